Background: an optimization exercise with open tools, aiming at small area. Do not read the settings as production practice.
Where RTL was checked, it was by simulation tests only, not by an equivalence proof against the original.
The runs stand in the order in which they began. Some may have run side by side, so a run need not build on the results above it, and the first need not be the original design.
Not every run is shown, and edits may drop behaviour that the tests do not exercise.
For runs 3 to 7, only the layout was checked, not whether the RTL still works.
The flow treats the clock pin as an ideal source, which a real chip does not have.
Power and IR drop assume default switching activity.

===== design.v =====
package pq_pkg;
    typedef enum logic [2:0] {
        ROUTE_COMPARE    = 3'b000,
        ROUTE_COUNT_UP   = 3'b001,
        ROUTE_SHIFT      = 3'b010,
        ROUTE_COUNT_DOWN = 3'b011,
        ROUTE_IDLE       = 3'b111
    } router_mode_t;
    typedef enum logic [2:0] {
        IDLE,
        CLEAR,
        INS_READ,
        INS_WRITE,
        INS_COUNT,
        REM_READ,
        REM_WRITE,
        REM_COUNT
    } ctrl_state_t;
endpackage
`timescale 1ns/100ps
module value_router (
    input  logic [32-1:0] bram_out,
    input  logic [32-1:0] reg_out,
    input  pq_pkg::router_mode_t  mode,
    input  logic [8-1:0]  array_size,
    input  logic [8-1:0]  array_cnt_in,
    input  logic                  last_slot,
    output logic [32-1:0] bram_insert,
    output logic [32-1:0] to_register,
    output logic [32-1:0] data_lt_o,
    output logic [8-1:0]  array_cnt_out,
    output logic                  result,
    output logic                  full,
    output logic                  empty
);
    always_comb begin
        bram_insert   = bram_out;
        to_register   = reg_out;
        data_lt_o     = '0;
        array_cnt_out = array_cnt_in;
        result        = 1'b0;
        case (mode)
            pq_pkg::ROUTE_COMPARE: begin
                result = (reg_out > bram_out) || last_slot;
                if (result) begin
                    bram_insert = reg_out;
                    to_register = bram_out;
                end
            end
            pq_pkg::ROUTE_COUNT_UP: begin
                array_cnt_out = array_cnt_in + 1'b1;
            end
            pq_pkg::ROUTE_SHIFT: begin
                bram_insert = bram_out;
                data_lt_o   = reg_out;
            end
            pq_pkg::ROUTE_COUNT_DOWN: begin
                array_cnt_out = array_cnt_in - 1'b1;
            end
            default: begin
            end
        endcase
        full  = (array_cnt_out == array_size);
        empty = (array_cnt_out == '0);
    end
endmodule
`timescale 1ns/100ps
module queue_bram (
    input  logic                  clk,
    input  logic [4-1:0] addr,
    input  logic                  we,
    input  logic [32-1:0] wdata,
    output logic [32-1:0] rdata
);
    logic [32-1:0] mem [16];
    always_ff @(posedge clk) begin
        if (we) begin
            mem[addr] <= wdata;
        end
    end
    always_ff @(posedge clk) begin
        rdata <= mem[addr];
    end
endmodule
`timescale 1ns/100ps
module queue_controller (
    input  logic                  clk,
    input  logic                  reset,
    input  logic                  insert,
    input  logic [32-1:0] insert_data,
    input  logic                  remove,
    input  logic [32-1:0] bram_insert,
    input  logic [32-1:0] to_register,
    input  logic [32-1:0] data_lt_o,
    input  logic [8-1:0]  array_cnt_out,
    input  logic                  result,
    input  logic                  full,
    input  logic                  empty,
    output pq_pkg::router_mode_t  mode,
    output logic [32-1:0] reg_out,
    output logic [8-1:0]  array_size,
    output logic [8-1:0]  array_cnt_in,
    output logic                  last_slot,
    output logic [4-1:0] addr,
    output logic                  we,
    output logic [32-1:0] wdata,
    output logic                  busy,
    output logic [32-1:0] data_out,
    output logic                  data_valid,
    output logic                  full_flag,
    output logic                  empty_flag
);
    localparam int                   PTR_W     = 4 + 1;
    localparam logic [PTR_W-1:0]     DEPTH_PTR = PTR_W'(16);
    localparam logic [8-1:0] DEPTH_CNT = 8'(16);
    pq_pkg::ctrl_state_t       state;
    pq_pkg::ctrl_state_t       state_next;
    logic [PTR_W-1:0]  ptr;
    logic [PTR_W-1:0]  ptr_m1;
    logic [PTR_W-1:0]  cnt_ptr;
    logic [PTR_W-1:0]  cnt_m1;
    logic [8-1:0] cnt_q;
    assign array_size   = DEPTH_CNT;
    assign array_cnt_in = cnt_q;
    assign cnt_ptr      = cnt_q[PTR_W-1:0];
    assign ptr_m1       = ptr - 1'b1;
    assign cnt_m1       = cnt_ptr - 1'b1;
    assign last_slot    = (ptr == cnt_ptr);
    always_comb begin
        state_next = state;
        case (state)
            pq_pkg::IDLE: begin
                if (insert) begin
                    if (!full_flag) state_next = pq_pkg::INS_READ;
                end else if (remove && !empty_flag) begin
                    state_next = pq_pkg::REM_READ;
                end
            end
            pq_pkg::CLEAR:     if (ptr == DEPTH_PTR) state_next = pq_pkg::IDLE;
            pq_pkg::INS_READ:  state_next = pq_pkg::INS_WRITE;
            pq_pkg::INS_WRITE: state_next = (ptr == cnt_ptr) ? pq_pkg::INS_COUNT : pq_pkg::INS_READ;
            pq_pkg::INS_COUNT: state_next = pq_pkg::IDLE;
            pq_pkg::REM_READ:  state_next = (ptr == cnt_ptr) ? pq_pkg::REM_COUNT : pq_pkg::REM_WRITE;
            pq_pkg::REM_WRITE: state_next = pq_pkg::REM_READ;
            pq_pkg::REM_COUNT: state_next = pq_pkg::IDLE;
            default:   state_next = pq_pkg::IDLE;
        endcase
    end
    always_ff @(posedge clk) begin
        if (reset) begin
            state      <= pq_pkg::CLEAR;
            busy       <= 1'b1;
            ptr        <= '0;
            cnt_q      <= '0;
            full_flag  <= 1'b0;
            empty_flag <= 1'b1;
            data_valid <= 1'b0;
        end else begin
            state      <= state_next;
            busy       <= (state_next != pq_pkg::IDLE);
            data_valid <= 1'b0;
            case (state)
                pq_pkg::IDLE: ptr <= '0;
                pq_pkg::CLEAR: begin
                    ptr <= ptr + 1'b1;
                    if (ptr == DEPTH_PTR) begin
                        cnt_q      <= '0;
                        full_flag  <= 1'b0;
                        empty_flag <= 1'b1;
                    end
                end
                pq_pkg::INS_WRITE: ptr <= ptr + 1'b1;
                pq_pkg::INS_COUNT, pq_pkg::REM_COUNT: begin
                    cnt_q      <= array_cnt_out;
                    full_flag  <= full;
                    empty_flag <= empty;
                end
                pq_pkg::REM_READ:  if (ptr == PTR_W'(1)) data_valid <= 1'b1;
                pq_pkg::REM_WRITE: ptr <= ptr + 1'b1;
                default: begin
                end
            endcase
        end
    end
    always_ff @(posedge clk) begin
        if (state == pq_pkg::IDLE && insert && !full_flag) reg_out <= insert_data;
        if (state == pq_pkg::INS_WRITE) reg_out <= to_register;
        if (state == pq_pkg::REM_WRITE && ptr == '0) reg_out <= bram_insert;
        if (state == pq_pkg::REM_READ && ptr == PTR_W'(1)) data_out <= data_lt_o;
    end
    always_comb begin
        mode  = pq_pkg::ROUTE_IDLE;
        addr  = ptr[4-1:0];
        we    = 1'b0;
        wdata = bram_insert;
        case (state)
            pq_pkg::CLEAR: begin
                we    = (ptr != DEPTH_PTR);
                wdata = {32{1'b1}};
            end
            pq_pkg::INS_WRITE: begin
                mode = pq_pkg::ROUTE_COMPARE;
                we   = 1'b1;
            end
            pq_pkg::INS_COUNT: mode = pq_pkg::ROUTE_COUNT_UP;
            pq_pkg::REM_READ:  mode = pq_pkg::ROUTE_SHIFT;
            pq_pkg::REM_WRITE: begin
                mode = pq_pkg::ROUTE_SHIFT;
                we   = (ptr != '0);
                addr = ptr_m1[4-1:0];
            end
            pq_pkg::REM_COUNT: begin
                mode  = pq_pkg::ROUTE_COUNT_DOWN;
                we    = 1'b1;
                addr  = cnt_m1[4-1:0];
                wdata = {32{1'b1}};
            end
            default: begin
            end
        endcase
    end
endmodule
`timescale 1ns/100ps
module priority_queue_top (
    input  logic                  clk,
    input  logic                  reset,
    input  logic                  insert,
    input  logic [32-1:0] insert_data,
    input  logic                  remove,
    output logic                  busy,
    output logic                  full,
    output logic                  empty,
    output logic [32-1:0] data_out,
    output logic                  data_valid
);
    pq_pkg::router_mode_t          mode;
    logic [32-1:0] reg_out;
    logic [8-1:0]  array_size;
    logic [8-1:0]  array_cnt_in;
    logic                  last_slot;
    logic [32-1:0] bram_insert;
    logic [32-1:0] to_register;
    logic [32-1:0] data_lt_o;
    logic [8-1:0]  array_cnt_out;
    logic                  result;
    logic                  router_full;
    logic                  router_empty;
    logic [4-1:0] addr;
    logic                  we;
    logic [32-1:0] wdata;
    logic [32-1:0] bram_out;
    queue_controller u_ctrl (
        .clk           (clk),
        .reset         (reset),
        .insert        (insert),
        .insert_data   (insert_data),
        .remove        (remove),
        .bram_insert   (bram_insert),
        .to_register   (to_register),
        .data_lt_o     (data_lt_o),
        .array_cnt_out (array_cnt_out),
        .result        (result),
        .full          (router_full),
        .empty         (router_empty),
        .mode          (mode),
        .reg_out       (reg_out),
        .array_size    (array_size),
        .array_cnt_in  (array_cnt_in),
        .last_slot     (last_slot),
        .addr          (addr),
        .we            (we),
        .wdata         (wdata),
        .busy          (busy),
        .data_out      (data_out),
        .data_valid    (data_valid),
        .full_flag     (full),
        .empty_flag    (empty)
    );
    value_router u_router (
        .bram_out      (bram_out),
        .reg_out       (reg_out),
        .mode          (mode),
        .array_size    (array_size),
        .array_cnt_in  (array_cnt_in),
        .last_slot     (last_slot),
        .bram_insert   (bram_insert),
        .to_register   (to_register),
        .data_lt_o     (data_lt_o),
        .array_cnt_out (array_cnt_out),
        .result        (result),
        .full          (router_full),
        .empty         (router_empty)
    );
    queue_bram u_bram (
        .clk   (clk),
        .addr  (addr),
        .we    (we),
        .wdata (wdata),
        .rdata (bram_out)
    );
endmodule

===== run.sh =====
#!/bin/bash
# synth_recipe.tcl (not shown) runs the flow's synth.tcl, then flattens the netlist and writes it again
# the make line also repeats each setting of config.mk as NAME=value (left out here)
make -C /OpenROAD-flow-scripts/flow DESIGN_CONFIG=/design/flow/config.mk WORK_HOME=/design/flow/orfs CLKGATE_MAP_FILE= SYNTH_SCRIPT=/design/flow/synth_recipe.tcl finish

===== config.mk =====
export PLATFORM = sky130hd
export DESIGN_NAME = priority_queue_top
export DESIGN_NICKNAME = priority_queue_top
export VERILOG_FILES = /design/flow/design.v
export SDC_FILE = /design/flow/constraint.sdc
export NUM_CORES = 4
export LEC_CHECK = 0
export CAP_MARGIN = 20
export CORE_MARGIN = 2
export CORE_UTILIZATION = 40
export PLACE_DENSITY = 0.6
export SLEW_MARGIN = 20

===== constraint.sdc =====
create_clock -name core_clock -period 6.0 [get_ports {clk}]
set_input_delay 1.2000 -clock core_clock [delete_from_list [all_inputs] [get_ports {clk}]]
set_output_delay 1.2000 -clock core_clock [all_outputs]
set_load 0.01 [all_outputs]

==> flow_summary_export.csv, run 1 <==
group,metric,value,unit
yosys,yosysWarnings,3,
clock_tree,max-clock-path-buffers,3,
final_layout,syn2layout_area_growth,14.0,%
yosys,synth-seq-cells,628,
run,maxCapViolations,0,
power_and_ir_drop,p_int,9.09,mW
die,core-area,65600,µm²
routing,first_pass_iters,7,
place,place_hpwl,36600,µm
worst_setup_path,worstSetupEndpointType,"register",
global_route,grt_overflow_total,0,
power_and_ir_drop,pwr-share-comb,31.3,%
global_route,grt_pass1_vias,15900,
die,num_io_pins,72,
final_layout,drive_above_1_share,9.95,%
routing,via_per_inst,5.60,
worst_setup_path,crit_fanout,32,
yosys,synthCells,1999,
final_layout,fin_nets,2110,
final_layout,num_antenna_cells,0,
power_and_ir_drop,switching_share,35.3,%
sta,setup_ws,1640,ps
clock_tree,cts_root_buf,"clkbuf_16",
sta,tightest_slew,1040,ps
yosys,ys_types,66,
outcome,status,"complete, no violations",
clock_tree,cts_tree,"done",
power_and_ir_drop,pwr-share-seq,42.2,%
routing,drt_first_iter_violations,1663,
clock_tree,cts_resized,0,
yosys,syn_nets,2078,
yosys,ys_seq_area_share,69.3,%
clock_tree,clkLatencyLatePin,630,ps
global_route,antenna_found_initial,0,
global_route,grt_max_degree,109,
clock_tree,post_cts_buffers,0,
clock_tree,clk_pin_slew,60,ps
power_and_ir_drop,power_frac_clock,26.6,%
hold_path,hp-class,"reg -> reg",
die,rows,94,
global_route,global_route.usage.met2,28.4,%
power_and_ir_drop,power_density,466,nW/µm²
global_route,busiest_layer,"met2",
die,die_x,261,µm
clock_tree,holdBufCountCts,0,
clock_tree,cts_buffers,59,
yosys,syn_area,26500,µm²
die,die_area,68200,µm²
global_route,grt_usage,17.9,%
place,pre_cts_slack,1710,ps
sta,slew_violations,0,
place,port-buffer-count,71,
sta,grt_setup_unrepaired,"false",
power_and_ir_drop,ir_drop,0.327,mV
sta,tns,0,ps
routing,antenna_left,0,
clock_tree,clkSinkCount,628,
sta,hold_viol,0,
worst_setup_path,cp.arrival,4610,ps
sta,min_period,4360,ps
die,die_y,261,µm
final_layout,utilization,46.0,%
clock_tree,htree_levels,2,
worst_setup_path,required,6250,ps
yosys,synth-main-ff-cell,"edfxtp_1",
yosys,ys_async_sr_fraction,0,%
yosys,synth_edf_count,576,
global_route,use_met3,2.76,%
routing,drt-wirelength-per-cell,20.9,µm
sta,min_period_over_period,72.7,%
sta,fmax,229,MHz
worst_setup_path,startpoint_type,"register",
yosys,avgSynthCellArea,13.2,µm²
sta,skew,25.2,ps
global_route,met1_usage,26.0,%
worst_setup_path,critical_path_class,"reg -> reg",
place,gp_congestion,0.879,
power_and_ir_drop,p_sw,4.96,mW
sta,setup_viol,0,
die,start_util,40.3,%
power_and_ir_drop,leakage,9.60,nW
routing,vias,16500,
routing,drc,0,
global_route,grt_pass1_wl,94400,µm
routing,wirelength,61600,µm
power_and_ir_drop,total_power,14.1,mW
sta,slew_headroom,30.4,%
## cells in the final DEF (no fill, tap or decap), types with 30 or more instances in the layout
master             n
edfxtp_1         576
nand2_1          309
a211oi_1         164
and2_1           157
a21oi_1          101
clkdlybuf4s50_1   71
a31oi_1           65
a311oi_1          65
clkbuf_16         60
dfxtp_1           52
o21ai_0           44
ha_1              42
inv_1             39
nor2_1            39
buf_4             39
a211o_1           33
a21oi_2           30
## synthesized netlist by cell type, types with 11 or more instances
cell type	count	area [µm²]
edfxtp_1	576	17300
nand2_1	309	1160
a211oi_1	164	1230
and2_1	157	982
a21oi_1	102	510
clkbuf_1	80	300
a31oi_1	66	413
a311oi_1	65	569
dfxtp_1	52	1040
o21ai_0	44	220
ha_1	42	526
buf_2	40	200
nor2_1	40	150
inv_1	39	146
a211o_1	33	289
a21oi_2	31	272
nor3_1	19	95.1
nor4_1	11	68.8
## registers in the layout, indices dropped and copies added, names as in the netlist
register	flops
u_ctrl.data_valid	1
u_ctrl.cnt_q	8
u_ctrl.reg_out	32
u_ctrl.empty_flag	1
u_bram.rdata	32
u_ctrl.ptr	5
u_ctrl.busy	1
u_ctrl.data_out	32
u_ctrl.state	3
u_bram.mem	512
u_ctrl.full_flag	1
## cell type report
type	count	area (µm²)
sequential	628	18300
tap	864	1080
multi-input combinational	1186	7480
inverter	39	146
clock buffer	78	1600
clock inverter	33	363
timing repair buffer	117	1150
fill	5748	35500
## per-layer routing
layer	wire (µm)	vias up	part of all wire, %
met3	3790	77	6.2
met5	0	-	0
li1	-	7660	-
met2	28300	497	46
met4	1090	0	1.8
met1	28400	8251	46
## final timing paths
path / start / to / slack, ps / cells past startpoint
worst max-delay path: u_ctrl.state[1]$_SDFF_PP0_ / u_bram.mem[9][13]$_DFFE_PP_ / 1640 / 11
worst min-delay path: u_ctrl.full_flag$_SDFFE_PP0P_ / u_ctrl.full_flag$_SDFFE_PP0P_ / 490 / 2
worst max register to register: u_ctrl.state[1]$_SDFF_PP0_ / u_bram.mem[9][13]$_DFFE_PP_ / 1640 / 11
worst min register to register: u_ctrl.full_flag$_SDFFE_PP0P_ / u_ctrl.full_flag$_SDFFE_PP0P_ / 490 / 2
## per-stage QoR
step / std cells / cell area (µm²) / hold WS, ps
after floorplan: 1999 / 26500 / 468
after global routing: 2945 / 30200 / 532
after detailed placement: 2833 / 28200 / 482
after CTS: 2944 / 30100 / 497
final: 2945 / 30200 / 495
after global placement: 2833 / 28100 / 478
## critical path: stages (launching register included)
cell and delay [ps]:
dfxtp_1 860, nand3_1 280, inv_1 410, nor2_1 80
a21oi_1 140, ha_1 270, nor2_1 60, o21ai_0 310
o311ai_4 350, buf_4 380, nor4_2 290, buf_4 530
## kinds of logic after synthesis
| family | after synthesis | synth area share [%] |
|---|---|---|
| fa+ha+maj | 43 | 2.06 |
| xor+xnor | 10 | 0.331 |
| flops | 628 | 69.3 |
| buf+inv | 185 | 3.18 |
| mux | 2 | 0.0804 |
| compound gates | 541 | 14.4 |
| simple gates | 590 | 10.7 |
## power groups by stage
stage               clock network [mW]  registers (mW)  logic [mW]
floorplan                            0            5.90        3.05
global placement                     0            6.01        4.26
detailed placement                   0            6.01        4.36
CTS                               3.82            5.92        4.38
global route                      3.97            5.96        4.84
finish                            3.73            5.93        4.39
==> run 2, diff against run 1 <==
==> design.v (replaced) <==
package pq_pkg;
    typedef enum logic [1:0] {
        IDLE = 2'b00,
        INS  = 2'b01,
        REM  = 2'b10
    } ctrl_state_t;
endpackage
`timescale 1ns/100ps
module value_router (
    input  logic [32-1:0] slot_key,
    input  logic [32-1:0] carry_key,
    input  logic                  compare_en,
    input  logic                  force_swap,
    output logic                  swap
);
    assign swap = force_swap | (compare_en & (slot_key < carry_key));
endmodule
`timescale 1ns/100ps
module queue_bram (
    input  logic                  clk,
    input  logic                  load,
    input  logic [32-1:0] load_data,
    input  logic                  swap,
    output logic [32-1:0] head,
    output logic [32-1:0] carry
);
    localparam int RING = 16 - 1;
    logic [32-1:0] ring [RING];
    assign head = ring[0];
    always_ff @(posedge clk) begin
        for (int i = 0; i < RING - 1; i++) ring[i] <= ring[i+1];
        ring[RING-1] <= swap ? carry : ring[0];
    end
    always_ff @(posedge clk) begin
        if (load)      carry <= load_data;
        else if (swap) carry <= ring[0];
    end
endmodule
`timescale 1ns/100ps
module queue_controller (
    input  logic       clk,
    input  logic       reset,
    input  logic       insert,
    input  logic       remove,
    output logic       load,
    output logic       compare_en,
    output logic       force_swap,
    output logic       busy,
    output logic       full,
    output logic       empty,
    output logic       data_valid
);
    localparam logic [3:0] LAST = 4'(16 - 2);
    pq_pkg::ctrl_state_t state;
    logic                run;
    logic [3:0]          ofs;
    logic [4:0]          cnt;
    logic idle, acc_rem, active, at_cnt, done, take;
    assign idle    = (state == pq_pkg::IDLE);
    assign full    = cnt[4];
    assign empty   = (cnt == '0);
    assign busy    = !idle;
    assign load    = idle && insert && !full;
    assign acc_rem = idle && remove && !empty;
    assign active     = (state == pq_pkg::INS) && (run || ofs == '0);
    assign at_cnt     = (ofs == cnt[3:0]);
    assign done       = active && (at_cnt || ofs == LAST);
    assign compare_en = active;
    assign force_swap = (active && at_cnt) || (data_valid && full);
    assign take       = data_valid;
    always_ff @(posedge clk) begin
        if (reset) begin
            state      <= pq_pkg::IDLE;
            run        <= 1'b0;
            ofs        <= '0;
            cnt        <= '0;
            data_valid <= 1'b0;
        end else begin
            run        <= active && !done;
            data_valid <= (acc_rem || (state == pq_pkg::REM && !data_valid)) && ofs == LAST;
            if (!take) ofs <= (ofs == LAST) ? '0 : ofs + 1'b1;
            case (state)
                pq_pkg::IDLE: begin
                    if (load)         state <= pq_pkg::INS;
                    else if (acc_rem) state <= pq_pkg::REM;
                end
                pq_pkg::INS: if (done) begin
                    state <= pq_pkg::IDLE;
                    cnt   <= cnt + 1'b1;
                end
                pq_pkg::REM: if (take) begin
                    state <= pq_pkg::IDLE;
                    cnt   <= cnt - 1'b1;
                end
                default: state <= pq_pkg::IDLE;
            endcase
        end
    end
endmodule
`timescale 1ns/100ps
module priority_queue_top (
    input  logic                  clk,
    input  logic                  reset,
    input  logic                  insert,
    input  logic [32-1:0] insert_data,
    input  logic                  remove,
    output logic                  busy,
    output logic                  full,
    output logic                  empty,
    output logic [32-1:0] data_out,
    output logic                  data_valid
);
    logic                  load;
    logic                  compare_en;
    logic                  force_swap;
    logic                  swap;
    logic [32-1:0] head;
    logic [32-1:0] carry;
    queue_controller u_ctrl (
        .clk        (clk),
        .reset      (reset),
        .insert     (insert),
        .remove     (remove),
        .load       (load),
        .compare_en (compare_en),
        .force_swap (force_swap),
        .busy       (busy),
        .full       (full),
        .empty      (empty),
        .data_valid (data_valid)
    );
    value_router u_router (
        .slot_key   (head),
        .carry_key  (carry),
        .compare_en (compare_en),
        .force_swap (force_swap),
        .swap       (swap)
    );
    queue_bram u_bram (
        .clk       (clk),
        .load      (load),
        .load_data (insert_data),
        .swap      (swap),
        .head      (head),
        .carry     (carry)
    );
    assign data_out = head;
endmodule
==> run 2 against run 1 <==
  * Die area is 50% lower
  * Via count is 66% lower
  * Final area is 47% lower
==> flow_summary_export.csv, run 2 <==
group,metric,value,unit
outcome,status,"complete, no violations",
sta,fmax,297,MHz
sta,skew,10.6,ps
clock_tree,cts_resized,0,
yosys,syn_nets,860,
routing,via_per_inst,4.11,
place,place_hpwl,11300,µm
yosys,yosysMostFrequentCell,"dfxtp_1",
worst_setup_path,crit_fanout,5,
die,rows,65,
final_layout,mostFrequentLayoutCells,"dfxtp_1 (493), clkdlybuf4s50_1 (71), mux2_2 (57), clkbuf_16 (54), inv_1 (38)",
routing,first_pass_iters,4,
yosys,synth-main-ff-cell,"dfxtp_1",
power_and_ir_drop,pwr-share-comb,11.7,%
final_layout,regMostFlops,"u_bram.ring",
yosys,syn_area,13000,µm²
routing,drt-wirelength-per-cell,13.3,µm
global_route,grt_max_degree,36,
sta,grt_setup_unrepaired,"false",
clock_tree,clk_pin_slew,60,ps
die,die_area,33900,µm²
yosys,yosysWarnings,3,
routing,wirelength,18300,µm
power_and_ir_drop,p_int,7.09,mW
clock_tree,clkSinkCount,525,
worst_setup_path,worstSetupEndpointType,"output port",
final_layout,final_common_cell,"dfxtp_1",
final_layout,num_antenna_cells,0,
clock_tree,post_cts_buffers,0,
power_and_ir_drop,switching_share,23.3,%
yosys,ys_seq_area_share,83.4,%
sta,slew_headroom,58.0,%
place,gp_congestion,0.722,
place,pre_cts_slack,2700,ps
die,die_y,184,µm
hold_path,min_from,"u_bram.ring[4][2]$_DFF_P_",
routing,drt_first_iter_violations,359,
worst_setup_path,reg2reg_from,"u_bram.carry[6]$_DFFE_PP_",
worst_setup_path,startpoint,"u_ctrl.cnt[0]$_SDFFE_PP0P_",
power_and_ir_drop,power_density,581,nW/µm²
final_layout,drive_above_1_share,17.1,%
global_route,grt_pass1_vias,5759,
final_layout,reg_top3,"u_bram.ring x480, u_bram.carry x32, u_ctrl.cnt x5",
clock_tree,cts_buffers,50,
run,maxCapViolations,0,
routing,antenna_left,0,
power_and_ir_drop,power_frac_clock,33.1,%
final_layout,largest_register_ffs,480,
global_route,grt_usage,11.3,%
sta,setup_viol,0,
clock_tree,cts_root_buf,"clkbuf_16",
yosys,synth-seq-cells,525,
yosys,netlist.area_leader.share,76.0,%
power_and_ir_drop,ir_drop,0.293,mV
power_and_ir_drop,pwr-share-seq,55.2,%
final_layout,fin_nets,976,
die,num_io_pins,72,
yosys,synthCells,786,
clock_tree,max-clock-path-buffers,3,
yosys,ys_async_sr_fraction,0,%
sta,min_period,3370,ps
power_and_ir_drop,leakage,6.54,nW
worst_setup_path,cp.arrival,2170,ps
routing,drc,0,
yosys,ys_types,51,
yosys,synth_top_cell_by_area,"dfxtp_1",
worst_setup_path,required,4800,ps
global_route,grt_overflow_total,0,
final_layout,utilization,50.1,%
place,port-buffer-count,71,
die,die_x,184,µm
hold_path,hp-class,"reg -> reg",
sta,min_period_over_period,56.2,%
clock_tree,htree_levels,2,
yosys,synth_common_cells,"dfxtp_1 (493), mux2_2 (57), inv_1 (38)",
sta,setup_ws,2630,ps
yosys,avgSynthCellArea,16.5,µm²
global_route,antenna_found_initial,0,
yosys,synth_edf_count,32,
power_and_ir_drop,total_power,9.24,mW
clock_tree,clkLatencyLatePin,550,ps
clock_tree,holdBufCountCts,0,
sta,tns,0,ps
global_route,grt_pass1_wl,29700,µm
die,start_util,40.8,%
final_layout,syn2layout_area_growth,22.6,%
sta,hold_viol,0,
worst_setup_path,startpoint_type,"register",
sta,slew_violations,0,
clock_tree,cts_tree,"done",
die,core-area,31800,µm²
yosys,synth_top_cells_by_area,"dfxtp_1 (76%), edfxtp_1 (7.4%), mux2_2 (4.9%), ha_1 (3.6%), inv_1 (1.1%)",
worst_setup_path,critical_path_class,"reg -> out",
routing,vias,5664,
power_and_ir_drop,p_sw,2.15,mW
sta,tightest_slew,627,ps
-- run 2: layout make-up --
class                           count  area, µm²
Fill cell                        2694      15900
Inverter                           38        143
Timing Repair Buffer               74        773
Clock inverter                     23        181
Tap cell                          435        544
Clock buffer                       69       1490
Sequential cell                   525      10800
Multi-Input combinational cell    213       1960
-- run 2: logic make-up after synthesis --
logic type,share of synthesized area [%]
flops,83.4
buf+inv,1.59
simple gates,2.24
xor+xnor,0.607
fa+ha+maj,3.72
mux,5.91
compound gates,2.53
-- run 2: worst max-delay path, stage by stage, from the launching register on --
cell and delay [ps]:
dfxtp_1 370, or4_1 590, nor2_1 130, clkdlybuf4s50_1 540
-- run 2: stage by stage --
step | area [µm²] | std cells | hold slack (ps)
after floorplan | 13000 | 786 | 310
after global placement | 14200 | 1283 | 310
after detailed placement | 14200 | 1284 | 312
after CTS | 15900 | 1376 | 324
after global routing | 15900 | 1377 | 327
final | 15900 | 1377 | 315
-- run 2: worst paths after layout --
path / slack, ps / endpoint / depth (start not counted)
max: 2630 / empty / 3
min: 320 / u_bram.ring[3][2]$_DFF_P_ / 0
max reg2reg: 3070 / u_bram.ring[14][16]$_DFF_P_ / 9
min reg2reg: 320 / u_bram.ring[3][2]$_DFF_P_ / 0
-- run 2: per-layer routing --
| metal | vias to the layer above | global-route usage, % | share of wire, % |
|---|---|---|---|
| met5 | - | 0 | 0 |
| met2 | 108 | 16.7 | 41 |
| met3 | 45 | 3.04 | 4.8 |
| met4 | 0 | 4.99 | 3.1 |
| li1 | 2843 | - | - |
| met1 | 2668 | 15.6 | 51 |
-- run 2: power groups by stage --
stage          Clock (mW)  Combinational, mW  Sequential, mW
2_1_floorplan           0              0.700            5.04
3_3_place_gp            0               1.04            5.15
3_5_place_dp            0               1.08            5.18
4_1_cts              3.15               1.09            5.13
5_1_grt              3.29               1.22            5.23
6_report             3.06               1.08            5.10
==> run 3, diff against run 2 <==
--- a/design.v
+++ b/design.v
@@ -14,5 +14,12 @@
     output logic                  swap
 );
-    assign swap = force_swap | (compare_en & (slot_key < carry_key));
+    logic lt;
+    always_comb begin
+        lt = 1'b0;
+        for (int i = 0; i < 32; i++) begin
+            lt = (slot_key[i] != carry_key[i]) ? carry_key[i] : lt;
+        end
+    end
+    assign swap = force_swap | (compare_en & lt);
 endmodule
 `timescale 1ns/100ps
--- a/config.mk
+++ b/config.mk
@@ -6,7 +6,9 @@
 export NUM_CORES = 4
 export LEC_CHECK = 0
+export ABC_AREA = 1
 export CAP_MARGIN = 20
 export CORE_MARGIN = 2
-export CORE_UTILIZATION = 40
-export PLACE_DENSITY = 0.6
+export CORE_UTILIZATION = 70
+export CTS_BUF_LIST = sky130_fd_sc_hd__clkbuf_4 sky130_fd_sc_hd__clkbuf_8
+export PLACE_DENSITY = 0.8
 export SLEW_MARGIN = 20
==> run 3 against run 2 <==
  * Still clean
  * Synthesized area decreased by 0.83%
  * Clock skew increased by 8.3 ps
  * Sequential share of layout area increased by 2.4 points
  * Final area decreased by 3.4%
  * Via count increased by 17%
  * Largest power group unchanged
==> flow_summary_export.csv, run 3 <==
group,metric,value,unit
worst_setup_path,crit_path_frequent_cell,"nand2_1",
routing,first_pass_iters,5,
place,port-buffer-count,71,
worst_setup_path,required,6040,ps
outcome,status,"complete, no violations",
sta,fmax,269,MHz
worst_setup_path,worstSetupEndpointType,"register",
routing,antenna_left,0,
clock_tree,post_cts_buffers,0,
clock_tree,clkLatencyLatePin,570,ps
sta,grt_setup_unrepaired,"false",
yosys,synthCells,955,
routing,met2_length,10700,µm
sta,skew,18.9,ps
routing,top_layer,"met4",
clock_tree,cts_buffers,73,
yosys,synth_top_cells_by_area,"dfxtp_1 (77%), edfxtp_1 (7.5%), nand2_1 (5.5%), nand3_1 (1.6%), inv_1 (1.5%)",
power_and_ir_drop,ir_drop,0.481,mV
yosys,synth-main-ff-cell,"dfxtp_1",
sta,min_period_over_period,62.0,%
power_and_ir_drop,total_power,9.79,mW
power_and_ir_drop,power_density,637,nW/µm²
hold_path,hp-class,"reg -> reg",
clock_tree,clkSinkCount,525,
global_route,grt_pass1_wl,34800,µm
clock_tree,cts_tree,"done",
yosys,netlist.area_leader.share,76.6,%
final_layout,seq_area,10800,µm²
yosys,synth_common_cells,"dfxtp_1 (493), nand2_1 (187), inv_1 (50)",
yosys,syn_nets,998,
routing,vias,6603,
yosys,yosysMostFrequentCell,"dfxtp_1",
final_layout,fin_nets,1131,
final_layout,fillers,821,
sta,tns,0,ps
die,die_y,140,µm
sta,hold_viol,0,
routing,wirelength,21800,µm
final_layout,multi_input_area,1630,µm²
global_route,grt_overflow_total,0,
yosys,ys_async_sr_fraction,0,%
die,rows,49,
clock_tree,cts_resized,0,
yosys,synth-seq-cells,525,
clock_tree,cts_root_buf,"clkbuf_8",
place,gp_congestion,0.782,
global_route,grt_max_degree,36,
clock_tree,holdBufCountCts,0,
final_layout,largest_register_ffs,480,
yosys,ys_types,31,
global_route,grt_pass1_vias,7080,
clock_tree,clk_pin_slew,70,ps
final_layout,num_antenna_cells,0,
yosys,yosysWarnings,4,
die,start_util,71.4,%
routing,drc,0,
routing,drt_first_iter_violations,359,
worst_setup_path,critPathMaxStageDelay,770,ps
clock_tree,htree_levels,3,
sta,min_period,3720,ps
yosys,avgSynthCellArea,13.5,µm²
die,core-area,18000,µm²
sta,slew_violations,0,
global_route,antenna_found_initial,0,
worst_setup_path,startpoint_type,"register",
power_and_ir_drop,leakage,6.72,nW
die,die_area,19500,µm²
worst_setup_path,crit_fanout,34,
final_layout,reg_top3,"u_bram.ring x480, u_bram.carry x32, u_ctrl.cnt x5",
routing,wl_met1,9470,µm
final_layout,mostFrequentLayoutCells,"dfxtp_1 (493), nand2_1 (187), clkbuf_8 (96), clkdlybuf4s50_1 (71), inv_1 (50)",
worst_setup_path,cp_slowest_cell,"nand3_2",
final_layout,utilization,85.3,%
routing,via_per_inst,4.81,
final_layout,drive_above_1_share,16.8,%
final_layout,final_common_cell,"dfxtp_1",
final_layout,regMostFlops,"u_bram.ring",
worst_setup_path,reg2reg_setup_slack,2280,ps
routing,wl_met3,1080,µm
sta,setup_viol,0,
sta,tightest_slew,862,ps
place,place_hpwl,12100,µm
yosys,synth_top_cell_by_area,"dfxtp_1",
die,die_x,140,µm
die,num_io_pins,72,
run,maxCapViolations,0,
clock_tree,max-clock-path-buffers,3,
sta,slew_headroom,42.5,%
global_route,grt_usage,23.1,%
worst_setup_path,cp.arrival,3760,ps
worst_setup_path,critical_path_class,"reg -> reg",
yosys,synth_edf_count,32,
final_layout,syn2layout_area_growth,19.5,%
yosys,syn_area,12900,µm²
yosys,ys_seq_area_share,84.1,%
routing,drt-wirelength-per-cell,15.9,µm
==> run 3: changes by cell type after synthesis, moves of 21 or more <==
cell     delta
nand2_1   +178
mux2_2     -57
nand3_1    +40
inv_2      +34
ha_1       -31
nand2_2    +21
==> run 3: power by group <==
group	switching, mW	leakage [nW]	internal, mW
clock network	1.24	0.847	1.61
registers	0.592	4.35	5.19
logic	0.687	1.52	0.465
==> run 3: critical path: cells and delay by family (launching register included) <==
family                 cells  cell delay (ps)
buffers and inverters      2              120
flip-flops                 1              420
AND/OR/NAND/NOR           34             2640
==> run 3: cell families (layout without fill, tap and decap cells) <==
logic type | after synthesis | count (layout) | synth area share [%]
adders and majority gates | 7 | 7 | 0.738
DFF | 525 | 525 | 84.1
AOI/OAI and AO/OA | 57 | 57 | 2.81
xor gates and xnor gates | 6 | 6 | 0.408
buffers and inverters | 100 | 288 | 3.28
and+or+nand+nor | 260 | 260 | 8.66
==> run 3: cell type report <==
class                   count  area share (%)
multi-input cells         330            10.6
inverters                  85            2.07
clock buffers             117            9.61
well taps                 229            1.86
clock inverters            13           0.700
flip-flops and latches    525            70.4
repair buffers             73            4.72
==> run 3: worst paths after layout <==
check,start,end,depth (start not counted)
max,u_bram.carry[2]$_DFFE_PP_,u_bram.carry[11]$_DFFE_PP_,36
min,u_bram.ring[9][0]$_DFF_P_,u_bram.ring[8][0]$_DFF_P_,0
max reg2reg,u_bram.carry[2]$_DFFE_PP_,u_bram.carry[11]$_DFFE_PP_,36
min reg2reg,u_bram.ring[9][0]$_DFF_P_,u_bram.ring[8][0]$_DFF_P_,0
==> run 3: stage by stage <==
step / std cells / hold WS (ps) / instance area, µm² / setup slack (ps)
global route: 1372 / 317 / 15400 / 1740
floorplan: 955 / 310 / 12900 / 2550
CTS: 1372 / 312 / 15400 / 2240
global placement: 1242 / 310 / 13800 / 2420
detailed placement: 1242 / 312 / 13800 / 2280
finish: 1372 / 315 / 15400 / 2280
==> run 3: layer usage <==
layer  up-vias  track usage (%)
li1       3269                -
met1      3106             29.1
met2       181             38.4
met3        47             5.92
met4         0             10.0
met5         -                0
==> run 4, diff against run 3 <==
--- a/config.mk
+++ b/config.mk
@@ -6,9 +6,10 @@
 export NUM_CORES = 4
 export LEC_CHECK = 0
-export ABC_AREA = 1
 export CAP_MARGIN = 20
 export CORE_MARGIN = 2
 export CORE_UTILIZATION = 70
-export CTS_BUF_LIST = sky130_fd_sc_hd__clkbuf_4 sky130_fd_sc_hd__clkbuf_8
+export CTS_BUF_LIST = sky130_fd_sc_hd__clkbuf_8
+export CTS_CLUSTER_DIAMETER = 40
+export CTS_CLUSTER_SIZE = 18
 export PLACE_DENSITY = 0.8
 export SLEW_MARGIN = 20
==> run 4 against run 3 <==
  * Still clean
  * Clock power shrank 27%
  * Wire length shrank 13%
  * Die area shrank 0.37%
  * Largest power group unchanged
==> flow_summary_export.csv, run 4 <==
group,metric,value,unit
die,start_util,71.4,%
final_layout,num_antenna_cells,0,
sta,setup_viol,0,
hold_path,hp-class,"reg -> reg",
sta,min_period,3340,ps
sta,hold_viol,0,
worst_setup_path,crit_fanout,5,
routing,drt_first_iter_violations,258,
final_layout,fin_area,14700,µm²
yosys,synth_common_cells,"dfxtp_1 (493), inv_1 (35), mux2_2 (35)",
final_layout,fin_nets,916,
routing,via_per_inst,4.95,
place,placed_cell_area,13800,µm²
yosys,yosysMostFrequentCell,"dfxtp_1",
sta,fmax,299,MHz
clock_tree,max-clock-path-buffers,3,
worst_setup_path,critPathMaxStageDelay,560,ps
power_and_ir_drop,total_power,8.23,mW
global_route,antenna_found_initial,0,
routing,wirelength,19000,µm
routing,antenna_left,0,
final_layout,syn2layout_area_growth,14.9,%
routing,vias,5588,
final_layout,mostFrequentLayoutCells,"dfxtp_1 (493), clkdlybuf4s50_1 (71), clkbuf_8 (45), inv_1 (39), mux2_2 (35)",
final_layout,reg_top3,"u_bram.ring x480, u_bram.carry x32, u_ctrl.cnt x5",
global_route,grt_usage,20.2,%
sta,slew_headroom,33.2,%
die,die_area,19400,µm²
sta,tightest_slew,999,ps
clock_tree,cts_resized,0,
die,num_io_pins,72,
sta,slew_violations,0,
power_and_ir_drop,ir_drop,0.358,mV
clock_tree,clk_pin_slew,100,ps
routing,drt-wirelength-per-cell,16.8,µm
final_layout,fillers,902,
run,maxCapViolations,0,
clock_tree,clkLatencyLatePin,570,ps
worst_setup_path,crit_chain,"or4_1 > nor2_1 > clkdlybuf4s50_1",
place,gp_congestion,0.827,
sta,skew,20.7,ps
yosys,avgSynthCellArea,16.7,µm²
yosys,yosysWarnings,4,
die,core-area,18000,µm²
yosys,synth_top_cells_by_area,"dfxtp_1 (77%), edfxtp_1 (7.5%), mux2_2 (3.1%), mux2_4 (3.0%), inv_1 (1.0%)",
routing,drc,0,
worst_setup_path,worstSetupEndpointType,"output port",
power_and_ir_drop,power_density,559,nW/µm²
clock_tree,post_cts_buffers,0,
routing,first_pass_iters,4,
worst_setup_path,cp.arrival,2140,ps
clock_tree,holdBufCountCts,0,
sta,grt_setup_unrepaired,"false",
power_and_ir_drop,leakage,6.11,nW
yosys,synth_top_cell_by_area,"dfxtp_1",
yosys,ys_types,55,
outcome,status,"complete, no violations",
worst_setup_path,cp_slowest_cell,"or4_1",
final_layout,regMostFlops,"u_bram.ring",
worst_setup_path,required,4800,ps
die,die_y,139,µm
die,rows,49,
worst_setup_path,startpoint_type,"register",
sta,tns,0,ps
final_layout,largest_register_ffs,480,
yosys,ys_seq_area_share,84.4,%
yosys,synth-main-ff-cell,"dfxtp_1",
sta,setup_ws,2660,ps
clock_tree,htree_levels,2,
clock_tree,cts_buffers,41,
final_layout,utilization,82.1,%
global_route,grt_max_degree,29,
global_route,grt_overflow_total,0,
final_layout,drive_above_1_share,16.2,%
yosys,synthCells,766,
final_layout,final_common_cell,"dfxtp_1",
global_route,grt_pass1_wl,30600,µm
yosys,synth_edf_count,32,
place,place_hpwl,11900,µm
clock_tree,cts_tree,"done",
die,die_x,139,µm
yosys,syn_nets,809,
global_route,grt_pass1_vias,5944,
yosys,synth-seq-cells,525,
yosys,netlist.area_leader.share,76.9,%
place,pre_cts_slack,2270,ps
clock_tree,cts_root_buf,"clkbuf_8",
yosys,ys_async_sr_fraction,0,%
sta,min_period_over_period,55.7,%
place,port-buffer-count,71,
yosys,syn_area,12800,µm²
worst_setup_path,critical_path_class,"reg -> out",
clock_tree,clkSinkCount,525,
## run 4: changes by cell type after synthesis, moves of 10 or more
cell,previous run,this run
a22o_1,13,0
inv_1,50,35
inv_2,34,0
mux2_2,0,35
mux2_4,0,26
nand2_1,187,6
nand2_2,21,0
nand2b_1,0,10
nand3_1,40,1
nor2b_1,0,11
o22ai_1,14,4
## run 4: layout make-up
cell class	count	area, µm²	area share, %
multi-input combinational	196	1810	12.3
inverter	35	131	0.891
sequential	525	10800	73.5
timing repair buffer	74	733	4.97
clock buffer	45	619	4.20
tap	229	287	1.94
clock inverter	26	332	2.25
## run 4: per-layer routing
metal	routed length [µm]	track usage, %	vias to the layer above
li1	-	-	2739
met1	8570	26.8	2702
met2	9260	33.0	110
met3	728	4.16	37
met4	451	7.76	0
met5	0	0	-
## run 4: report_power, final
| part | internal, mW | leakage (nW) | total (mW) | switching [mW] |
|---|---|---|---|---|
| logic | 0.576 | 1.22 | 1.07 | 0.490 |
| clock network | 0.989 | 0.496 | 2.09 | 1.10 |
| registers | 4.66 | 4.39 | 5.08 | 0.417 |
## run 4: cell families after synthesis
kind of cell    count (synthesis)  synth area share, %
flops                         525                 84.4
mux                            66                 6.51
simple gates                   55                 2.75
compound gates                 52                 2.88
buf+inv                        45                 1.52
fa+ha+maj                      14                 1.30
xor+xnor                        9                0.614
## run 4: worst max-delay path, delay by kind of cell (launching register included)
kind,cells,cell delay (ps)
buffers and inverters,1,540
AND/OR/NAND/NOR,2,670
flip-flops,1,370
## run 4: path summary, 6_finish.rpt
path | from | cells after the start | end | slack (ps)
worst max-delay path | u_ctrl.cnt[1]$_SDFFE_PP0P_ | 3 | empty | 2660
worst min-delay path | u_bram.ring[6][30]$_DFF_P_ | 0 | u_bram.ring[5][30]$_DFF_P_ | 320
worst max register to register | u_bram.ring[0][17]$_DFF_P_ | 7 | u_bram.ring[14][0]$_DFF_P_ | 2760
worst min register to register | u_bram.ring[6][30]$_DFF_P_ | 0 | u_bram.ring[5][30]$_DFF_P_ | 320
## run 4: metrics by stage
stage | std cells | hold slack, ps
final | 1130 | 319
after global routing | 1130 | 321
after CTS | 1130 | 326
after detailed placement | 1059 | 312
after global placement | 1059 | 310
after floorplan | 766 | 310
==> run 5, diff against run 4 <==
--- a/config.mk
+++ b/config.mk
@@ -9,7 +9,7 @@
 export CORE_MARGIN = 2
 export CORE_UTILIZATION = 70
-export CTS_BUF_LIST = sky130_fd_sc_hd__clkbuf_8
-export CTS_CLUSTER_DIAMETER = 40
-export CTS_CLUSTER_SIZE = 18
+export CTS_BUF_LIST = sky130_fd_sc_hd__clkbuf_16
+export CTS_CLUSTER_DIAMETER = 50
+export CTS_CLUSTER_SIZE = 30
 export PLACE_DENSITY = 0.8
 export SLEW_MARGIN = 20
==> run 5 against run 4 <==
  * Final area is 1.0% higher
  * Largest cell class unchanged
  * Die area stayed put
  * Global-route usage is 1.3 points higher
  * Via count hardly changed
==> flow_summary_export.csv, run 5 <==
group,metric,value,unit
clock_tree,clk_pin_slew,100,ps
yosys,synthAdderAreaFrac,1.30,%
clock_tree,holdBufCountCts,0,
worst_setup_path,critical_path_class,"reg -> reg",
place,placed_cell_area,13800,µm²
die,die_area,19400,µm²
power_and_ir_drop,power_frac_clock,27.2,%
final_layout,regMostFlops,"u_bram.ring",
yosys,synth_compound_area_share,2.88,%
sta,min_period,3380,ps
yosys,avgSynthCellArea,16.7,µm²
sta,skew,26.5,ps
yosys,synth-main-ff-cell,"dfxtp_1",
clock_tree,cts_buffers,30,
final_layout,fin_nets,905,
global_route,grt_overflow_total,0,
global_route,busiest_layer,"met2",
routing,via_per_inst,5.01,
worst_setup_path,startpoint_type,"register",
final_layout,drive_above_1_share,14.9,%
power_and_ir_drop,power_density,572,nW/µm²
routing,drt_first_iter_violations,256,
routing,first_pass_iters,4,
global_route,global_route.usage.met2,37.4,%
yosys,syn_area,12800,µm²
die,die_x,139,µm
power_and_ir_drop,pwr-share-comb,12.8,%
yosys,synth_top_cell_by_area,"dfxtp_1",
power_and_ir_drop,total_power,8.51,mW
yosys,ys_types,55,
place,place_hpwl,11900,µm
die,rows,49,
sta,tightest_slew,1090,ps
clock_tree,cts_tree,"done",
place,port-buffer-count,71,
power_and_ir_drop,switching_share,26.3,%
run,maxCapViolations,0,
global_route,met1_usage,28.3,%
final_layout,mostFrequentLayoutCells,"dfxtp_1 (493), clkdlybuf4s50_1 (71), inv_1 (38), mux2_2 (35), edfxtp_1 (32)",
clock_tree,max-clock-path-buffers,3,
yosys,synthCells,766,
routing,wirelength,20500,µm
sta,slew_headroom,27.1,%
power_and_ir_drop,pwr-share-seq,60.0,%
power_and_ir_drop,p_int,6.28,mW
yosys,ys_async_sr_fraction,0,%
routing,vias,5585,
yosys,synth-xor-area-share,0.615,%
final_layout,largest_register_ffs,480,
power_and_ir_drop,leakage,6.15,nW
final_layout,num_antenna_cells,0,
yosys,synth_top_cells_by_area,"dfxtp_1 (77%), edfxtp_1 (7.5%), mux2_2 (3.1%), mux2_4 (3.0%), inv_1 (1.0%)",
final_layout,fin_area,14900,µm²
power_and_ir_drop,p_sw,2.24,mW
sta,hold_viol,0,
yosys,synth-seq-cells,525,
die,start_util,71.4,%
sta,min_period_over_period,56.4,%
outcome,status,"complete, no violations",
sta,grt_setup_unrepaired,"false",
sta,slew_violations,0,
power_and_ir_drop,ir_drop,0.611,mV
clock_tree,clkLatencyLatePin,580,ps
clock_tree,post_cts_buffers,0,
die,core-area,18000,µm²
global_route,antenna_found_initial,0,
clock_tree,cts_root_buf,"clkbuf_16",
die,num_io_pins,72,
worst_setup_path,required,6460,ps
die,die_y,139,µm
sta,fmax,296,MHz
global_route,use_met3,3.68,%
clock_tree,cts_resized,0,
place,gp_congestion,0.827,
yosys,yosysWarnings,4,
sta,setup_viol,0,
yosys,netlist.area_leader.share,76.9,%
final_layout,final_common_cell,"dfxtp_1",
yosys,yosys.area_share.simple,2.75,%
yosys,synth_comb_area_leader,"multiplexers",
final_layout,reg_top3,"u_bram.ring x480, u_bram.carry x32, u_ctrl.cnt x5",
yosys,yosysMostFrequentCell,"dfxtp_1",
clock_tree,clkSinkCount,525,
routing,drc,0,
worst_setup_path,worstSetupEndpointType,"register",
global_route,grt_pass1_vias,6047,
yosys,synth_edf_count,32,
global_route,grt_usage,21.5,%
global_route,grt_pass1_wl,32600,µm
clock_tree,htree_levels,1,
yosys,muxShareOfSynthArea,6.51,%
yosys,syn_nets,809,
worst_setup_path,cp.arrival,3840,ps
yosys,ys_seq_area_share,84.4,%
routing,drt-wirelength-per-cell,18.4,µm
hold_path,hp-class,"reg -> reg",
routing,antenna_left,0,
final_layout,syn2layout_area_growth,16.1,%
global_route,grt_max_degree,32,
yosys,synth_common_cells,"dfxtp_1 (493), inv_1 (35), mux2_2 (35)",
worst_setup_path,crit_fanout,27,
sta,tns,0,ps
run 5: cell count changes in the layout (fill, tap and decap cells not counted), sizes merged:
| cell | before | now |
|---|---|---|
| bufinv | 6 | 0 |
| clkbuf | 45 | 30 |
| clkinv | 7 | 8 |
| clkinvlp | 2 | 0 |
| inv | 46 | 53 |
run 5: cell type report:
type | instances | area, µm²
Clock buffer | 30 | 751
Clock inverter | 26 | 348
Fill cell | 855 | 3080
Inverter | 35 | 131
Multi-Input combinational cell | 196 | 1810
Sequential cell | 525 | 10800
Tap cell | 229 | 287
Timing Repair Buffer | 74 | 733
run 5: power groups by stage:
stage               Combinational (mW)  Sequential [mW]  Clock, mW
floorplan                        0.729             4.98          0
global placement                  1.01             5.07          0
detailed placement                1.06             5.14          0
CTS                               1.10             5.12       2.35
global route                      1.17             5.21       2.47
finish                            1.09             5.11       2.31
run 5: worst paths after layout:
path	start	endpoint	slack (ps)	cells past startpoint
max	u_bram.ring[0][17]$_DFF_P_	u_bram.ring[14][3]$_DFF_P_	2620	7
min	u_bram.ring[8][28]$_DFF_P_	u_bram.ring[7][28]$_DFF_P_	310	0
max reg2reg	u_bram.ring[0][17]$_DFF_P_	u_bram.ring[14][3]$_DFF_P_	2620	7
min reg2reg	u_bram.ring[8][28]$_DFF_P_	u_bram.ring[7][28]$_DFF_P_	310	0
run 5: per-stage QoR:
step,utilization [%],hold slack (ps),worst slack [ps],cells
2_1_floorplan,-,310,3050,766
3_3_place_gp,76.8,310,2440,1059
3_5_place_dp,76.8,312,2270,1059
4_1_cts,82.9,317,2580,1115
5_1_grt,82.9,310,2450,1115
6_report,82.9,314,2620,1115
run 5: per-layer routing:
| layer | routed length (µm) | vias to the layer above |
|---|---|---|
| li1 | - | 2720 |
| met5 | 0 | - |
| met2 | 10200 | 98 |
| met4 | 435 | 0 |
| met3 | 677 | 39 |
| met1 | 9130 | 2728 |
run 5: cells by family (layout without fill, tap and decap cells):
| kind of cell | count (synthesis) | in the layout |
|---|---|---|
| compound gates | 52 | 52 |
| xor+xnor | 9 | 9 |
| fa+ha+maj | 14 | 14 |
| buf+inv | 45 | 165 |
| flops | 525 | 525 |
| mux | 66 | 66 |
| simple gates | 55 | 55 |
run 5: critical path, stage by stage (launching register included):
cell	delay [ps]
dfxtp_1	470
and2b_2	270
a2111oi_1	510
nor4b_1	480
o221ai_1	250
nor2_4	330
buf_4	530
mux2_2	400
==> run 6, diff against run 5 <==
--- a/config.mk
+++ b/config.mk
@@ -9,7 +9,7 @@
 export CORE_MARGIN = 2
 export CORE_UTILIZATION = 70
-export CTS_BUF_LIST = sky130_fd_sc_hd__clkbuf_16
-export CTS_CLUSTER_DIAMETER = 50
-export CTS_CLUSTER_SIZE = 30
+export CTS_BUF_LIST = sky130_fd_sc_hd__clkbuf_8
+export CTS_CLUSTER_DIAMETER = 35
+export CTS_CLUSTER_SIZE = 22
 export PLACE_DENSITY = 0.8
 export SLEW_MARGIN = 20
==> run 6 against run 5 <==
  * Still clean
  * Synthesized area stayed put
  * First-iteration DRC count is 11% lower
  * Critical path depth is 4 lower
  * Count of clock-buffer cells in the layout is 21 higher
  * Critical path type is now reg -> out
  * Largest cell class unchanged
  * Largest power group unchanged
==> flow_summary_export.csv, run 6 <==
group,metric,value,unit
outcome,status,"complete, no violations",
worst_setup_path,cp_slowest_cell,"or4_1",
global_route,antenna_found_initial,0,
routing,vias,5611,
final_layout,fin_nets,921,
final_layout,fillers,855,
final_layout,drive_above_1_share,17.4,%
sta,skew,23.2,ps
power_and_ir_drop,ir_drop,0.401,mV
yosys,avgSynthCellArea,16.7,µm²
worst_setup_path,required,4800,ps
yosys,synth_top_cell_by_area,"dfxtp_1",
die,die_area,19400,µm²
clock_tree,post_cts_buffers,0,
die,core-area,18000,µm²
clock_tree,holdBufCountCts,0,
die,start_util,71.4,%
sta,setup_viol,0,
routing,drc,0,
worst_setup_path,startpoint_type,"register",
worst_setup_path,crit_chain,"or4_1 > nor2_1 > clkdlybuf4s50_1",
clock_tree,clk_pin_slew,110,ps
yosys,yosysMostFrequentCell,"dfxtp_1",
sta,min_period,3340,ps
final_layout,utilization,83.0,%
clock_tree,clkLatencyLatePin,570,ps
routing,drt-wirelength-per-cell,16.9,µm
power_and_ir_drop,power_density,568,nW/µm²
die,die_y,139,µm
sta,slew_violations,0,
global_route,grt_pass1_vias,6046,
place,place_hpwl,11900,µm
sta,grt_setup_unrepaired,"false",
yosys,synth-main-ff-cell,"dfxtp_1",
sta,fmax,300,MHz
yosys,synth_top_cells_by_area,"dfxtp_1 (77%), edfxtp_1 (7.5%), mux2_2 (3.1%), mux2_4 (3.0%), inv_1 (1.0%)",
clock_tree,cts_buffers,46,
routing,via_per_inst,4.90,
yosys,ys_types,55,
routing,wirelength,19400,µm
yosys,ys_async_sr_fraction,0,%
final_layout,final_common_cell,"dfxtp_1",
global_route,grt_usage,20.4,%
clock_tree,cts_root_buf,"clkbuf_8",
worst_setup_path,reg2reg_from,"u_bram.ring[0][17]$_DFF_P_",
final_layout,mostFrequentLayoutCells,"dfxtp_1 (493), clkdlybuf4s50_1 (71), clkbuf_8 (51), inv_1 (39), mux2_2 (35)",
clock_tree,cts_resized,0,
worst_setup_path,crit_fanout,5,
clock_tree,clkSinkCount,525,
clock_tree,cts_tree,"done",
worst_setup_path,worstSetupEndpointType,"output port",
worst_setup_path,cp.arrival,2140,ps
power_and_ir_drop,leakage,6.19,nW
hold_path,min_from,"u_bram.ring[10][16]$_DFF_P_",
sta,min_period_over_period,55.6,%
sta,tns,0,ps
yosys,syn_area,12800,µm²
yosys,ys_seq_area_share,84.4,%
sta,slew_headroom,31.6,%
yosys,synth_common_cells,"dfxtp_1 (493), inv_1 (35), mux2_2 (35)",
yosys,syn_nets,809,
final_layout,reg_top3,"u_bram.ring x480, u_bram.carry x32, u_ctrl.cnt x5",
routing,drt_first_iter_violations,227,
sta,tightest_slew,1020,ps
clock_tree,htree_levels,2,
clock_tree,max-clock-path-buffers,3,
power_and_ir_drop,total_power,8.47,mW
place,pre_cts_slack,2270,ps
yosys,synth-seq-cells,525,
die,num_io_pins,72,
die,rows,49,
final_layout,regMostFlops,"u_bram.ring",
place,port-buffer-count,71,
sta,setup_ws,2660,ps
yosys,synthCells,766,
final_layout,syn2layout_area_growth,16.2,%
worst_setup_path,critical_path_class,"reg -> out",
yosys,netlist.area_leader.share,76.9,%
run,maxCapViolations,0,
global_route,grt_pass1_wl,31000,µm
worst_setup_path,startpoint,"u_ctrl.cnt[1]$_SDFFE_PP0P_",
final_layout,largest_register_ffs,480,
worst_setup_path,critPathMaxStageDelay,560,ps
global_route,grt_overflow_total,0,
routing,antenna_left,0,
yosys,synth_edf_count,32,
place,gp_congestion,0.827,
yosys,yosysWarnings,4,
routing,first_pass_iters,4,
global_route,grt_max_degree,29,
final_layout,num_antenna_cells,0,
die,die_x,139,µm
hold_path,hp-class,"reg -> reg",
sta,hold_viol,0,
==> run 6: cell count changes in the layout (fill, tap and decap cells not counted), moves of 2 or more <==
cell        delta
inv_16         -3
inv_4          +2
inv_8          +2
clkinvlp_4     +2
bufinv_16      +6
inv_6          +3
clkinv_4       -3
clkinv_2       +4
clkbuf_8      +51
clkbuf_16     -30
inv_12         -5
==> run 6: where the power goes <==
| part | internal [mW] | switching (mW) |
|---|---|---|
| sequential | 4.66 | 0.418 |
| combinational | 0.576 | 0.497 |
| clock | 1.11 | 1.20 |
==> run 6: kinds of logic (layout without fill, tap and decap cells) <==
kind of cell,after synthesis,count (layout),share of synthesized area [%]
flip-flops,525,525,84.4
XOR/XNOR,9,9,0.614
AND/OR/NAND/NOR,55,55,2.75
multiplexers,66,66,6.51
AO/OA/AOI/OAI,52,52,2.88
buffers and inverters,45,194,1.52
adder cells (fa/ha/maj),14,14,1.30
==> run 6: metal layers <==
layer  GRT usage (%)  part of all wire (%)  vias to the layer above
li1                -                     -                     2765
met1            26.8                    46                     2711
met2            34.2                    49                      107
met3            4.34                   3.7                       28
met4            7.18                   1.8                        0
met5               0                     0                        -
==> run 6: final cells by class <==
cell class | instances | area (µm²) | area share, %
repair buffers | 74 | 733 | 4.92
multi-input cells | 196 | 1810 | 12.1
inverters | 35 | 131 | 0.881
flip-flops and latches | 525 | 10800 | 72.6
clock buffers | 51 | 702 | 4.71
clock inverters | 34 | 418 | 2.80
well taps | 229 | 287 | 1.92
==> run 6: worst paths after layout <==
| check | depth (start not counted) | slack, ps | end |
|---|---|---|---|
| max | 3 | 2660 | empty |
| min | 0 | 310 | u_bram.ring[9][16]$_DFF_P_ |
| max reg2reg | 7 | 2720 | u_bram.ring[14][0]$_DFF_P_ |
| min reg2reg | 0 | 310 | u_bram.ring[9][16]$_DFF_P_ |
==> run 6: critical path, delay by kind of cell, from the launching register on <==
| family | cells | cell delay [ps] |
|---|---|---|
| buffers and inverters | 1 | 540 |
| DFF | 1 | 370 |
| and+or+nand+nor | 2 | 670 |
==> run 6: metrics by stage <==
step / hold WS, ps / instances / instance area [µm²]
after detailed placement: 312 / 1059 / 13800
final: 309 / 1144 / 14900
after CTS: 312 / 1144 / 14900
after global placement: 310 / 1059 / 13800
after global routing: 310 / 1144 / 14900
after floorplan: 310 / 766 / 12800
==> run 7, diff against run 6 <==
==> flow/run.sh (new file) <==
#!/bin/bash
# Standard layout, with the port buffers taken from the smallest buffer cell.
set -euo pipefail
export BUFFER_PORTS_ARGS="-buffer_cell sky130_fd_sc_hd__buf_1"
bash standard.sh > standard.log 2>&1
==> standard.sh (new file) <==
#!/bin/bash
# synth_recipe.tcl (not shown) runs the flow's synth.tcl, then flattens the netlist and writes it again
# the make line also repeats each setting of config.mk as NAME=value (left out here)
make -C /OpenROAD-flow-scripts/flow DESIGN_CONFIG=/design/flow/config.mk WORK_HOME=/design/flow/orfs CLKGATE_MAP_FILE= SYNTH_SCRIPT=/design/flow/synth_recipe.tcl "${@:-finish}"
--- a/config.mk
+++ b/config.mk
@@ -10,6 +10,6 @@
 export CORE_UTILIZATION = 70
 export CTS_BUF_LIST = sky130_fd_sc_hd__clkbuf_8
-export CTS_CLUSTER_DIAMETER = 35
-export CTS_CLUSTER_SIZE = 22
+export CTS_CLUSTER_DIAMETER = 40
+export CTS_CLUSTER_SIZE = 18
 export PLACE_DENSITY = 0.8
 export SLEW_MARGIN = 20
removed: run.sh
==> run 7 against run 6 <==
  * Combinational power decreased by 9%
  * Non-clock buffer count is the same
  * Core utilization shrank 4.1 points
  * Count of clock-buffer cells in the layout is 7 lower
  * Sequential share of layout area up 3.8 points
  * Wire length down 5.5%
  * Global-route usage down 1.1 points
  * Critical endpoint is now u_bram.ring[14][0]$_DFF_P_
  * Highest routed layer unchanged
  * Synthesized cell count did not move
  * Die area did not move
  * Total power down 6.3%
  * Sequential cell count did not move
==> flow_summary_export.csv, run 7 <==
group,metric,value,unit
yosys,avgSynthCellArea,16.7,µm²
sta,tns,0,ps
routing,drt-wirelength-per-cell,16.3,µm
routing,via_per_inst,4.86,
clock_tree,cts_resized,0,
worst_setup_path,startpoint_type,"register",
yosys,ys_types,55,
routing,drc,0,
yosys,synth-main-ff-cell,"dfxtp_1",
final_layout,num_antenna_cells,0,
worst_setup_path,crit_fanout,27,
clock_tree,cts_root_buf,"clkbuf_8",
hold_path,hp-class,"reg -> reg",
global_route,grt_overflow_total,0,
global_route,grt_pass1_vias,5746,
final_layout,largest_register_ffs,480,
sta,min_period_over_period,50.7,%
outcome,status,"complete, no violations",
routing,drt_first_iter_violations,230,
power_and_ir_drop,ir_drop,0.376,mV
run,maxCapViolations,0,
global_route,grt_pass1_wl,29600,µm
sta,fmax,329,MHz
final_layout,syn2layout_area_growth,10.4,%
final_layout,mostFrequentLayoutCells,"dfxtp_1 (493), buf_1 (71), inv_1 (44), clkbuf_8 (44), mux2_2 (35)",
sta,setup_viol,0,
die,die_x,139,µm
yosys,synth_top_cells_by_area,"dfxtp_1 (77%), edfxtp_1 (7.5%), mux2_2 (3.1%), mux2_4 (3.0%), inv_1 (1.0%)",
routing,antenna_left,0,
sta,slew_violations,0,
power_and_ir_drop,power_density,560,nW/µm²
worst_setup_path,worstSetupEndpointType,"register",
final_layout,final_common_cell,"dfxtp_1",
yosys,synth-seq-cells,525,
place,place_hpwl,11700,µm
clock_tree,htree_levels,2,
worst_setup_path,reg2reg_from,"u_bram.ring[0][17]$_DFF_P_",
clock_tree,holdBufCountCts,0,
worst_setup_path,cp.arrival,3480,ps
final_layout,fin_nets,915,
yosys,netlist.area_leader.share,76.9,%
yosys,yosysMostFrequentCell,"dfxtp_1",
die,start_util,71.4,%
hold_path,min_from,"u_bram.ring[5][24]$_DFF_P_",
yosys,syn_nets,809,
sta,tightest_slew,743,ps
worst_setup_path,required,6440,ps
sta,min_period,3040,ps
sta,slew_headroom,49.2,%
global_route,grt_usage,19.4,%
place,port-buffer-count,71,
die,core-area,18000,µm²
die,die_area,19400,µm²
global_route,antenna_found_initial,0,
worst_setup_path,critical_path_class,"reg -> reg",
die,die_y,139,µm
worst_setup_path,startpoint,"u_bram.ring[0][17]$_DFF_P_",
yosys,synth_edf_count,32,
yosys,ys_seq_area_share,84.4,%
yosys,yosysWarnings,4,
clock_tree,cts_buffers,40,
sta,skew,20.0,ps
routing,first_pass_iters,4,
routing,vias,5477,
yosys,syn_area,12800,µm²
yosys,synthCells,766,
clock_tree,cts_tree,"done",
clock_tree,post_cts_buffers,0,
clock_tree,clk_pin_slew,110,ps
sta,grt_setup_unrepaired,"false",
sta,hold_viol,0,
yosys,synth_top_cell_by_area,"dfxtp_1",
routing,wirelength,18300,µm
sta,whs,316,ps
yosys,synth_common_cells,"dfxtp_1 (493), inv_1 (35), mux2_2 (35)",
die,num_io_pins,72,
final_layout,drive_above_1_share,15.3,%
clock_tree,clkSinkCount,525,
clock_tree,clkLatencyLatePin,560,ps
final_layout,reg_top3,"u_bram.ring x480, u_bram.carry x32, u_ctrl.cnt x5",
clock_tree,max-clock-path-buffers,3,
power_and_ir_drop,leakage,5.88,nW
die,rows,49,
final_layout,regMostFlops,"u_bram.ring",
global_route,grt_max_degree,36,
yosys,ys_async_sr_fraction,0,%
place,gp_congestion,0.817,
## run 7: cell counts after synthesis
No cell type changed its count.
## run 7: layout make-up
type                            instances  area, µm²
Clock inverter                         23        216
Inverter                               35        131
Sequential cell                       525      10800
Clock buffer                           44        606
Fill cell                             968       3800
Tap cell                              229        287
Timing Repair Buffer                   74        289
Multi-Input combinational cell        196       1810
## run 7: final timing paths
check / end / slack, ps / cells after the start
setup / recovery: u_bram.ring[14][0]$_DFF_P_ / 2960 / 7
hold / removal: u_bram.ring[4][24]$_DFF_P_ / 320 / 0
setup reg to reg: u_bram.ring[14][0]$_DFF_P_ / 2960 / 7
hold reg to reg: u_bram.ring[4][24]$_DFF_P_ / 320 / 0
## run 7: layer usage
metal | wire (µm) | GRT usage, % | share of wire, % | vias up
met2 | 8570 | 30.9 | 47 | 104
met5 | 0 | 0 | 0 | -
met3 | 859 | 3.82 | 4.7 | 32
li1 | - | - | - | 2728
met4 | 378 | 7.07 | 2.1 | 0
met1 | 8500 | 26.8 | 46 | 2613
## run 7: logic make-up after synthesis
group                    synth area share (%)
AO/OA/AOI/OAI                            2.88
XOR/XNOR                                0.614
adder cells (fa/ha/maj)                  1.30
buffers and inverters                    1.52
flip-flops                               84.4
multiplexers                             6.51
AND/OR/NAND/NOR                          2.75
## run 7: critical path, stage by stage (launching register included)
cell	delay (ps)
dfxtp_1	420
and2b_2	260
a2111oi_1	400
nor4b_1	400
o221ai_1	230
nor2_4	280
buf_4	490
mux2_2	410
## run 7: power by group
part,internal (mW),leakage (nW),switching [mW]
Clock,0.832,0.449,1.06
Sequential,4.66,4.39,0.406
Combinational,0.479,1.04,0.494
Total,5.97,5.88,1.96
## run 7: stage by stage
step / total power, mW / utilization (%) / worst slack [ps] / instances / cell area [µm²]
CTS: 8.01 / 78.9 / 2900 / 1126 / 14200
floorplan: 5.71 / - / 3050 / 766 / 12800
detailed placement: 6.11 / 74.3 / 2920 / 1059 / 13300
global route: 8.31 / 78.9 / 2720 / 1126 / 14200
global placement: 6.00 / 74.3 / 3050 / 1059 / 13300
finish: 7.93 / 78.9 / 2960 / 1126 / 14200
==> run 8, diff against run 7 <==
--- a/design.v
+++ b/design.v
@@ -39,7 +39,12 @@
         ring[RING-1] <= swap ? carry : ring[0];
     end
+    logic sel_load, sel_swap, sel_hold;
+    assign sel_load = load;
+    assign sel_swap = swap & ~load;
+    assign sel_hold = ~(swap | load);
     always_ff @(posedge clk) begin
-        if (load)      carry <= load_data;
-        else if (swap) carry <= ring[0];
+        carry <= ({32{sel_load}} & load_data)
+               | ({32{sel_swap}} & ring[0])
+               | ({32{sel_hold}} & carry);
     end
 endmodule
==> flow/run.sh (replaced) <==
#!/bin/bash
# Standard layout with three changes: the port buffers use the smallest
# buffer cell, the clock tree uses clkbuf_8 leaves without dummy loads, and
# cells with slack to spare are sized down after placement.
set -euo pipefail
here=$(pwd)
export BUFFER_PORTS_ARGS="-buffer_cell sky130_fd_sc_hd__buf_1"
export CTS_ARGS="-sink_clustering_enable -repair_clock_nets -sink_clustering_size 18 -sink_clustering_max_diameter 40 -buf_list sky130_fd_sc_hd__clkbuf_8 -dont_use_dummy_load"
export POST_RESIZE_TCL="$here/flow/downsize.tcl"
bash standard.sh > standard.log 2>&1
==> flow/downsize.tcl (new file) <==
# Size down cells that have slack to spare
log_cmd repair_timing -recover_power 100
--- a/config.mk
+++ b/config.mk
@@ -9,7 +9,4 @@
 export CORE_MARGIN = 2
 export CORE_UTILIZATION = 70
-export CTS_BUF_LIST = sky130_fd_sc_hd__clkbuf_8
-export CTS_CLUSTER_DIAMETER = 40
-export CTS_CLUSTER_SIZE = 18
 export PLACE_DENSITY = 0.8
 export SLEW_MARGIN = 20
==> run 8 against run 7 <==
  * Largest power group unchanged
  * Non-clock buffer count unchanged
  * Still clean
  * Die area decreased by 1.2%
  * Core utilization decreased by 2.0 points
  * Global-route usage decreased by 0.38 points
  * Clock power decreased by 17%
==> flow_summary_export.csv, run 8 <==
group,metric,value,unit
outcome,status,"complete, no violations",
sta,whs,284,ps
worst_setup_path,cp.arrival,3730,ps
yosys,synth_edf_count,0,
final_layout,num_antenna_cells,0,
yosys,synth_top_cells_by_area,"dfxtp_1 (83%), mux2i_1 (2.4%), a21oi_1 (1.9%), nor2_1 (1.4%), mux2_1 (1.2%)",
place,place_hpwl,11700,µm
die,die_y,139,µm
worst_setup_path,crit_fanout,44,
routing,drt-wirelength-per-cell,15.1,µm
yosys,syn_nets,913,
routing,drc,0,
sta,skew,62.2,ps
yosys,ys_seq_area_share,82.9,%
power_and_ir_drop,total_power,7.94,mW
die,core-area,17800,µm²
die,start_util,71.0,%
routing,first_pass_iters,4,
sta,hold_viol,0,
hold_path,hp-class,"reg -> reg",
sta,grt_setup_unrepaired,"false",
final_layout,utilization,76.9,%
final_layout,final_common_cell,"dfxtp_1",
worst_setup_path,worstSetupEndpointType,"register",
yosys,synth_top_cell_by_area,"dfxtp_1",
worst_setup_path,reg2reg_from,"u_bram.ring[0][22]$_DFF_P_",
power_and_ir_drop,power_density,579,nW/µm²
final_layout,syn2layout_area_growth,8.22,%
clock_tree,clk_pin_slew,100,ps
worst_setup_path,critical_path_class,"reg -> reg",
sta,fmax,297,MHz
yosys,syn_area,12700,µm²
power_and_ir_drop,ir_drop,0.387,mV
sta,tightest_slew,838,ps
final_layout,fillers,1070,
yosys,ys_types,50,
yosys,avgSynthCellArea,14.6,µm²
yosys,yosysWarnings,4,
final_layout,reg_top3,"u_bram.ring x480, u_bram.carry x32, u_ctrl.cnt x5",
final_layout,drive_above_1_share,5.50,%
worst_setup_path,startpoint_type,"register",
clock_tree,cts_resized,0,
clock_tree,cts_buffers,41,
die,rows,49,
clock_tree,cts_tree,"done",
global_route,antenna_found_initial,1,
global_route,grt_max_degree,64,
yosys,synth_common_cells,"dfxtp_1 (525), nor2_1 (48), a21oi_1 (47)",
global_route,grt_usage,19.0,%
run,maxCapViolations,0,
final_layout,mostFrequentLayoutCells,"dfxtp_1 (525), buf_1 (70), nor2_1 (48), a21oi_1 (47), clkbuf_8 (41)",
global_route,grt_pass1_wl,28600,µm
clock_tree,cts_root_buf,"clkbuf_8",
die,num_io_pins,72,
sta,min_period,3370,ps
routing,vias,5824,
yosys,synth-main-ff-cell,"dfxtp_1",
clock_tree,post_cts_buffers,0,
sta,slew_violations,0,
clock_tree,clkSinkCount,525,
clock_tree,htree_levels,2,
hold_path,min_from,"u_bram.ring[13][28]$_DFF_P_",
sta,tns,0,ps
yosys,ys_async_sr_fraction,0,%
routing,drt_first_iter_violations,208,
routing,wirelength,18000,µm
sta,min_period_over_period,56.2,%
yosys,yosysMostFrequentCell,"dfxtp_1",
clock_tree,holdBufCountCts,0,
yosys,synth-seq-cells,525,
sta,setup_viol,0,
clock_tree,max-clock-path-buffers,3,
worst_setup_path,startpoint,"u_bram.ring[0][22]$_DFF_P_",
final_layout,regMostFlops,"u_bram.ring",
die,die_x,139,µm
die,die_area,19200,µm²
routing,antenna_left,0,
power_and_ir_drop,leakage,5.83,nW
yosys,synthCells,870,
yosys,netlist.area_leader.share,82.9,%
worst_setup_path,required,6350,ps
sta,slew_headroom,42.7,%
clock_tree,clkLatencyLatePin,560,ps
place,port-buffer-count,71,
routing,via_per_inst,4.88,
final_layout,fin_nets,1009,
place,gp_congestion,0.767,
global_route,grt_overflow_total,0,
global_route,grt_pass1_vias,5771,
final_layout,largest_register_ffs,480,
## run 8: changes by cell type after synthesis, sizes merged, moves of 5 or more
| cell | previous run | this run |
|---|---|---|
| dfxtp | 493 | 525 |
| nor2b | 11 | 16 |
| o21ai | 5 | 22 |
| a21oi | 15 | 47 |
| mux2i | 5 | 31 |
| nand2 | 6 | 29 |
| mux2 | 61 | 14 |
| clkbuf | 4 | 13 |
| nor2 | 7 | 48 |
| edfxtp | 32 | 0 |
## run 8: worst paths after layout
kind                                               endpoint  slack [ps]  cells past startpoint
worst max-delay path               u_bram.carry[30]$_DFF_P_        2630                     10
worst min-delay path            u_bram.ring[12][28]$_DFF_P_         280                      0
worst max register to register     u_bram.carry[30]$_DFF_P_        2630                     10
worst min register to register  u_bram.ring[12][28]$_DFF_P_         280                      0
## run 8: stage by stage
stage / cells / setup WS [ps] / cell area, µm²
floorplan: 870 / 3670 / 12700
global placement: 1151 / 2300 / 13100
detailed placement: 1151 / 2020 / 13100
CTS: 1192 / 2010 / 13700
global route: 1193 / 2350 / 13700
finish: 1193 / 2630 / 13700
## run 8: layout make-up
cell class                 count  area [µm²]  area share, %
sequential                   525       10500           76.6
timing repair buffer          74         309           2.25
inverter                      33         124          0.903
multi-input combinational    291        1920           14.0
tap                          229         287           2.09
clock buffer                  41         564           4.11
## run 8: layer usage
metal	vias to the layer above	part of all wire [%]	track usage, %
met1	2719	49	26.9
met2	84	45	29.1
met4	0	2.6	7.57
met5	-	0	0
met3	39	3.8	4.04
li1	2982	-	-
## run 8: where the power goes
group          internal, mW  total [mW]  switching, mW
Clock                 0.614        1.57          0.955
Sequential             5.00        5.55          0.541
Combinational         0.352       0.828          0.476
Total                  5.97        7.94           1.97
## run 8: critical path: stages (launching register included)
cell,delay [ps]
dfxtp_1,410
nor2b_1,200
a2111oi_0,130
a211oi_1,430
o2111ai_1,190
o2111ai_1,220
o2111ai_1,190
a21boi_4,450
buf_4,560
mux2i_1,260
a21oi_1,90
## run 8: kinds of logic (layout without fill, tap and decap cells)
group,Yosys count,after routing,synth area share [%]
adder cells (fa/ha/maj),15,15,1.40
buffers and inverters,54,148,1.94
AND/OR/NAND/NOR,116,116,4.30
XOR/XNOR,9,9,0.622
multiplexers,45,45,3.69
flip-flops,525,525,82.9
AO/OA/AOI/OAI,106,106,5.11
==> run 9, diff against run 8 <==
--- a/design.v
+++ b/design.v
@@ -63,48 +63,54 @@
     output logic       data_valid
 );
-    localparam logic [3:0] LAST = 4'(16 - 2);
-    pq_pkg::ctrl_state_t state;
-    logic                run;
-    logic [3:0]          ofs;
-    logic [4:0]          cnt;
-    logic idle, acc_rem, active, at_cnt, done, take;
-    assign idle    = (state == pq_pkg::IDLE);
-    assign full    = cnt[4];
-    assign empty   = (cnt == '0);
+    localparam logic [3:0] S0  = 4'b0001;
+    localparam logic [3:0] S1  = 4'b0010;
+    localparam logic [3:0] S14 = 4'b1000;
+    function automatic logic [3:0] step_up(input logic [3:0] s);
+        step_up = {s[2:0], s[3] ^ s[2]};
+    endfunction
+    function automatic logic [3:0] step_down(input logic [3:0] s);
+        step_down = {s[0] ^ s[3], s[3:1]};
+    endfunction
+    logic       ins;
+    logic       run;
+    logic       rem;
+    logic [3:0] ofs;
+    logic [3:0] cnt_code;
+    logic       cnt_hi;
+    logic idle, acc_rem, at_head, at_last, at_cnt, active, done;
+    assign idle    = !(ins || rem);
+    assign full    = cnt_hi && (cnt_code == S1);
+    assign empty   = !cnt_hi && (cnt_code == S0);
     assign busy    = !idle;
+    assign at_head = (ofs == S0);
+    assign at_last = (ofs == S14);
+    assign at_cnt  = !cnt_hi && (ofs == cnt_code);
     assign load    = idle && insert && !full;
     assign acc_rem = idle && remove && !empty;
-    assign active     = (state == pq_pkg::INS) && (run || ofs == '0);
-    assign at_cnt     = (ofs == cnt[3:0]);
-    assign done       = active && (at_cnt || ofs == LAST);
+    assign data_valid = rem && at_head;
+    assign active     = ins && (run || at_head);
+    assign done       = active && (at_cnt || at_last);
     assign compare_en = active;
     assign force_swap = (active && at_cnt) || (data_valid && full);
-    assign take       = data_valid;
     always_ff @(posedge clk) begin
         if (reset) begin
-            state      <= pq_pkg::IDLE;
-            run        <= 1'b0;
-            ofs        <= '0;
-            cnt        <= '0;
-            data_valid <= 1'b0;
+            ins      <= 1'b0;
+            run      <= 1'b0;
+            rem      <= 1'b0;
+            ofs      <= S0;
+            cnt_code <= S0;
+            cnt_hi   <= 1'b0;
         end else begin
-            run        <= active && !done;
-            data_valid <= (acc_rem || (state == pq_pkg::REM && !data_valid)) && ofs == LAST;
-            if (!take) ofs <= (ofs == LAST) ? '0 : ofs + 1'b1;
-            case (state)
-                pq_pkg::IDLE: begin
-                    if (load)         state <= pq_pkg::INS;
-                    else if (acc_rem) state <= pq_pkg::REM;
-                end
-                pq_pkg::INS: if (done) begin
-                    state <= pq_pkg::IDLE;
-                    cnt   <= cnt + 1'b1;
-                end
-                pq_pkg::REM: if (take) begin
-                    state <= pq_pkg::IDLE;
-                    cnt   <= cnt - 1'b1;
-                end
-                default: state <= pq_pkg::IDLE;
-            endcase
+            ins <= load || (ins && !done);
+            run <= active && !done;
+            rem <= acc_rem || (rem && !data_valid);
+            ofs <= data_valid ? S0 : step_up(ofs);
+            if (done) begin
+                cnt_code <= step_up(cnt_code);
+                if (cnt_code == S14) cnt_hi <= 1'b1;
+            end else if (data_valid) begin
+                cnt_code <= step_down(cnt_code);
+                if (cnt_code == S0) cnt_hi <= 1'b0;
+            end
         end
     end
==> flow/run.sh (replaced) <==
#!/bin/bash
# Standard layout with three changes: the port buffers use the smallest
# buffer cell, the clock tree uses clkbuf_4 leaves without dummy loads, and
# cells with slack to spare are sized down after placement.
set -euo pipefail
here=$(pwd)
export BUFFER_PORTS_ARGS="-buffer_cell sky130_fd_sc_hd__buf_1"
export CTS_ARGS="-sink_clustering_enable -repair_clock_nets -sink_clustering_size 12 -sink_clustering_max_diameter 30 -buf_list sky130_fd_sc_hd__clkbuf_4 -dont_use_dummy_load"
export POST_RESIZE_TCL="$here/flow/downsize.tcl"
bash standard.sh > standard.log 2>&1
==> run 9 against run 8 <==
  * Critical endpoint is now u_bram.carry[6]$_DFF_P_
  * Critical path type unchanged
  * Critical path depth up 1
  * Fmax shrank 20%
  * Clock power down 14%
  * Total power is 18% lower
  * Synthesized cell count shrank 5.7%
  * Die area fell by 0.45%
  * Still clean
  * Final cell count decreased by 2.8%
==> flow_summary_export.csv, run 9 <==
group,metric,value,unit
yosys,synth-seq-cells,524,
sta,whs,275,ps
die,die_x,138,µm
sta,setup_ws,1790,ps
worst_setup_path,cp.arrival,4790,ps
routing,wirelength,19500,µm
yosys,netlist.area_leader.share,83.2,%
worst_setup_path,cp_slowest_cell,"or4b_1",
worst_setup_path,required,6580,ps
yosys,ys_async_sr_fraction,0,%
worst_setup_path,critPathMaxStageDelay,920,ps
sta,grt_setup_unrepaired,"false",
clock_tree,clkLatencyLatePin,700,ps
clock_tree,clk_pin_slew,110,ps
final_layout,syn2layout_area_growth,7.03,%
place,place_hpwl,12900,µm
yosys,yosysMostFrequentCell,"dfxtp_1",
final_layout,reg_top3,"u_bram.ring x480, u_bram.carry x32",
yosys,yosysWarnings,4,
yosys,synthCells,820,
routing,vias,6056,
die,core-area,17800,µm²
clock_tree,cts_resized,0,
sta,slew_headroom,36.2,%
place,gp_congestion,0.853,
clock_tree,cts_buffers,56,
power_and_ir_drop,total_power,6.54,mW
run,maxCapViolations,0,
global_route,grt_overflow_total,0,
worst_setup_path,startpoint_type,"register",
worst_setup_path,critical_path_class,"reg -> reg",
place,pre_cts_slack,1210,ps
place,port-buffer-count,71,
worst_setup_path,crit_fanout,19,
yosys,synth_top_cells_by_area,"dfxtp_1 (83%), a221o_1 (2.6%), mux2_2 (2.3%), inv_1 (1.0%), and2_1 (0.84%)",
global_route,grt_max_degree,39,
die,rows,49,
sta,min_period,4210,ps
routing,drt_first_iter_violations,354,
routing,antenna_left,0,
final_layout,fillers,1015,
yosys,avgSynthCellArea,15.4,µm²
place,placed_cell_area,13100,µm²
final_layout,largest_register_ffs,480,
clock_tree,cts_root_buf,"clkbuf_4",
clock_tree,post_cts_buffers,0,
final_layout,final_common_cell,"dfxtp_1",
sta,fmax,237,MHz
final_layout,fin_area,13500,µm²
global_route,busiest_layer,"met2",
clock_tree,max-clock-path-buffers,3,
worst_setup_path,crit_chain,"inv_1 > ha_1 > and3b_1 > nand2_4 > clkinvlp_2 > and2_1 > or4_1 > a211o_1 > or4b_1 > nand2_1 > a221o_1",
routing,first_pass_iters,5,
hold_path,hp-class,"reg -> reg",
yosys,syn_nets,860,
final_layout,num_antenna_cells,0,
final_layout,mostFrequentLayoutCells,"dfxtp_1 (524), buf_1 (70), clkbuf_4 (56), inv_1 (35), a221o_1 (33)",
global_route,met1_usage,26.3,%
sta,setup_viol,0,
final_layout,fin_nets,973,
yosys,ys_seq_area_share,83.2,%
yosys,syn_area,12600,µm²
yosys,ys_types,55,
die,start_util,70.7,%
outcome,status,"complete, no violations",
final_layout,drive_above_1_share,9.24,%
sta,tns,0,ps
clock_tree,holdBufCountCts,0,
die,die_area,19100,µm²
yosys,synth-main-ff-cell,"dfxtp_1",
global_route,grt_usage,20.9,%
sta,min_period_over_period,70.2,%
yosys,synth_common_cells,"dfxtp_1 (524), inv_1 (35), a221o_1 (33)",
global_route,global_route.usage.met2,34.8,%
final_layout,regMostFlops,"u_bram.ring",
sta,slew_violations,0,
yosys,synth_edf_count,0,
final_layout,utilization,75.7,%
place,place_inst,1104,
sta,hold_viol,0,
die,num_io_pins,72,
routing,drc,0,
routing,drt-wirelength-per-cell,16.9,µm
global_route,antenna_found_initial,0,
clock_tree,clkSinkCount,524,
global_route,use_met3,5.33,%
die,die_y,138,µm
routing,via_per_inst,5.22,
sta,skew,85.3,ps
power_and_ir_drop,power_density,484,nW/µm²
global_route,grt_pass1_vias,6325,
clock_tree,cts_tree,"done",
sta,tightest_slew,956,ps
worst_setup_path,worstSetupEndpointType,"register",
clock_tree,htree_levels,2,
power_and_ir_drop,leakage,5.49,nW
global_route,grt_pass1_wl,31500,µm
final_layout,final_cell_count_no_fill,1160,
yosys,synth_top_cell_by_area,"dfxtp_1",
power_and_ir_drop,ir_drop,0.328,mV
run 9: cell count changes in the layout (fill, tap and decap cells not counted), moves of 13 or more:
cell	delta
a21oi_1	-29
a221o_1	+33
and2_1	+17
clkbuf_4	+55
clkbuf_8	-41
mux2_2	+13
mux2i_1	-25
nand2_1	-19
nor2_1	-33
o21ai_0	-17
run 9: final timing paths:
check	depth (start not counted)	endpoint	slack, ps	start
worst max register to register	11	u_bram.carry[6]$_DFF_P_	1790	u_ctrl.ofs[3]$_SDFF_PP0_
worst min register to register	0	u_bram.ring[10][3]$_DFF_P_	280	u_bram.ring[11][3]$_DFF_P_
worst max-delay path	11	u_bram.carry[6]$_DFF_P_	1790	u_ctrl.ofs[3]$_SDFF_PP0_
worst min-delay path	0	u_bram.ring[10][3]$_DFF_P_	280	u_bram.ring[11][3]$_DFF_P_
run 9: routing by layer:
layer | share of wire (%) | wire [µm]
met1 | 43 | 8360
met2 | 48 | 9410
met3 | 6.4 | 1260
met4 | 2.7 | 520
met5 | 0 | 0
run 9: kinds of logic after synthesis:
family	Yosys count	synth area share [%]
flops	524	83.2
fa+ha+maj	10	0.873
compound gates	98	6.33
simple gates	98	4.59
xor+xnor	5	0.347
buf+inv	53	1.89
mux	32	2.80
run 9: critical path, delay by kind of cell, from the launching register on:
kind,cells,cell delay (ps)
AO/OA/AOI/OAI,2,500
AND/OR/NAND/NOR,6,2720
adder cells (fa/ha/maj),1,180
buffers and inverters,2,340
flip-flops,1,390
run 9: where the power goes:
group          leakage, nW  switching, mW  total, mW  internal (mW)
registers             4.30          0.314       4.59           4.28
logic                0.935          0.328      0.590          0.262
clock network        0.258          0.924       1.35          0.430
total                 5.49           1.57       6.54           4.97
run 9: cell type report:
type	instances	area (µm²)	share of cell area (%)
clock buffer	56	420	3.11
sequential	524	10500	77.7
multi-input combinational	243	1890	14.0
timing repair buffer	72	274	2.03
inverter	36	136	1.01
tap	229	287	2.12
==> run 10, diff against run 9 <==
==> flow/run.sh (replaced) <==
#!/bin/bash
# Standard layout with four changes: synthesis maps the logic with an
# area-oriented ABC script, the port buffers use the smallest buffer cell,
# the clock tree uses small clkbuf_4 leaves without dummy loads, and cells
# with slack to spare are sized down after placement.
set -euo pipefail
here=$(pwd)
# ORFS scripts as shipped, but with ABC's mapping script replaced
cp -r "$FLOW_HOME/scripts" "$here/orfs_scripts"
cp "$here/flow/abc_area.script" "$here/orfs_scripts/abc_speed.script"
export SCRIPTS_DIR="$here/orfs_scripts"
export BUFFER_PORTS_ARGS="-buffer_cell sky130_fd_sc_hd__buf_1"
export CTS_ARGS="-sink_clustering_enable -repair_clock_nets -sink_clustering_size 12 -sink_clustering_max_diameter 30 -buf_list sky130_fd_sc_hd__clkbuf_4 -dont_use_dummy_load"
export POST_RESIZE_TCL="$here/flow/downsize.tcl"
bash standard.sh > standard.log 2>&1
==> flow/abc_area.script (new file) <==
strash
dc2
dch -f
map -a
topo
stime -c
==> run 10 against run 9 <==
  * Global-route usage down 0.053 points
  * Synthesized area fell by 4.4%
  * Wire length decreased by 5.8%
  * Die area down 4.2%
  * Sequential share of layout area up 2.6 points
  * Synthesized cell count up 2.2%
  * Final cell count up 2.9%
  * Non-clock buffer count up 2
  * Sequential power fell by 2%
  * Final area down 3.3%
  * Largest cell class unchanged
  * Largest power group unchanged
  * Highest routed layer unchanged
==> flow_summary_export.csv, run 10 <==
group,metric,value,unit
place,place_hpwl,11600,µm
power_and_ir_drop,p_sw,1.46,mW
power_and_ir_drop,power_frac_clock,21.9,%
yosys,netlist.area_leader.share,87.0,%
clock_tree,clkSinkCount,524,
die,die_y,135,µm
power_and_ir_drop,switching_share,23.4,%
sta,tns,0,ps
yosys,synth_common_cells,"dfxtp_1 (524), nand2_1 (97), clkinv_1 (55)",
yosys,synth_top_cell_by_area,"dfxtp_1",
global_route,met1_usage,28.7,%
yosys,synth-seq-cells,524,
worst_setup_path,crit_end,"u_bram.carry[26]$_DFF_P_",
worst_setup_path,cp_slowest_cell,"clkbuf_1",
yosys,avgSynthCellArea,14.4,µm²
sta,skew,63.7,ps
power_and_ir_drop,ir_drop,0.254,mV
global_route,grt_usage,20.8,%
hold_path,hp-class,"reg -> reg",
die,num_io_pins,72,
global_route,global_route.usage.met2,31.9,%
die,die_area,18300,µm²
global_route,antenna_found_initial,1,
sta,tightest_slew,1060,ps
final_layout,regMostFlops,"u_bram.ring",
sta,setup_ws,766,ps
global_route,grt_pass1_wl,29300,µm
routing,antenna_left,0,
global_route,grt_overflow_total,0,
clock_tree,post_cts_buffers,0,
power_and_ir_drop,power_density,478,nW/µm²
clock_tree,max-clock-path-buffers,3,
routing,drc,0,
sta,grt_setup_unrepaired,"false",
routing,drt_first_iter_violations,326,
routing,vias,6014,
final_layout,reg_top3,"u_bram.ring x480, u_bram.carry x32",
place,pre_cts_slack,642,ps
place,port-buffer-count,71,
worst_setup_path,reg2reg_to,"u_bram.carry[26]$_DFF_P_",
worst_setup_path,startpoint,"u_bram.carry[1]$_DFF_P_",
final_layout,mostFrequentLayoutCells,"dfxtp_1 (524), nand2_1 (97), buf_1 (70), clkbuf_4 (56), clkinv_1 (54)",
routing,first_pass_iters,4,
yosys,ys_types,21,
final_layout,syn2layout_area_growth,8.27,%
clock_tree,clkLatencyLatePin,690,ps
routing,wirelength,18400,µm
final_layout,drive_above_1_share,6.61,%
yosys,synth_edf_count,0,
clock_tree,cts_root_buf,"clkbuf_4",
worst_setup_path,rr_worst_depth,31,
sta,setup_viol,0,
power_and_ir_drop,p_int,4.79,mW
yosys,syn_area,12100,µm²
final_layout,final_common_cell,"dfxtp_1",
worst_setup_path,cp.arrival,5760,ps
sta,min_period,5230,ps
yosys,synth_top_cells_by_area,"dfxtp_1 (87%), nand2_1 (3.0%), a22oi_1 (2.7%), clkinv_1 (1.7%), o21ai_0 (1.6%)",
power_and_ir_drop,total_power,6.24,mW
global_route,use_met3,5.27,%
clock_tree,holdBufCountCts,0,
die,core-area,17100,µm²
final_layout,fin_nets,1010,
clock_tree,cts_tree,"done",
worst_setup_path,reg2reg_from,"u_bram.carry[1]$_DFF_P_",
power_and_ir_drop,pwr-share-seq,71.7,%
power_and_ir_drop,leakage,5.21,nW
die,rows,48,
yosys,yosysMostFrequentCell,"dfxtp_1",
global_route,grt_pass1_vias,5961,
sta,slew_violations,0,
worst_setup_path,reg2reg_setup_slack,770,ps
outcome,status,"complete, no violations",
clock_tree,cts_buffers,56,
routing,via_per_inst,5.04,
yosys,synthCells,838,
yosys,ys_async_sr_fraction,0,%
worst_setup_path,startpoint_type,"register",
global_route,busiest_layer,"met2",
sta,hold_viol,0,
routing,drt-wirelength-per-cell,15.4,µm
clock_tree,cts_resized,0,
clock_tree,htree_levels,2,
worst_setup_path,worstSetupEndpointType,"register",
clock_tree,clk_pin_slew,120,ps
sta,min_period_over_period,87.2,%
sta,fmax,191,MHz
die,die_x,135,µm
yosys,synth-main-ff-cell,"dfxtp_1",
place,gp_congestion,0.792,
run,maxCapViolations,0,
final_layout,largest_register_ffs,480,
worst_setup_path,crit_fanout,17,
worst_setup_path,critPathMaxStageDelay,430,ps
worst_setup_path,required,6530,ps
yosys,yosysWarnings,4,
yosys,ys_seq_area_share,87.0,%
sta,slew_headroom,29.1,%
power_and_ir_drop,pwr-share-comb,6.4,%
global_route,grt_max_degree,69,
yosys,syn_nets,878,
die,start_util,70.7,%
worst_setup_path,critical_path_class,"reg -> reg",
[run 10: critical path, delay by kind of cell (launching register included)]
family                 cells  cell delay [ps]
AO/OA/AOI/OAI             22             3640
buffers and inverters      3              590
AND/OR/NAND/NOR            6              490
flip-flops                 1              360
[run 10: through the flow]
stage                     utilization [%]  instance area (µm²)  cells  hold slack [ps]
after floorplan                         -                12100    838              310
after global placement               74.1                12600   1137              310
after detailed placement             74.1                12600   1137              312
after CTS                            76.5                13100   1193              264
after global routing                 76.6                13100   1194              241
final                                76.6                13100   1194              261
[run 10: worst min-delay path by stage]
stage                                      from                          end  slack, ps  cells after the start
global route        u_bram.ring[12][29]$_DFF_P_  u_bram.ring[11][29]$_DFF_P_        240                      0
detailed placement   u_bram.ring[1][17]$_DFF_P_   u_bram.ring[0][17]$_DFF_P_        310                      0
floorplan             u_bram.ring[1][0]$_DFF_P_    u_bram.ring[0][0]$_DFF_P_        310                      0
finish              u_bram.ring[12][29]$_DFF_P_  u_bram.ring[11][29]$_DFF_P_        260                      0
CTS                 u_bram.ring[12][29]$_DFF_P_  u_bram.ring[11][29]$_DFF_P_        260                      0
global placement    u_bram.ring[13][27]$_DFF_P_  u_bram.ring[12][27]$_DFF_P_        310                      0
[run 10: kinds of logic after synthesis]
group,Yosys count,synth area share [%]
flip-flops,524,87.0
AO/OA/AOI/OAI,127,6.78
adder cells (fa/ha/maj),4,0.415
buffers and inverters,55,1.71
AND/OR/NAND/NOR,128,4.14
[run 10: final cells by class]
class,count,area [µm²]
multi-input combinational,259,1380
inverter,55,206
timing repair buffer,74,283
clock buffer,56,420
sequential,524,10500
tap,225,282
fill,1046,4000
antenna,1,2.50
[run 10: metal layers]
metal  share of wire (%)  up-vias
met1                  47     2812
met2                  45      171
met3                 5.3       44
li1                    -     2987
met5                   0        -
met4                 2.5        0
[run 10: power by group through the flow]
stage	clock network, mW	logic (mW)	registers (mW)
2_1_floorplan	0	0.252	4.45
3_3_place_gp	0	0.381	4.51
3_5_place_dp	0	0.396	4.55
4_1_cts	1.41	0.401	4.49
5_1_grt	1.55	0.455	4.55
6_report	1.37	0.401	4.48
==> run 11, diff against run 10 <==
--- a/flow/run.sh
+++ b/flow/run.sh
@@ -11,5 +11,5 @@
 export SCRIPTS_DIR="$here/orfs_scripts"
 export BUFFER_PORTS_ARGS="-buffer_cell sky130_fd_sc_hd__buf_1"
-export CTS_ARGS="-sink_clustering_enable -repair_clock_nets -sink_clustering_size 12 -sink_clustering_max_diameter 30 -buf_list sky130_fd_sc_hd__clkbuf_4 -dont_use_dummy_load"
+export CTS_ARGS="-sink_clustering_enable -repair_clock_nets -sink_clustering_size 12 -sink_clustering_max_diameter 40 -buf_list sky130_fd_sc_hd__clkbuf_4 -dont_use_dummy_load"
 export POST_RESIZE_TCL="$here/flow/downsize.tcl"
 bash standard.sh > standard.log 2>&1
--- a/config.mk
+++ b/config.mk
@@ -8,5 +8,5 @@
 export CAP_MARGIN = 20
 export CORE_MARGIN = 2
-export CORE_UTILIZATION = 70
-export PLACE_DENSITY = 0.8
+export CORE_UTILIZATION = 85
+export PLACE_DENSITY = 0.92
 export SLEW_MARGIN = 20
==> run 11 against run 10 <==
  * Synthesized cell count did not move
  * The run now fails in 3_5_place_dp
  * Synthesized area did not move
==> flow_summary_export.csv, run 11 <==
group,metric,value,unit
yosys,synth-main-ff-cell,"dfxtp_1",
die,die_y,123,µm
yosys,synth_common_cells,"dfxtp_1 (524), nand2_1 (97), clkinv_1 (55)",
yosys,syn_nets,878,
yosys,synth_edf_count,0,
yosys,synth_top_cell_by_area,"dfxtp_1",
yosys,yosysMostFrequentCell,"dfxtp_1",
yosys,synth_top_cells_by_area,"dfxtp_1 (87%), nand2_1 (3.0%), a22oi_1 (2.7%), clkinv_1 (1.7%), o21ai_0 (1.6%)",
die,start_util,86.9,%
yosys,avgSynthCellArea,14.4,µm²
place,port-buffer-count,71,
die,num_io_pins,72,
place,gp_congestion,0.857,
yosys,synth-seq-cells,524,
place,place_hpwl,17100,µm
yosys,synthCells,838,
yosys,ys_async_sr_fraction,0,%
outcome,status,"aborted with a tool error",
die,die_x,123,µm
yosys,ys_seq_area_share,87.0,%
die,rows,43,
outcome,error,"[ERROR DPL-0033] detailed placement checks failed during check placement.",
yosys,syn_area,12100,µm²
yosys,yosysWarnings,4,
yosys,netlist.area_leader.share,87.0,%
outcome,lastStage,"3_5_place_dp",
yosys,ys_types,21,
run 11: power groups by stage:
stage	sequential (mW)	clock, mW	combinational [mW]
floorplan	4.45	0	0.252
global placement	4.51	0	0.376
run 11: worst max path at each step:
stage | startpoint | cells past startpoint | slack [ps] | end
floorplan | u_bram.ring[0][2]$_DFF_P_ | 29 | 90 | u_bram.carry[26]$_DFF_P_
global placement | u_bram.carry[2]$_DFF_P_ | 31 | 1240 | u_bram.carry[26]$_DFF_P_
run 11: cells by family after synthesis:
kind of cell / Yosys count / share of synthesized area [%]
AO/OA/AOI/OAI: 127 / 6.78
adder cells (fa/ha/maj): 4 / 0.415
buffers and inverters: 55 / 1.71
flip-flops: 524 / 87.0
AND/OR/NAND/NOR: 128 / 4.14
run 11: metrics by stage:
step / worst slack (ps) / total power, mW / instance area, µm² / cells / hold WS [ps]
floorplan: 93.3 / 4.71 / 12100 / 838 / 310
global placement: 1240 / 4.88 / 12600 / 1092 / 310
==> run 12, diff against run 11 <==
--- a/config.mk
+++ b/config.mk
@@ -8,5 +8,5 @@
 export CAP_MARGIN = 20
 export CORE_MARGIN = 2
-export CORE_UTILIZATION = 85
-export PLACE_DENSITY = 0.92
+export CORE_UTILIZATION = 78
+export PLACE_DENSITY = 0.86
 export SLEW_MARGIN = 20
==> run 12 against run 11 <==
  * Now clean on timing, DRC and antenna
  * Synthesized area unchanged
  * Synthesized cell count unchanged
==> flow_summary_export.csv, run 12 <==
group,metric,value,unit
routing,via_per_inst,5.48,
sta,skew,51.5,ps
sta,grt_setup_unrepaired,"false",
clock_tree,max-clock-path-buffers,3,
yosys,synthCells,838,
worst_setup_path,crit_fanout,24,
yosys,synth-seq-cells,524,
yosys,yosysWarnings,4,
sta,tns,0,ps
clock_tree,holdBufCountCts,0,
yosys,ys_seq_area_share,87.0,%
power_and_ir_drop,ir_drop,0.311,mV
die,num_io_pins,72,
place,gp_congestion,0.910,
worst_setup_path,required,6540,ps
final_layout,regMostFlops,"u_bram.ring",
place,port-buffer-count,71,
run,maxCapViolations,0,
clock_tree,clk_pin_slew,120,ps
die,start_util,79.7,%
routing,drc,0,
global_route,grt_overflow_total,0,
yosys,synth_top_cells_by_area,"dfxtp_1 (87%), nand2_1 (3.0%), a22oi_1 (2.7%), clkinv_1 (1.7%), o21ai_0 (1.6%)",
die,die_x,128,µm
clock_tree,htree_levels,2,
global_route,grt_pass1_vias,6522,
power_and_ir_drop,power_density,481,nW/µm²
die,rows,45,
final_layout,largest_register_ffs,480,
worst_setup_path,critPathMaxStageDelay,360,ps
clock_tree,cts_tree,"done",
yosys,synth_edf_count,0,
final_layout,drive_above_1_share,6.02,%
sta,min_period,5500,ps
routing,drt-wirelength-per-cell,18.0,µm
sta,slew_violations,0,
final_layout,mostFrequentLayoutCells,"dfxtp_1 (524), nand2_1 (97), buf_1 (70), clkinv_1 (55), clkbuf_4 (50)",
routing,first_pass_iters,5,
yosys,netlist.area_leader.share,87.0,%
die,core-area,15100,µm²
clock_tree,clkLatencyLatePin,700,ps
routing,antenna_left,0,
final_layout,utilization,85.8,%
sta,min_period_over_period,91.7,%
worst_setup_path,critical_path_class,"reg -> reg",
worst_setup_path,cp_slowest_cell,"dfxtp_1",
sta,hold_viol,0,
global_route,grt_max_degree,69,
global_route,antenna_found_initial,1,
clock_tree,cts_resized,0,
hold_path,hp-class,"reg -> reg",
die,die_y,128,µm
clock_tree,cts_root_buf,"clkbuf_4",
global_route,grt_pass1_wl,32700,µm
clock_tree,clkSinkCount,524,
worst_setup_path,startpoint_type,"register",
final_layout,fin_nets,1005,
yosys,yosysMostFrequentCell,"dfxtp_1",
final_layout,fin_area,13000,µm²
final_layout,syn2layout_area_growth,7.75,%
yosys,synth-main-ff-cell,"dfxtp_1",
routing,vias,6318,
final_layout,reg_top3,"u_bram.ring x480, u_bram.carry x32",
clock_tree,cts_buffers,49,
outcome,status,"complete, no violations",
place,placed_cell_area,12600,µm²
worst_setup_path,worstSetupEndpointType,"register",
global_route,grt_usage,25.9,%
sta,tightest_slew,606,ps
yosys,ys_async_sr_fraction,0,%
sta,setup_viol,0,
routing,wirelength,20700,µm
routing,drt_first_iter_violations,436,
die,die_area,16500,µm²
power_and_ir_drop,leakage,5.20,nW
clock_tree,post_cts_buffers,0,
yosys,synth_common_cells,"dfxtp_1 (524), nand2_1 (97), clkinv_1 (55)",
sta,fmax,182,MHz
yosys,syn_nets,878,
yosys,ys_types,21,
sta,slew_headroom,59.4,%
yosys,synth_top_cell_by_area,"dfxtp_1",
final_layout,final_common_cell,"dfxtp_1",
place,place_hpwl,13500,µm
yosys,syn_area,12100,µm²
yosys,avgSynthCellArea,14.4,µm²
worst_setup_path,cp.arrival,6050,ps
[run 12: per-layer routing]
| layer | share of wire (%) | wire length [µm] | global-route usage [%] |
|---|---|---|---|
| met5 | 0 | 0 | 0 |
| met2 | 49 | 10100 | 43.1 |
| met1 | 41 | 8510 | 33.0 |
| met4 | 3.8 | 782 | 12.0 |
| met3 | 6.3 | 1310 | 5.57 |
[run 12: final cells by class]
cell class / instances / area, µm²
multi-input cells: 259 / 1380
diodes: 1 / 2.50
repair buffers: 76 / 322
inverters: 55 / 206
flip-flops and latches: 524 / 10500
well taps: 188 / 235
clock buffers: 49 / 368
fillers: 680 / 2150
[run 12: worst paths after layout]
kind / from / to / slack (ps) / cells after the start
hold reg to reg: u_bram.ring[7][18]$_DFF_P_ / u_bram.ring[6][18]$_DFF_P_ / 300 / 0
setup reg to reg: u_bram.carry[2]$_DFF_P_ / u_bram.carry[27]$_DFF_P_ / 500 / 31
setup / recovery: u_bram.carry[2]$_DFF_P_ / u_bram.carry[27]$_DFF_P_ / 500 / 31
hold / removal: u_bram.ring[7][18]$_DFF_P_ / u_bram.ring[6][18]$_DFF_P_ / 300 / 0
[run 12: metrics by stage]
stage / power, mW / hold slack, ps / std cells / setup slack [ps]
6_report: 6.25 / 299 / 1152 / 496
5_1_grt: 6.51 / 302 / 1152 / 13.8
4_1_cts: 6.27 / 307 / 1150 / 95.8
3_5_place_dp: 4.99 / 312 / 1101 / 201
3_3_place_gp: 4.88 / 310 / 1101 / 1250
2_1_floorplan: 4.71 / 310 / 838 / 93.3
[run 12: where the power goes]
group | total, mW | internal, mW | switching, mW
Sequential | 4.50 | 4.21 | 0.283
Clock | 1.31 | 0.378 | 0.934
Combinational | 0.441 | 0.151 | 0.289
[run 12: worst max-delay path, delay by kind of cell, from the launching register on]
family                 cells  cell delay, ps
AO/OA/AOI/OAI             22            3950
buffers and inverters      3             510
AND/OR/NAND/NOR            6             510
flip-flops                 1             360
[run 12: cell families after synthesis]
group                      share of synthesized area (%)
DFF                                                 87.0
and+or+nand+nor                                     4.14
AOI/OAI and AO/OA                                   6.78
buffers and inverters                               1.71
adders and majority gates                          0.415
==> run 13, diff against run 12 <==
==> design.v (replaced) <==
package pq_pkg;
    typedef enum logic [1:0] {
        IDLE = 2'b00,
        INS  = 2'b01,
        REM  = 2'b10
    } ctrl_state_t;
endpackage
`timescale 1ns/100ps
module value_router (
    input  logic [32-1:0] slot_key,
    input  logic [32-1:0] carry_n,
    input  logic                  compare_en,
    input  logic                  force_swap,
    output logic                  swap
);
    localparam int HALF = 32 / 2;
    logic ge_lo, ge_hi0, ge_hi1, ge;
    always_comb begin
        ge_lo  = 1'b1;
        ge_hi0 = 1'b0;
        ge_hi1 = 1'b1;
        for (int i = 0; i < HALF; i++) begin
            ge_lo = (slot_key[i] & carry_n[i]) | (ge_lo & (slot_key[i] | carry_n[i]));
        end
        for (int i = HALF; i < 32; i++) begin
            ge_hi0 = (slot_key[i] & carry_n[i]) | (ge_hi0 & (slot_key[i] | carry_n[i]));
            ge_hi1 = (slot_key[i] & carry_n[i]) | (ge_hi1 & (slot_key[i] | carry_n[i]));
        end
        ge = ge_lo ? ge_hi1 : ge_hi0;
    end
    assign swap = force_swap | (compare_en & ~ge);
endmodule
`timescale 1ns/100ps
module queue_bram (
    input  logic                  clk,
    input  logic                  load,
    input  logic [32-1:0] load_data,
    input  logic                  swap,
    output logic [32-1:0] head,
    output logic [32-1:0] carry_n
);
    localparam int RING = 16 - 1;
    logic [32-1:0] ring [RING];
    logic [32-1:0] carry;
    assign head  = ring[0];
    assign carry = ~carry_n;
    always_ff @(posedge clk) begin
        for (int i = 0; i < RING - 1; i++) ring[i] <= ring[i+1];
        ring[RING-1] <= swap ? carry : ring[0];
    end
    logic sel_load, sel_swap, sel_hold;
    assign sel_load = load;
    assign sel_swap = swap & ~load;
    assign sel_hold = ~(swap | load);
    always_ff @(posedge clk) begin
        carry_n <= ~(({32{sel_load}} & load_data)
                   | ({32{sel_swap}} & ring[0])
                   | ({32{sel_hold}} & carry));
    end
endmodule
`timescale 1ns/100ps
module queue_controller (
    input  logic       clk,
    input  logic       reset,
    input  logic       insert,
    input  logic       remove,
    output logic       load,
    output logic       compare_en,
    output logic       force_swap,
    output logic       busy,
    output logic       full,
    output logic       empty,
    output logic       data_valid
);
    localparam logic [3:0] S0   = 4'b0001;
    localparam logic [3:0] S14  = 4'b1000;
    localparam logic [3:0] ZERO = 4'b0000;
    logic       st_ins;
    logic       st_alt;
    logic [3:0] ofs;
    logic [3:0] cnt;
    logic       cnt_full;
    logic idle, ins_wait, ins_run, rem;
    logic acc_rem, at_head, at_last, at_cnt, active, done;
    logic cnt_last, cnt_zero;
    assign idle     = !st_ins && !st_alt;
    assign ins_wait = st_ins && !st_alt;
    assign ins_run  = st_ins && st_alt;
    assign rem      = !st_ins && st_alt;
    assign full     = cnt_full;
    assign empty    = (cnt == S0);
    assign busy     = !idle;
    assign at_head  = (ofs == S0);
    assign at_last  = (ofs == S14);
    assign at_cnt   = (ofs == cnt);
    assign cnt_last = (cnt == S14);
    assign cnt_zero = (cnt == ZERO);
    assign load     = idle && insert && !full;
    assign acc_rem  = idle && remove && !empty;
    assign data_valid = rem && at_head;
    assign active     = ins_run || (ins_wait && at_head);
    assign done       = active && (at_cnt || at_last);
    assign compare_en = active;
    assign force_swap = (active && at_cnt) || (data_valid && full);
    always_ff @(posedge clk) begin
        if (reset) begin
            st_ins   <= 1'b0;
            st_alt   <= 1'b0;
            ofs      <= S0;
            cnt      <= S0;
            cnt_full <= 1'b0;
        end else begin
            st_ins <= load || (st_ins && !done);
            st_alt <= acc_rem || (rem && !data_valid) || (active && !done);
            ofs <= data_valid ? S0 : {ofs[2:0], ofs[3] ^ ofs[2]};
            if (done) begin
                cnt <= {cnt[2:0], (cnt[3] ^ cnt[2]) && !cnt_last};
                if (cnt_zero) cnt_full <= 1'b1;
            end else if (data_valid) begin
                if (cnt_full) cnt_full <= 1'b0;
                else          cnt <= {(cnt[0] ^ cnt[3]) || cnt_zero, cnt[3:1]};
            end
        end
    end
endmodule
`timescale 1ns/100ps
module priority_queue_top (
    input  logic                  clk,
    input  logic                  reset,
    input  logic                  insert,
    input  logic [32-1:0] insert_data,
    input  logic                  remove,
    output logic                  busy,
    output logic                  full,
    output logic                  empty,
    output logic [32-1:0] data_out,
    output logic                  data_valid
);
    logic                  load;
    logic                  compare_en;
    logic                  force_swap;
    logic                  swap;
    logic [32-1:0] head;
    logic [32-1:0] carry_n;
    queue_controller u_ctrl (
        .clk        (clk),
        .reset      (reset),
        .insert     (insert),
        .remove     (remove),
        .load       (load),
        .compare_en (compare_en),
        .force_swap (force_swap),
        .busy       (busy),
        .full       (full),
        .empty      (empty),
        .data_valid (data_valid)
    );
    value_router u_router (
        .slot_key   (head),
        .carry_n    (carry_n),
        .compare_en (compare_en),
        .force_swap (force_swap),
        .swap       (swap)
    );
    queue_bram u_bram (
        .clk       (clk),
        .load      (load),
        .load_data (insert_data),
        .swap      (swap),
        .head      (head),
        .carry_n   (carry_n)
    );
    assign data_out = head;
endmodule
==> flow/abc_area.script (replaced) <==
strash
dc2
&get -n
&dch -f
&nf -a -R 1000
&put
topo
stime -c
--- a/config.mk
+++ b/config.mk
@@ -8,5 +8,5 @@
 export CAP_MARGIN = 20
 export CORE_MARGIN = 2
-export CORE_UTILIZATION = 78
-export PLACE_DENSITY = 0.86
+export CORE_UTILIZATION = 70
+export PLACE_DENSITY = 0.8
 export SLEW_MARGIN = 20
==> run 13 against run 12 <==
  * Via count decreased by 9.9%
  * Fmax increased by 9.2%
  * Worst setup slack improved by 460 ps
==> flow_summary_export.csv, run 13 <==
group,metric,value,unit
worst_setup_path,startpoint_type,"register",
clock_tree,clk_pin_slew,110,ps
clock_tree,cts_resized,0,
routing,vias,5692,
routing,via_per_inst,5.15,
global_route,grt_pass1_wl,27900,µm
power_and_ir_drop,ir_drop,0.308,mV
run,maxCapViolations,0,
yosys,avgSynthCellArea,15.5,µm²
power_and_ir_drop,power_density,534,nW/µm²
final_layout,mostFrequentLayoutCells,"dfxtp_1 (523), nor2_1 (79), buf_1 (70), clkbuf_4 (50), a21oi_1 (44)",
yosys,synth-main-ff-cell,"dfxtp_1",
sta,fmax,198,MHz
sta,skew,79.6,ps
yosys,synth-seq-cells,523,
die,core-area,16500,µm²
place,gp_congestion,0.796,
final_layout,syn2layout_area_growth,8.27,%
sta,grt_setup_unrepaired,"false",
routing,drc,0,
sta,slew_violations,0,
clock_tree,cts_buffers,50,
yosys,yosysMostFrequentCell,"dfxtp_1",
routing,antenna_left,0,
yosys,synthCells,760,
hold_path,min_from,"u_bram.ring[11][30]$_DFF_P_",
final_layout,drive_above_1_share,6.33,%
sta,min_period,5040,ps
yosys,synth_common_cells,"dfxtp_1 (523), nor2_1 (80), a21oi_1 (44)",
worst_setup_path,critPathMaxStageDelay,580,ps
clock_tree,cts_root_buf,"clkbuf_4",
worst_setup_path,reg2reg_to,"u_bram.carry_n[3]$_DFF_P_",
worst_setup_path,cp.arrival,5570,ps
die,start_util,71.4,%
place,port-buffer-count,71,
global_route,grt_usage,19.8,%
clock_tree,cts_tree,"done",
sta,tns,0,ps
power_and_ir_drop,switching_share,23.8,%
yosys,ys_seq_area_share,88.8,%
final_layout,regMostFlops,"u_bram.ring",
place,placed_cell_area,12400,µm²
worst_setup_path,cp_slowest_cell,"or2_2",
final_layout,fin_area,12800,µm²
power_and_ir_drop,p_int,5.19,mW
yosys,synth_edf_count,0,
place,place_inst,1053,
yosys,synth_top_cell_by_area,"dfxtp_1",
routing,first_pass_iters,5,
worst_setup_path,reg2reg_from,"u_bram.ring[0][2]$_DFF_P_",
final_layout,reg_top3,"u_bram.ring x480, u_bram.carry_n x32",
sta,tightest_slew,676,ps
yosys,yosysWarnings,4,
yosys,syn_area,11800,µm²
power_and_ir_drop,p_sw,1.63,mW
place,place_hpwl,10800,µm
hold_path,hold_path_end,"u_bram.ring[10][30]$_DFF_P_",
worst_setup_path,critical_path_class,"reg -> reg",
global_route,grt_overflow_total,0,
clock_tree,holdBufCountCts,0,
die,die_area,17900,µm²
final_layout,largest_register_ffs,480,
final_layout,final_common_cell,"dfxtp_1",
global_route,antenna_found_initial,1,
power_and_ir_drop,leakage,5.11,nW
die,rows,47,
worst_setup_path,crit_fanout,32,
power_and_ir_drop,pwr-share-comb,7.3,%
worst_setup_path,crit_path_frequent_cell,"o21ai_0",
power_and_ir_drop,power_frac_clock,19.1,%
hold_path,worst_hold_path.num_cells,0,
sta,setup_viol,0,
clock_tree,clkSinkCount,523,
die,die_x,134,µm
die,num_io_pins,72,
yosys,synth_top_cells_by_area,"dfxtp_1 (89%), a221oi_1 (2.9%), nor2_1 (2.5%), a21oi_1 (1.9%), a22oi_1 (0.64%)",
yosys,syn_nets,798,
routing,drt_first_iter_violations,352,
clock_tree,htree_levels,2,
worst_setup_path,reg2reg_setup_slack,960,ps
outcome,status,"complete, no violations",
die,die_y,134,µm
worst_setup_path,rr_worst_depth,28,
sta,min_period_over_period,84.0,%
routing,drt-wirelength-per-cell,15.5,µm
yosys,ys_types,24,
yosys,ys_async_sr_fraction,0,%
worst_setup_path,required,6530,ps
final_layout,utilization,77.3,%
worst_setup_path,worstSetupEndpointType,"register",
clock_tree,post_cts_buffers,0,
sta,hold_viol,0,
clock_tree,clkLatencyLatePin,680,ps
final_layout,final_cell_count_no_fill,1105,
hold_path,hp-class,"reg -> reg",
global_route,grt_max_degree,97,
routing,wirelength,17200,µm
clock_tree,max-clock-path-buffers,3,
yosys,netlist.area_leader.share,88.8,%
global_route,grt_pass1_vias,5815,
power_and_ir_drop,pwr-share-seq,73.6,%
sta,slew_headroom,54.9,%
final_layout,fin_nets,924,
[run 13: cell types whose count changed in the layout (fill, tap and decap cells not counted), moves of 3 or more]
cell,previous run,this run
nor2_1,19,79
xor2_1,0,4
nand2_1,97,11
clkinv_1,55,5
a22oi_1,43,10
a221oi_1,6,39
nor2b_1,0,3
o21ai_0,39,10
a21oi_1,17,44
nand3_1,5,0
[run 13: cell type report]
cell class	count	area, µm²
Inverter	5	18.8
Clock buffer	50	375
Tap cell	220	275
Fill cell	952	3750
Multi-Input combinational cell	232	1320
Timing Repair Buffer	74	309
Sequential cell	523	10500
Antenna cell	1	2.50
[run 13: worst max path at each step]
| stage | from | end | slack, ps | cells past startpoint |
|---|---|---|---|---|
| final | u_bram.ring[0][2]$_DFF_P_ | u_bram.carry_n[3]$_DFF_P_ | 960 | 28 |
| after global routing | u_bram.ring[0][2]$_DFF_P_ | u_bram.carry_n[30]$_DFF_P_ | 460 | 28 |
| after CTS | u_bram.ring[0][2]$_DFF_P_ | u_bram.carry_n[28]$_DFF_P_ | 290 | 27 |
| after detailed placement | u_bram.ring[0][2]$_DFF_P_ | u_bram.ring[14][0]$_DFF_P_ | 450 | 27 |
| after global placement | u_bram.carry_n[2]$_DFF_P_ | u_bram.carry_n[28]$_DFF_P_ | 1190 | 28 |
| after floorplan | u_bram.ring[0][2]$_DFF_P_ | u_bram.carry_n[0]$_DFF_P_ | 470 | 28 |
[run 13: power groups by stage]
stage	clock [mW]	combinational (mW)	sequential, mW
global route	1.48	0.555	5.13
finish	1.30	0.494	5.02
global placement	0	0.459	5.03
detailed placement	0	0.487	5.10
CTS	1.35	0.494	5.03
floorplan	0	0.298	4.95
[run 13: layer usage]
layer | vias to the layer above | wire (µm) | GRT usage, %
li1 | 2800 | - | -
met1 | 2691 | 8140 | 27.3
met2 | 157 | 7680 | 30.4
met3 | 44 | 941 | 5.71
met4 | 0 | 418 | 7.57
met5 | - | 0 | 0
[run 13: kinds of logic after synthesis]
group	count (synthesis)	share of synthesized area, %
buffers and inverters	5	0.159
AO/OA/AOI/OAI	121	6.87
adder cells (fa/ha/maj)	2	0.212
flip-flops	523	88.8
XOR/XNOR	5	0.371
AND/OR/NAND/NOR	104	3.61
[run 13: worst max-delay path: cells and delay by family, from the launching register on]
kind             cells  cell delay (ps)
AND/OR/NAND/NOR      3              930
AO/OA/AOI/OAI       25             3500
flip-flops           1              430
[run 13: metrics by stage]
stage | hold slack (ps) | power (mW) | setup WS (ps)
detailed placement | 312 | 5.59 | 449
floorplan | 310 | 5.25 | 473
global route | 300 | 7.17 | 459
global placement | 310 | 5.49 | 1190
finish | 304 | 6.82 | 960
CTS | 299 | 6.88 | 290
==> run 14, diff against run 13 <==
--- a/design.v
+++ b/design.v
@@ -51,5 +51,5 @@
     logic sel_load, sel_swap, sel_hold;
     assign sel_load = load;
-    assign sel_swap = swap & ~load;
+    assign sel_swap = swap;
     assign sel_hold = ~(swap | load);
     always_ff @(posedge clk) begin
@@ -82,5 +82,5 @@
     logic       cnt_full;
     logic idle, ins_wait, ins_run, rem;
-    logic acc_rem, at_head, at_last, at_cnt, active, done;
+    logic start_ins, acc_rem, at_head, at_last, at_cnt, active, done;
     logic cnt_last, cnt_zero;
     assign idle     = !st_ins && !st_alt;
@@ -96,6 +96,7 @@
     assign cnt_last = (cnt == S14);
     assign cnt_zero = (cnt == ZERO);
-    assign load     = idle && insert && !full;
-    assign acc_rem  = idle && remove && !empty;
+    assign load     = idle && !full;
+    assign start_ins = load && insert;
+    assign acc_rem  = idle && remove && !insert && !empty;
     assign data_valid = rem && at_head;
     assign active     = ins_run || (ins_wait && at_head);
@@ -111,5 +112,5 @@
             cnt_full <= 1'b0;
         end else begin
-            st_ins <= load || (st_ins && !done);
+            st_ins <= start_ins || (st_ins && !done);
             st_alt <= acc_rem || (rem && !data_valid) || (active && !done);
             ofs <= data_valid ? S0 : {ofs[2:0], ofs[3] ^ ofs[2]};
==> run 14 against run 13 <==
  * Still clean
  * Sequential share of layout area decreased by 0.072 points
  * Count of clock-buffer cells in the layout down 1
  * Die area hardly changed
  * Non-clock buffer count did not move
  * Fmax up 9.1%
  * Final cell count is essentially flat
  * Worst setup slack better by 420 ps
  * Core utilization is 0.068 points higher
  * Critical path depth is 1 higher
  * Synthesized area about the same
  * Register-to-register slack improved by 420 ps
  * Sequential cell count stayed put
  * Critical path type unchanged
  * Largest cell class unchanged
  * Largest power group unchanged
  * Highest routed layer unchanged
==> flow_summary_export.csv, run 14 <==
group,metric,value,unit
clock_tree,clkLatencyLatePin,670,ps
yosys,muxShareOfSynthArea,0,%
final_layout,fin_area,12800,µm²
global_route,grt_max_degree,97,
sta,min_period_over_period,77.0,%
die,num_io_pins,72,
routing,antenna_left,0,
clock_tree,cts_root_buf,"clkbuf_4",
yosys,synth-xor-area-share,0.371,%
clock_tree,cts_tree,"done",
sta,min_period,4620,ps
sta,fmax,216,MHz
yosys,syn_nets,797,
sta,slew_violations,0,
clock_tree,post_cts_buffers,0,
worst_setup_path,cp_slowest_cell,"dfxtp_1",
yosys,yosysWarnings,4,
global_route,antenna_found_initial,1,
die,core-area,16500,µm²
yosys,synth_compound_area_share,6.94,%
run,maxCapViolations,0,
worst_setup_path,startpoint_type,"register",
final_layout,utilization,77.3,%
yosys,netlist.area_leader.share,88.7,%
routing,drc,0,
place,gp_congestion,0.826,
sta,tns,0,ps
worst_setup_path,crit_path_frequent_cell,"a21oi_1",
final_layout,syn2layout_area_growth,8.27,%
final_layout,regMostFlops,"u_bram.ring",
worst_setup_path,crit_fanout,83,
sta,hold_viol,0,
routing,vias,5743,
sta,slew_headroom,36.3,%
yosys,ys_types,25,
die,start_util,71.4,%
yosys,ys_async_sr_fraction,0,%
final_layout,reg_top3,"u_bram.ring x480, u_bram.carry_n x32",
yosys,synth_top_cells_by_area,"dfxtp_1 (89%), a221oi_1 (2.9%), nor2_1 (2.4%), a21oi_1 (1.9%), o22ai_1 (0.58%)",
yosys,synth_edf_count,0,
outcome,status,"complete, no violations",
clock_tree,cts_resized,0,
final_layout,largest_register_ffs,480,
sta,tightest_slew,953,ps
routing,drt-wirelength-per-cell,16.0,µm
sta,setup_viol,0,
sta,grt_setup_unrepaired,"false",
final_layout,fin_nets,922,
power_and_ir_drop,power_density,504,nW/µm²
global_route,grt_overflow_total,0,
routing,drt_first_iter_violations,571,
routing,via_per_inst,5.20,
worst_setup_path,critPathMaxStageDelay,370,ps
die,die_x,134,µm
die,rows,47,
worst_setup_path,worstSetupEndpointType,"register",
final_layout,multi_input_area,1340,µm²
worst_setup_path,required,6570,ps
final_layout,fillers,980,
yosys,synth-main-ff-cell,"dfxtp_1",
routing,wirelength,17600,µm
place,port-buffer-count,71,
worst_setup_path,cp.arrival,5190,ps
final_layout,mostFrequentLayoutCells,"dfxtp_1 (523), nor2_1 (74), buf_1 (70), clkbuf_4 (49), a21oi_1 (45)",
final_layout,seq_area,10500,µm²
yosys,avgSynthCellArea,15.6,µm²
clock_tree,cts_buffers,49,
clock_tree,holdBufCountCts,0,
final_layout,final_common_cell,"dfxtp_1",
place,place_hpwl,11100,µm
yosys,synthAdderAreaFrac,0.212,%
routing,first_pass_iters,6,
yosys,ys_seq_area_share,88.7,%
sta,skew,42.8,ps
yosys,yosysMostFrequentCell,"dfxtp_1",
global_route,grt_pass1_wl,28700,µm
power_and_ir_drop,leakage,5.09,nW
power_and_ir_drop,ir_drop,0.352,mV
global_route,grt_pass1_vias,5748,
clock_tree,htree_levels,2,
final_layout,final_cell_count_no_fill,1104,
clock_tree,clk_pin_slew,110,ps
final_layout,drive_above_1_share,6.12,%
die,die_area,17900,µm²
yosys,synthCells,759,
hold_path,hp-class,"reg -> reg",
clock_tree,max-clock-path-buffers,3,
global_route,grt_usage,20.5,%
yosys,synth-seq-cells,523,
place,placed_cell_area,12400,µm²
clock_tree,clkSinkCount,523,
worst_setup_path,critical_path_class,"reg -> reg",
die,die_y,134,µm
yosys,synth_comb_area_leader,"compound AO/OA/AOI/OAI gates",
yosys,synth_top_cell_by_area,"dfxtp_1",
yosys,syn_area,11800,µm²
yosys,synth_common_cells,"dfxtp_1 (523), nor2_1 (75), a21oi_1 (45)",
yosys,yosys.area_share.simple,3.66,%
place,place_inst,1052,
==> run 14: cell types whose count changed in the layout (fill, tap and decap cells not counted), moves of 2 or more <==
cell	before	now
nor2_1	79	74
xnor2_1	1	5
xor2_1	4	0
nand2_1	11	9
o21ai_0	10	12
or2_0	0	2
==> run 14: through the flow <==
step           total power [mW]  hold WS [ps]  setup WS, ps
6_report                   6.45           309          1380
5_1_grt                    6.76           306           842
4_1_cts                    6.51           297           527
3_5_place_dp               5.23           312           565
3_3_place_gp               5.15           310          1420
2_1_floorplan              4.94           310           488
==> run 14: worst max-delay path, delay by kind of cell (launching register included) <==
| kind | cells | cell delay, ps |
|---|---|---|
| flip-flops | 1 | 370 |
| AO/OA/AOI/OAI | 25 | 3440 |
| AND/OR/NAND/NOR | 2 | 150 |
| buffers and inverters | 2 | 540 |
==> run 14: cell type report <==
cell class | instances | share of cell area, %
inverter | 4 | 0.117
antenna | 2 | 0.0392
sequential | 523 | 81.9
timing repair buffer | 74 | 2.42
multi-input combinational | 232 | 10.5
tap | 220 | 2.15
clock buffer | 49 | 2.88
==> run 14: power breakdown <==
group          switching, mW  internal, mW  leakage, nW
Sequential             0.362          4.41         4.36
Clock                  0.913         0.378        0.225
Combinational          0.221         0.161        0.505
==> run 14: worst paths after layout <==
check                           depth (start not counted)  slack (ps)                          end                        from
worst min-delay path                                    0         310   u_bram.ring[4][19]$_DFF_P_  u_bram.ring[5][19]$_DFF_P_
worst min register to register                          0         310   u_bram.ring[4][19]$_DFF_P_  u_bram.ring[5][19]$_DFF_P_
worst max-delay path                                   29        1380  u_bram.ring[14][14]$_DFF_P_   u_bram.ring[0][1]$_DFF_P_
worst max register to register                         29        1380  u_bram.ring[14][14]$_DFF_P_   u_bram.ring[0][1]$_DFF_P_
==> run 14: cells by family (layout without fill, tap and decap cells) <==
kind of cell             count (synthesis)  after routing
flip-flops                             523            523
AO/OA/AOI/OAI                          123            123
AND/OR/NAND/NOR                        102            102
XOR/XNOR                                 5              5
buffers and inverters                    4            127
adder cells (fa/ha/maj)                  2              2
other                                    0              2
==> run 14: metal layers <==
layer	part of all wire, %	global-route usage, %	up-vias
met2	47	32.4	189
li1	-	-	2802
met3	6.7	5.52	48
met4	2.8	7.98	0
met1	44	27.2	2704
met5	0	0	-
==> run 15, diff against run 14 <==
==> flow/run.sh (replaced) <==
#!/bin/bash
# Standard layout with four changes: synthesis maps the logic with an
# area-oriented ABC script, the port buffers use the smallest buffer cell,
# the clock tree uses small clkbuf_4 leaves without dummy loads (upsized
# where a leaf's flip-flops would see a slow clock edge), and cells
# with slack to spare are sized down after placement.
set -euo pipefail
here=$(pwd)
# ORFS scripts as shipped, but with ABC's mapping script replaced
cp -r "$FLOW_HOME/scripts" "$here/orfs_scripts"
cp "$here/flow/abc_area.script" "$here/orfs_scripts/abc_speed.script"
export SCRIPTS_DIR="$here/orfs_scripts"
export BUFFER_PORTS_ARGS="-buffer_cell sky130_fd_sc_hd__buf_1"
export CTS_ARGS="-sink_clustering_enable -repair_clock_nets -sink_clustering_size 12 -sink_clustering_max_diameter 35 -buf_list sky130_fd_sc_hd__clkbuf_4 -dont_use_dummy_load"
export POST_RESIZE_TCL="$here/flow/downsize.tcl"
export POST_CTS_TCL="$here/flow/clock_fix.tcl"
bash standard.sh > standard.log 2>&1
==> flow/clock_fix.tcl (new file) <==
estimate_parasitics -placement
set fixed 0
foreach inst [get_cells clkbuf_*] {
  if {[get_property $inst ref_name] ne "sky130_fd_sc_hd__clkbuf_4"} { continue }
  set worst 0
  foreach pin [get_pins -of_objects $inst -filter "direction==output"] {
    foreach load [get_pins -of_objects [get_nets -of_objects $pin] -filter "direction==input"] {
      set s [get_property $load slew_max]
      if {$s > $worst} { set worst $s }
    }
  }
  if {$worst > 0.110} {
    replace_cell $inst sky130_fd_sc_hd__clkbuf_8
    incr fixed
  }
}
puts "clock_fix: upsized $fixed clock buffers"
if {$fixed > 0} {
  detailed_placement
  check_placement -verbose
  estimate_parasitics -placement
}
==> run 15 against run 14 <==
  * Still clean on timing, DRC and antenna
  * Fmax decreased by 3.9%
  * Synthesized area unchanged
  * Final cell count barely moved
  * Hold slack got worse by 73 ps
  * Final area increased by 1.1%
  * Non-clock buffer count is the same
  * Critical path type unchanged
  * Largest cell class unchanged
  * Highest routed layer unchanged
==> flow_summary_export.csv, run 15 <==
group,metric,value,unit
yosys,ys_seq_area_share,88.7,%
power_and_ir_drop,power_density,517,nW/µm²
routing,drt-wirelength-per-cell,16.9,µm
die,die_x,134,µm
sta,slew_headroom,35.0,%
yosys,synth_top_cells_by_area,"dfxtp_1 (89%), a221oi_1 (2.9%), nor2_1 (2.4%), a21oi_1 (1.9%), o22ai_1 (0.58%)",
worst_setup_path,startpoint_type,"register",
final_layout,mostFrequentLayoutCells,"dfxtp_1 (523), nor2_1 (74), buf_1 (70), a21oi_1 (45), a221oi_1 (39)",
worst_setup_path,worstSetupEndpointType,"register",
routing,antenna_left,0,
final_layout,largest_register_ffs,480,
yosys,yosysMostFrequentCell,"dfxtp_1",
yosys,synth_common_cells,"dfxtp_1 (523), nor2_1 (75), a21oi_1 (45)",
routing,via_per_inst,5.25,
clock_tree,cts_tree,"done",
final_layout,reg_top3,"u_bram.ring x480, u_bram.carry_n x32",
worst_setup_path,critPathMaxStageDelay,490,ps
final_layout,num_antenna_cells,0,
final_layout,syn2layout_area_growth,9.42,%
power_and_ir_drop,p_sw,1.56,mW
power_and_ir_drop,leakage,5.15,nW
yosys,muxShareOfSynthArea,0,%
yosys,syn_nets,797,
global_route,grt_pass1_vias,5871,
yosys,netlist.area_leader.share,88.7,%
worst_setup_path,required,6530,ps
outcome,status,"complete, no violations",
routing,first_pass_iters,5,
power_and_ir_drop,ir_drop,0.331,mV
yosys,syn_area,11800,µm²
place,port-buffer-count,71,
die,core-area,16500,µm²
place,gp_congestion,0.826,
yosys,synth-xor-area-share,0.371,%
yosys,synth-seq-cells,523,
sta,min_period_over_period,80.1,%
final_layout,regMostFlops,"u_bram.ring",
yosys,yosys.area_share.simple,3.66,%
final_layout,drive_above_1_share,6.44,%
sta,grt_setup_unrepaired,"false",
die,rows,47,
clock_tree,clk_pin_slew,120,ps
yosys,synthAdderAreaFrac,0.212,%
place,place_inst,1052,
final_layout,seq_area,10500,µm²
die,die_area,17900,µm²
yosys,synth_comb_area_leader,"compound AO/OA/AOI/OAI gates",
yosys,synthCells,759,
routing,drc,0,
worst_setup_path,crit_buf_inv,2,
yosys,synth_edf_count,0,
global_route,grt_usage,21.3,%
power_and_ir_drop,power_frac_clock,22.5,%
routing,drt_first_iter_violations,461,
yosys,yosysWarnings,4,
global_route,grt_max_degree,97,
power_and_ir_drop,p_int,5.11,mW
worst_setup_path,cp_slowest_cell,"a221oi_1",
clock_tree,clkSinkCount,523,
sta,setup_viol,0,
routing,vias,5803,
sta,slew_violations,0,
die,num_io_pins,72,
worst_setup_path,critical_path_class,"reg -> reg",
power_and_ir_drop,pwr-share-seq,71.7,%
yosys,synth_top_cell_by_area,"dfxtp_1",
final_layout,final_cell_count_no_fill,1105,
sta,hold_viol,0,
run,maxCapViolations,0,
sta,min_period,4810,ps
global_route,antenna_found_initial,0,
power_and_ir_drop,pwr-share-comb,5.8,%
sta,skew,136,ps
yosys,avgSynthCellArea,15.6,µm²
place,place_hpwl,11100,µm
die,die_y,134,µm
hold_path,hp-class,"reg -> reg",
final_layout,fillers,938,
yosys,synth_compound_area_share,6.94,%
sta,tns,0,ps
final_layout,fin_nets,925,
sta,tightest_slew,973,ps
yosys,ys_types,25,
final_layout,multi_input_area,1340,µm²
power_and_ir_drop,switching_share,23.4,%
sta,fmax,208,MHz
final_layout,final_common_cell,"dfxtp_1",
worst_setup_path,crit_fanout,83,
die,start_util,71.4,%
global_route,grt_pass1_wl,29600,µm
worst_setup_path,crit_family,"compound AO/OA/AOI/OAI gates",
worst_setup_path,cp.arrival,5340,ps
yosys,synth-main-ff-cell,"dfxtp_1",
routing,wirelength,18600,µm
global_route,grt_overflow_total,0,
yosys,ys_async_sr_fraction,0,%
clock_tree,clkLatencyLatePin,670,ps
-- run 15: cell counts after synthesis --
Identical to the previous run, type by type.
-- run 15: metal layers --
| metal | vias to the layer above | track usage, % | routed length (µm) |
|---|---|---|---|
| li1 | 2803 | - | - |
| met5 | - | 0 | 0 |
| met2 | 222 | 34.0 | 8690 |
| met3 | 63 | 5.59 | 1210 |
| met1 | 2715 | 27.7 | 8120 |
| met4 | 0 | 9.28 | 618 |
-- run 15: cell type report --
cell class	instances	area share, %
clock buffers	52	3.94
inverters	4	0.116
multi-input cells	232	10.4
flip-flops and latches	523	81.1
well taps	220	2.13
repair buffers	74	2.39
-- run 15: path summary, 6_finish.rpt --
check                           slack (ps)  cells past startpoint                         end                  startpoint
worst max-delay path                  1190                     28   u_bram.carry_n[0]$_DFF_P_   u_bram.ring[0][2]$_DFF_P_
worst min register to register         240                      0  u_bram.ring[7][26]$_DFF_P_  u_bram.ring[8][26]$_DFF_P_
worst min-delay path                   240                      0  u_bram.ring[7][26]$_DFF_P_  u_bram.ring[8][26]$_DFF_P_
worst max register to register        1190                     28   u_bram.carry_n[0]$_DFF_P_   u_bram.ring[0][2]$_DFF_P_
-- run 15: cells by family after synthesis --
group / count (synthesis)
buf+inv: 4
compound gates: 123
simple gates: 102
xor+xnor: 5
flops: 523
fa+ha+maj: 2
-- run 15: metrics by stage --
stage               util (%)  hold WS, ps  instance area (µm²)  worst slack (ps)  power, mW
floorplan                  -          310                11800               488       4.94
global placement        74.9          310                12400              1420       5.15
detailed placement      74.9          312                12400               565       5.23
global route            78.2          224                12900               691       6.97
finish                  78.2          236                12900              1190       6.67
-- run 15: power groups by stage --
| stage | Combinational, mW | Clock, mW | Sequential (mW) |
|---|---|---|---|
| finish | 0.388 | 1.50 | 4.79 |
| global route | 0.430 | 1.67 | 4.87 |
| detailed placement | 0.377 | 0 | 4.85 |
| global placement | 0.355 | 0 | 4.79 |
| floorplan | 0.228 | 0 | 4.72 |
==> run 16, diff against run 15 <==
==> flow/run.sh (replaced) <==
#!/bin/bash
# Standard layout with four changes: synthesis maps the logic with an
# area-oriented ABC script, the port buffers use the smallest buffer cell,
# the clock tree uses small clkbuf_4 leaves without dummy loads, and cells
# with slack to spare are sized down after placement.
set -euo pipefail
here=$(pwd)
# ORFS scripts as shipped, but with ABC's mapping script replaced
cp -r "$FLOW_HOME/scripts" "$here/orfs_scripts"
cp "$here/flow/abc_area.script" "$here/orfs_scripts/abc_speed.script"
export SCRIPTS_DIR="$here/orfs_scripts"
export BUFFER_PORTS_ARGS="-buffer_cell sky130_fd_sc_hd__buf_1"
export CTS_ARGS="-sink_clustering_enable -repair_clock_nets -sink_clustering_size 12 -sink_clustering_max_diameter 30 -buf_list sky130_fd_sc_hd__clkbuf_4 -dont_use_dummy_load"
export POST_RESIZE_TCL="$here/flow/downsize.tcl"
bash standard.sh > standard.log 2>&1
removed: flow/clock_fix.tcl
==> run 16 against run 15 <==
  * Critical path depth stayed put
  * Clock power is about 10% lower
  * Total power is 2.4% lower
  * Core utilization is 0.57 points lower
  * Largest power group unchanged
  * Highest routed layer unchanged
==> flow_summary_export.csv, run 16 <==
group,metric,value,unit
final_layout,final_common_cell,"dfxtp_1",
yosys,avgSynthCellArea,15.6,µm²
hold_path,hp-class,"reg -> reg",
worst_setup_path,critPathMaxStageDelay,420,ps
run,maxCapViolations,0,
sta,tns,0,ps
die,die_y,134,µm
clock_tree,cts_buffers,55,
yosys,ys_async_sr_fraction,0,%
final_layout,fin_nets,928,
final_layout,utilization,77.6,%
clock_tree,clk_pin_slew,110,ps
sta,grt_setup_unrepaired,"false",
routing,first_pass_iters,6,
sta,slew_violations,0,
global_route,grt_pass1_wl,28900,µm
yosys,yosysMostFrequentCell,"dfxtp_1",
die,start_util,71.4,%
final_layout,final_cell_count_no_fill,1109,
final_layout,drive_above_1_share,6.76,%
yosys,synthCells,759,
sta,fmax,213,MHz
clock_tree,cts_tree,"done",
clock_tree,htree_levels,2,
clock_tree,max-clock-path-buffers,3,
yosys,synth-main-ff-cell,"dfxtp_1",
worst_setup_path,reg2reg_to,"u_bram.carry_n[5]$_DFF_P_",
worst_setup_path,crit_fanout,83,
sta,slew_headroom,36.0,%
yosys,synth_edf_count,0,
power_and_ir_drop,pwr-share-comb,5.9,%
hold_path,worst_hold_path.num_cells,0,
outcome,status,"complete, no violations",
die,core-area,16500,µm²
final_layout,reg_top3,"u_bram.ring x480, u_bram.carry_n x32",
worst_setup_path,critical_path_class,"reg -> reg",
final_layout,largest_register_ffs,480,
sta,hold_viol,0,
die,rows,47,
routing,vias,5811,
place,gp_congestion,0.826,
routing,drt_first_iter_violations,500,
yosys,synth_common_cells,"dfxtp_1 (523), nor2_1 (75), a21oi_1 (45)",
sta,min_period,4690,ps
die,die_area,17900,µm²
power_and_ir_drop,leakage,5.12,nW
worst_setup_path,startpoint_type,"register",
global_route,grt_overflow_total,0,
worst_setup_path,cp_slowest_cell,"dfxtp_1",
place,place_inst,1052,
worst_setup_path,reg2reg_from,"u_bram.ring[0][2]$_DFF_P_",
global_route,grt_max_degree,97,
yosys,syn_area,11800,µm²
final_layout,syn2layout_area_growth,8.63,%
sta,skew,53.1,ps
power_and_ir_drop,power_frac_clock,20.8,%
worst_setup_path,cp.arrival,5250,ps
routing,drt-wirelength-per-cell,16.1,µm
die,die_x,134,µm
die,num_io_pins,72,
power_and_ir_drop,pwr-share-seq,73.3,%
global_route,grt_pass1_vias,5837,
clock_tree,cts_resized,0,
clock_tree,clkSinkCount,523,
final_layout,fin_area,12800,µm²
yosys,synth_top_cells_by_area,"dfxtp_1 (89%), a221oi_1 (2.9%), nor2_1 (2.4%), a21oi_1 (1.9%), o22ai_1 (0.58%)",
place,port-buffer-count,71,
hold_path,min_from,"u_bram.ring[5][31]$_DFF_P_",
routing,via_per_inst,5.24,
clock_tree,clkLatencyLatePin,690,ps
worst_setup_path,rr_worst_depth,28,
routing,wirelength,17900,µm
clock_tree,cts_root_buf,"clkbuf_4",
routing,antenna_left,0,
yosys,ys_seq_area_share,88.7,%
yosys,netlist.area_leader.share,88.7,%
clock_tree,post_cts_buffers,0,
sta,min_period_over_period,78.2,%
power_and_ir_drop,ir_drop,0.280,mV
yosys,yosysWarnings,4,
routing,drc,0,
place,place_hpwl,11100,µm
final_layout,regMostFlops,"u_bram.ring",
worst_setup_path,required,6560,ps
sta,tightest_slew,958,ps
power_and_ir_drop,p_int,5.00,mW
clock_tree,holdBufCountCts,0,
worst_setup_path,reg2reg_setup_slack,1310,ps
hold_path,hold_path_end,"u_bram.ring[4][31]$_DFF_P_",
yosys,ys_types,25,
power_and_ir_drop,switching_share,23.3,%
final_layout,mostFrequentLayoutCells,"dfxtp_1 (523), nor2_1 (74), buf_1 (70), clkbuf_4 (55), a21oi_1 (45)",
power_and_ir_drop,p_sw,1.52,mW
sta,setup_viol,0,
yosys,synth-seq-cells,523,
yosys,syn_nets,797,
power_and_ir_drop,total_power,6.51,mW
place,placed_cell_area,12400,µm²
yosys,synth_top_cell_by_area,"dfxtp_1",
global_route,antenna_found_initial,1,
global_route,grt_usage,20.6,%
worst_setup_path,worstSetupEndpointType,"register",
power_and_ir_drop,power_density,508,nW/µm²
==> run 16: cell counts after synthesis <==
Identical to the previous run, type by type.
==> run 16: cell type report <==
| cell class | count | area [µm²] |
|---|---|---|
| multi-input combinational | 232 | 1340 |
| sequential | 523 | 10500 |
| inverter | 4 | 15.0 |
| tap | 220 | 275 |
| antenna | 1 | 2.50 |
| fill | 954 | 3700 |
| clock buffer | 55 | 413 |
| timing repair buffer | 74 | 309 |
==> run 16: per-layer routing <==
| metal | vias up | share of wire (%) | GRT usage [%] |
|---|---|---|---|
| met3 | 70 | 6.1 | 5.44 |
| met1 | 2723 | 45 | 27.2 |
| met4 | 0 | 3.3 | 8.98 |
| met2 | 207 | 46 | 32.3 |
| li1 | 2811 | - | - |
| met5 | - | 0 | 0 |
==> run 16: worst max-delay path by stage <==
stage / start / endpoint / cells after the start
after global placement: u_bram.carry_n[2]$_DFF_P_ / u_bram.ring[14][12]$_DFF_P_ / 27
after CTS: u_bram.ring[0][1]$_DFF_P_ / u_bram.ring[14][14]$_DFF_P_ / 27
after floorplan: u_bram.ring[0][2]$_DFF_P_ / u_bram.carry_n[0]$_DFF_P_ / 28
after global routing: u_bram.ring[0][1]$_DFF_P_ / u_bram.ring[14][14]$_DFF_P_ / 29
final: u_bram.ring[0][2]$_DFF_P_ / u_bram.carry_n[5]$_DFF_P_ / 28
after detailed placement: u_bram.ring[0][1]$_DFF_P_ / u_bram.carry_n[27]$_DFF_P_ / 27
==> run 16: logic make-up after synthesis <==
family                   share of synthesized area (%)
AO/OA/AOI/OAI                                     6.94
buffers and inverters                            0.127
AND/OR/NAND/NOR                                   3.66
flip-flops                                        88.7
adder cells (fa/ha/maj)                          0.212
XOR/XNOR                                         0.371
==> run 16: power by group through the flow <==
stage	sequential [mW]	combinational, mW	clock [mW]
after detailed placement	4.85	0.377	0
after global routing	4.87	0.427	1.52
final	4.78	0.384	1.35
after global placement	4.79	0.355	0
after floorplan	4.72	0.228	0
after CTS	4.79	0.382	1.39
==> run 16: metrics by stage <==
step / hold WS [ps] / setup slack (ps)
2_1_floorplan: 310 / 488
3_3_place_gp: 310 / 1420
3_5_place_dp: 312 / 565
4_1_cts: 284 / 452
5_1_grt: 289 / 796
6_report: 279 / 1310
==> run 16: critical path: cells and delay by family, from the launching register on <==
family	cells	cell delay, ps
and+or+nand+nor	1	90
AOI/OAI and AO/OA	25	3540
buffers and inverters	2	440
DFF	1	420
==> run 17, diff against run 16 <==
--- a/flow/run.sh
+++ b/flow/run.sh
@@ -11,5 +11,5 @@
 export SCRIPTS_DIR="$here/orfs_scripts"
 export BUFFER_PORTS_ARGS="-buffer_cell sky130_fd_sc_hd__buf_1"
-export CTS_ARGS="-sink_clustering_enable -repair_clock_nets -sink_clustering_size 12 -sink_clustering_max_diameter 30 -buf_list sky130_fd_sc_hd__clkbuf_4 -dont_use_dummy_load"
+export CTS_ARGS="-sink_clustering_enable -repair_clock_nets -sink_clustering_size 11 -sink_clustering_max_diameter 40 -buf_list sky130_fd_sc_hd__clkbuf_4 -dont_use_dummy_load"
 export POST_RESIZE_TCL="$here/flow/downsize.tcl"
 bash standard.sh > standard.log 2>&1
==> run 17 against run 16 <==
  * Still clean on timing, DRC and antenna
  * Combinational power barely moved
  * Final area fell by 0.12%
  * Die area did not move
  * Non-clock buffer count did not move
  * Final cell count fell by 0.18%
  * Register-to-register slack improved by 60 ps
  * Synthesized area did not move
  * Sequential power barely moved
  * Clock power barely moved
  * Via count fell by 0.36%
  * Core utilization fell by 0.091 points
  * Largest power group unchanged
==> flow_summary_export.csv, run 17 <==
group,metric,value,unit
outcome,status,"complete, no violations",
global_route,grt_pass1_vias,5841,
hold_path,hp-class,"reg -> reg",
sta,slew_headroom,35.9,%
final_layout,drive_above_1_share,6.55,%
sta,tightest_slew,960,ps
clock_tree,clk_pin_slew,100,ps
die,die_x,134,µm
global_route,grt_overflow_total,0,
worst_setup_path,reg2reg_from,"u_bram.ring[0][2]$_DFF_P_",
yosys,ys_async_sr_fraction,0,%
clock_tree,max-clock-path-buffers,3,
yosys,netlist.area_leader.share,88.7,%
power_and_ir_drop,leakage,5.11,nW
clock_tree,clkSinkCount,523,
place,place_hpwl,11100,µm
clock_tree,cts_root_buf,"clkbuf_4",
die,rows,47,
routing,drc,0,
power_and_ir_drop,power_density,506,nW/µm²
yosys,synth_common_cells,"dfxtp_1 (523), nor2_1 (75), a21oi_1 (45)",
clock_tree,htree_levels,2,
worst_setup_path,cp_slowest_cell,"dfxtp_1",
clock_tree,cts_resized,0,
yosys,synth_top_cell_by_area,"dfxtp_1",
final_layout,mostFrequentLayoutCells,"dfxtp_1 (523), nor2_1 (74), buf_1 (70), clkbuf_4 (53), a21oi_1 (45)",
yosys,ys_types,25,
yosys,syn_nets,797,
power_and_ir_drop,p_int,4.98,mW
power_and_ir_drop,p_sw,1.51,mW
worst_setup_path,startpoint,"u_bram.ring[0][2]$_DFF_P_",
worst_setup_path,critical_path_class,"reg -> reg",
yosys,yosysWarnings,4,
final_layout,reg_top3,"u_bram.ring x480, u_bram.carry_n x32",
routing,antenna_left,0,
die,core-area,16500,µm²
yosys,synth_edf_count,0,
yosys,ys_seq_area_share,88.7,%
worst_setup_path,reg2reg_setup_slack,1370,ps
yosys,synth-main-ff-cell,"dfxtp_1",
sta,tns,0,ps
final_layout,largest_register_ffs,480,
sta,hold_viol,0,
worst_setup_path,worstSetupEndpointType,"register",
die,die_y,134,µm
global_route,grt_pass1_wl,29000,µm
final_layout,final_cell_count_no_fill,1107,
routing,wirelength,17600,µm
power_and_ir_drop,pwr-share-comb,5.9,%
worst_setup_path,reg2reg_to,"u_bram.carry_n[6]$_DFF_P_",
routing,drt-wirelength-per-cell,15.9,µm
sta,grt_setup_unrepaired,"false",
run,maxCapViolations,0,
place,place_inst,1052,
clock_tree,clkLatencyLatePin,700,ps
place,gp_congestion,0.826,
power_and_ir_drop,switching_share,23.2,%
yosys,yosysMostFrequentCell,"dfxtp_1",
sta,min_period,4630,ps
routing,vias,5790,
hold_path,hold_path_end,"u_bram.ring[4][13]$_DFF_P_",
worst_setup_path,required,6540,ps
yosys,avgSynthCellArea,15.6,µm²
final_layout,final_common_cell,"dfxtp_1",
sta,setup_viol,0,
worst_setup_path,cp.arrival,5170,ps
worst_setup_path,startpoint_type,"register",
die,start_util,71.4,%
die,num_io_pins,72,
worst_setup_path,crit_buf_inv,2,
yosys,synth-seq-cells,523,
yosys,synth_top_cells_by_area,"dfxtp_1 (89%), a221oi_1 (2.9%), nor2_1 (2.4%), a21oi_1 (1.9%), o22ai_1 (0.58%)",
worst_setup_path,rr_worst_depth,28,
clock_tree,post_cts_buffers,0,
clock_tree,cts_tree,"done",
final_layout,syn2layout_area_growth,8.50,%
routing,first_pass_iters,5,
power_and_ir_drop,pwr-share-seq,73.6,%
worst_setup_path,critPathMaxStageDelay,420,ps
global_route,grt_usage,20.7,%
global_route,antenna_found_initial,1,
power_and_ir_drop,ir_drop,0.280,mV
place,pre_cts_slack,565,ps
final_layout,fin_nets,926,
routing,via_per_inst,5.23,
clock_tree,holdBufCountCts,0,
sta,skew,73.7,ps
sta,min_period_over_period,77.2,%
worst_setup_path,crit_fanout,90,
hold_path,min_from,"u_bram.ring[5][13]$_DFF_P_",
yosys,syn_area,11800,µm²
clock_tree,cts_buffers,53,
yosys,synthCells,759,
global_route,grt_max_degree,97,
sta,fmax,216,MHz
power_and_ir_drop,power_frac_clock,20.5,%
hold_path,worst_hold_path.num_cells,0,
die,die_area,17900,µm²
routing,drt_first_iter_violations,486,
sta,slew_violations,0,
place,port-buffer-count,71,
final_layout,utilization,77.5,%
final_layout,regMostFlops,"u_bram.ring",
worst_setup_path,crit_family,"compound AO/OA/AOI/OAI gates",
sta,setup_ws,1370,ps
-- run 17: cell counts after synthesis --
Identical to the previous run, type by type.
-- run 17: kinds of logic (layout without fill, tap and decap cells) --
group / Yosys count / after routing / synth area share (%)
fa+ha+maj: 2 / 2 / 0.212
flops: 523 / 523 / 88.7
other cells: 0 / 1 / 0
buf+inv: 4 / 131 / 0.127
xor+xnor: 5 / 5 / 0.371
compound gates: 123 / 123 / 6.94
simple gates: 102 / 102 / 3.66
-- run 17: metrics by stage --
step / instance area (µm²) / hold WS (ps) / total power [mW]
detailed placement: 12400 / 312 / 5.23
finish: 12800 / 280 / 6.49
CTS: 12800 / 294 / 6.54
global placement: 12400 / 310 / 5.15
global route: 12800 / 305 / 6.80
floorplan: 11800 / 310 / 4.94
-- run 17: area by class of cell --
| type | instances | area [µm²] |
|---|---|---|
| timing repair buffer | 74 | 309 |
| clock buffer | 53 | 398 |
| inverter | 4 | 15.0 |
| sequential | 523 | 10500 |
| multi-input combinational | 232 | 1340 |
| antenna | 1 | 2.50 |
| fill | 979 | 3720 |
| tap | 220 | 275 |
-- run 17: power groups by stage --
stage	logic (mW)	clock network, mW	registers (mW)
4_1_cts	0.381	1.37	4.79
2_1_floorplan	0.228	0	4.72
3_5_place_dp	0.377	0	4.85
6_report	0.383	1.33	4.77
5_1_grt	0.427	1.51	4.87
3_3_place_gp	0.355	0	4.79
-- run 17: worst register-to-register path, delay by kind of cell, from the launching register on --
family / cells / cell delay [ps]
AO/OA/AOI/OAI: 25 / 3570
flip-flops: 1 / 420
buffers and inverters: 2 / 410
AND/OR/NAND/NOR: 1 / 90
-- run 17: per-layer routing --
metal | share of wire, % | track usage [%]
met1 | 44 | 27.5
met2 | 47 | 32.4
met3 | 6.0 | 5.14
met4 | 2.9 | 9.40
met5 | 0 | 0
-- run 17: worst max-delay path by stage --
stage / end / slack (ps) / cells past startpoint
finish: u_bram.carry_n[6]$_DFF_P_ / 1370 / 28
global route: u_bram.carry_n[6]$_DFF_P_ / 830 / 28
CTS: u_bram.carry_n[27]$_DFF_P_ / 450 / 27
detailed placement: u_bram.carry_n[27]$_DFF_P_ / 570 / 27
global placement: u_bram.ring[14][12]$_DFF_P_ / 1420 / 27
floorplan: u_bram.carry_n[0]$_DFF_P_ / 490 / 28
==> run 18, diff against run 17 <==
--- a/config.mk
+++ b/config.mk
@@ -9,4 +9,6 @@
 export CORE_MARGIN = 2
 export CORE_UTILIZATION = 70
+export GPL_ROUTABILITY_DRIVEN = 0
+export GPL_TIMING_DRIVEN = 0
 export PLACE_DENSITY = 0.8
 export SLEW_MARGIN = 20
==> run 18 against run 17 <==
  * Still clean on timing, DRC and antenna
  * Total power rose by 0.27%
  * Fmax shrank 15%
  * Global-route usage shrank 1.0 points
  * Die area stayed put
  * Via count decreased by 0.83%
  * Sequential share of layout area down 0.21 points
  * Core utilization increased by 0.20 points
  * Clock power is essentially flat
  * Synthesized cell count did not move
  * Critical path depth unchanged
  * Clock skew is 6.8 ps lower
  * Largest power group unchanged
==> flow_summary_export.csv, run 18 <==
group,metric,value,unit
outcome,status,"complete, no violations",
clock_tree,cts_buffers,54,
yosys,syn_area,11800,µm²
yosys,yosysMostFrequentCell,"dfxtp_1",
sta,slew_headroom,51.0,%
die,core-area,16500,µm²
yosys,synthCells,759,
worst_setup_path,startpoint,"u_bram.carry_n[1]$_DFF_P_",
final_layout,regMostFlops,"u_bram.ring",
sta,slew_violations,0,
sta,setup_viol,0,
routing,first_pass_iters,5,
global_route,grt_pass1_vias,5727,
yosys,synth_edf_count,0,
final_layout,largest_register_ffs,480,
place,place_hpwl,10800,µm
place,placed_cell_area,12400,µm²
clock_tree,clkLatencyLatePin,670,ps
final_layout,mostFrequentLayoutCells,"dfxtp_1 (523), nor2_1 (74), buf_1 (70), clkbuf_4 (54), a21oi_1 (45)",
final_layout,drive_above_1_share,6.87,%
clock_tree,post_cts_buffers,0,
yosys,synth-seq-cells,523,
global_route,grt_pass1_wl,27800,µm
sta,grt_setup_unrepaired,"false",
worst_setup_path,reg2reg_setup_slack,540,ps
final_layout,reg_top3,"u_bram.ring x480, u_bram.carry_n x32",
global_route,grt_overflow_total,0,
sta,tns,0,ps
yosys,synth-main-ff-cell,"dfxtp_1",
die,die_x,134,µm
final_layout,fin_area,12800,µm²
power_and_ir_drop,power_density,507,nW/µm²
yosys,synth_common_cells,"dfxtp_1 (523), nor2_1 (75), a21oi_1 (45)",
routing,via_per_inst,5.18,
clock_tree,max-clock-path-buffers,3,
sta,skew,66.9,ps
worst_setup_path,reg2reg_from,"u_bram.carry_n[1]$_DFF_P_",
clock_tree,cts_tree,"done",
sta,tightest_slew,735,ps
sta,hold_viol,0,
worst_setup_path,critical_path_class,"reg -> reg",
routing,antenna_left,0,
worst_setup_path,reg2reg_to,"u_bram.carry_n[9]$_DFF_P_",
yosys,yosysWarnings,4,
clock_tree,clkSinkCount,523,
worst_setup_path,crit_fanout,31,
yosys,ys_seq_area_share,88.7,%
yosys,ys_async_sr_fraction,0,%
routing,wirelength,17300,µm
yosys,synth_top_cell_by_area,"dfxtp_1",
yosys,netlist.area_leader.share,88.7,%
worst_setup_path,rr_worst_depth,28,
routing,drt_first_iter_violations,300,
clock_tree,htree_levels,2,
final_layout,fin_nets,928,
yosys,ys_types,25,
yosys,synth_top_cells_by_area,"dfxtp_1 (89%), a221oi_1 (2.9%), nor2_1 (2.4%), a21oi_1 (1.9%), o22ai_1 (0.58%)",
die,num_io_pins,72,
final_layout,syn2layout_area_growth,8.78,%
power_and_ir_drop,leakage,5.13,nW
final_layout,utilization,77.7,%
clock_tree,cts_root_buf,"clkbuf_4",
final_layout,final_common_cell,"dfxtp_1",
final_layout,fillers,977,
clock_tree,clk_pin_slew,110,ps
die,start_util,71.4,%
worst_setup_path,crit_end,"u_bram.carry_n[9]$_DFF_P_",
sta,min_period_over_period,91.0,%
sta,fmax,183,MHz
run,maxCapViolations,0,
worst_setup_path,cp.arrival,6010,ps
place,port-buffer-count,71,
global_route,antenna_found_initial,1,
global_route,grt_usage,19.7,%
yosys,syn_nets,797,
hold_path,hp-class,"reg -> reg",
die,die_y,134,µm
worst_setup_path,worstSetupEndpointType,"register",
sta,whs,263,ps
worst_setup_path,required,6560,ps
power_and_ir_drop,ir_drop,0.300,mV
worst_setup_path,startpoint_type,"register",
routing,vias,5742,
yosys,avgSynthCellArea,15.6,µm²
routing,drt-wirelength-per-cell,15.6,µm
global_route,grt_max_degree,37,
worst_setup_path,cp_slowest_cell,"a221oi_1",
sta,min_period,5460,ps
worst_setup_path,critPathMaxStageDelay,440,ps
die,rows,47,
routing,drc,0,
die,die_area,17900,µm²
run 18: cell counts after synthesis:
Identical to the previous run, type by type.
run 18: power by group:
| part | switching (mW) | internal (mW) |
|---|---|---|
| Sequential | 0.347 | 4.41 |
| Clock | 0.925 | 0.415 |
| Combinational | 0.237 | 0.167 |
| Total | 1.51 | 4.99 |
run 18: through the flow:
| stage | instances | setup slack [ps] | power, mW |
|---|---|---|---|
| 2_1_floorplan | 759 | 488 | 4.94 |
| 3_3_place_gp | 1050 | -1670 | 5.15 |
| 3_5_place_dp | 1054 | 38.2 | 5.24 |
| 4_1_cts | 1108 | 8.05 | 6.56 |
| 5_1_grt | 1109 | 40.1 | 6.83 |
| 6_report | 1109 | 543 | 6.50 |
run 18: routing by layer:
layer | track usage, % | wire length, µm
met3 | 4.95 | 770
met5 | 0 | 0
met4 | 7.62 | 357
met1 | 26.9 | 8080
met2 | 30.7 | 8050
run 18: worst max-delay path: cells and delay by family (launching register included):
family	cells	cell delay (ps)
buf+inv	2	590
flops	1	410
compound gates	25	4150
simple gates	1	160
run 18: layout make-up:
cell class,instances,area (µm²),area share [%]
Sequential cell,523,10500,81.5
Timing Repair Buffer,75,332,2.58
Tap cell,220,275,2.14
Clock buffer,54,405,3.16
Inverter,4,15.0,0.117
Multi-Input combinational cell,232,1340,10.4
Antenna cell,1,2.50,0.0195
run 18: cells by family after synthesis:
logic type	Yosys count	synth area share, %
compound gates	123	6.94
xor+xnor	5	0.371
fa+ha+maj	2	0.212
buf+inv	4	0.127
flops	523	88.7
simple gates	102	3.66
run 18: worst min path at each step:
stage / start / end / slack, ps / cells after the start
floorplan: u_bram.ring[1][0]$_DFF_P_ / u_bram.ring[0][0]$_DFF_P_ / 310 / 0
global placement: u_bram.ring[1][26]$_DFF_P_ / u_bram.ring[0][26]$_DFF_P_ / 310 / 0
detailed placement: u_bram.ring[9][21]$_DFF_P_ / u_bram.ring[8][21]$_DFF_P_ / 310 / 0
CTS: u_bram.ring[2][29]$_DFF_P_ / u_bram.ring[1][29]$_DFF_P_ / 280 / 0
global route: u_bram.ring[2][29]$_DFF_P_ / u_bram.ring[1][29]$_DFF_P_ / 280 / 0
finish: u_bram.ring[2][29]$_DFF_P_ / u_bram.ring[1][29]$_DFF_P_ / 260 / 0
run 18: repair_timing:
| action | CTS | global route |
|---|---|---|
| hold endpoints to repair | 0 | 0 |
| hold buffers | 0 | 0 |
| gates resized for setup | 0 | 1 |
| setup endpoints to repair | 0 | 29 |
==> run 19, diff against run 18 <==
--- a/config.mk
+++ b/config.mk
@@ -8,7 +8,5 @@
 export CAP_MARGIN = 20
 export CORE_MARGIN = 2
-export CORE_UTILIZATION = 70
-export GPL_ROUTABILITY_DRIVEN = 0
-export GPL_TIMING_DRIVEN = 0
-export PLACE_DENSITY = 0.8
+export CORE_UTILIZATION = 75
+export PLACE_DENSITY = 0.85
 export SLEW_MARGIN = 20
==> run 19 against run 18 <==
  * Core utilization is 5.9 points higher
  * Fmax is 0.85% lower
  * Non-clock buffer count is 1 lower
  * Critical path depth is 1 higher
  * Worst setup slack worse by 47 ps
  * Sequential power hardly changed
  * Critical endpoint is now u_bram.carry_n[22]$_DFF_P_
  * Highest routed layer unchanged
==> flow_summary_export.csv, run 19 <==
group,metric,value,unit
clock_tree,htree_levels,2,
routing,wirelength,20000,µm
hold_path,hp-class,"reg -> reg",
yosys,syn_nets,797,
clock_tree,holdBufCountCts,0,
yosys,yosysWarnings,4,
clock_tree,cts_resized,0,
sta,min_period_over_period,91.7,%
final_layout,largest_register_ffs,480,
clock_tree,max-clock-path-buffers,3,
sta,slew_violations,0,
sta,skew,40.9,ps
sta,fmax,182,MHz
global_route,grt_usage,24.5,%
global_route,grt_overflow_total,0,
die,num_io_pins,72,
clock_tree,cts_root_buf,"clkbuf_4",
sta,slew_headroom,37.7,%
worst_setup_path,reg2reg_to,"u_bram.carry_n[22]$_DFF_P_",
global_route,grt_pass1_vias,6146,
yosys,synth-seq-cells,523,
clock_tree,cts_buffers,54,
global_route,grt_pass1_wl,31200,µm
power_and_ir_drop,power_density,512,nW/µm²
yosys,synthCells,759,
final_layout,regMostFlops,"u_bram.ring",
clock_tree,clk_pin_slew,110,ps
clock_tree,clkLatencyLatePin,670,ps
final_layout,final_cell_count_no_fill,1099,
final_layout,mostFrequentLayoutCells,"dfxtp_1 (523), nor2_1 (74), buf_1 (70), clkbuf_4 (54), a21oi_1 (45)",
worst_setup_path,cp_slowest_cell,"or2_1",
hold_path,worst_hold_path.num_cells,0,
yosys,synth_edf_count,0,
die,die_x,129,µm
final_layout,final_common_cell,"dfxtp_1",
yosys,ys_async_sr_fraction,0,%
sta,tns,0,ps
final_layout,syn2layout_area_growth,8.47,%
outcome,status,"complete, no violations",
yosys,avgSynthCellArea,15.6,µm²
die,die_y,129,µm
worst_setup_path,reg2reg_from,"u_bram.carry_n[2]$_DFF_P_",
run,maxCapViolations,0,
place,gp_congestion,0.839,
sta,tightest_slew,932,ps
worst_setup_path,crit_family,"compound AO/OA/AOI/OAI gates",
global_route,grt_max_degree,97,
yosys,netlist.area_leader.share,88.7,%
hold_path,hold_path_end,"u_bram.ring[11][5]$_DFF_P_",
routing,vias,5932,
clock_tree,clkSinkCount,523,
yosys,synth_top_cells_by_area,"dfxtp_1 (89%), a221oi_1 (2.9%), nor2_1 (2.4%), a21oi_1 (1.9%), o22ai_1 (0.58%)",
worst_setup_path,crit_fanout,18,
final_layout,drive_above_1_share,6.65,%
worst_setup_path,startpoint_type,"register",
yosys,synth_top_cell_by_area,"dfxtp_1",
global_route,antenna_found_initial,1,
place,port-buffer-count,71,
die,core-area,15300,µm²
worst_setup_path,reg2reg_setup_slack,500,ps
routing,first_pass_iters,6,
routing,via_per_inst,5.40,
place,place_hpwl,12700,µm
routing,drc,0,
die,rows,45,
yosys,synth-main-ff-cell,"dfxtp_1",
die,die_area,16800,µm²
power_and_ir_drop,ir_drop,0.337,mV
worst_setup_path,critical_path_class,"reg -> reg",
die,start_util,77.1,%
sta,setup_viol,0,
final_layout,reg_top3,"u_bram.ring x480, u_bram.carry_n x32",
routing,drt_first_iter_violations,507,
worst_setup_path,cp.arrival,6040,ps
worst_setup_path,worstSetupEndpointType,"register",
worst_setup_path,rr_worst_depth,29,
yosys,yosysMostFrequentCell,"dfxtp_1",
worst_setup_path,crit_buf_inv,1,
clock_tree,post_cts_buffers,0,
routing,drt-wirelength-per-cell,18.2,µm
final_layout,fin_nets,927,
power_and_ir_drop,leakage,5.11,nW
sta,hold_viol,0,
yosys,synth_common_cells,"dfxtp_1 (523), nor2_1 (75), a21oi_1 (45)",
sta,min_period,5500,ps
yosys,ys_types,25,
worst_setup_path,required,6540,ps
worst_setup_path,critPathMaxStageDelay,540,ps
hold_path,min_from,"u_bram.ring[12][5]$_DFF_P_",
yosys,ys_seq_area_share,88.7,%
place,place_inst,1043,
yosys,syn_area,11800,µm²
clock_tree,cts_tree,"done",
routing,antenna_left,0,
run 19: cell count changes in the layout (fill, tap and decap cells not counted), sizes merged:
cell,before,now
clkbuf,57,55
buf,72,73
run 19: cell type report:
class	instances	area (µm²)
inverter	4	15.0
antenna	1	2.50
multi-input combinational	232	1340
timing repair buffer	74	309
fill	755	2510
tap	211	264
sequential	523	10500
clock buffer	54	405
run 19: cell families after synthesis:
kind of cell | after synthesis | share of synthesized area (%)
simple gates | 102 | 3.66
flops | 523 | 88.7
compound gates | 123 | 6.94
fa+ha+maj | 2 | 0.212
buf+inv | 4 | 0.127
xor+xnor | 5 | 0.371
run 19: routing by layer:
layer	global-route usage [%]	wire, µm	up-vias
li1	-	-	2810
met1	31.5	8560	2836
met2	39.2	9670	221
met3	6.28	995	65
met4	12.1	724	0
met5	0	0	-
run 19: report_power, final:
group,total (mW),switching (mW),internal (mW)
clock,1.35,0.931,0.416
sequential,4.79,0.377,4.41
combinational,0.421,0.260,0.161
run 19: worst reg2reg max path: cells and delay by family, from the launching register on:
family | cells | cell delay, ps
AND/OR/NAND/NOR | 3 | 700
buffers and inverters | 1 | 370
AO/OA/AOI/OAI | 25 | 3900
flip-flops | 1 | 370
run 19: worst max path at each step:
stage	start	end	cells past startpoint
detailed placement	u_bram.carry_n[2]$_DFF_P_	u_bram.ring[14][15]$_DFF_P_	27
CTS	u_bram.carry_n[2]$_DFF_P_	u_bram.ring[14][15]$_DFF_P_	27
floorplan	u_bram.ring[0][2]$_DFF_P_	u_bram.carry_n[0]$_DFF_P_	28
global placement	u_bram.carry_n[2]$_DFF_P_	u_bram.carry_n[19]$_DFF_P_	29
finish	u_bram.carry_n[2]$_DFF_P_	u_bram.carry_n[22]$_DFF_P_	29
global route	u_bram.carry_n[2]$_DFF_P_	u_bram.carry_n[22]$_DFF_P_	29
run 19: stage by stage:
stage	total power [mW]	utilization, %	setup WS [ps]	hold WS (ps)	cell area (µm²)
after floorplan	4.94	-	488	310	11800
after global placement	5.14	80.8	1370	310	12400
after detailed placement	5.26	80.8	325	312	12400
after CTS	6.59	83.4	202	294	12800
after global routing	6.86	83.6	-79.1	285	12800
final	6.56	83.6	496	291	12800
==> run 20, diff against run 19 <==
--- a/config.mk
+++ b/config.mk
@@ -8,5 +8,5 @@
 export CAP_MARGIN = 20
 export CORE_MARGIN = 2
-export CORE_UTILIZATION = 75
-export PLACE_DENSITY = 0.85
+export CORE_UTILIZATION = 60
+export PLACE_DENSITY = 0.7
 export SLEW_MARGIN = 20
==> run 20 against run 19 <==
  * Still clean
  * Synthesized cell count unchanged
  * Clock skew grew 16 ps
  * Count of clock-buffer cells in the layout is the same
  * Non-clock buffer count unchanged
  * Largest cell class unchanged
==> flow_summary_export.csv, run 20 <==
group,metric,value,unit
global_route,antenna_found_initial,2,
yosys,yosysWarnings,4,
clock_tree,clk_pin_slew,100,ps
yosys,netlist.area_leader.share,88.7,%
clock_tree,clkLatencyLatePin,680,ps
power_and_ir_drop,ir_drop,0.292,mV
sta,tightest_slew,904,ps
final_layout,final_cell_count_no_fill,1153,
clock_tree,cts_root_buf,"clkbuf_4",
die,die_area,20800,µm²
clock_tree,cts_buffers,54,
worst_setup_path,crit_fanout,22,
sta,whs,283,ps
yosys,synth_top_cell_by_area,"dfxtp_1",
worst_setup_path,worstSetupEndpointType,"register",
final_layout,mostFrequentLayoutCells,"dfxtp_1 (523), nor2_1 (74), buf_1 (70), clkbuf_4 (54), a21oi_1 (45)",
routing,vias,5652,
final_layout,largest_register_ffs,480,
place,place_hpwl,10700,µm
die,core-area,19400,µm²
global_route,grt_pass1_vias,5757,
worst_setup_path,cp.arrival,5340,ps
sta,min_period,4800,ps
worst_setup_path,startpoint_type,"register",
routing,drt_first_iter_violations,429,
yosys,avgSynthCellArea,15.6,µm²
yosys,yosysMostFrequentCell,"dfxtp_1",
routing,drc,0,
sta,fmax,208,MHz
clock_tree,cts_resized,0,
clock_tree,htree_levels,2,
global_route,grt_overflow_total,0,
place,port-buffer-count,71,
global_route,grt_max_degree,97,
sta,min_period_over_period,79.9,%
sta,setup_viol,0,
yosys,synth_common_cells,"dfxtp_1 (523), nor2_1 (75), a21oi_1 (45)",
clock_tree,clkSinkCount,523,
yosys,synth_edf_count,0,
die,num_io_pins,72,
worst_setup_path,cp_slowest_cell,"dfxtp_1",
power_and_ir_drop,leakage,5.11,nW
place,place_inst,1097,
final_layout,final_common_cell,"dfxtp_1",
routing,via_per_inst,4.90,
clock_tree,post_cts_buffers,0,
sta,skew,57.0,ps
clock_tree,holdBufCountCts,0,
yosys,synth-main-ff-cell,"dfxtp_1",
worst_setup_path,critical_path_class,"reg -> reg",
sta,hold_viol,0,
final_layout,reg_top3,"u_bram.ring x480, u_bram.carry_n x32",
yosys,synth_top_cells_by_area,"dfxtp_1 (89%), a221oi_1 (2.9%), nor2_1 (2.4%), a21oi_1 (1.9%), o22ai_1 (0.58%)",
final_layout,regMostFlops,"u_bram.ring",
global_route,grt_usage,17.3,%
routing,wirelength,17200,µm
yosys,synth-seq-cells,523,
routing,drt-wirelength-per-cell,14.9,µm
die,die_x,144,µm
sta,slew_headroom,39.6,%
final_layout,fin_nets,927,
die,die_y,144,µm
die,start_util,60.9,%
clock_tree,cts_tree,"done",
routing,antenna_left,0,
yosys,syn_nets,797,
power_and_ir_drop,power_density,503,nW/µm²
worst_setup_path,reg2reg_setup_slack,1200,ps
worst_setup_path,critPathMaxStageDelay,370,ps
sta,grt_setup_unrepaired,"false",
yosys,ys_async_sr_fraction,0,%
die,rows,51,
final_layout,drive_above_1_share,6.65,%
yosys,syn_area,11800,µm²
power_and_ir_drop,total_power,6.48,mW
sta,slew_violations,0,
sta,tns,0,ps
worst_setup_path,required,6540,ps
global_route,grt_pass1_wl,28100,µm
clock_tree,max-clock-path-buffers,3,
run,maxCapViolations,0,
outcome,status,"complete, no violations",
yosys,ys_seq_area_share,88.7,%
yosys,ys_types,25,
place,gp_congestion,0.737,
yosys,synthCells,759,
final_layout,syn2layout_area_growth,8.98,%
hold_path,hp-class,"reg -> reg",
routing,first_pass_iters,6,
[run 20: cell counts after synthesis]
No cell type changed its count.
[run 20: routing by layer]
metal,vias to the layer above,GRT usage (%),routed length [µm]
met5,-,0,13
met4,2,7.10,396
met3,37,4.54,912
met2,140,26.8,7820
met1,2658,23.4,8010
li1,2815,-,-
[run 20: final timing paths]
check                             startpoint                    endpoint  depth (start not counted)
setup / recovery   u_bram.ring[0][3]$_DFF_P_   u_bram.carry_n[2]$_DFF_P_                         29
setup reg to reg   u_bram.ring[0][3]$_DFF_P_   u_bram.carry_n[2]$_DFF_P_                         29
hold reg to reg   u_bram.ring[13][9]$_DFF_P_  u_bram.ring[12][9]$_DFF_P_                          0
hold / removal    u_bram.ring[13][9]$_DFF_P_  u_bram.ring[12][9]$_DFF_P_                          0
[run 20: cells by family after synthesis]
logic type	Yosys count	synth area share, %
compound gates	123	6.94
xor+xnor	5	0.371
fa+ha+maj	2	0.212
buf+inv	4	0.127
flops	523	88.7
simple gates	102	3.66
[run 20: report_power, final]
| group | switching (mW) | total (mW) | internal (mW) |
|---|---|---|---|
| clock network | 0.929 | 1.34 | 0.415 |
| registers | 0.341 | 4.75 | 4.41 |
| logic | 0.221 | 0.380 | 0.160 |
[run 20: through the flow]
| stage | area (µm²) | setup WS (ps) | utilization (%) |
|---|---|---|---|
| 4_1_cts | 12800 | 556 | 66.2 |
| 3_5_place_dp | 12400 | 569 | 64.1 |
| 3_3_place_gp | 12400 | 1420 | 64.1 |
| 5_1_grt | 12900 | 535 | 66.3 |
| 6_report | 12900 | 1200 | 66.3 |
| 2_1_floorplan | 11800 | 488 | - |
[run 20: area by class of cell]
| class | count | area [µm²] |
|---|---|---|
| clock buffers | 54 | 405 |
| well taps | 265 | 332 |
| fillers | 1467 | 6530 |
| inverters | 4 | 15.0 |
| multi-input cells | 232 | 1340 |
| flip-flops and latches | 523 | 10500 |
| diodes | 1 | 2.50 |
| repair buffers | 74 | 302 |
[run 20: worst max-delay path: cells and delay by family (launching register included)]
| family | cells | cell delay [ps] |
|---|---|---|
| buffers and inverters | 1 | 360 |
| DFF | 1 | 370 |
| and+or+nand+nor | 3 | 500 |
| AOI/OAI and AO/OA | 25 | 3460 |

separate check: timing with driven ports:
No port has a modelled driver above. Below, the same layouts with a new extraction and two added sets of constraints.
Step 1 assumes that a clkbuf_16 drives the clock port and a buf_2 every other input.
Step 2 times the ports against the registers' clock, not the clock port: input delays grow and output delays shrink by t, the midpoint of the rising clock arrivals with the driver on.
Three values: no drivers, after step 1, after step 2; two values: the first two.
| run | shift t [ns] | setup slack, ns | worst hold slack (ns) | worst setup path after step 2 |
|---|---|---|---|---|
| run 1 | 0.680 | 1.640 / 1.640 / 1.640 | 0.495 / 0.495 / 0.495 | register to register |
| run 2 | 0.591 | 2.630 / 2.580 / 2.952 | 0.315 / 0.315 / 0.315 | input to register |
| run 3 | 0.605 | 2.281 / 2.281 / 2.281 | 0.315 / 0.315 / 0.315 | register to register |
| run 4 | 0.595 | 2.660 / 2.620 / 2.325 | 0.319 / 0.319 / 0.319 | input to register |
| run 5 | 0.607 | 2.619 / 2.619 / 2.256 | 0.314 / 0.314 / 0.314 | input to register |
| run 6 | 0.599 | 2.663 / 2.621 / 2.319 | 0.309 / 0.309 / 0.309 | input to register |
| run 7 | 0.581 | 2.960 / 2.960 / 2.960 | 0.316 / 0.316 / 0.316 | register to register |
| run 8 | 0.572 | 2.628 / 2.628 / 2.628 | 0.284 / 0.284 / 0.284 | register to register |
| run 9 | 0.692 | 1.786 / 1.786 / 1.689 | 0.275 / 0.275 / 0.275 | input to register |
| run 10 | 0.698 | 0.766 / 0.766 / 0.766 | 0.261 / 0.261 / 0.261 | register to register |
| run 12 | 0.709 | 0.496 / 0.496 / 0.496 | 0.299 / 0.299 / 0.299 | register to register |
| run 13 | 0.680 | 0.960 / 0.960 / 0.960 | 0.304 / 0.304 / 0.304 | register to register |
| run 14 | 0.688 | 1.379 / 1.379 / 1.379 | 0.309 / 0.309 / 0.309 | register to register |
| run 15 | 0.638 | 1.192 / 1.192 / 1.192 | 0.236 / 0.236 / 0.236 | register to register |
| run 16 | 0.700 | 1.309 / 1.309 / 1.309 | 0.279 / 0.279 / 0.279 | register to register |
| run 17 | 0.700 | 1.371 / 1.371 / 1.371 | 0.280 / 0.280 / 0.280 | register to register |
| run 18 | 0.673 | 0.543 / 0.543 / 0.543 | 0.263 / 0.263 / 0.263 | register to register |
| run 19 | 0.676 | 0.496 / 0.496 / 0.496 | 0.291 / 0.291 / 0.291 | register to register |
| run 20 | 0.690 | 1.203 / 1.203 / 1.203 | 0.283 / 0.283 / 0.283 | register to register |
After both steps every run listed still meets setup and hold. The setup slack of run 5, which loses most, moves by 0.000 ns with the drivers and by -0.363 ns with both steps.
